Source: an optimization exercise on an open RTL-to-GDS flow (aim: small area, a short achievable clock period and few clock cycles per item). Production flows keep margins and buffers that such runs may drop.
Function was checked by simulation only, so behaviour that the tests miss may differ from the original.
The runs stand in the order in which they began. Some may have run side by side, so a run need not build on the results above it, and the first need not be the original design.
Not every run is shown, and edits may drop behaviour that the tests do not exercise.
Power and IR drop assume default switching activity.

File: design.v
`default_nettype none
package gil_pkg;
   localparam logic [31:0] LN2_Q32 = 32'd2977044472;
endpackage
`default_nettype wire
`default_nettype none
module gil_front (
   input  logic        clock,
   input  logic        reset,
   input  logic        in_valid,
   output logic        in_ready,
   input  logic [31:0] uniform_time,
   input  logic [31:0] uniform_pick,
   output logic        out_valid,
   input  logic        out_ready,
   output logic [31:0] out_frac,
   output logic [5:0]  out_k,
   output logic [31:0] out_pick
);
   logic [2:0]  r_st;
   logic [32:0] r_x;
   logic [5:0]  r_k;
   logic [31:0] r_pick;
   logic [32:0] n1_x, n2_x;
   logic [5:0]  n1_k, n2_k;
   logic [30:0] ma;
   logic        va, vb;
   logic [31:0] fa, fb;
   logic [5:0]  ka, kb, ca, cb;
   logic [31:0] pa, pb;
   logic [61:0] cs_s, cs_c, ts, tc, sum;
   logic [30:0] mnew;
   logic        sbit, cont, park, load;
   logic        ta, tb, lt, et;
   assign in_ready = (r_st == 3'd0);
   always_comb begin
      n1_x = r_x;
      n1_k = r_k;
      if (n1_x[32:17] == 16'd0) begin n1_x = {n1_x[16:0], 16'b0}; n1_k = n1_k + 6'd16; end
      if (n1_x[32:25] == 8'd0)  begin n1_x = {n1_x[24:0], 8'b0};  n1_k = n1_k + 6'd8;  end
      if (n1_x[32:29] == 4'd0)  begin n1_x = {n1_x[28:0], 4'b0};  n1_k = n1_k + 6'd4;  end
      n2_x = r_x;
      n2_k = r_k;
      if (n2_x[32:31] == 2'd0)  begin n2_x = {n2_x[30:0], 2'b0};  n2_k = n2_k + 6'd2;  end
      if (!n2_x[32])            begin n2_x = {n2_x[31:0], 1'b0};  n2_k = n2_k + 6'd1;  end
      if (!n2_x[32])            begin n2_x = {n2_x[31:0], 1'b0};  n2_k = n2_k + 6'd1;  end
   end
   gil_sqtree u_tree (.m(ma), .s(ts), .c(tc));
   assign sum  = cs_s + cs_c;
   assign sbit = sum[61];
   assign mnew = sbit ? sum[61:31] : sum[60:30];
   assign out_valid = vb && (cb == 6'd32) && (tb == et);
   assign out_frac  = fb;
   assign out_k     = kb;
   assign out_pick  = pb;
   assign cont = vb && (cb != 6'd32);
   assign park = vb && (cb == 6'd32) && !(out_valid && out_ready);
   assign load = !cont && !park && (r_st == 3'd4);
   always_ff @(posedge clock) begin
      if (reset) begin
         r_st <= 3'd0;
      end else begin
         unique case (r_st)
            3'd0: if (in_valid) r_st <= 3'd1;
            3'd1: r_st <= 3'd2;
            3'd2: r_st <= 3'd3;
            3'd3: r_st <= 3'd4;
            3'd4: if (load) r_st <= 3'd0;
            default: r_st <= 3'd0;
         endcase
      end
      unique case (r_st)
         3'd0: begin
            r_x    <= {1'b0, uniform_time};
            r_k    <= 6'd0;
            r_pick <= uniform_pick;
         end
         3'd1: r_x <= r_x + 33'd1;
         3'd2: begin r_x <= n1_x; r_k <= n1_k; end
         3'd3: begin r_x <= n2_x; r_k <= n2_k; end
         default: begin
         end
      endcase
   end
   always_ff @(posedge clock) begin
      if (reset) begin
         va <= 1'b0;
         vb <= 1'b0;
         lt <= 1'b0;
         et <= 1'b0;
      end else begin
         va <= cont || park || load;
         vb <= va;
         if (load) lt <= !lt;
         if (out_valid && out_ready) et <= !et;
      end
      tb   <= ta;
      ta   <= load ? lt : tb;
      cs_s <= ts;
      cs_c <= tc;
      fb   <= fa;
      kb   <= ka;
      cb   <= ca;
      pb   <= pa;
      ma   <= load ? r_x[32:2] : mnew;
      ka   <= load ? r_k : kb;
      pa   <= load ? r_pick : pb;
      fa   <= load ? 32'd0 : (cont ? {fb[30:0], sbit} : fb);
      ca   <= load ? 6'd0 : (cont ? cb + 6'd1 : cb);
   end
endmodule
`default_nettype wire
`default_nettype none
module gil_sqtree (
   input  wire [30:0] m,
   output wire [61:0] s,
   output wire [61:0] c
);
   wire t1, t2, t3, t4, t5, t6, t7, t8, t9, t10, t11, t12, t13, t14, t15, t16, t17, t18, t19, t20, t21, t22, t23, t24, t25, t26, t27, t28, t29, t30, t31, t32, t33, t34, t35, t36, t37, t38, t39, t40, t41, t42, t43, t44, t45, t46, t47, t48, t49, t50, t51, t52, t53, t54, t55, t56, t57, t58, t59, t60, t61, t62, t63, t64, t65, t66, t67, t68, t69, t70, t71, t72, t73, t74, t75, t76, t77, t78, t79, t80, t81, t82, t83, t84, t85, t86, t87, t88, t89, t90, t91, t92, t93, t94, t95, t96, t97, t98, t99, t100, t101, t102, t103, t104, t105, t106, t107, t108, t109, t110, t111, t112, t113, t114, t115, t116, t117, t118, t119, t120, t121, t122, t123, t124, t125, t126, t127, t128, t129, t130, t131, t132, t133, t134, t135, t136, t137, t138, t139, t140, t141, t142, t143, t144, t145, t146, t147, t148, t149, t150, t151, t152, t153, t154, t155, t156, t157, t158, t159, t160, t161, t162, t163, t164, t165, t166, t167, t168, t169, t170, t171, t172, t173, t174, t175, t176, t177, t178, t179, t180, t181, t182, t183, t184, t185, t186, t187, t188, t189, t190, t191, t192, t193, t194, t195, t196, t197, t198, t199, t200, t201, t202, t203, t204, t205, t206, t207, t208, t209, t210, t211, t212, t213, t214, t215, t216, t217, t218, t219, t220, t221, t222, t223, t224, t225, t226, t227, t228, t229, t230, t231, t232, t233, t234, t235, t236, t237, t238, t239, t240, t241, t242, t243, t244, t245, t246, t247, t248, t249, t250, t251, t252, t253, t254, t255, t256, t257, t258, t259, t260, t261, t262, t263, t264, t265, t266, t267, t268, t269, t270, t271, t272, t273, t274, t275, t276, t277, t278, t279, t280, t281, t282, t283, t284, t285, t286, t287, t288, t289, t290, t291, t292, t293, t294, t295, t296, t297, t298, t299, t300, t301, t302, t303, t304, t305, t306, t307, t308, t309, t310, t311, t312, t313, t314, t315, t316, t317, t318, t319, t320, t321, t322, t323, t324, t325, t326, t327, t328, t329, t330, t331, t332, t333, t334, t335, t336, t337, t338, t339, t340, t341, t342, t343, t344, t345, t346, t347, t348, t349, t350, t351, t352, t353, t354, t355, t356, t357, t358, t359, t360, t361, t362, t363, t364, t365, t366, t367, t368, t369, t370, t371, t372, t373, t374, t375, t376, t377, t378, t379, t380, t381, t382, t383, t384, t385, t386, t387, t388, t389, t390, t391, t392, t393, t394, t395, t396, t397, t398, t399, t400, t401, t402, t403, t404, t405, t406, t407, t408, t409, t410, t411, t412, t413, t414, t415, t416, t417, t418, t419, t420, t421, t422, t423, t424, t425, t426, t427, t428, t429, t430, t431, t432, t433, t434, t435, t436, t437, t438, t439, t440, t441, t442, t443, t444, t445, t446, t447, t448, t449, t450, t451, t452, t453, t454, t455, t456, t457, t458, t459, t460, t461, t462, t463, t464, t465, t466, t467, t468, t469, t470, t471, t472, t473, t474, t475, t476, t477, t478, t479, t480, t481, t482, t483, t484, t485, t486, t487, t488, t489, t490, t491, t492, t493, t494, t495, t496, t497, t498, t499, t500, t501, t502, t503, t504, t505, t506, t507, t508, t509, t510, t511, t512, t513, t514, t515, t516, t517, t518, t519, t520, t521, t522, t523, t524, t525, t526, t527, t528, t529, t530, t531, t532, t533, t534, t535, t536, t537, t538, t539, t540, t541, t542, t543, t544, t545, t546, t547, t548, t549, t550, t551, t552, t553, t554, t555, t556, t557, t558, t559, t560, t561, t562, t563, t564, t565, t566, t567, t568, t569, t570, t571, t572, t573, t574, t575, t576, t577, t578, t579, t580, t581, t582, t583, t584, t585, t586, t587, t588, t589, t590, t591, t592, t593, t594, t595, t596, t597, t598, t599, t600, t601, t602, t603, t604, t605, t606, t607, t608, t609, t610, t611, t612, t613, t614, t615, t616, t617, t618, t619, t620, t621, t622, t623, t624, t625, t626, t627, t628, t629, t630, t631, t632, t633, t634, t635, t636, t637, t638, t639, t640, t641, t642, t643, t644, t645, t646, t647, t648, t649, t650, t651, t652, t653, t654, t655, t656, t657, t658, t659, t660, t661, t662, t663, t664, t665, t666, t667, t668, t669, t670, t671, t672, t673, t674, t675, t676, t677, t678, t679, t680, t681, t682, t683, t684, t685, t686, t687, t688, t689, t690, t691, t692, t693, t694, t695, t696, t697, t698, t699, t700, t701, t702, t703, t704, t705, t706, t707, t708, t709, t710, t711, t712, t713, t714, t715, t716, t717, t718, t719, t720, t721, t722, t723, t724, t725, t726, t727, t728, t729, t730, t731, t732, t733, t734, t735, t736, t737, t738, t739, t740, t741, t742, t743, t744, t745, t746, t747, t748, t749, t750, t751, t752, t753, t754, t755, t756, t757, t758, t759, t760, t761, t762, t763, t764, t765, t766, t767, t768, t769, t770, t771, t772, t773, t774, t775, t776, t777, t778, t779, t780, t781, t782, t783, t784, t785, t786, t787, t788, t789, t790, t791, t792, t793, t794, t795, t796, t797, t798, t799, t800, t801, t802, t803, t804, t805, t806, t807, t808, t809, t810, t811, t812, t813, t814, t815, t816, t817, t818, t819, t820, t821, t822, t823, t824, t825, t826, t827, t828, t829, t830, t831, t832, t833, t834, t835, t836, t837, t838, t839, t840, t841, t842, t843, t844, t845, t846, t847, t848, t849, t850, t851, t852, t853, t854, t855, t856, t857, t858, t859, t860, t861, t862, t863, t864, t865, t866, t867, t868, t869, t870, t871, t872, t873, t874, t875, t876, t877, t878, t879, t880, t881, t882, t883, t884, t885, t886, t887, t888, t889, t890, t891, t892, t893, t894, t895, t896, t897, t898, t899, t900, t901, t902, t903, t904, t905, t906, t907, t908, t909, t910, t911, t912, t913, t914, t915, t916, t917, t918, t919, t920, t921, t922, t923, t924, t925, t926, t927, t928, t929, t930, t931, t932, t933, t934, t935, t936, t937, t938, t939, t940, t941, t942, t943, t944, t945, t946, t947, t948, t949, t950, t951, t952, t953, t954, t955, t956, t957, t958, t959, t960, t961, t962, t963, t964, t965, t966, t967, t968, t969, t970, t971, t972, t973, t974, t975, t976, t977, t978, t979, t980, t981, t982, t983, t984, t985, t986, t987, t988, t989, t990, t991, t992, t993, t994, t995, t996, t997, t998, t999, t1000, t1001, t1002, t1003, t1004, t1005, t1006, t1007, t1008, t1009, t1010, t1011, t1012, t1013, t1014, t1015, t1016, t1017, t1018, t1019, t1020, t1021, t1022, t1023, t1024, t1025, t1026, t1027, t1028, t1029, t1030, t1031, t1032, t1033, t1034, t1035, t1036, t1037, t1038, t1039, t1040, t1041, t1042, t1043, t1044, t1045, t1046, t1047, t1048, t1049, t1050, t1051, t1052, t1053, t1054, t1055, t1056, t1057, t1058, t1059, t1060, t1061, t1062, t1063, t1064, t1065, t1066, t1067, t1068, t1069, t1070, t1071, t1072, t1073, t1074, t1075, t1076, t1077, t1078, t1079, t1080, t1081, t1082, t1083, t1084, t1085, t1086, t1087, t1088, t1089, t1090, t1091, t1092, t1093, t1094, t1095, t1096, t1097, t1098, t1099, t1100, t1101, t1102, t1103, t1104, t1105, t1106, t1107, t1108, t1109, t1110, t1111, t1112, t1113, t1114, t1115, t1116, t1117, t1118, t1119, t1120, t1121, t1122, t1123, t1124, t1125, t1126, t1127, t1128, t1129, t1130, t1131, t1132, t1133, t1134, t1135, t1136, t1137, t1138, t1139, t1140, t1141, t1142, t1143, t1144, t1145, t1146, t1147, t1148, t1149, t1150, t1151, t1152, t1153, t1154, t1155, t1156, t1157, t1158, t1159, t1160, t1161, t1162, t1163, t1164, t1165, t1166, t1167, t1168, t1169, t1170, t1171, t1172, t1173, t1174, t1175, t1176, t1177, t1178, t1179, t1180, t1181, t1182, t1183, t1184, t1185, t1186, t1187, t1188, t1189, t1190, t1191, t1192, t1193, t1194, t1195, t1196, t1197, t1198, t1199, t1200, t1201, t1202, t1203, t1204, t1205, t1206, t1207, t1208, t1209, t1210, t1211, t1212, t1213, t1214, t1215, t1216, t1217, t1218, t1219, t1220, t1221, t1222, t1223, t1224, t1225, t1226, t1227, t1228, t1229, t1230, t1231, t1232, t1233, t1234, t1235, t1236, t1237, t1238, t1239, t1240, t1241, t1242, t1243, t1244, t1245, t1246, t1247, t1248, t1249, t1250, t1251, t1252, t1253, t1254, t1255, t1256, t1257, t1258, t1259, t1260, t1261, t1262, t1263, t1264, t1265, t1266, t1267, t1268, t1269, t1270, t1271, t1272, t1273, t1274, t1275, t1276, t1277;
   assign t1 = m[0] & m[1];
   assign t2 = m[0] & m[2];
   assign t3 = m[0] & m[3];
   assign t4 = m[0] & m[4];
   assign t5 = m[0] & m[5];
   assign t6 = m[0] & m[6];
   assign t7 = m[0] & m[7];
   assign t8 = m[0] & m[8];
   assign t9 = m[0] & m[9];
   assign t10 = m[0] & m[10];
   assign t11 = m[0] & m[11];
   assign t12 = m[0] & m[12];
   assign t13 = m[0] & m[13];
   assign t14 = m[0] & m[14];
   assign t15 = m[0] & m[15];
   assign t16 = m[0] & m[16];
   assign t17 = m[0] & m[17];
   assign t18 = m[0] & m[18];
   assign t19 = m[0] & m[19];
   assign t20 = m[0] & m[20];
   assign t21 = m[0] & m[21];
   assign t22 = m[0] & m[22];
   assign t23 = m[0] & m[23];
   assign t24 = m[0] & m[24];
   assign t25 = m[0] & m[25];
   assign t26 = m[0] & m[26];
   assign t27 = m[0] & m[27];
   assign t28 = m[0] & m[28];
   assign t29 = m[0] & m[29];
   assign t30 = m[0] & m[30];
   assign t31 = m[1] & m[2];
   assign t32 = m[1] & m[3];
   assign t33 = m[1] & m[4];
   assign t34 = m[1] & m[5];
   assign t35 = m[1] & m[6];
   assign t36 = m[1] & m[7];
   assign t37 = m[1] & m[8];
   assign t38 = m[1] & m[9];
   assign t39 = m[1] & m[10];
   assign t40 = m[1] & m[11];
   assign t41 = m[1] & m[12];
   assign t42 = m[1] & m[13];
   assign t43 = m[1] & m[14];
   assign t44 = m[1] & m[15];
   assign t45 = m[1] & m[16];
   assign t46 = m[1] & m[17];
   assign t47 = m[1] & m[18];
   assign t48 = m[1] & m[19];
   assign t49 = m[1] & m[20];
   assign t50 = m[1] & m[21];
   assign t51 = m[1] & m[22];
   assign t52 = m[1] & m[23];
   assign t53 = m[1] & m[24];
   assign t54 = m[1] & m[25];
   assign t55 = m[1] & m[26];
   assign t56 = m[1] & m[27];
   assign t57 = m[1] & m[28];
   assign t58 = m[1] & m[29];
   assign t59 = m[1] & m[30];
   assign t60 = m[2] & m[3];
   assign t61 = m[2] & m[4];
   assign t62 = m[2] & m[5];
   assign t63 = m[2] & m[6];
   assign t64 = m[2] & m[7];
   assign t65 = m[2] & m[8];
   assign t66 = m[2] & m[9];
   assign t67 = m[2] & m[10];
   assign t68 = m[2] & m[11];
   assign t69 = m[2] & m[12];
   assign t70 = m[2] & m[13];
   assign t71 = m[2] & m[14];
   assign t72 = m[2] & m[15];
   assign t73 = m[2] & m[16];
   assign t74 = m[2] & m[17];
   assign t75 = m[2] & m[18];
   assign t76 = m[2] & m[19];
   assign t77 = m[2] & m[20];
   assign t78 = m[2] & m[21];
   assign t79 = m[2] & m[22];
   assign t80 = m[2] & m[23];
   assign t81 = m[2] & m[24];
   assign t82 = m[2] & m[25];
   assign t83 = m[2] & m[26];
   assign t84 = m[2] & m[27];
   assign t85 = m[2] & m[28];
   assign t86 = m[2] & m[29];
   assign t87 = m[2] & m[30];
   assign t88 = m[3] & m[4];
   assign t89 = m[3] & m[5];
   assign t90 = m[3] & m[6];
   assign t91 = m[3] & m[7];
   assign t92 = m[3] & m[8];
   assign t93 = m[3] & m[9];
   assign t94 = m[3] & m[10];
   assign t95 = m[3] & m[11];
   assign t96 = m[3] & m[12];
   assign t97 = m[3] & m[13];
   assign t98 = m[3] & m[14];
   assign t99 = m[3] & m[15];
   assign t100 = m[3] & m[16];
   assign t101 = m[3] & m[17];
   assign t102 = m[3] & m[18];
   assign t103 = m[3] & m[19];
   assign t104 = m[3] & m[20];
   assign t105 = m[3] & m[21];
   assign t106 = m[3] & m[22];
   assign t107 = m[3] & m[23];
   assign t108 = m[3] & m[24];
   assign t109 = m[3] & m[25];
   assign t110 = m[3] & m[26];
   assign t111 = m[3] & m[27];
   assign t112 = m[3] & m[28];
   assign t113 = m[3] & m[29];
   assign t114 = m[3] & m[30];
   assign t115 = m[4] & m[5];
   assign t116 = m[4] & m[6];
   assign t117 = m[4] & m[7];
   assign t118 = m[4] & m[8];
   assign t119 = m[4] & m[9];
   assign t120 = m[4] & m[10];
   assign t121 = m[4] & m[11];
   assign t122 = m[4] & m[12];
   assign t123 = m[4] & m[13];
   assign t124 = m[4] & m[14];
   assign t125 = m[4] & m[15];
   assign t126 = m[4] & m[16];
   assign t127 = m[4] & m[17];
   assign t128 = m[4] & m[18];
   assign t129 = m[4] & m[19];
   assign t130 = m[4] & m[20];
   assign t131 = m[4] & m[21];
   assign t132 = m[4] & m[22];
   assign t133 = m[4] & m[23];
   assign t134 = m[4] & m[24];
   assign t135 = m[4] & m[25];
   assign t136 = m[4] & m[26];
   assign t137 = m[4] & m[27];
   assign t138 = m[4] & m[28];
   assign t139 = m[4] & m[29];
   assign t140 = m[4] & m[30];
   assign t141 = m[5] & m[6];
   assign t142 = m[5] & m[7];
   assign t143 = m[5] & m[8];
   assign t144 = m[5] & m[9];
   assign t145 = m[5] & m[10];
   assign t146 = m[5] & m[11];
   assign t147 = m[5] & m[12];
   assign t148 = m[5] & m[13];
   assign t149 = m[5] & m[14];
   assign t150 = m[5] & m[15];
   assign t151 = m[5] & m[16];
   assign t152 = m[5] & m[17];
   assign t153 = m[5] & m[18];
   assign t154 = m[5] & m[19];
   assign t155 = m[5] & m[20];
   assign t156 = m[5] & m[21];
   assign t157 = m[5] & m[22];
   assign t158 = m[5] & m[23];
   assign t159 = m[5] & m[24];
   assign t160 = m[5] & m[25];
   assign t161 = m[5] & m[26];
   assign t162 = m[5] & m[27];
   assign t163 = m[5] & m[28];
   assign t164 = m[5] & m[29];
   assign t165 = m[5] & m[30];
   assign t166 = m[6] & m[7];
   assign t167 = m[6] & m[8];
   assign t168 = m[6] & m[9];
   assign t169 = m[6] & m[10];
   assign t170 = m[6] & m[11];
   assign t171 = m[6] & m[12];
   assign t172 = m[6] & m[13];
   assign t173 = m[6] & m[14];
   assign t174 = m[6] & m[15];
   assign t175 = m[6] & m[16];
   assign t176 = m[6] & m[17];
   assign t177 = m[6] & m[18];
   assign t178 = m[6] & m[19];
   assign t179 = m[6] & m[20];
   assign t180 = m[6] & m[21];
   assign t181 = m[6] & m[22];
   assign t182 = m[6] & m[23];
   assign t183 = m[6] & m[24];
   assign t184 = m[6] & m[25];
   assign t185 = m[6] & m[26];
   assign t186 = m[6] & m[27];
   assign t187 = m[6] & m[28];
   assign t188 = m[6] & m[29];
   assign t189 = m[6] & m[30];
   assign t190 = m[7] & m[8];
   assign t191 = m[7] & m[9];
   assign t192 = m[7] & m[10];
   assign t193 = m[7] & m[11];
   assign t194 = m[7] & m[12];
   assign t195 = m[7] & m[13];
   assign t196 = m[7] & m[14];
   assign t197 = m[7] & m[15];
   assign t198 = m[7] & m[16];
   assign t199 = m[7] & m[17];
   assign t200 = m[7] & m[18];
   assign t201 = m[7] & m[19];
   assign t202 = m[7] & m[20];
   assign t203 = m[7] & m[21];
   assign t204 = m[7] & m[22];
   assign t205 = m[7] & m[23];
   assign t206 = m[7] & m[24];
   assign t207 = m[7] & m[25];
   assign t208 = m[7] & m[26];
   assign t209 = m[7] & m[27];
   assign t210 = m[7] & m[28];
   assign t211 = m[7] & m[29];
   assign t212 = m[7] & m[30];
   assign t213 = m[8] & m[9];
   assign t214 = m[8] & m[10];
   assign t215 = m[8] & m[11];
   assign t216 = m[8] & m[12];
   assign t217 = m[8] & m[13];
   assign t218 = m[8] & m[14];
   assign t219 = m[8] & m[15];
   assign t220 = m[8] & m[16];
   assign t221 = m[8] & m[17];
   assign t222 = m[8] & m[18];
   assign t223 = m[8] & m[19];
   assign t224 = m[8] & m[20];
   assign t225 = m[8] & m[21];
   assign t226 = m[8] & m[22];
   assign t227 = m[8] & m[23];
   assign t228 = m[8] & m[24];
   assign t229 = m[8] & m[25];
   assign t230 = m[8] & m[26];
   assign t231 = m[8] & m[27];
   assign t232 = m[8] & m[28];
   assign t233 = m[8] & m[29];
   assign t234 = m[8] & m[30];
   assign t235 = m[9] & m[10];
   assign t236 = m[9] & m[11];
   assign t237 = m[9] & m[12];
   assign t238 = m[9] & m[13];
   assign t239 = m[9] & m[14];
   assign t240 = m[9] & m[15];
   assign t241 = m[9] & m[16];
   assign t242 = m[9] & m[17];
   assign t243 = m[9] & m[18];
   assign t244 = m[9] & m[19];
   assign t245 = m[9] & m[20];
   assign t246 = m[9] & m[21];
   assign t247 = m[9] & m[22];
   assign t248 = m[9] & m[23];
   assign t249 = m[9] & m[24];
   assign t250 = m[9] & m[25];
   assign t251 = m[9] & m[26];
   assign t252 = m[9] & m[27];
   assign t253 = m[9] & m[28];
   assign t254 = m[9] & m[29];
   assign t255 = m[9] & m[30];
   assign t256 = m[10] & m[11];
   assign t257 = m[10] & m[12];
   assign t258 = m[10] & m[13];
   assign t259 = m[10] & m[14];
   assign t260 = m[10] & m[15];
   assign t261 = m[10] & m[16];
   assign t262 = m[10] & m[17];
   assign t263 = m[10] & m[18];
   assign t264 = m[10] & m[19];
   assign t265 = m[10] & m[20];
   assign t266 = m[10] & m[21];
   assign t267 = m[10] & m[22];
   assign t268 = m[10] & m[23];
   assign t269 = m[10] & m[24];
   assign t270 = m[10] & m[25];
   assign t271 = m[10] & m[26];
   assign t272 = m[10] & m[27];
   assign t273 = m[10] & m[28];
   assign t274 = m[10] & m[29];
   assign t275 = m[10] & m[30];
   assign t276 = m[11] & m[12];
   assign t277 = m[11] & m[13];
   assign t278 = m[11] & m[14];
   assign t279 = m[11] & m[15];
   assign t280 = m[11] & m[16];
   assign t281 = m[11] & m[17];
   assign t282 = m[11] & m[18];
   assign t283 = m[11] & m[19];
   assign t284 = m[11] & m[20];
   assign t285 = m[11] & m[21];
   assign t286 = m[11] & m[22];
   assign t287 = m[11] & m[23];
   assign t288 = m[11] & m[24];
   assign t289 = m[11] & m[25];
   assign t290 = m[11] & m[26];
   assign t291 = m[11] & m[27];
   assign t292 = m[11] & m[28];
   assign t293 = m[11] & m[29];
   assign t294 = m[11] & m[30];
   assign t295 = m[12] & m[13];
   assign t296 = m[12] & m[14];
   assign t297 = m[12] & m[15];
   assign t298 = m[12] & m[16];
   assign t299 = m[12] & m[17];
   assign t300 = m[12] & m[18];
   assign t301 = m[12] & m[19];
   assign t302 = m[12] & m[20];
   assign t303 = m[12] & m[21];
   assign t304 = m[12] & m[22];
   assign t305 = m[12] & m[23];
   assign t306 = m[12] & m[24];
   assign t307 = m[12] & m[25];
   assign t308 = m[12] & m[26];
   assign t309 = m[12] & m[27];
   assign t310 = m[12] & m[28];
   assign t311 = m[12] & m[29];
   assign t312 = m[12] & m[30];
   assign t313 = m[13] & m[14];
   assign t314 = m[13] & m[15];
   assign t315 = m[13] & m[16];
   assign t316 = m[13] & m[17];
   assign t317 = m[13] & m[18];
   assign t318 = m[13] & m[19];
   assign t319 = m[13] & m[20];
   assign t320 = m[13] & m[21];
   assign t321 = m[13] & m[22];
   assign t322 = m[13] & m[23];
   assign t323 = m[13] & m[24];
   assign t324 = m[13] & m[25];
   assign t325 = m[13] & m[26];
   assign t326 = m[13] & m[27];
   assign t327 = m[13] & m[28];
   assign t328 = m[13] & m[29];
   assign t329 = m[13] & m[30];
   assign t330 = m[14] & m[15];
   assign t331 = m[14] & m[16];
   assign t332 = m[14] & m[17];
   assign t333 = m[14] & m[18];
   assign t334 = m[14] & m[19];
   assign t335 = m[14] & m[20];
   assign t336 = m[14] & m[21];
   assign t337 = m[14] & m[22];
   assign t338 = m[14] & m[23];
   assign t339 = m[14] & m[24];
   assign t340 = m[14] & m[25];
   assign t341 = m[14] & m[26];
   assign t342 = m[14] & m[27];
   assign t343 = m[14] & m[28];
   assign t344 = m[14] & m[29];
   assign t345 = m[14] & m[30];
   assign t346 = m[15] & m[16];
   assign t347 = m[15] & m[17];
   assign t348 = m[15] & m[18];
   assign t349 = m[15] & m[19];
   assign t350 = m[15] & m[20];
   assign t351 = m[15] & m[21];
   assign t352 = m[15] & m[22];
   assign t353 = m[15] & m[23];
   assign t354 = m[15] & m[24];
   assign t355 = m[15] & m[25];
   assign t356 = m[15] & m[26];
   assign t357 = m[15] & m[27];
   assign t358 = m[15] & m[28];
   assign t359 = m[15] & m[29];
   assign t360 = m[15] & m[30];
   assign t361 = m[16] & m[17];
   assign t362 = m[16] & m[18];
   assign t363 = m[16] & m[19];
   assign t364 = m[16] & m[20];
   assign t365 = m[16] & m[21];
   assign t366 = m[16] & m[22];
   assign t367 = m[16] & m[23];
   assign t368 = m[16] & m[24];
   assign t369 = m[16] & m[25];
   assign t370 = m[16] & m[26];
   assign t371 = m[16] & m[27];
   assign t372 = m[16] & m[28];
   assign t373 = m[16] & m[29];
   assign t374 = m[16] & m[30];
   assign t375 = m[17] & m[18];
   assign t376 = m[17] & m[19];
   assign t377 = m[17] & m[20];
   assign t378 = m[17] & m[21];
   assign t379 = m[17] & m[22];
   assign t380 = m[17] & m[23];
   assign t381 = m[17] & m[24];
   assign t382 = m[17] & m[25];
   assign t383 = m[17] & m[26];
   assign t384 = m[17] & m[27];
   assign t385 = m[17] & m[28];
   assign t386 = m[17] & m[29];
   assign t387 = m[17] & m[30];
   assign t388 = m[18] & m[19];
   assign t389 = m[18] & m[20];
   assign t390 = m[18] & m[21];
   assign t391 = m[18] & m[22];
   assign t392 = m[18] & m[23];
   assign t393 = m[18] & m[24];
   assign t394 = m[18] & m[25];
   assign t395 = m[18] & m[26];
   assign t396 = m[18] & m[27];
   assign t397 = m[18] & m[28];
   assign t398 = m[18] & m[29];
   assign t399 = m[18] & m[30];
   assign t400 = m[19] & m[20];
   assign t401 = m[19] & m[21];
   assign t402 = m[19] & m[22];
   assign t403 = m[19] & m[23];
   assign t404 = m[19] & m[24];
   assign t405 = m[19] & m[25];
   assign t406 = m[19] & m[26];
   assign t407 = m[19] & m[27];
   assign t408 = m[19] & m[28];
   assign t409 = m[19] & m[29];
   assign t410 = m[19] & m[30];
   assign t411 = m[20] & m[21];
   assign t412 = m[20] & m[22];
   assign t413 = m[20] & m[23];
   assign t414 = m[20] & m[24];
   assign t415 = m[20] & m[25];
   assign t416 = m[20] & m[26];
   assign t417 = m[20] & m[27];
   assign t418 = m[20] & m[28];
   assign t419 = m[20] & m[29];
   assign t420 = m[20] & m[30];
   assign t421 = m[21] & m[22];
   assign t422 = m[21] & m[23];
   assign t423 = m[21] & m[24];
   assign t424 = m[21] & m[25];
   assign t425 = m[21] & m[26];
   assign t426 = m[21] & m[27];
   assign t427 = m[21] & m[28];
   assign t428 = m[21] & m[29];
   assign t429 = m[21] & m[30];
   assign t430 = m[22] & m[23];
   assign t431 = m[22] & m[24];
   assign t432 = m[22] & m[25];
   assign t433 = m[22] & m[26];
   assign t434 = m[22] & m[27];
   assign t435 = m[22] & m[28];
   assign t436 = m[22] & m[29];
   assign t437 = m[22] & m[30];
   assign t438 = m[23] & m[24];
   assign t439 = m[23] & m[25];
   assign t440 = m[23] & m[26];
   assign t441 = m[23] & m[27];
   assign t442 = m[23] & m[28];
   assign t443 = m[23] & m[29];
   assign t444 = m[23] & m[30];
   assign t445 = m[24] & m[25];
   assign t446 = m[24] & m[26];
   assign t447 = m[24] & m[27];
   assign t448 = m[24] & m[28];
   assign t449 = m[24] & m[29];
   assign t450 = m[24] & m[30];
   assign t451 = m[25] & m[26];
   assign t452 = m[25] & m[27];
   assign t453 = m[25] & m[28];
   assign t454 = m[25] & m[29];
   assign t455 = m[25] & m[30];
   assign t456 = m[26] & m[27];
   assign t457 = m[26] & m[28];
   assign t458 = m[26] & m[29];
   assign t459 = m[26] & m[30];
   assign t460 = m[27] & m[28];
   assign t461 = m[27] & m[29];
   assign t462 = m[27] & m[30];
   assign t463 = m[28] & m[29];
   assign t464 = m[28] & m[30];
   assign t465 = m[29] & m[30];
   assign t466 = t25 ^ t53;
   assign t467 = t25 & t53;
   assign t468 = t26 ^ t54;
   assign t469 = t26 & t54;
   assign t470 = t27 ^ t55 ^ t82;
   assign t471 = (t27 & t55) | (t27 & t82) | (t55 & t82);
   assign t472 = t108 ^ t133;
   assign t473 = t108 & t133;
   assign t474 = t28 ^ t56 ^ t83;
   assign t475 = (t28 & t56) | (t28 & t83) | (t56 & t83);
   assign t476 = t109 ^ t134;
   assign t477 = t109 & t134;
   assign t478 = t29 ^ t57 ^ t84;
   assign t479 = (t29 & t57) | (t29 & t84) | (t57 & t84);
   assign t480 = t110 ^ t135 ^ t159;
   assign t481 = (t110 & t135) | (t110 & t159) | (t135 & t159);
   assign t482 = t182 ^ t204;
   assign t483 = t182 & t204;
   assign t484 = t30 ^ t58 ^ t85;
   assign t485 = (t30 & t58) | (t30 & t85) | (t58 & t85);
   assign t486 = t111 ^ t136 ^ t160;
   assign t487 = (t111 & t136) | (t111 & t160) | (t136 & t160);
   assign t488 = t183 ^ t205;
   assign t489 = t183 & t205;
   assign t490 = t59 ^ t86 ^ t112;
   assign t491 = (t59 & t86) | (t59 & t112) | (t86 & t112);
   assign t492 = t137 ^ t161 ^ t184;
   assign t493 = (t137 & t161) | (t137 & t184) | (t161 & t184);
   assign t494 = t206 ^ t227 ^ t247;
   assign t495 = (t206 & t227) | (t206 & t247) | (t227 & t247);
   assign t496 = t87 ^ t113 ^ t138;
   assign t497 = (t87 & t113) | (t87 & t138) | (t113 & t138);
   assign t498 = t162 ^ t185 ^ t207;
   assign t499 = (t162 & t185) | (t162 & t207) | (t185 & t207);
   assign t500 = t114 ^ t139 ^ t163;
   assign t501 = (t114 & t139) | (t114 & t163) | (t139 & t163);
   assign t502 = t186 ^ t208 ^ t229;
   assign t503 = (t186 & t208) | (t186 & t229) | (t208 & t229);
   assign t504 = t140 ^ t164 ^ t187;
   assign t505 = (t140 & t164) | (t140 & t187) | (t164 & t187);
   assign t506 = t165 ^ t188 ^ t210;
   assign t507 = (t165 & t188) | (t165 & t210) | (t188 & t210);
   assign t508 = t17 ^ t45;
   assign t509 = t17 & t45;
   assign t510 = t18 ^ t46;
   assign t511 = t18 & t46;
   assign t512 = t19 ^ t47 ^ t74;
   assign t513 = (t19 & t47) | (t19 & t74) | (t47 & t74);
   assign t514 = t100 ^ t125;
   assign t515 = t100 & t125;
   assign t516 = t20 ^ t48 ^ t75;
   assign t517 = (t20 & t48) | (t20 & t75) | (t48 & t75);
   assign t518 = t101 ^ t126;
   assign t519 = t101 & t126;
   assign t520 = t21 ^ t49 ^ t76;
   assign t521 = (t21 & t49) | (t21 & t76) | (t49 & t76);
   assign t522 = t102 ^ t127 ^ t151;
   assign t523 = (t102 & t127) | (t102 & t151) | (t127 & t151);
   assign t524 = t174 ^ t196;
   assign t525 = t174 & t196;
   assign t526 = t22 ^ t50 ^ t77;
   assign t527 = (t22 & t50) | (t22 & t77) | (t50 & t77);
   assign t528 = t103 ^ t128 ^ t152;
   assign t529 = (t103 & t128) | (t103 & t152) | (t128 & t152);
   assign t530 = t175 ^ t197;
   assign t531 = t175 & t197;
   assign t532 = t23 ^ t51 ^ t78;
   assign t533 = (t23 & t51) | (t23 & t78) | (t51 & t78);
   assign t534 = t104 ^ t129 ^ t153;
   assign t535 = (t104 & t129) | (t104 & t153) | (t129 & t153);
   assign t536 = t176 ^ t198 ^ t219;
   assign t537 = (t176 & t198) | (t176 & t219) | (t198 & t219);
   assign t538 = t239 ^ t258;
   assign t539 = t239 & t258;
   assign t540 = t24 ^ t52 ^ t79;
   assign t541 = (t24 & t52) | (t24 & t79) | (t52 & t79);
   assign t542 = t105 ^ t130 ^ t154;
   assign t543 = (t105 & t130) | (t105 & t154) | (t130 & t154);
   assign t544 = t177 ^ t199 ^ t220;
   assign t545 = (t177 & t199) | (t177 & t220) | (t199 & t220);
   assign t546 = t240 ^ t259;
   assign t547 = t240 & t259;
   assign t548 = t466 ^ t80 ^ t106;
   assign t549 = (t466 & t80) | (t466 & t106) | (t80 & t106);
   assign t550 = t131 ^ t155 ^ t178;
   assign t551 = (t131 & t155) | (t131 & t178) | (t155 & t178);
   assign t552 = t200 ^ t221 ^ t241;
   assign t553 = (t200 & t221) | (t200 & t241) | (t221 & t241);
   assign t554 = t260 ^ t278 ^ t295;
   assign t555 = (t260 & t278) | (t260 & t295) | (t278 & t295);
   assign t556 = t467 ^ t468 ^ t81;
   assign t557 = (t467 & t468) | (t467 & t81) | (t468 & t81);
   assign t558 = t107 ^ t132 ^ t156;
   assign t559 = (t107 & t132) | (t107 & t156) | (t132 & t156);
   assign t560 = t179 ^ t201 ^ t222;
   assign t561 = (t179 & t201) | (t179 & t222) | (t201 & t222);
   assign t562 = t242 ^ t261 ^ t279;
   assign t563 = (t242 & t261) | (t242 & t279) | (t261 & t279);
   assign t564 = t469 ^ t470 ^ t472;
   assign t565 = (t469 & t470) | (t469 & t472) | (t470 & t472);
   assign t566 = t157 ^ t180 ^ t202;
   assign t567 = (t157 & t180) | (t157 & t202) | (t180 & t202);
   assign t568 = t223 ^ t243 ^ t262;
   assign t569 = (t223 & t243) | (t223 & t262) | (t243 & t262);
   assign t570 = t280 ^ t297 ^ t313;
   assign t571 = (t280 & t297) | (t280 & t313) | (t297 & t313);
   assign t572 = t471 ^ t473 ^ t474;
   assign t573 = (t471 & t473) | (t471 & t474) | (t473 & t474);
   assign t574 = t476 ^ t158 ^ t181;
   assign t575 = (t476 & t158) | (t476 & t181) | (t158 & t181);
   assign t576 = t203 ^ t224 ^ t244;
   assign t577 = (t203 & t224) | (t203 & t244) | (t224 & t244);
   assign t578 = t263 ^ t281 ^ t298;
   assign t579 = (t263 & t281) | (t263 & t298) | (t281 & t298);
   assign t580 = t475 ^ t477 ^ t478;
   assign t581 = (t475 & t477) | (t475 & t478) | (t477 & t478);
   assign t582 = t480 ^ t482 ^ t225;
   assign t583 = (t480 & t482) | (t480 & t225) | (t482 & t225);
   assign t584 = t245 ^ t264 ^ t282;
   assign t585 = (t245 & t264) | (t245 & t282) | (t264 & t282);
   assign t586 = t299 ^ t315 ^ t330;
   assign t587 = (t299 & t315) | (t299 & t330) | (t315 & t330);
   assign t588 = t479 ^ t481 ^ t483;
   assign t589 = (t479 & t481) | (t479 & t483) | (t481 & t483);
   assign t590 = t484 ^ t486 ^ t488;
   assign t591 = (t484 & t486) | (t484 & t488) | (t486 & t488);
   assign t592 = t226 ^ t246 ^ t265;
   assign t593 = (t226 & t246) | (t226 & t265) | (t246 & t265);
   assign t594 = t283 ^ t300 ^ t316;
   assign t595 = (t283 & t300) | (t283 & t316) | (t300 & t316);
   assign t596 = t485 ^ t487 ^ t489;
   assign t597 = (t485 & t487) | (t485 & t489) | (t487 & t489);
   assign t598 = t490 ^ t492 ^ t494;
   assign t599 = (t490 & t492) | (t490 & t494) | (t492 & t494);
   assign t600 = t266 ^ t284 ^ t301;
   assign t601 = (t266 & t284) | (t266 & t301) | (t284 & t301);
   assign t602 = t317 ^ t332 ^ t346;
   assign t603 = (t317 & t332) | (t317 & t346) | (t332 & t346);
   assign t604 = t491 ^ t493 ^ t495;
   assign t605 = (t491 & t493) | (t491 & t495) | (t493 & t495);
   assign t606 = t496 ^ t498 ^ t228;
   assign t607 = (t496 & t498) | (t496 & t228) | (t498 & t228);
   assign t608 = t248 ^ t267 ^ t285;
   assign t609 = (t248 & t267) | (t248 & t285) | (t267 & t285);
   assign t610 = t302 ^ t318 ^ t333;
   assign t611 = (t302 & t318) | (t302 & t333) | (t318 & t333);
   assign t612 = t497 ^ t499 ^ t500;
   assign t613 = (t497 & t499) | (t497 & t500) | (t499 & t500);
   assign t614 = t502 ^ t249 ^ t268;
   assign t615 = (t502 & t249) | (t502 & t268) | (t249 & t268);
   assign t616 = t286 ^ t303 ^ t319;
   assign t617 = (t286 & t303) | (t286 & t319) | (t303 & t319);
   assign t618 = t334 ^ t348 ^ t361;
   assign t619 = (t334 & t348) | (t334 & t361) | (t348 & t361);
   assign t620 = t501 ^ t503 ^ t504;
   assign t621 = (t501 & t503) | (t501 & t504) | (t503 & t504);
   assign t622 = t209 ^ t230 ^ t250;
   assign t623 = (t209 & t230) | (t209 & t250) | (t230 & t250);
   assign t624 = t269 ^ t287 ^ t304;
   assign t625 = (t269 & t287) | (t269 & t304) | (t287 & t304);
   assign t626 = t320 ^ t335 ^ t349;
   assign t627 = (t320 & t335) | (t320 & t349) | (t335 & t349);
   assign t628 = t505 ^ t506 ^ t231;
   assign t629 = (t505 & t506) | (t505 & t231) | (t506 & t231);
   assign t630 = t251 ^ t270 ^ t288;
   assign t631 = (t251 & t270) | (t251 & t288) | (t270 & t288);
   assign t632 = t305 ^ t321 ^ t336;
   assign t633 = (t305 & t321) | (t305 & t336) | (t321 & t336);
   assign t634 = t350 ^ t363 ^ t375;
   assign t635 = (t350 & t363) | (t350 & t375) | (t363 & t375);
   assign t636 = t507 ^ t189 ^ t211;
   assign t637 = (t507 & t189) | (t507 & t211) | (t189 & t211);
   assign t638 = t232 ^ t252 ^ t271;
   assign t639 = (t232 & t252) | (t232 & t271) | (t252 & t271);
   assign t640 = t289 ^ t306 ^ t322;
   assign t641 = (t289 & t306) | (t289 & t322) | (t306 & t322);
   assign t642 = t337 ^ t351 ^ t364;
   assign t643 = (t337 & t351) | (t337 & t364) | (t351 & t364);
   assign t644 = t212 ^ t233 ^ t253;
   assign t645 = (t212 & t233) | (t212 & t253) | (t233 & t253);
   assign t646 = t272 ^ t290 ^ t307;
   assign t647 = (t272 & t290) | (t272 & t307) | (t290 & t307);
   assign t648 = t323 ^ t338 ^ t352;
   assign t649 = (t323 & t338) | (t323 & t352) | (t338 & t352);
   assign t650 = t365 ^ t377 ^ t388;
   assign t651 = (t365 & t377) | (t365 & t388) | (t377 & t388);
   assign t652 = t234 ^ t254 ^ t273;
   assign t653 = (t234 & t254) | (t234 & t273) | (t254 & t273);
   assign t654 = t291 ^ t308 ^ t324;
   assign t655 = (t291 & t308) | (t291 & t324) | (t308 & t324);
   assign t656 = t339 ^ t353 ^ t366;
   assign t657 = (t339 & t353) | (t339 & t366) | (t353 & t366);
   assign t658 = t255 ^ t274 ^ t292;
   assign t659 = (t255 & t274) | (t255 & t292) | (t274 & t292);
   assign t660 = t309 ^ t325 ^ t340;
   assign t661 = (t309 & t325) | (t309 & t340) | (t325 & t340);
   assign t662 = t354 ^ t367 ^ t379;
   assign t663 = (t354 & t367) | (t354 & t379) | (t367 & t379);
   assign t664 = t275 ^ t293 ^ t310;
   assign t665 = (t275 & t293) | (t275 & t310) | (t293 & t310);
   assign t666 = t326 ^ t341 ^ t355;
   assign t667 = (t326 & t341) | (t326 & t355) | (t341 & t355);
   assign t668 = t294 ^ t311 ^ t327;
   assign t669 = (t294 & t311) | (t294 & t327) | (t311 & t327);
   assign t670 = t342 ^ t356 ^ t369;
   assign t671 = (t342 & t356) | (t342 & t369) | (t356 & t369);
   assign t672 = t312 ^ t328 ^ t343;
   assign t673 = (t312 & t328) | (t312 & t343) | (t328 & t343);
   assign t674 = t329 ^ t344 ^ t358;
   assign t675 = (t329 & t344) | (t329 & t358) | (t344 & t358);
   assign t676 = t11 ^ t39;
   assign t677 = t11 & t39;
   assign t678 = t12 ^ t40;
   assign t679 = t12 & t40;
   assign t680 = t13 ^ t41 ^ t68;
   assign t681 = (t13 & t41) | (t13 & t68) | (t41 & t68);
   assign t682 = t94 ^ t119;
   assign t683 = t94 & t119;
   assign t684 = t14 ^ t42 ^ t69;
   assign t685 = (t14 & t42) | (t14 & t69) | (t42 & t69);
   assign t686 = t95 ^ t120;
   assign t687 = t95 & t120;
   assign t688 = t15 ^ t43 ^ t70;
   assign t689 = (t15 & t43) | (t15 & t70) | (t43 & t70);
   assign t690 = t96 ^ t121 ^ t145;
   assign t691 = (t96 & t121) | (t96 & t145) | (t121 & t145);
   assign t692 = t168 ^ t190;
   assign t693 = t168 & t190;
   assign t694 = t16 ^ t44 ^ t71;
   assign t695 = (t16 & t44) | (t16 & t71) | (t44 & t71);
   assign t696 = t97 ^ t122 ^ t146;
   assign t697 = (t97 & t122) | (t97 & t146) | (t122 & t146);
   assign t698 = t169 ^ t191;
   assign t699 = t169 & t191;
   assign t700 = t508 ^ t72 ^ t98;
   assign t701 = (t508 & t72) | (t508 & t98) | (t72 & t98);
   assign t702 = t123 ^ t147 ^ t170;
   assign t703 = (t123 & t147) | (t123 & t170) | (t147 & t170);
   assign t704 = t192 ^ t213 ^ m[9];
   assign t705 = (t192 & t213) | (t192 & m[9]) | (t213 & m[9]);
   assign t706 = t509 ^ t510 ^ t73;
   assign t707 = (t509 & t510) | (t509 & t73) | (t510 & t73);
   assign t708 = t99 ^ t124 ^ t148;
   assign t709 = (t99 & t124) | (t99 & t148) | (t124 & t148);
   assign t710 = t171 ^ t193 ^ t214;
   assign t711 = (t171 & t193) | (t171 & t214) | (t193 & t214);
   assign t712 = t511 ^ t512 ^ t514;
   assign t713 = (t511 & t512) | (t511 & t514) | (t512 & t514);
   assign t714 = t149 ^ t172 ^ t194;
   assign t715 = (t149 & t172) | (t149 & t194) | (t172 & t194);
   assign t716 = t215 ^ t235 ^ m[10];
   assign t717 = (t215 & t235) | (t215 & m[10]) | (t235 & m[10]);
   assign t718 = t513 ^ t515 ^ t516;
   assign t719 = (t513 & t515) | (t513 & t516) | (t515 & t516);
   assign t720 = t518 ^ t150 ^ t173;
   assign t721 = (t518 & t150) | (t518 & t173) | (t150 & t173);
   assign t722 = t195 ^ t216 ^ t236;
   assign t723 = (t195 & t216) | (t195 & t236) | (t216 & t236);
   assign t724 = t517 ^ t519 ^ t520;
   assign t725 = (t517 & t519) | (t517 & t520) | (t519 & t520);
   assign t726 = t522 ^ t524 ^ t217;
   assign t727 = (t522 & t524) | (t522 & t217) | (t524 & t217);
   assign t728 = t237 ^ t256 ^ m[11];
   assign t729 = (t237 & t256) | (t237 & m[11]) | (t256 & m[11]);
   assign t730 = t521 ^ t523 ^ t525;
   assign t731 = (t521 & t523) | (t521 & t525) | (t523 & t525);
   assign t732 = t526 ^ t528 ^ t530;
   assign t733 = (t526 & t528) | (t526 & t530) | (t528 & t530);
   assign t734 = t218 ^ t238 ^ t257;
   assign t735 = (t218 & t238) | (t218 & t257) | (t238 & t257);
   assign t736 = t527 ^ t529 ^ t531;
   assign t737 = (t527 & t529) | (t527 & t531) | (t529 & t531);
   assign t738 = t532 ^ t534 ^ t536;
   assign t739 = (t532 & t534) | (t532 & t536) | (t534 & t536);
   assign t740 = t538 ^ t276 ^ m[12];
   assign t741 = (t538 & t276) | (t538 & m[12]) | (t276 & m[12]);
   assign t742 = t533 ^ t535 ^ t537;
   assign t743 = (t533 & t535) | (t533 & t537) | (t535 & t537);
   assign t744 = t539 ^ t540 ^ t542;
   assign t745 = (t539 & t540) | (t539 & t542) | (t540 & t542);
   assign t746 = t544 ^ t546 ^ t277;
   assign t747 = (t544 & t546) | (t544 & t277) | (t546 & t277);
   assign t748 = t541 ^ t543 ^ t545;
   assign t749 = (t541 & t543) | (t541 & t545) | (t543 & t545);
   assign t750 = t547 ^ t548 ^ t550;
   assign t751 = (t547 & t548) | (t547 & t550) | (t548 & t550);
   assign t752 = t552 ^ t554 ^ m[13];
   assign t753 = (t552 & t554) | (t552 & m[13]) | (t554 & m[13]);
   assign t754 = t549 ^ t551 ^ t553;
   assign t755 = (t549 & t551) | (t549 & t553) | (t551 & t553);
   assign t756 = t555 ^ t556 ^ t558;
   assign t757 = (t555 & t556) | (t555 & t558) | (t556 & t558);
   assign t758 = t560 ^ t562 ^ t296;
   assign t759 = (t560 & t562) | (t560 & t296) | (t562 & t296);
   assign t760 = t557 ^ t559 ^ t561;
   assign t761 = (t557 & t559) | (t557 & t561) | (t559 & t561);
   assign t762 = t563 ^ t564 ^ t566;
   assign t763 = (t563 & t564) | (t563 & t566) | (t564 & t566);
   assign t764 = t568 ^ t570 ^ m[14];
   assign t765 = (t568 & t570) | (t568 & m[14]) | (t570 & m[14]);
   assign t766 = t565 ^ t567 ^ t569;
   assign t767 = (t565 & t567) | (t565 & t569) | (t567 & t569);
   assign t768 = t571 ^ t572 ^ t574;
   assign t769 = (t571 & t572) | (t571 & t574) | (t572 & t574);
   assign t770 = t576 ^ t578 ^ t314;
   assign t771 = (t576 & t578) | (t576 & t314) | (t578 & t314);
   assign t772 = t573 ^ t575 ^ t577;
   assign t773 = (t573 & t575) | (t573 & t577) | (t575 & t577);
   assign t774 = t579 ^ t580 ^ t582;
   assign t775 = (t579 & t580) | (t579 & t582) | (t580 & t582);
   assign t776 = t584 ^ t586 ^ m[15];
   assign t777 = (t584 & t586) | (t584 & m[15]) | (t586 & m[15]);
   assign t778 = t581 ^ t583 ^ t585;
   assign t779 = (t581 & t583) | (t581 & t585) | (t583 & t585);
   assign t780 = t587 ^ t588 ^ t590;
   assign t781 = (t587 & t588) | (t587 & t590) | (t588 & t590);
   assign t782 = t592 ^ t594 ^ t331;
   assign t783 = (t592 & t594) | (t592 & t331) | (t594 & t331);
   assign t784 = t589 ^ t591 ^ t593;
   assign t785 = (t589 & t591) | (t589 & t593) | (t591 & t593);
   assign t786 = t595 ^ t596 ^ t598;
   assign t787 = (t595 & t596) | (t595 & t598) | (t596 & t598);
   assign t788 = t600 ^ t602 ^ m[16];
   assign t789 = (t600 & t602) | (t600 & m[16]) | (t602 & m[16]);
   assign t790 = t597 ^ t599 ^ t601;
   assign t791 = (t597 & t599) | (t597 & t601) | (t599 & t601);
   assign t792 = t603 ^ t604 ^ t606;
   assign t793 = (t603 & t604) | (t603 & t606) | (t604 & t606);
   assign t794 = t608 ^ t610 ^ t347;
   assign t795 = (t608 & t610) | (t608 & t347) | (t610 & t347);
   assign t796 = t605 ^ t607 ^ t609;
   assign t797 = (t605 & t607) | (t605 & t609) | (t607 & t609);
   assign t798 = t611 ^ t612 ^ t614;
   assign t799 = (t611 & t612) | (t611 & t614) | (t612 & t614);
   assign t800 = t616 ^ t618 ^ m[17];
   assign t801 = (t616 & t618) | (t616 & m[17]) | (t618 & m[17]);
   assign t802 = t613 ^ t615 ^ t617;
   assign t803 = (t613 & t615) | (t613 & t617) | (t615 & t617);
   assign t804 = t619 ^ t620 ^ t622;
   assign t805 = (t619 & t620) | (t619 & t622) | (t620 & t622);
   assign t806 = t624 ^ t626 ^ t362;
   assign t807 = (t624 & t626) | (t624 & t362) | (t626 & t362);
   assign t808 = t621 ^ t623 ^ t625;
   assign t809 = (t621 & t623) | (t621 & t625) | (t623 & t625);
   assign t810 = t627 ^ t628 ^ t630;
   assign t811 = (t627 & t628) | (t627 & t630) | (t628 & t630);
   assign t812 = t632 ^ t634 ^ m[18];
   assign t813 = (t632 & t634) | (t632 & m[18]) | (t634 & m[18]);
   assign t814 = t629 ^ t631 ^ t633;
   assign t815 = (t629 & t631) | (t629 & t633) | (t631 & t633);
   assign t816 = t635 ^ t636 ^ t638;
   assign t817 = (t635 & t636) | (t635 & t638) | (t636 & t638);
   assign t818 = t640 ^ t642 ^ t376;
   assign t819 = (t640 & t642) | (t640 & t376) | (t642 & t376);
   assign t820 = t637 ^ t639 ^ t641;
   assign t821 = (t637 & t639) | (t637 & t641) | (t639 & t641);
   assign t822 = t643 ^ t644 ^ t646;
   assign t823 = (t643 & t644) | (t643 & t646) | (t644 & t646);
   assign t824 = t648 ^ t650 ^ m[19];
   assign t825 = (t648 & t650) | (t648 & m[19]) | (t650 & m[19]);
   assign t826 = t645 ^ t647 ^ t649;
   assign t827 = (t645 & t647) | (t645 & t649) | (t647 & t649);
   assign t828 = t651 ^ t652 ^ t654;
   assign t829 = (t651 & t652) | (t651 & t654) | (t652 & t654);
   assign t830 = t656 ^ t378 ^ t389;
   assign t831 = (t656 & t378) | (t656 & t389) | (t378 & t389);
   assign t832 = t653 ^ t655 ^ t657;
   assign t833 = (t653 & t655) | (t653 & t657) | (t655 & t657);
   assign t834 = t658 ^ t660 ^ t662;
   assign t835 = (t658 & t660) | (t658 & t662) | (t660 & t662);
   assign t836 = t390 ^ t400 ^ m[20];
   assign t837 = (t390 & t400) | (t390 & m[20]) | (t400 & m[20]);
   assign t838 = t659 ^ t661 ^ t663;
   assign t839 = (t659 & t661) | (t659 & t663) | (t661 & t663);
   assign t840 = t664 ^ t666 ^ t368;
   assign t841 = (t664 & t666) | (t664 & t368) | (t666 & t368);
   assign t842 = t380 ^ t391 ^ t401;
   assign t843 = (t380 & t391) | (t380 & t401) | (t391 & t401);
   assign t844 = t665 ^ t667 ^ t668;
   assign t845 = (t665 & t667) | (t665 & t668) | (t667 & t668);
   assign t846 = t670 ^ t381 ^ t392;
   assign t847 = (t670 & t381) | (t670 & t392) | (t381 & t392);
   assign t848 = t402 ^ t411 ^ m[21];
   assign t849 = (t402 & t411) | (t402 & m[21]) | (t411 & m[21]);
   assign t850 = t669 ^ t671 ^ t672;
   assign t851 = (t669 & t671) | (t669 & t672) | (t671 & t672);
   assign t852 = t357 ^ t370 ^ t382;
   assign t853 = (t357 & t370) | (t357 & t382) | (t370 & t382);
   assign t854 = t393 ^ t403 ^ t412;
   assign t855 = (t393 & t403) | (t393 & t412) | (t403 & t412);
   assign t856 = t673 ^ t674 ^ t371;
   assign t857 = (t673 & t674) | (t673 & t371) | (t674 & t371);
   assign t858 = t383 ^ t394 ^ t404;
   assign t859 = (t383 & t394) | (t383 & t404) | (t394 & t404);
   assign t860 = t413 ^ t421 ^ m[22];
   assign t861 = (t413 & t421) | (t413 & m[22]) | (t421 & m[22]);
   assign t862 = t675 ^ t345 ^ t359;
   assign t863 = (t675 & t345) | (t675 & t359) | (t345 & t359);
   assign t864 = t372 ^ t384 ^ t395;
   assign t865 = (t372 & t384) | (t372 & t395) | (t384 & t395);
   assign t866 = t405 ^ t414 ^ t422;
   assign t867 = (t405 & t414) | (t405 & t422) | (t414 & t422);
   assign t868 = t360 ^ t373 ^ t385;
   assign t869 = (t360 & t373) | (t360 & t385) | (t373 & t385);
   assign t870 = t396 ^ t406 ^ t415;
   assign t871 = (t396 & t406) | (t396 & t415) | (t406 & t415);
   assign t872 = t423 ^ t430 ^ m[23];
   assign t873 = (t423 & t430) | (t423 & m[23]) | (t430 & m[23]);
   assign t874 = t374 ^ t386 ^ t397;
   assign t875 = (t374 & t386) | (t374 & t397) | (t386 & t397);
   assign t876 = t407 ^ t416 ^ t424;
   assign t877 = (t407 & t416) | (t407 & t424) | (t416 & t424);
   assign t878 = t387 ^ t398 ^ t408;
   assign t879 = (t387 & t398) | (t387 & t408) | (t398 & t408);
   assign t880 = t417 ^ t425 ^ t432;
   assign t881 = (t417 & t425) | (t417 & t432) | (t425 & t432);
   assign t882 = t399 ^ t409 ^ t418;
   assign t883 = (t399 & t409) | (t399 & t418) | (t409 & t418);
   assign t884 = t410 ^ t419 ^ t427;
   assign t885 = (t410 & t419) | (t410 & t427) | (t419 & t427);
   assign t886 = t7 ^ t35;
   assign t887 = t7 & t35;
   assign t888 = t8 ^ t36;
   assign t889 = t8 & t36;
   assign t890 = t9 ^ t37 ^ t64;
   assign t891 = (t9 & t37) | (t9 & t64) | (t37 & t64);
   assign t892 = t90 ^ t115;
   assign t893 = t90 & t115;
   assign t894 = t10 ^ t38 ^ t65;
   assign t895 = (t10 & t38) | (t10 & t65) | (t38 & t65);
   assign t896 = t91 ^ t116;
   assign t897 = t91 & t116;
   assign t898 = t676 ^ t66 ^ t92;
   assign t899 = (t676 & t66) | (t676 & t92) | (t66 & t92);
   assign t900 = t117 ^ t141 ^ m[6];
   assign t901 = (t117 & t141) | (t117 & m[6]) | (t141 & m[6]);
   assign t902 = t677 ^ t678 ^ t67;
   assign t903 = (t677 & t678) | (t677 & t67) | (t678 & t67);
   assign t904 = t93 ^ t118 ^ t142;
   assign t905 = (t93 & t118) | (t93 & t142) | (t118 & t142);
   assign t906 = t679 ^ t680 ^ t682;
   assign t907 = (t679 & t680) | (t679 & t682) | (t680 & t682);
   assign t908 = t143 ^ t166 ^ m[7];
   assign t909 = (t143 & t166) | (t143 & m[7]) | (t166 & m[7]);
   assign t910 = t681 ^ t683 ^ t684;
   assign t911 = (t681 & t683) | (t681 & t684) | (t683 & t684);
   assign t912 = t686 ^ t144 ^ t167;
   assign t913 = (t686 & t144) | (t686 & t167) | (t144 & t167);
   assign t914 = t685 ^ t687 ^ t688;
   assign t915 = (t685 & t687) | (t685 & t688) | (t687 & t688);
   assign t916 = t690 ^ t692 ^ m[8];
   assign t917 = (t690 & t692) | (t690 & m[8]) | (t692 & m[8]);
   assign t918 = t689 ^ t691 ^ t693;
   assign t919 = (t689 & t691) | (t689 & t693) | (t691 & t693);
   assign t920 = t694 ^ t696 ^ t698;
   assign t921 = (t694 & t696) | (t694 & t698) | (t696 & t698);
   assign t922 = t695 ^ t697 ^ t699;
   assign t923 = (t695 & t697) | (t695 & t699) | (t697 & t699);
   assign t924 = t700 ^ t702 ^ t704;
   assign t925 = (t700 & t702) | (t700 & t704) | (t702 & t704);
   assign t926 = t701 ^ t703 ^ t705;
   assign t927 = (t701 & t703) | (t701 & t705) | (t703 & t705);
   assign t928 = t706 ^ t708 ^ t710;
   assign t929 = (t706 & t708) | (t706 & t710) | (t708 & t710);
   assign t930 = t707 ^ t709 ^ t711;
   assign t931 = (t707 & t709) | (t707 & t711) | (t709 & t711);
   assign t932 = t712 ^ t714 ^ t716;
   assign t933 = (t712 & t714) | (t712 & t716) | (t714 & t716);
   assign t934 = t713 ^ t715 ^ t717;
   assign t935 = (t713 & t715) | (t713 & t717) | (t715 & t717);
   assign t936 = t718 ^ t720 ^ t722;
   assign t937 = (t718 & t720) | (t718 & t722) | (t720 & t722);
   assign t938 = t719 ^ t721 ^ t723;
   assign t939 = (t719 & t721) | (t719 & t723) | (t721 & t723);
   assign t940 = t724 ^ t726 ^ t728;
   assign t941 = (t724 & t726) | (t724 & t728) | (t726 & t728);
   assign t942 = t725 ^ t727 ^ t729;
   assign t943 = (t725 & t727) | (t725 & t729) | (t727 & t729);
   assign t944 = t730 ^ t732 ^ t734;
   assign t945 = (t730 & t732) | (t730 & t734) | (t732 & t734);
   assign t946 = t731 ^ t733 ^ t735;
   assign t947 = (t731 & t733) | (t731 & t735) | (t733 & t735);
   assign t948 = t736 ^ t738 ^ t740;
   assign t949 = (t736 & t738) | (t736 & t740) | (t738 & t740);
   assign t950 = t737 ^ t739 ^ t741;
   assign t951 = (t737 & t739) | (t737 & t741) | (t739 & t741);
   assign t952 = t742 ^ t744 ^ t746;
   assign t953 = (t742 & t744) | (t742 & t746) | (t744 & t746);
   assign t954 = t743 ^ t745 ^ t747;
   assign t955 = (t743 & t745) | (t743 & t747) | (t745 & t747);
   assign t956 = t748 ^ t750 ^ t752;
   assign t957 = (t748 & t750) | (t748 & t752) | (t750 & t752);
   assign t958 = t749 ^ t751 ^ t753;
   assign t959 = (t749 & t751) | (t749 & t753) | (t751 & t753);
   assign t960 = t754 ^ t756 ^ t758;
   assign t961 = (t754 & t756) | (t754 & t758) | (t756 & t758);
   assign t962 = t755 ^ t757 ^ t759;
   assign t963 = (t755 & t757) | (t755 & t759) | (t757 & t759);
   assign t964 = t760 ^ t762 ^ t764;
   assign t965 = (t760 & t762) | (t760 & t764) | (t762 & t764);
   assign t966 = t761 ^ t763 ^ t765;
   assign t967 = (t761 & t763) | (t761 & t765) | (t763 & t765);
   assign t968 = t766 ^ t768 ^ t770;
   assign t969 = (t766 & t768) | (t766 & t770) | (t768 & t770);
   assign t970 = t767 ^ t769 ^ t771;
   assign t971 = (t767 & t769) | (t767 & t771) | (t769 & t771);
   assign t972 = t772 ^ t774 ^ t776;
   assign t973 = (t772 & t774) | (t772 & t776) | (t774 & t776);
   assign t974 = t773 ^ t775 ^ t777;
   assign t975 = (t773 & t775) | (t773 & t777) | (t775 & t777);
   assign t976 = t778 ^ t780 ^ t782;
   assign t977 = (t778 & t780) | (t778 & t782) | (t780 & t782);
   assign t978 = t779 ^ t781 ^ t783;
   assign t979 = (t779 & t781) | (t779 & t783) | (t781 & t783);
   assign t980 = t784 ^ t786 ^ t788;
   assign t981 = (t784 & t786) | (t784 & t788) | (t786 & t788);
   assign t982 = t785 ^ t787 ^ t789;
   assign t983 = (t785 & t787) | (t785 & t789) | (t787 & t789);
   assign t984 = t790 ^ t792 ^ t794;
   assign t985 = (t790 & t792) | (t790 & t794) | (t792 & t794);
   assign t986 = t791 ^ t793 ^ t795;
   assign t987 = (t791 & t793) | (t791 & t795) | (t793 & t795);
   assign t988 = t796 ^ t798 ^ t800;
   assign t989 = (t796 & t798) | (t796 & t800) | (t798 & t800);
   assign t990 = t797 ^ t799 ^ t801;
   assign t991 = (t797 & t799) | (t797 & t801) | (t799 & t801);
   assign t992 = t802 ^ t804 ^ t806;
   assign t993 = (t802 & t804) | (t802 & t806) | (t804 & t806);
   assign t994 = t803 ^ t805 ^ t807;
   assign t995 = (t803 & t805) | (t803 & t807) | (t805 & t807);
   assign t996 = t808 ^ t810 ^ t812;
   assign t997 = (t808 & t810) | (t808 & t812) | (t810 & t812);
   assign t998 = t809 ^ t811 ^ t813;
   assign t999 = (t809 & t811) | (t809 & t813) | (t811 & t813);
   assign t1000 = t814 ^ t816 ^ t818;
   assign t1001 = (t814 & t816) | (t814 & t818) | (t816 & t818);
   assign t1002 = t815 ^ t817 ^ t819;
   assign t1003 = (t815 & t817) | (t815 & t819) | (t817 & t819);
   assign t1004 = t820 ^ t822 ^ t824;
   assign t1005 = (t820 & t822) | (t820 & t824) | (t822 & t824);
   assign t1006 = t821 ^ t823 ^ t825;
   assign t1007 = (t821 & t823) | (t821 & t825) | (t823 & t825);
   assign t1008 = t826 ^ t828 ^ t830;
   assign t1009 = (t826 & t828) | (t826 & t830) | (t828 & t830);
   assign t1010 = t827 ^ t829 ^ t831;
   assign t1011 = (t827 & t829) | (t827 & t831) | (t829 & t831);
   assign t1012 = t832 ^ t834 ^ t836;
   assign t1013 = (t832 & t834) | (t832 & t836) | (t834 & t836);
   assign t1014 = t833 ^ t835 ^ t837;
   assign t1015 = (t833 & t835) | (t833 & t837) | (t835 & t837);
   assign t1016 = t838 ^ t840 ^ t842;
   assign t1017 = (t838 & t840) | (t838 & t842) | (t840 & t842);
   assign t1018 = t839 ^ t841 ^ t843;
   assign t1019 = (t839 & t841) | (t839 & t843) | (t841 & t843);
   assign t1020 = t844 ^ t846 ^ t848;
   assign t1021 = (t844 & t846) | (t844 & t848) | (t846 & t848);
   assign t1022 = t845 ^ t847 ^ t849;
   assign t1023 = (t845 & t847) | (t845 & t849) | (t847 & t849);
   assign t1024 = t850 ^ t852 ^ t854;
   assign t1025 = (t850 & t852) | (t850 & t854) | (t852 & t854);
   assign t1026 = t851 ^ t853 ^ t855;
   assign t1027 = (t851 & t853) | (t851 & t855) | (t853 & t855);
   assign t1028 = t856 ^ t858 ^ t860;
   assign t1029 = (t856 & t858) | (t856 & t860) | (t858 & t860);
   assign t1030 = t857 ^ t859 ^ t861;
   assign t1031 = (t857 & t859) | (t857 & t861) | (t859 & t861);
   assign t1032 = t862 ^ t864 ^ t866;
   assign t1033 = (t862 & t864) | (t862 & t866) | (t864 & t866);
   assign t1034 = t863 ^ t865 ^ t867;
   assign t1035 = (t863 & t865) | (t863 & t867) | (t865 & t867);
   assign t1036 = t868 ^ t870 ^ t872;
   assign t1037 = (t868 & t870) | (t868 & t872) | (t870 & t872);
   assign t1038 = t869 ^ t871 ^ t873;
   assign t1039 = (t869 & t871) | (t869 & t873) | (t871 & t873);
   assign t1040 = t874 ^ t876 ^ t431;
   assign t1041 = (t874 & t876) | (t874 & t431) | (t876 & t431);
   assign t1042 = t875 ^ t877 ^ t878;
   assign t1043 = (t875 & t877) | (t875 & t878) | (t877 & t878);
   assign t1044 = t880 ^ t438 ^ m[24];
   assign t1045 = (t880 & t438) | (t880 & m[24]) | (t438 & m[24]);
   assign t1046 = t879 ^ t881 ^ t882;
   assign t1047 = (t879 & t881) | (t879 & t882) | (t881 & t882);
   assign t1048 = t426 ^ t433 ^ t439;
   assign t1049 = (t426 & t433) | (t426 & t439) | (t433 & t439);
   assign t1050 = t883 ^ t884 ^ t434;
   assign t1051 = (t883 & t884) | (t883 & t434) | (t884 & t434);
   assign t1052 = t440 ^ t445 ^ m[25];
   assign t1053 = (t440 & t445) | (t440 & m[25]) | (t445 & m[25]);
   assign t1054 = t885 ^ t420 ^ t428;
   assign t1055 = (t885 & t420) | (t885 & t428) | (t420 & t428);
   assign t1056 = t435 ^ t441 ^ t446;
   assign t1057 = (t435 & t441) | (t435 & t446) | (t441 & t446);
   assign t1058 = t429 ^ t436 ^ t442;
   assign t1059 = (t429 & t436) | (t429 & t442) | (t436 & t442);
   assign t1060 = t447 ^ t451 ^ m[26];
   assign t1061 = (t447 & t451) | (t447 & m[26]) | (t451 & m[26]);
   assign t1062 = t437 ^ t443 ^ t448;
   assign t1063 = (t437 & t443) | (t437 & t448) | (t443 & t448);
   assign t1064 = t444 ^ t449 ^ t453;
   assign t1065 = (t444 & t449) | (t444 & t453) | (t449 & t453);
   assign t1066 = t5 ^ t33;
   assign t1067 = t5 & t33;
   assign t1068 = t6 ^ t34;
   assign t1069 = t6 & t34;
   assign t1070 = t886 ^ t62 ^ t88;
   assign t1071 = (t886 & t62) | (t886 & t88) | (t62 & t88);
   assign t1072 = t887 ^ t888 ^ t63;
   assign t1073 = (t887 & t888) | (t887 & t63) | (t888 & t63);
   assign t1074 = t889 ^ t890 ^ t892;
   assign t1075 = (t889 & t890) | (t889 & t892) | (t890 & t892);
   assign t1076 = t891 ^ t893 ^ t894;
   assign t1077 = (t891 & t893) | (t891 & t894) | (t893 & t894);
   assign t1078 = t895 ^ t897 ^ t898;
   assign t1079 = (t895 & t897) | (t895 & t898) | (t897 & t898);
   assign t1080 = t899 ^ t901 ^ t902;
   assign t1081 = (t899 & t901) | (t899 & t902) | (t901 & t902);
   assign t1082 = t903 ^ t905 ^ t906;
   assign t1083 = (t903 & t905) | (t903 & t906) | (t905 & t906);
   assign t1084 = t907 ^ t909 ^ t910;
   assign t1085 = (t907 & t909) | (t907 & t910) | (t909 & t910);
   assign t1086 = t911 ^ t913 ^ t914;
   assign t1087 = (t911 & t913) | (t911 & t914) | (t913 & t914);
   assign t1088 = t915 ^ t917 ^ t918;
   assign t1089 = (t915 & t917) | (t915 & t918) | (t917 & t918);
   assign t1090 = t919 ^ t921 ^ t922;
   assign t1091 = (t919 & t921) | (t919 & t922) | (t921 & t922);
   assign t1092 = t923 ^ t925 ^ t926;
   assign t1093 = (t923 & t925) | (t923 & t926) | (t925 & t926);
   assign t1094 = t927 ^ t929 ^ t930;
   assign t1095 = (t927 & t929) | (t927 & t930) | (t929 & t930);
   assign t1096 = t931 ^ t933 ^ t934;
   assign t1097 = (t931 & t933) | (t931 & t934) | (t933 & t934);
   assign t1098 = t935 ^ t937 ^ t938;
   assign t1099 = (t935 & t937) | (t935 & t938) | (t937 & t938);
   assign t1100 = t939 ^ t941 ^ t942;
   assign t1101 = (t939 & t941) | (t939 & t942) | (t941 & t942);
   assign t1102 = t943 ^ t945 ^ t946;
   assign t1103 = (t943 & t945) | (t943 & t946) | (t945 & t946);
   assign t1104 = t947 ^ t949 ^ t950;
   assign t1105 = (t947 & t949) | (t947 & t950) | (t949 & t950);
   assign t1106 = t951 ^ t953 ^ t954;
   assign t1107 = (t951 & t953) | (t951 & t954) | (t953 & t954);
   assign t1108 = t955 ^ t957 ^ t958;
   assign t1109 = (t955 & t957) | (t955 & t958) | (t957 & t958);
   assign t1110 = t959 ^ t961 ^ t962;
   assign t1111 = (t959 & t961) | (t959 & t962) | (t961 & t962);
   assign t1112 = t963 ^ t965 ^ t966;
   assign t1113 = (t963 & t965) | (t963 & t966) | (t965 & t966);
   assign t1114 = t967 ^ t969 ^ t970;
   assign t1115 = (t967 & t969) | (t967 & t970) | (t969 & t970);
   assign t1116 = t971 ^ t973 ^ t974;
   assign t1117 = (t971 & t973) | (t971 & t974) | (t973 & t974);
   assign t1118 = t975 ^ t977 ^ t978;
   assign t1119 = (t975 & t977) | (t975 & t978) | (t977 & t978);
   assign t1120 = t979 ^ t981 ^ t982;
   assign t1121 = (t979 & t981) | (t979 & t982) | (t981 & t982);
   assign t1122 = t983 ^ t985 ^ t986;
   assign t1123 = (t983 & t985) | (t983 & t986) | (t985 & t986);
   assign t1124 = t987 ^ t989 ^ t990;
   assign t1125 = (t987 & t989) | (t987 & t990) | (t989 & t990);
   assign t1126 = t991 ^ t993 ^ t994;
   assign t1127 = (t991 & t993) | (t991 & t994) | (t993 & t994);
   assign t1128 = t995 ^ t997 ^ t998;
   assign t1129 = (t995 & t997) | (t995 & t998) | (t997 & t998);
   assign t1130 = t999 ^ t1001 ^ t1002;
   assign t1131 = (t999 & t1001) | (t999 & t1002) | (t1001 & t1002);
   assign t1132 = t1003 ^ t1005 ^ t1006;
   assign t1133 = (t1003 & t1005) | (t1003 & t1006) | (t1005 & t1006);
   assign t1134 = t1007 ^ t1009 ^ t1010;
   assign t1135 = (t1007 & t1009) | (t1007 & t1010) | (t1009 & t1010);
   assign t1136 = t1011 ^ t1013 ^ t1014;
   assign t1137 = (t1011 & t1013) | (t1011 & t1014) | (t1013 & t1014);
   assign t1138 = t1015 ^ t1017 ^ t1018;
   assign t1139 = (t1015 & t1017) | (t1015 & t1018) | (t1017 & t1018);
   assign t1140 = t1019 ^ t1021 ^ t1022;
   assign t1141 = (t1019 & t1021) | (t1019 & t1022) | (t1021 & t1022);
   assign t1142 = t1023 ^ t1025 ^ t1026;
   assign t1143 = (t1023 & t1025) | (t1023 & t1026) | (t1025 & t1026);
   assign t1144 = t1027 ^ t1029 ^ t1030;
   assign t1145 = (t1027 & t1029) | (t1027 & t1030) | (t1029 & t1030);
   assign t1146 = t1031 ^ t1033 ^ t1034;
   assign t1147 = (t1031 & t1033) | (t1031 & t1034) | (t1033 & t1034);
   assign t1148 = t1035 ^ t1037 ^ t1038;
   assign t1149 = (t1035 & t1037) | (t1035 & t1038) | (t1037 & t1038);
   assign t1150 = t1039 ^ t1041 ^ t1042;
   assign t1151 = (t1039 & t1041) | (t1039 & t1042) | (t1041 & t1042);
   assign t1152 = t1043 ^ t1045 ^ t1046;
   assign t1153 = (t1043 & t1045) | (t1043 & t1046) | (t1045 & t1046);
   assign t1154 = t1047 ^ t1049 ^ t1050;
   assign t1155 = (t1047 & t1049) | (t1047 & t1050) | (t1049 & t1050);
   assign t1156 = t1051 ^ t1053 ^ t1054;
   assign t1157 = (t1051 & t1053) | (t1051 & t1054) | (t1053 & t1054);
   assign t1158 = t1055 ^ t1057 ^ t1058;
   assign t1159 = (t1055 & t1057) | (t1055 & t1058) | (t1057 & t1058);
   assign t1160 = t1059 ^ t1061 ^ t1062;
   assign t1161 = (t1059 & t1061) | (t1059 & t1062) | (t1061 & t1062);
   assign t1162 = t1063 ^ t1064 ^ t456;
   assign t1163 = (t1063 & t1064) | (t1063 & t456) | (t1064 & t456);
   assign t1164 = t1065 ^ t450 ^ t454;
   assign t1165 = (t1065 & t450) | (t1065 & t454) | (t450 & t454);
   assign t1166 = t455 ^ t458 ^ t460;
   assign t1167 = (t455 & t458) | (t455 & t460) | (t458 & t460);
   assign t1168 = t3 ^ t31;
   assign t1169 = t3 & t31;
   assign t1170 = t4 ^ t32;
   assign t1171 = t4 & t32;
   assign t1172 = t1066 ^ t60 ^ m[3];
   assign t1173 = (t1066 & t60) | (t1066 & m[3]) | (t60 & m[3]);
   assign t1174 = t1067 ^ t1068 ^ t61;
   assign t1175 = (t1067 & t1068) | (t1067 & t61) | (t1068 & t61);
   assign t1176 = t1069 ^ t1070 ^ m[4];
   assign t1177 = (t1069 & t1070) | (t1069 & m[4]) | (t1070 & m[4]);
   assign t1178 = t1071 ^ t1072 ^ t89;
   assign t1179 = (t1071 & t1072) | (t1071 & t89) | (t1072 & t89);
   assign t1180 = t1073 ^ t1074 ^ m[5];
   assign t1181 = (t1073 & t1074) | (t1073 & m[5]) | (t1074 & m[5]);
   assign t1182 = t1075 ^ t1076 ^ t896;
   assign t1183 = (t1075 & t1076) | (t1075 & t896) | (t1076 & t896);
   assign t1184 = t1077 ^ t1078 ^ t900;
   assign t1185 = (t1077 & t1078) | (t1077 & t900) | (t1078 & t900);
   assign t1186 = t1079 ^ t1080 ^ t904;
   assign t1187 = (t1079 & t1080) | (t1079 & t904) | (t1080 & t904);
   assign t1188 = t1081 ^ t1082 ^ t908;
   assign t1189 = (t1081 & t1082) | (t1081 & t908) | (t1082 & t908);
   assign t1190 = t1083 ^ t1084 ^ t912;
   assign t1191 = (t1083 & t1084) | (t1083 & t912) | (t1084 & t912);
   assign t1192 = t1085 ^ t1086 ^ t916;
   assign t1193 = (t1085 & t1086) | (t1085 & t916) | (t1086 & t916);
   assign t1194 = t1087 ^ t1088 ^ t920;
   assign t1195 = (t1087 & t1088) | (t1087 & t920) | (t1088 & t920);
   assign t1196 = t1089 ^ t1090 ^ t924;
   assign t1197 = (t1089 & t1090) | (t1089 & t924) | (t1090 & t924);
   assign t1198 = t1091 ^ t1092 ^ t928;
   assign t1199 = (t1091 & t1092) | (t1091 & t928) | (t1092 & t928);
   assign t1200 = t1093 ^ t1094 ^ t932;
   assign t1201 = (t1093 & t1094) | (t1093 & t932) | (t1094 & t932);
   assign t1202 = t1095 ^ t1096 ^ t936;
   assign t1203 = (t1095 & t1096) | (t1095 & t936) | (t1096 & t936);
   assign t1204 = t1097 ^ t1098 ^ t940;
   assign t1205 = (t1097 & t1098) | (t1097 & t940) | (t1098 & t940);
   assign t1206 = t1099 ^ t1100 ^ t944;
   assign t1207 = (t1099 & t1100) | (t1099 & t944) | (t1100 & t944);
   assign t1208 = t1101 ^ t1102 ^ t948;
   assign t1209 = (t1101 & t1102) | (t1101 & t948) | (t1102 & t948);
   assign t1210 = t1103 ^ t1104 ^ t952;
   assign t1211 = (t1103 & t1104) | (t1103 & t952) | (t1104 & t952);
   assign t1212 = t1105 ^ t1106 ^ t956;
   assign t1213 = (t1105 & t1106) | (t1105 & t956) | (t1106 & t956);
   assign t1214 = t1107 ^ t1108 ^ t960;
   assign t1215 = (t1107 & t1108) | (t1107 & t960) | (t1108 & t960);
   assign t1216 = t1109 ^ t1110 ^ t964;
   assign t1217 = (t1109 & t1110) | (t1109 & t964) | (t1110 & t964);
   assign t1218 = t1111 ^ t1112 ^ t968;
   assign t1219 = (t1111 & t1112) | (t1111 & t968) | (t1112 & t968);
   assign t1220 = t1113 ^ t1114 ^ t972;
   assign t1221 = (t1113 & t1114) | (t1113 & t972) | (t1114 & t972);
   assign t1222 = t1115 ^ t1116 ^ t976;
   assign t1223 = (t1115 & t1116) | (t1115 & t976) | (t1116 & t976);
   assign t1224 = t1117 ^ t1118 ^ t980;
   assign t1225 = (t1117 & t1118) | (t1117 & t980) | (t1118 & t980);
   assign t1226 = t1119 ^ t1120 ^ t984;
   assign t1227 = (t1119 & t1120) | (t1119 & t984) | (t1120 & t984);
   assign t1228 = t1121 ^ t1122 ^ t988;
   assign t1229 = (t1121 & t1122) | (t1121 & t988) | (t1122 & t988);
   assign t1230 = t1123 ^ t1124 ^ t992;
   assign t1231 = (t1123 & t1124) | (t1123 & t992) | (t1124 & t992);
   assign t1232 = t1125 ^ t1126 ^ t996;
   assign t1233 = (t1125 & t1126) | (t1125 & t996) | (t1126 & t996);
   assign t1234 = t1127 ^ t1128 ^ t1000;
   assign t1235 = (t1127 & t1128) | (t1127 & t1000) | (t1128 & t1000);
   assign t1236 = t1129 ^ t1130 ^ t1004;
   assign t1237 = (t1129 & t1130) | (t1129 & t1004) | (t1130 & t1004);
   assign t1238 = t1131 ^ t1132 ^ t1008;
   assign t1239 = (t1131 & t1132) | (t1131 & t1008) | (t1132 & t1008);
   assign t1240 = t1133 ^ t1134 ^ t1012;
   assign t1241 = (t1133 & t1134) | (t1133 & t1012) | (t1134 & t1012);
   assign t1242 = t1135 ^ t1136 ^ t1016;
   assign t1243 = (t1135 & t1136) | (t1135 & t1016) | (t1136 & t1016);
   assign t1244 = t1137 ^ t1138 ^ t1020;
   assign t1245 = (t1137 & t1138) | (t1137 & t1020) | (t1138 & t1020);
   assign t1246 = t1139 ^ t1140 ^ t1024;
   assign t1247 = (t1139 & t1140) | (t1139 & t1024) | (t1140 & t1024);
   assign t1248 = t1141 ^ t1142 ^ t1028;
   assign t1249 = (t1141 & t1142) | (t1141 & t1028) | (t1142 & t1028);
   assign t1250 = t1143 ^ t1144 ^ t1032;
   assign t1251 = (t1143 & t1144) | (t1143 & t1032) | (t1144 & t1032);
   assign t1252 = t1145 ^ t1146 ^ t1036;
   assign t1253 = (t1145 & t1146) | (t1145 & t1036) | (t1146 & t1036);
   assign t1254 = t1147 ^ t1148 ^ t1040;
   assign t1255 = (t1147 & t1148) | (t1147 & t1040) | (t1148 & t1040);
   assign t1256 = t1149 ^ t1150 ^ t1044;
   assign t1257 = (t1149 & t1150) | (t1149 & t1044) | (t1150 & t1044);
   assign t1258 = t1151 ^ t1152 ^ t1048;
   assign t1259 = (t1151 & t1152) | (t1151 & t1048) | (t1152 & t1048);
   assign t1260 = t1153 ^ t1154 ^ t1052;
   assign t1261 = (t1153 & t1154) | (t1153 & t1052) | (t1154 & t1052);
   assign t1262 = t1155 ^ t1156 ^ t1056;
   assign t1263 = (t1155 & t1156) | (t1155 & t1056) | (t1156 & t1056);
   assign t1264 = t1157 ^ t1158 ^ t1060;
   assign t1265 = (t1157 & t1158) | (t1157 & t1060) | (t1158 & t1060);
   assign t1266 = t1159 ^ t1160 ^ t452;
   assign t1267 = (t1159 & t1160) | (t1159 & t452) | (t1160 & t452);
   assign t1268 = t1161 ^ t1162 ^ m[27];
   assign t1269 = (t1161 & t1162) | (t1161 & m[27]) | (t1162 & m[27]);
   assign t1270 = t1163 ^ t1164 ^ t457;
   assign t1271 = (t1163 & t1164) | (t1163 & t457) | (t1164 & t457);
   assign t1272 = t1165 ^ t1166 ^ m[28];
   assign t1273 = (t1165 & t1166) | (t1165 & m[28]) | (t1166 & m[28]);
   assign t1274 = t1167 ^ t459 ^ t461;
   assign t1275 = (t1167 & t459) | (t1167 & t461) | (t459 & t461);
   assign t1276 = t462 ^ t463 ^ m[29];
   assign t1277 = (t462 & t463) | (t462 & m[29]) | (t463 & m[29]);
   assign s = {1'b0, t465, t1277, t1275, t1273, t1271, t1269, t1267, t1265, t1263, t1261, t1259, t1257, t1255, t1253, t1251, t1249, t1247, t1245, t1243, t1241, t1239, t1237, t1235, t1233, t1231, t1229, t1227, t1225, t1223, t1221, t1219, t1217, t1215, t1213, t1211, t1209, t1207, t1205, t1203, t1201, t1199, t1197, t1195, t1193, t1191, t1189, t1187, t1185, t1183, t1181, t1179, t1177, t1175, t1173, t1171, t1169, t1168, t2, t1, 1'b0, m[0]};
   assign c = {1'b0, m[30], t464, t1276, t1274, t1272, t1270, t1268, t1266, t1264, t1262, t1260, t1258, t1256, t1254, t1252, t1250, t1248, t1246, t1244, t1242, t1240, t1238, t1236, t1234, t1232, t1230, t1228, t1226, t1224, t1222, t1220, t1218, t1216, t1214, t1212, t1210, t1208, t1206, t1204, t1202, t1200, t1198, t1196, t1194, t1192, t1190, t1188, t1186, t1184, t1182, t1180, t1178, t1176, t1174, t1172, t1170, m[2], 1'b0, m[1], 1'b0, 1'b0};
endmodule
`default_nettype wire
`default_nettype none
module gil_divider (
   input  logic        clock,
   input  logic        reset,
   input  logic        start,
   input  logic [50:0] rem0,
   input  logic [53:0] d0,
   input  logic [50:0] dvs,
   input  logic [4:0]  npairs,
   output logic        busy,
   output logic [53:0] q
);
   logic [50:0] rem, dv, r2;
   logic [53:0] d;
   logic [4:0]  cnt;
   logic [52:0] tt;
   logic [53:0] m1, m2, m3;
   logic        q1, q2;
   logic [53:0] ca, cb, xs, xc;
   assign tt = {rem, d[53:52]};
   assign m1 = {1'b0, tt} - {3'b0, dv};
   assign m2 = {1'b0, tt} - {2'b0, dv, 1'b0};
   assign ca = ~{3'b0, dv};
   assign cb = ~{2'b0, dv, 1'b0};
   assign xs = {1'b0, tt} ^ ca ^ cb;
   assign xc = ({1'b0, tt} & ca) | ({1'b0, tt} & cb) | (ca & cb);
   assign m3 = xs + {xc[52:0], 1'b1} + 54'd1;
   assign q1 = !m2[53];
   assign q2 = q1 ? !m3[53] : !m1[53];
   always_comb begin
      unique case ({q1, q2})
         2'b11:   r2 = m3[50:0];
         2'b10:   r2 = m2[50:0];
         2'b01:   r2 = m1[50:0];
         default: r2 = tt[50:0];
      endcase
   end
   assign q = d;
   always_ff @(posedge clock) begin
      if (reset) begin
         busy <= 1'b0;
      end else if (start) begin
         busy <= 1'b1;
      end else if (busy && cnt == 5'd1) begin
         busy <= 1'b0;
      end
      if (start) begin
         rem <= rem0;
         d   <= d0;
         dv  <= dvs;
         cnt <= npairs;
      end else if (busy) begin
         rem <= r2;
         d   <= {d[51:0], q1, q2};
         cnt <= cnt - 5'd1;
      end
   end
endmodule
`default_nettype wire
`default_nettype none
module gil_back (
   input  logic        clock,
   input  logic        reset,
   input  logic        rc_go,
   input  logic [31:0] cfg_ind,
   input  logic [31:0] cfg_hkp,
   input  logic [31:0] cfg_dec,
   input  logic [31:0] cfg_mx,
   input  logic [31:0] cfg_half,
   input  logic        in_valid,
   output logic        in_ready,
   input  logic [31:0] in_frac,
   input  logic [5:0]  in_k,
   input  logic [31:0] in_pick,
   output logic        h_valid,
   input  logic        h_ready,
   output logic [37:0] h_ln,
   output logic [50:0] h_a0,
   output logic [3:0]  h_fired,
   output logic        h_satc,
   output logic [15:0] c_hk,
   output logic [15:0] c_hka,
   output logic [15:0] c_out,
   output logic        kd_start,
   output logic [50:0] kd_rem0,
   output logic [53:0] kd_d0,
   output logic [50:0] kd_dvs,
   input  logic        div_busy,
   input  logic [53:0] div_q
);
   localparam logic [4:0] S_WAIT = 5'd0,  S_MUL = 5'd1,  S_MULF = 5'd2,
                          S_C0 = 5'd3,    S_C1 = 5'd4,   S_C2 = 5'd5,
                          S_C3 = 5'd6,    S_C4 = 5'd7,   S_HOLD = 5'd8,
                          S_U1 = 5'd9,    S_U2 = 5'd10,  S_U3 = 5'd11,
                          S_U4 = 5'd12,   S_A0 = 5'd13,  S_A1 = 5'd14,
                          S_A2 = 5'd15,   S_A3 = 5'd16,  S_A4 = 5'd17,
                          R_KI = 5'd18,   R_LP1 = 5'd19, R_LP6 = 5'd20,
                          R_LP7 = 5'd21,  R_WK = 5'd22,  R_LP2 = 5'd23,
                          R_KID = 5'd24;
   localparam logic [2:0] M_ITEM = 3'd0, M_KI = 3'd1, M_P1 = 3'd2, M_P6 = 3'd3,
                          M_P7 = 3'd4, M_P2 = 3'd5;
   localparam logic [31:0] LN2 = gil_pkg::LN2_Q32;
   logic [4:0]  st, st_n;
   logic [2:0]  mode, mode_n;
   logic [3:0]  mcnt, mcnt_n;
   logic [53:0] acc, acc_n;
   logic [50:0] a0, a0_n;
   logic [31:0] pk, pk_n;
   logic        yprev, yprev_n;
   logic [3:0]  fired, fired_n;
   logic [47:0] p1, p1_n, p2, p2_n, p6, p6_n, p7, p7_n;
   logic [31:0] kap, kap_n;
   logic        kap_nz, kap_nz_n;
   logic [15:0] hk, hk_n, hka, hka_n, outc, outc_n;
   logic        uhk_en, uhk_neg, uhka_en, uhka_neg, uout_en, uout_neg;
   logic        uhk_en_n, uhk_neg_n, uhka_en_n, uhka_neg_n, uout_en_n, uout_neg_n;
   logic        m_busy, ln_done;
   logic [37:0] lv, la;
   logic [4:0]  lcnt;
   logic        xs_acc, xs_nacc, ys_a0, ys_2a0, ys_p1, ys_p2, ys_p6, ys_p7,
                ys_hkp, ys_dec, ys_kap, yneg;
   logic        xs_acc_n, xs_nacc_n, ys_a0_n, ys_2a0_n, ys_p1_n, ys_p2_n, ys_p6_n,
                ys_p7_n, ys_hkp_n, ys_dec_n, ys_kap_n, yneg_n;
   logic [53:0] xv, yv, sum;
   logic [47:0] usel, urate, usum;
   logic        uneg;
   logic [32:0] den;
   logic        den_nz, accept, hand, ln2bit, neg_acc;
   logic [38:0] lsum;
   logic [2:0]  bd;
   assign den     = {1'b0, cfg_ind} + {1'b0, cfg_half};
   assign den_nz  = (cfg_ind != 32'd0) || (cfg_half != 32'd0);
   assign neg_acc = acc[53];
   always_comb begin
      xv = ({54{xs_acc}} & acc) | ({54{xs_nacc}} & ~acc);
      yv = ({54{ys_a0}}  & {3'b0, a0}) |
           ({54{ys_2a0}} & {2'b0, a0, 1'b0}) |
           ({54{ys_p1}}  & {6'b0, p1}) |
           ({54{ys_p2}}  & {6'b0, p2}) |
           ({54{ys_p6}}  & {6'b0, p6}) |
           ({54{ys_p7}}  & {6'b0, p7}) |
           ({54{ys_hkp}} & {22'b0, cfg_hkp}) |
           ({54{ys_dec}} & {22'b0, cfg_dec}) |
           ({54{ys_kap}} & {22'b0, kap});
   end
   assign sum = xv + (yneg ? ~yv : yv) + {53'b0, yneg};
   always_comb begin
      unique case (st)
         S_U1:    begin usel = p1; uneg = uhk_neg; end
         S_U2:    begin usel = p2; uneg = uhk_neg; end
         S_U3:    begin usel = p7; uneg = uhka_neg; end
         default: begin usel = p6; uneg = uout_neg; end
      endcase
      urate = {16'b0, (st == S_U2) ? kap : cfg_dec};
   end
   assign usum = usel + (uneg ? ~urate : urate) + {47'b0, uneg};
   assign ln2bit = LN2[lcnt];
   assign lsum   = {1'b0, la} + (ln2bit ? {1'b0, lv} : 39'd0);
   assign in_ready = !m_busy && !rc_go &&
                     (st == S_WAIT || st == S_U1 || st == S_U2 || st == S_U3 || st == S_U4);
   assign accept   = in_valid && in_ready;
   assign h_valid  = m_busy && ln_done && (st == S_HOLD);
   assign hand     = h_valid && h_ready;
   assign h_ln     = la;
   assign h_a0     = a0;
   assign h_fired  = fired;
   assign h_satc   = ((fired == 4'd0) && (hk == 16'hFFFF)) ||
                     ((fired == 4'd2) && (hka == 16'hFFFF)) ||
                     ((fired == 4'd5) && (outc == 16'hFFFF));
   assign c_hk     = hk;
   assign c_hka    = hka;
   assign c_out    = outc;
   assign kd_start = (st == R_KID) && kap_nz;
   assign kd_rem0  = {19'b0, acc[31:0]};
   assign kd_d0    = {pk, 22'b0};
   assign kd_dvs   = {18'b0, den};
   always_ff @(posedge clock) begin
      if (reset) begin
         m_busy  <= 1'b0;
         ln_done <= 1'b0;
      end else if (accept) begin
         m_busy  <= 1'b1;
         ln_done <= 1'b0;
      end else begin
         if (hand) m_busy <= 1'b0;
         if (m_busy && !ln_done && lcnt == 5'd31) ln_done <= 1'b1;
      end
      if (accept) begin
         lv   <= {in_k, 32'b0} - {6'b0, in_frac};
         la   <= '0;
         lcnt <= 5'd3;
      end else if (m_busy && !ln_done) begin
         la   <= lsum[38:1];
         lcnt <= lcnt + 5'd1;
      end
   end
   always_comb begin
      st_n     = st;
      mode_n   = mode;
      mcnt_n   = mcnt;
      acc_n    = acc;
      a0_n     = a0;
      pk_n     = pk;
      yprev_n  = yprev;
      fired_n  = fired;
      p1_n     = p1;
      p2_n     = p2;
      p6_n     = p6;
      p7_n     = p7;
      kap_n    = kap;
      kap_nz_n = kap_nz;
      hk_n     = hk;
      hka_n    = hka;
      outc_n   = outc;
      uhk_en_n   = uhk_en;
      uhk_neg_n  = uhk_neg;
      uhka_en_n  = uhka_en;
      uhka_neg_n = uhka_neg;
      uout_en_n  = uout_en;
      uout_neg_n = uout_neg;
      if (accept) pk_n = in_pick;
      unique case (st)
         S_WAIT: begin
            if (m_busy) begin
               if (a0 == '0) begin
                  fired_n = 4'd8;
                  st_n    = S_HOLD;
               end else begin
                  acc_n   = '0;
                  yprev_n = 1'b0;
                  mcnt_n  = 4'd0;
                  mode_n  = M_ITEM;
                  st_n    = S_MUL;
               end
            end
         end
         S_MUL: begin
            acc_n   = {sum[53], sum[53], sum[53:2]};
            pk_n    = {sum[1:0], pk[31:2]};
            yprev_n = pk[1];
            mcnt_n  = mcnt + 4'd1;
            if (mcnt == 4'd15) st_n = S_MULF;
         end
         S_MULF: begin
            acc_n = sum;
            unique case (mode)
               M_ITEM: st_n = S_C0;
               M_KI: begin
                  kap_nz_n = den_nz;
                  if (!den_nz) kap_n = '0;
                  st_n = R_KID;
               end
               M_P1: begin p1_n = {sum[15:0], pk}; st_n = R_LP6; end
               M_P6: begin p6_n = {sum[15:0], pk}; st_n = R_LP7; end
               M_P7: begin p7_n = {sum[15:0], pk}; st_n = R_WK; end
               default: begin p2_n = {sum[15:0], pk}; st_n = S_A0; end
            endcase
         end
         S_C0: begin acc_n = sum; st_n = S_C1; end
         S_C1: begin
            if (!neg_acc) begin fired_n = 4'd0; st_n = S_HOLD; end
            else begin acc_n = sum; st_n = S_C2; end
         end
         S_C2: begin
            if (!neg_acc) begin fired_n = 4'd1; st_n = S_HOLD; end
            else begin acc_n = sum; st_n = S_C3; end
         end
         S_C3: begin
            if (!neg_acc) begin fired_n = 4'd2; st_n = S_HOLD; end
            else begin acc_n = sum; st_n = S_C4; end
         end
         S_C4: begin
            fired_n = neg_acc ? 4'd7 : 4'd6;
            st_n    = S_HOLD;
         end
         S_HOLD: begin
            if (hand) begin
               acc_n = sum;
               if (fired == 4'd8) begin
                  st_n = S_WAIT;
               end else begin
                  st_n = S_U1;
                  uhk_en_n   = ((fired == 4'd0) && (hk != 16'hFFFF)) ||
                               ((fired == 4'd1 || fired == 4'd2) && (hk != 16'd0));
                  uhk_neg_n  = (fired != 4'd0);
                  uhka_en_n  = ((fired == 4'd2) && (hka != 16'hFFFF)) ||
                               ((fired == 4'd3 || fired == 4'd4 || fired == 4'd7) && (hka != 16'd0));
                  uhka_neg_n = (fired != 4'd2);
                  uout_en_n  = ((fired == 4'd5) && (outc != 16'hFFFF)) ||
                               ((fired == 4'd6) && (outc != 16'd0));
                  uout_neg_n = (fired != 4'd5);
                  if (fired == 4'd0) begin
                     if (hk != 16'hFFFF) hk_n = hk + 16'd1;
                  end else if (fired == 4'd1 || fired == 4'd2) begin
                     if (hk != 16'd0) hk_n = hk - 16'd1;
                  end
                  if (fired == 4'd2) begin
                     if (hka != 16'hFFFF) hka_n = hka + 16'd1;
                  end else if (fired == 4'd3 || fired == 4'd4 || fired == 4'd7) begin
                     if (hka != 16'd0) hka_n = hka - 16'd1;
                  end
                  if (fired == 4'd5) begin
                     if (outc != 16'hFFFF) outc_n = outc + 16'd1;
                  end else if (fired == 4'd6) begin
                     if (outc != 16'd0) outc_n = outc - 16'd1;
                  end
               end
            end
         end
         S_U1: begin acc_n = sum; if (uhk_en) p1_n = usum; st_n = S_U2; end
         S_U2: begin acc_n = sum; if (uhk_en) p2_n = usum; st_n = S_U3; end
         S_U3: begin acc_n = sum; if (uhka_en) p7_n = usum; st_n = S_U4; end
         S_U4: begin a0_n = sum[50:0]; if (uout_en) p6_n = usum; st_n = S_WAIT; end
         S_A0: begin acc_n = sum; st_n = S_A1; end
         S_A1: begin acc_n = sum; st_n = S_A2; end
         S_A2: begin acc_n = sum; st_n = S_A3; end
         S_A3: begin acc_n = sum; st_n = S_A4; end
         S_A4: begin a0_n = sum[50:0]; st_n = S_WAIT; end
         R_KI: begin
            a0_n = {19'b0, cfg_mx}; pk_n = cfg_ind; acc_n = '0; yprev_n = 1'b0;
            mcnt_n = 4'd0; mode_n = M_KI; st_n = S_MUL;
         end
         R_KID: st_n = R_LP1;
         R_LP1: begin
            a0_n = {35'b0, hk}; pk_n = cfg_dec; acc_n = '0; yprev_n = 1'b0;
            mcnt_n = 4'd0; mode_n = M_P1; st_n = S_MUL;
         end
         R_LP6: begin
            a0_n = {35'b0, outc}; pk_n = cfg_dec; acc_n = '0; yprev_n = 1'b0;
            mcnt_n = 4'd0; mode_n = M_P6; st_n = S_MUL;
         end
         R_LP7: begin
            a0_n = {35'b0, hka}; pk_n = cfg_dec; acc_n = '0; yprev_n = 1'b0;
            mcnt_n = 4'd0; mode_n = M_P7; st_n = S_MUL;
         end
         R_WK: begin
            if (!div_busy) begin
               if (kap_nz) kap_n = div_q[31:0];
               st_n = R_LP2;
            end
         end
         R_LP2: begin
            a0_n = {35'b0, hk}; pk_n = kap; acc_n = '0; yprev_n = 1'b0;
            mcnt_n = 4'd0; mode_n = M_P2; st_n = S_MUL;
         end
         default: st_n = S_WAIT;
      endcase
      if (rc_go) st_n = R_KI;
   end
   always_comb begin
      xs_acc_n  = 1'b0;
      xs_nacc_n = 1'b0;
      ys_a0_n   = 1'b0;
      ys_2a0_n  = 1'b0;
      ys_p1_n   = 1'b0;
      ys_p2_n   = 1'b0;
      ys_p6_n   = 1'b0;
      ys_p7_n   = 1'b0;
      ys_hkp_n  = 1'b0;
      ys_dec_n  = 1'b0;
      ys_kap_n  = 1'b0;
      yneg_n    = 1'b0;
      bd        = {pk_n[1], pk_n[0], yprev_n};
      unique case (st_n)
         S_MUL: begin
            xs_acc_n = 1'b1;
            unique case (bd)
               3'b001, 3'b010: ys_a0_n = 1'b1;
               3'b011:         ys_2a0_n = 1'b1;
               3'b100:         begin ys_2a0_n = 1'b1; yneg_n = 1'b1; end
               3'b101, 3'b110: begin ys_a0_n = 1'b1;  yneg_n = 1'b1; end
               default: begin
               end
            endcase
         end
         S_MULF: begin xs_acc_n = 1'b1; ys_a0_n = yprev_n; end
         S_C0:   begin xs_nacc_n = 1'b1; ys_hkp_n = 1'b1; end
         S_C1:   begin xs_acc_n = 1'b1; ys_p1_n = 1'b1; end
         S_C2:   begin xs_acc_n = 1'b1; ys_p2_n = 1'b1; end
         S_C3:   begin xs_acc_n = 1'b1; ys_p6_n = 1'b1; end
         S_HOLD: ys_a0_n = 1'b1;
         S_U1:   begin xs_acc_n = 1'b1; ys_dec_n = uhk_en_n;  yneg_n = uhk_en_n && uhk_neg_n; end
         S_U2:   begin xs_acc_n = 1'b1; ys_kap_n = uhk_en_n;  yneg_n = uhk_en_n && uhk_neg_n; end
         S_U3:   begin xs_acc_n = 1'b1; ys_dec_n = uhka_en_n; yneg_n = uhka_en_n && uhka_neg_n; end
         S_U4:   begin xs_acc_n = 1'b1; ys_dec_n = uout_en_n; yneg_n = uout_en_n && uout_neg_n; end
         S_A0:   ys_hkp_n = 1'b1;
         S_A1:   begin xs_acc_n = 1'b1; ys_p1_n = 1'b1; end
         S_A2:   begin xs_acc_n = 1'b1; ys_p2_n = 1'b1; end
         S_A3:   begin xs_acc_n = 1'b1; ys_p6_n = 1'b1; end
         S_A4:   begin xs_acc_n = 1'b1; ys_p7_n = 1'b1; end
         default: begin
         end
      endcase
   end
   always_ff @(posedge clock) begin
      mode     <= mode_n;
      mcnt     <= mcnt_n;
      acc      <= acc_n;
      pk       <= pk_n;
      yprev    <= yprev_n;
      fired    <= fired_n;
      kap_nz   <= kap_nz_n;
      uhk_en   <= uhk_en_n;
      uhk_neg  <= uhk_neg_n;
      uhka_en  <= uhka_en_n;
      uhka_neg <= uhka_neg_n;
      uout_en  <= uout_en_n;
      uout_neg <= uout_neg_n;
      if (reset) begin
         st      <= S_WAIT;
         a0      <= 51'd65536;
         p1      <= '0;
         p2      <= '0;
         p6      <= '0;
         p7      <= '0;
         kap     <= 32'd32768;
         hk      <= '0;
         hka     <= '0;
         outc    <= '0;
         xs_acc  <= 1'b0;
         xs_nacc <= 1'b0;
         ys_a0   <= 1'b0;
         ys_2a0  <= 1'b0;
         ys_p1   <= 1'b0;
         ys_p2   <= 1'b0;
         ys_p6   <= 1'b0;
         ys_p7   <= 1'b0;
         ys_hkp  <= 1'b0;
         ys_dec  <= 1'b0;
         ys_kap  <= 1'b0;
         yneg    <= 1'b0;
      end else begin
         st      <= st_n;
         a0      <= a0_n;
         p1      <= p1_n;
         p2      <= p2_n;
         p6      <= p6_n;
         p7      <= p7_n;
         kap     <= kap_n;
         hk      <= hk_n;
         hka     <= hka_n;
         outc    <= outc_n;
         xs_acc  <= xs_acc_n;
         xs_nacc <= xs_nacc_n;
         ys_a0   <= ys_a0_n;
         ys_2a0  <= ys_2a0_n;
         ys_p1   <= ys_p1_n;
         ys_p2   <= ys_p2_n;
         ys_p6   <= ys_p6_n;
         ys_p7   <= ys_p7_n;
         ys_hkp  <= ys_hkp_n;
         ys_dec  <= ys_dec_n;
         ys_kap  <= ys_kap_n;
         yneg    <= yneg_n;
      end
   end
endmodule
`default_nettype wire
`default_nettype none
module gillespie_reaction_step_core #(
   parameter int COUNT_WIDTH = 16
) (
   input  logic         clock,
   input  logic         reset,
   input  logic         req_tvalid,
   output logic         req_tready,
   input  logic [63:0]  req_tdata,
   output logic         rsp_tvalid,
   input  logic         rsp_tready,
   output logic [151:0] rsp_tdata,
   input  logic         csr_valid,
   output logic         csr_ready,
   input  logic [3:0]   csr_index,
   input  logic [31:0]  csr_data
);
   logic        cv;
   logic [3:0]  ci;
   logic [31:0] cd;
   logic [31:0] cfg_ind, cfg_hkp, cfg_dec, cfg_mx, cfg_half;
   logic        f_valid, f_ready;
   logic [31:0] f_frac, f_pick;
   logic [5:0]  f_k;
   logic        h_valid, h_ready;
   logic [37:0] h_ln;
   logic [50:0] h_a0;
   logic [3:0]  h_fired;
   logic        kd_start;
   logic [50:0] kd_rem0, kd_dvs;
   logic [53:0] kd_d0;
   logic        div_start, div_busy;
   logic [53:0] div_q;
   logic        tau_start;
   logic        t_v;
   logic [3:0]  t_fired;
   logic        fin;
   logic        rsp_v;
   logic [63:0] o_time;
   logic [15:0] c_hk, c_hka, c_out;
   logic        h_satc, t_satc;
   logic        o_sat;
   logic [64:0] tsum;
   assign csr_ready = 1'b1;
   always_ff @(posedge clock) begin
      if (reset) begin
         cv       <= 1'b0;
         cfg_ind  <= 32'd65536;
         cfg_hkp  <= 32'd65536;
         cfg_dec  <= 32'd6554;
         cfg_mx   <= 32'd65536;
         cfg_half <= 32'd65536;
      end else begin
         cv <= csr_valid;
         if (cv) begin
            unique case (ci)
               4'd0: cfg_ind  <= cd;
               4'd1: cfg_hkp  <= cd;
               4'd2: cfg_dec  <= cd;
               4'd3: cfg_mx   <= cd;
               4'd4: cfg_half <= cd;
               default: begin
               end
            endcase
         end
      end
      ci <= csr_index;
      cd <= csr_data;
   end
   gil_front u_front (
      .clock        (clock),
      .reset        (reset),
      .in_valid     (req_tvalid),
      .in_ready     (req_tready),
      .uniform_time (req_tdata[31:0]),
      .uniform_pick (req_tdata[63:32]),
      .out_valid    (f_valid),
      .out_ready    (f_ready),
      .out_frac     (f_frac),
      .out_k        (f_k),
      .out_pick     (f_pick)
   );
   gil_back u_back (
      .clock    (clock),
      .reset    (reset),
      .rc_go    (cv),
      .cfg_ind  (cfg_ind),
      .cfg_hkp  (cfg_hkp),
      .cfg_dec  (cfg_dec),
      .cfg_mx   (cfg_mx),
      .cfg_half (cfg_half),
      .in_valid (f_valid),
      .in_ready (f_ready),
      .in_frac  (f_frac),
      .in_k     (f_k),
      .in_pick  (f_pick),
      .h_valid  (h_valid),
      .h_ready  (h_ready),
      .h_ln     (h_ln),
      .h_a0     (h_a0),
      .h_fired  (h_fired),
      .h_satc   (h_satc),
      .c_hk     (c_hk),
      .c_hka    (c_hka),
      .c_out    (c_out),
      .kd_start (kd_start),
      .kd_rem0  (kd_rem0),
      .kd_d0    (kd_d0),
      .kd_dvs   (kd_dvs),
      .div_busy (div_busy),
      .div_q    (div_q)
   );
   assign h_ready   = !t_v && !rsp_v;
   assign tau_start = h_valid && h_ready && (h_fired != 4'd8);
   assign div_start = tau_start || kd_start;
   gil_divider u_divider (
      .clock  (clock),
      .reset  (reset),
      .start  (div_start),
      .rem0   (tau_start ? 51'd0 : kd_rem0),
      .d0     (tau_start ? {h_ln, 16'b0} : kd_d0),
      .dvs    (tau_start ? h_a0 : kd_dvs),
      .npairs (tau_start ? 5'd27 : 5'd16),
      .busy   (div_busy),
      .q      (div_q)
   );
   assign fin  = t_v && !div_busy && !rsp_v;
   assign tsum = {1'b0, o_time} + {11'b0, div_q};
   always_ff @(posedge clock) begin
      if (reset) begin
         t_v    <= 1'b0;
         rsp_v  <= 1'b0;
         o_time <= '0;
      end else begin
         if (h_valid && h_ready) begin
            t_v     <= 1'b1;
            t_fired <= h_fired;
            t_satc  <= h_satc;
         end else if (fin) begin
            t_v <= 1'b0;
         end
         if (rsp_v) begin
            if (rsp_tready) rsp_v <= 1'b0;
         end else if (fin) begin
            rsp_v <= 1'b1;
         end
         if (fin) begin
            o_sat <= t_satc;
            if (t_fired != 4'd8) begin
               if (tsum[64]) begin
                  o_time <= '1;
                  o_sat  <= 1'b1;
               end else begin
                  o_time <= tsum[63:0];
               end
            end
         end
      end
   end
   assign rsp_tvalid = rsp_v;
   assign rsp_tdata  = {3'b0, o_sat, c_out, 16'b0, 16'b0, c_hka, c_hk, o_time, t_fired};
endmodule
`default_nettype wire
File: run.sh
#!/bin/bash
# synth_recipe.tcl (not shown) runs the flow's synth.tcl, then flattens the netlist and writes it again
# the make line also repeats each setting of config.mk as NAME=value (left out here)
make -C /OpenROAD-flow-scripts/flow DESIGN_CONFIG=/design/flow/config.mk WORK_HOME=/design/flow/orfs CLKGATE_MAP_FILE= SYNTH_SCRIPT=/design/flow/synth_recipe.tcl finish
File: config.mk
export PLATFORM = sky130hd
export DESIGN_NAME = gillespie_reaction_step_core
export DESIGN_NICKNAME = gillespie_reaction_step_core
export VERILOG_FILES = /design/flow/design.v
export SDC_FILE = /design/flow/constraint.sdc
export NUM_CORES = 4
export LEC_CHECK = 0
export CAP_MARGIN = 20
export CORE_MARGIN = 2
export CORE_UTILIZATION = 40
export SETUP_SLACK_MARGIN = 5
export SLEW_MARGIN = 20
File: constraint.sdc
create_clock -name core_clock -period 12.0 [get_ports {clock}]
set_input_delay 2.4000 -clock core_clock [delete_from_list [all_inputs] [get_ports {clock}]]
set_output_delay 2.4000 -clock core_clock [all_outputs]
set_load 0.01 [all_outputs]
==> results of run 1 <==
-- cells in the mapped netlist, drive strengths merged, types with 137 or more instances --
| cell type | number | share of area |
|---|---|---|
| nor2 | 807 | 0.032 |
| and2 | 343 | 0.022 |
| nor3 | 202 | 0.011 |
| dfxtp | 967 | 0.20 |
| nand3 | 261 | 0.014 |
| a21o | 247 | 0.019 |
| xor2 | 213 | 0.019 |
| xnor2 | 379 | 0.034 |
| a211oi | 137 | 0.011 |
| inv | 635 | 0.025 |
| a22oi | 203 | 0.016 |
| ha | 534 | 0.069 |
| nand2 | 1540 | 0.060 |
| fa | 424 | 0.088 |
| clkbuf | 649 | 0.025 |
| edfxtp | 372 | 0.12 |
| a21oi | 933 | 0.049 |
| o21ai | 517 | 0.027 |
-- path summary, 6_finish.rpt --
path	start	endpoint	slack [ns]	cells past startpoint
worst min register to register	u_front.pa[9]$_DFF_P_	u_front.pb[9]$_DFF_P_	0.31	0
worst max-delay path	u_back.st[3]$_SDFF_PP0_	u_back.p7[46]$_SDFFE_PP0P_	5.12	19
worst min-delay path	u_front.pa[9]$_DFF_P_	u_front.pb[9]$_DFF_P_	0.31	0
worst max register to register	u_back.st[3]$_SDFF_PP0_	u_back.p7[46]$_SDFFE_PP0P_	5.12	19
-- cell families (layout without fill, tap and decap cells) --
logic type | Yosys count | after routing | synth area share
DFF | 1339 | 1339 | 0.3173
other | 2 | 48 | 0.00007805
buffers and inverters | 1386 | 1310 | 0.05582
adders and majority gates | 958 | 958 | 0.1576
xor gates and xnor gates | 592 | 592 | 0.05388
AOI/OAI and AO/OA | 3140 | 3140 | 0.2161
and+or+nand+nor | 3745 | 3745 | 0.1791
muxes | 186 | 186 | 0.02018
-- per-stage QoR --
stage,instance area (um^2),hold slack (ns),util
3_5_place_dp,101200,0.3121,0.4218
2_1_floorplan,96350,0.3096,-
6_report,106600,0.3091,0.4446
4_1_cts,106500,0.3039,0.4441
3_3_place_gp,101200,0.3096,0.4218
5_1_grt,106600,0.3042,0.4445
-- power groups by stage --
stage | logic [uW] | clock network [uW] | registers, uW
final | 11900 | 5000 | 6290
after global placement | 11600 | 0 | 6340
after global routing | 14000 | 5240 | 6310
after floorplan | 8910 | 0 | 5790
after detailed placement | 12000 | 0 | 6350
after CTS | 12100 | 5060 | 6260
-- worst max-delay path, delay by kind of cell (launching register included) --
kind | cells | cell delay (ns)
buffers and inverters | 2 | 0.89
XOR/XNOR | 1 | 0.22
AND/OR/NAND/NOR | 3 | 1.64
flip-flops | 1 | 0.74
AO/OA/AOI/OAI | 12 | 3.02
adder cells (fa/ha/maj) | 1 | 0.21
-- flip-flops by register name, summed over array words and instances (netlist names), 33 cells and up --
name	count
u_divider.dv	51
u_back.a0	51
u_front.cs_s	59
u_divider.d	54
u_front.cs_c	58
u_front.r_x	33
u_divider.rem	51
u_back.acc	54
u_back.p1	48
u_back.la	38
u_back.p2	48
u_back.p7	48
u_back.p6	48
u_back.lv	38
o_time	64
-- what timing repair did --
| item | in CTS | in global routing |
|---|---|---|
| setup buffers | 0 | 0 |
| gates resized for setup | 0 | 2 |
| setup endpoints to repair | 0 | 16 |
-- routing by layer --
| layer | routed length [um] | GRT usage |
|---|---|---|
| met2 | 159000 | 0.4449 |
| met5 | 85 | 0 |
| met1 | 149200 | 0.3808 |
| met3 | 35390 | 0.06510 |
| met4 | 15680 | 0.1146 |
-- layout make-up --
cell class                 count  area share
multi-input combinational   8657      0.5706
sequential                  1339      0.2866
clock buffer                 206     0.04025
tap                         3185     0.03737
timing repair buffer         385     0.03265
inverter                     637     0.02242
clock inverter                82    0.009821
antenna                       12   0.0002816
==> flow_summary.toml, run 1 <==
[status]
outcome = "finished clean"

[place]
place_hpwl_mm = 259.2
place_worst_setup_slack_ns = 5.276
gp_congestion = 1.002
dp_cells = 14200
portBuffers = 223

[sta]
slew_headroom = 0.09021
tightest_slew_ns = 1.365
slew_viol_final = 0
fmax_mhz = 145.4
skew_ns = 0.06569
setup_viol_count_final = 0
finalHoldViolCount = 0
rsz0062_at_grt = "yes"
fin_tns_setup_ns = 0
setup_slack_ns = 5.120
final.period_utilization = 0.5733
fin_crit_ns = 6.880

[drt]
post_drt_via_cell_ratio = 6.113
routed-via-count = 88650
drtIter0Drc = 10770
wl_mm = 359.3
drtPass1Iterations = 11
antenna_left = 0
drcViolationCount = 0
routedWlPerCell_um = 24.78

[finish]
areaGrowthSynthToFinish_pct = 10.82
finalNetCount = 12240
seq_area_um2 = 30560
fin_cells = 14500
drive_gt1_frac = 0.05643
final_common_cell = "nand2_1"
final_cell_mix = "nand2_1, dfxtp_1, a21oi_1"
nFillCells = 23410
multi_input_area_um2 = 60850

[pwr]
p_leak_uw = 0.04354
clkPwrFrac = 0.215
power_density_nw_per_um2 = 217.5
comb_power_share = 0.514
p_total_uw = 23190
p_switching_uw = 10050
max-vdd-ir-drop_mv = 0.3051
netSwitchingFraction = 0.4335
pwr-share-seq = 0.271
p_int_uw = 13140

[yosys]
synthFlopType = "dfxtp_1"
synth_cell_type_count = 100
syn-instance-count = 11350
synth_edf_count = 372
yosysSeqAreaShare = 0.3173
syn_area_um2 = 96220
ys_async_sr_fraction = 0
syn_avg_cell_area_um2 = 8.479
yosysWarnings = 4
synth_seq_cells = 1339

[global_route]
grt_pass1_vias = 84800
grt_max_degree = 117
grt_use_total = 0.2853
grt_antenna_before_repair = 18
grt_pass1_wl_mm = 537.2
grt-ovfl-total = 0

[setup_path]
required_ns = 12.70
worstPathArrival_ns = 7.58
critPathLaunchType = "flop"
crit_fanout = 51
critPathCaptureType = "flop"
criticalPathCategory = "reg -> reg"
crit_slowest_cell = "nor2_4"
crit_chain = "or3b_1, nor2_4, buf_4, a22o_1, a221o_1, ha_1, a21o_1, a21oi_1, o211ai_1, a41o_1, nand2_1, a211oi_1, o31ai_1, buf_4, o211ai_1, a311oi_1, o41ai_1, xor2_1, a221o_1"
slowest_delay_ns = 0.89

[clocking]
numCtsBuffers = 154
cts_hold_buf = 0
clkTransAtPathRegs_ns = 0.06
cts_tree = "built"
worstSkewPairLatency_ns = 0.85
cts_root_buf = "clkbuf_16"
htree_levels = 4
cts_buffer_depth = 3
cts_sinks = 1339

[floorplanning]
die-width_um = 494.5
fp.dieH_um = 494.5
num_rows = 180
initial_utilization = 0.4012
core_um2 = 239900
die_area_um2 = 244500
num_io_pins = 260

[hold_path]
hold_class = "reg -> reg"

[run]
drv_cap = 0
Testbench counts, summed over its fixed seeds: cycles 46,440, items 1,280.
==> run 2, diff against run 1 <==
--- a/design.v
+++ b/design.v
@@ -23,8 +23,8 @@
    logic [31:0] r_pick;
-   logic [32:0] n1_x, n2_x;
-   logic [5:0]  n1_k, n2_k;
+   logic [32:0] n1_x, n2_x, n3_x;
+   logic [5:0]  n1_k, n2_k, n3_k;
    logic [30:0] ma;
    logic        va, vb;
-   logic [31:0] fa, fb;
-   logic [5:0]  ka, kb, ca, cb;
+   logic [32:0] fa, fb;
+   logic [5:0]  ka, kb;
    logic [31:0] pa, pb;
@@ -40,8 +40,10 @@
       if (n1_x[32:25] == 8'd0)  begin n1_x = {n1_x[24:0], 8'b0};  n1_k = n1_k + 6'd8;  end
-      if (n1_x[32:29] == 4'd0)  begin n1_x = {n1_x[28:0], 4'b0};  n1_k = n1_k + 6'd4;  end
       n2_x = r_x;
       n2_k = r_k;
+      if (n2_x[32:29] == 4'd0)  begin n2_x = {n2_x[28:0], 4'b0};  n2_k = n2_k + 6'd4;  end
       if (n2_x[32:31] == 2'd0)  begin n2_x = {n2_x[30:0], 2'b0};  n2_k = n2_k + 6'd2;  end
-      if (!n2_x[32])            begin n2_x = {n2_x[31:0], 1'b0};  n2_k = n2_k + 6'd1;  end
-      if (!n2_x[32])            begin n2_x = {n2_x[31:0], 1'b0};  n2_k = n2_k + 6'd1;  end
+      n3_x = r_x;
+      n3_k = r_k;
+      if (!n3_x[32])            begin n3_x = {n3_x[31:0], 1'b0};  n3_k = n3_k + 6'd1;  end
+      if (!n3_x[32])            begin n3_x = {n3_x[31:0], 1'b0};  n3_k = n3_k + 6'd1;  end
    end
@@ -51,9 +53,9 @@
    assign mnew = sbit ? sum[61:31] : sum[60:30];
-   assign out_valid = vb && (cb == 6'd32) && (tb == et);
-   assign out_frac  = fb;
+   assign out_valid = vb && fb[32] && (tb == et);
+   assign out_frac  = fb[31:0];
    assign out_k     = kb;
    assign out_pick  = pb;
-   assign cont = vb && (cb != 6'd32);
-   assign park = vb && (cb == 6'd32) && !(out_valid && out_ready);
-   assign load = !cont && !park && (r_st == 3'd4);
+   assign cont = vb && !fb[32];
+   assign park = vb && fb[32] && !(out_valid && out_ready);
+   assign load = !cont && !park && (r_st == 3'd5);
    always_ff @(posedge clock) begin
@@ -67,3 +69,4 @@
             3'd3: r_st <= 3'd4;
-            3'd4: if (load) r_st <= 3'd0;
+            3'd4: r_st <= 3'd5;
+            3'd5: if (load) r_st <= 3'd0;
             default: r_st <= 3'd0;
@@ -80,2 +83,3 @@
          3'd3: begin r_x <= n2_x; r_k <= n2_k; end
+         3'd4: begin r_x <= n3_x; r_k <= n3_k; end
          default: begin
@@ -102,3 +106,2 @@
       kb   <= ka;
-      cb   <= ca;
       pb   <= pa;
@@ -107,4 +110,3 @@
       pa   <= load ? r_pick : pb;
-      fa   <= load ? 32'd0 : (cont ? {fb[30:0], sbit} : fb);
-      ca   <= load ? 6'd0 : (cont ? cb + 6'd1 : cb);
+      fa   <= load ? 33'd1 : (cont ? {fb[31:0], sbit} : fb);
    end
@@ -1523,2 +1525,3 @@
                 ys_p7_n, ys_hkp_n, ys_dec_n, ys_kap_n, yneg_n;
+   logic        us_p1, us_p2, us_p7, us_p6, in_rdy;
    logic [53:0] xv, yv, sum;
@@ -1527,3 +1530,3 @@
    logic [32:0] den;
-   logic        den_nz, accept, hand, ln2bit, neg_acc;
+   logic        den_nz, accept, hand, ln2bit, lkz, neg_acc;
    logic [38:0] lsum;
@@ -1547,15 +1550,10 @@
    always_comb begin
-      unique case (st)
-         S_U1:    begin usel = p1; uneg = uhk_neg; end
-         S_U2:    begin usel = p2; uneg = uhk_neg; end
-         S_U3:    begin usel = p7; uneg = uhka_neg; end
-         default: begin usel = p6; uneg = uout_neg; end
-      endcase
-      urate = {16'b0, (st == S_U2) ? kap : cfg_dec};
+      usel  = ({48{us_p1}} & p1) | ({48{us_p2}} & p2) | ({48{us_p7}} & p7) |
+              ({48{us_p6}} & p6);
+      uneg  = (us_p1 || us_p2) ? uhk_neg : (us_p7 ? uhka_neg : uout_neg);
+      urate = {16'b0, us_p2 ? kap : cfg_dec};
    end
    assign usum = usel + (uneg ? ~urate : urate) + {47'b0, uneg};
-   assign ln2bit = LN2[lcnt];
-   assign lsum   = {1'b0, la} + (ln2bit ? {1'b0, lv} : 39'd0);
-   assign in_ready = !m_busy && !rc_go &&
-                     (st == S_WAIT || st == S_U1 || st == S_U2 || st == S_U3 || st == S_U4);
+   assign lsum   = {1'b0, la} + (ln2bit ? {1'b0, lv} : 39'd0) + {38'b0, ln2bit && !lkz};
+   assign in_ready = in_rdy && !rc_go;
    assign accept   = in_valid && in_ready;
@@ -1588,8 +1586,11 @@
       if (accept) begin
-         lv   <= {in_k, 32'b0} - {6'b0, in_frac};
-         la   <= '0;
-         lcnt <= 5'd3;
+         lkz    <= (in_k == 6'd0);
+         lv     <= (in_k == 6'd0) ? 38'd0 : {in_k - 6'd1, ~in_frac};
+         la     <= '0;
+         lcnt   <= 5'd3;
+         ln2bit <= LN2[3];
       end else if (m_busy && !ln_done) begin
-         la   <= lsum[38:1];
-         lcnt <= lcnt + 5'd1;
+         la     <= lsum[38:1];
+         lcnt   <= lcnt + 5'd1;
+         ln2bit <= LN2[lcnt + 5'd1];
       end
@@ -1641,3 +1642,4 @@
             mcnt_n  = mcnt + 4'd1;
-            if (mcnt == 4'd15) st_n = S_MULF;
+            if (mcnt == 4'd15 || (mode != M_ITEM && mode != M_KI && mcnt == 4'd7))
+               st_n = S_MULF;
          end
@@ -1652,6 +1654,6 @@
                end
-               M_P1: begin p1_n = {sum[15:0], pk}; st_n = R_LP6; end
-               M_P6: begin p6_n = {sum[15:0], pk}; st_n = R_LP7; end
-               M_P7: begin p7_n = {sum[15:0], pk}; st_n = R_WK; end
-               default: begin p2_n = {sum[15:0], pk}; st_n = S_A0; end
+               M_P1: begin p1_n = {sum[31:0], pk[31:16]}; st_n = R_LP6; end
+               M_P6: begin p6_n = {sum[31:0], pk[31:16]}; st_n = R_LP7; end
+               M_P7: begin p7_n = {sum[31:0], pk[31:16]}; st_n = R_WK; end
+               default: begin p2_n = {sum[31:0], pk[31:16]}; st_n = S_A0; end
             endcase
@@ -1724,3 +1726,3 @@
          R_LP1: begin
-            a0_n = {35'b0, hk}; pk_n = cfg_dec; acc_n = '0; yprev_n = 1'b0;
+            a0_n = {19'b0, cfg_dec}; pk_n = {16'b0, hk}; acc_n = '0; yprev_n = 1'b0;
             mcnt_n = 4'd0; mode_n = M_P1; st_n = S_MUL;
@@ -1728,3 +1730,3 @@
          R_LP6: begin
-            a0_n = {35'b0, outc}; pk_n = cfg_dec; acc_n = '0; yprev_n = 1'b0;
+            a0_n = {19'b0, cfg_dec}; pk_n = {16'b0, outc}; acc_n = '0; yprev_n = 1'b0;
             mcnt_n = 4'd0; mode_n = M_P6; st_n = S_MUL;
@@ -1732,3 +1734,3 @@
          R_LP7: begin
-            a0_n = {35'b0, hka}; pk_n = cfg_dec; acc_n = '0; yprev_n = 1'b0;
+            a0_n = {19'b0, cfg_dec}; pk_n = {16'b0, hka}; acc_n = '0; yprev_n = 1'b0;
             mcnt_n = 4'd0; mode_n = M_P7; st_n = S_MUL;
@@ -1742,3 +1744,3 @@
          R_LP2: begin
-            a0_n = {35'b0, hk}; pk_n = kap; acc_n = '0; yprev_n = 1'b0;
+            a0_n = {19'b0, kap}; pk_n = {16'b0, hk}; acc_n = '0; yprev_n = 1'b0;
             mcnt_n = 4'd0; mode_n = M_P2; st_n = S_MUL;
@@ -1795,2 +1797,9 @@
    always_ff @(posedge clock) begin
+      in_rdy   <= !reset && !(accept || (m_busy && !hand)) &&
+                  (st_n == S_WAIT || st_n == S_U1 || st_n == S_U2 || st_n == S_U3 ||
+                   st_n == S_U4);
+      us_p1    <= (st_n == S_U1);
+      us_p2    <= (st_n == S_U2);
+      us_p7    <= (st_n == S_U3);
+      us_p6    <= (st_n == S_U4);
       mode     <= mode_n;
==> flow/run.sh (new file) <==
#!/bin/bash
export SETUP_SLACK_MARGIN=7.5
bash standard.sh > standard.log 2>&1
==> standard.sh (new file) <==
#!/bin/bash
# synth_recipe.tcl (not shown) runs the flow's synth.tcl, then flattens the netlist and writes it again
# the make line also repeats each setting of config.mk as NAME=value (left out here)
make -C /OpenROAD-flow-scripts/flow DESIGN_CONFIG=/design/flow/config.mk WORK_HOME=/design/flow/orfs CLKGATE_MAP_FILE= SYNTH_SCRIPT=/design/flow/synth_recipe.tcl "${@:-finish}"
--- a/config.mk
+++ b/config.mk
@@ -10,3 +10,2 @@
 export CORE_UTILIZATION = 40
-export SETUP_SLACK_MARGIN = 5
 export SLEW_MARGIN = 20
removed: run.sh
==> flow_summary.toml, run 2 <==
[finish]
top_register = "o_time"
fin_area_um2 = 110500
nFillCells = 22910
finalNetCount = 12340
drive_gt1_frac = 0.09806
final_common_cell = "nand2_1"
areaGrowthSynthToFinish_pct = 15.01
final_cell_mix = "nand2_1, dfxtp_1, a21oi_1"
largest_register_ffs = 64
reg.largest.list = "o_time (64), u_front.cs_s (59), u_front.cs_c (58)"

[sta]
setup_viol_count_final = 0
final.period_utilization = 0.3935
skew_ns = 0.04996
fin_tns_setup_ns = 0
slew_headroom = 0.1185
tightest_slew_ns = 1.322
slew_viol_final = 0
finalHoldViolCount = 0
rsz0062_at_grt = "yes"
fin_crit_ns = 4.722
fmax_mhz = 211.8

[drt]
drtIter0Drc = 11170
routed-via-count = 90480
drcViolationCount = 0
antenna_left = 0
wl_mm = 391.6
routedWlPerCell_um = 26.83
drtPass1Iterations = 13
post_drt_via_cell_ratio = 6.198

[setup_path]
critPathCaptureType = "flop"
cp.buffers_inverters = 7
reg2reg_depth = 21
crit_slowest_cell = "fa_1"
worstPathArrival_ns = 5.27
slowest_delay_ns = 0.51
crit_fanout = 7
cp.depth = 21
r2r_start = "u_divider.d[53]$_DFFE_PP_"
crit_chain = "buf_12, fa_1, inv_1, ha_2, inv_2, fa_2, a211oi_2, nor2_1, o211ai_1, buf_4, a2111oi_4, nor3_4, a31oi_4, a32oi_4, buf_6, o31ai_4, buf_6, buf_12, mux2_4, a21oi_2, a21oi_1"
required_ns = 12.54
crit_family = "compound AO/OA/AOI/OAI gates"
cp-startpoint = "u_divider.d[53]$_DFFE_PP_"
criticalPathCategory = "reg -> reg"
critPathLaunchType = "flop"

[yosys]
synth.area.top_cells = "dfxtp_1, edfxtp_1, fa_1"
synth_seq_cells = 1336
syn_avg_cell_area_um2 = 8.520
syn-instance-count = 11280
netlist_top_cells_count = "nand2_1, dfxtp_1, a21oi_1, nor2_1, inv_1"
yosysTopAreaCellShare = 0.2006
yosysTopAreaCell = "dfxtp_1"
synth_cell_type_count = 103
yosysSeqAreaShare = 0.3171
yosysWarnings = 4
synth_edf_count = 373
ys_async_sr_fraction = 0
syn_area_um2 = 96120
yosysMostFrequentCell = "nand2_1"
synthFlopType = "dfxtp_1"

[clocking]
numCtsBuffers = 156
htree_levels = 4
cts_hold_buf = 0
cts_tree = "built"
cts_buffer_depth = 3
worstSkewPairLatency_ns = 0.86
cts_sinks = 1336
cts_root_buf = "clkbuf_16"
clkTransAtPathRegs_ns = 0.06

[global_route]
grt_max_degree = 182
grt_use_total = 0.3064
grt_pass1_vias = 86120
grt-ovfl-total = 0
grt_antenna_before_repair = 37
grt_pass1_wl_mm = 568.0

[place]
place_hpwl_mm = 275.5
place_area_um2 = 100900
portBuffers = 223
gp_congestion = 0.9908

[pwr]
max-vdd-ir-drop_mv = 0.4709
p_total_uw = 24590
p_leak_uw = 0.04502
power_density_nw_per_um2 = 222.4

[hold_path]
hold_class = "reg -> reg"
worstHoldPathCells = 0
min_from = "u_front.pa[29]$_DFF_P_"

[floorplanning]
die-width_um = 494.2
num_io_pins = 260
die_area_um2 = 244200
num_rows = 179
fp.dieH_um = 494.2
initial_utilization = 0.4030
core_um2 = 238500

[run]
drv_cap = 0

[status]
outcome = "finished clean"
==> run 2: metrics by stage <==
step                hold WS (ns)  utilization  instances  setup slack [ns]
floorplan                 0.3096            -      11320             7.569
global placement          0.3099       0.4230      14110             6.485
finish                    0.3128       0.4635      14600             7.278
detailed placement        0.3121       0.4231      14110             6.439
global route              0.3130       0.4634      14590             7.147
CTS                       0.3091       0.4546      14500             7.437
==> run 2: worst reg2reg max path, delay by kind of cell, from the launching register on <==
kind / cells / cell delay [ns]
AOI/OAI and AO/OA: 8 / 1.57
buffers and inverters: 7 / 0.93
adders and majority gates: 3 / 0.90
DFF: 1 / 0.41
muxes: 1 / 0.35
and+or+nand+nor: 2 / 0.26
==> run 2: layout make-up <==
class,instances,area (um^2),area share
clock buffer,214,4468,0.04042
sequential,1336,30560,0.2764
inverter,668,2534,0.02292
clock inverter,77,922.1,0.008341
multi-input combinational,8575,62550,0.5658
antenna,21,52.55,0.0004754
timing repair buffer,541,5508,0.04982
tap,3167,3963,0.03584
==> run 2: power breakdown <==
part | switching, uW | internal [uW]
logic | 7820 | 5380
registers | 809 | 5540
clock network | 2150 | 2900
==> run 2: timing repair <==
action                                  in CTS  in global routing
pin swaps                                   76                152
cloned                                      14                 10
hold endpoints to repair                     0                  0
endpoints found under the setup margin     410                363
setup buffers                               86                 68
resized for setup                          249                264
==> run 2: logic make-up (layout without fill, tap and decap cells) <==
group | after synthesis | after routing | synth area share
AND/OR/NAND/NOR | 3684 | 3684 | 0.1756
AO/OA/AOI/OAI | 3113 | 3114 | 0.2160
buffers and inverters | 1406 | 1500 | 0.05694
flip-flops | 1336 | 1336 | 0.3171
adder cells (fa/ha/maj) | 957 | 957 | 0.1577
XOR/XNOR | 543 | 543 | 0.04948
multiplexers | 241 | 241 | 0.02719
other | 2 | 57 | 0.00007813
==> run 2: metal layers <==
metal	share of wire	track usage	up-vias	wire length, um
met5	0.00024	0.003718	-	93
met4	0.059	0.1558	14	23020
met3	0.10	0.06928	1121	40020
met2	0.44	0.4767	4950	171500
met1	0.40	0.3976	44280	157000
li1	-	-	40120	-
==> run 2: path summary, 6_finish.rpt <==
kind	to	slack [ns]
worst min-delay path	u_front.pb[29]$_DFF_P_	0.31
worst max register to register	u_divider.rem[2]$_DFFE_PP_	7.28
worst max-delay path	u_divider.rem[2]$_DFFE_PP_	7.28
worst min register to register	u_front.pb[29]$_DFF_P_	0.31
Testbench counts for the RTL of run 2, summed over its fixed seeds: cycles 45,576, items 1,280.
==> run 3, diff against run 2 <==
--- a/design.v
+++ b/design.v
@@ -32,3 +32,3 @@
    logic [30:0] mnew;
-   logic        sbit, cont, park, load;
+   logic        sbit, keep, load, fin_now;
    logic        ta, tb, lt, et;
@@ -53,9 +53,9 @@
    assign mnew = sbit ? sum[61:31] : sum[60:30];
-   assign out_valid = vb && fb[32] && (tb == et);
-   assign out_frac  = fb[31:0];
+   assign fin_now   = vb && fb[31];
+   assign out_valid = vb && (fb[31] || fb[32]) && (tb == et);
+   assign out_frac  = fb[32] ? fb[31:0] : {fb[30:0], sbit};
    assign out_k     = kb;
    assign out_pick  = pb;
-   assign cont = vb && !fb[32];
-   assign park = vb && fb[32] && !(out_valid && out_ready);
-   assign load = !cont && !park && (r_st == 3'd5);
+   assign keep = vb && !(out_valid && out_ready);
+   assign load = !keep && (r_st == 3'd5);
    always_ff @(posedge clock) begin
@@ -95,3 +95,3 @@
       end else begin
-         va <= cont || park || load;
+         va <= keep || load;
          vb <= va;
@@ -110,3 +110,3 @@
       pa   <= load ? r_pick : pb;
-      fa   <= load ? 33'd1 : (cont ? {fb[31:0], sbit} : fb);
+      fa   <= load ? 33'd1 : (fb[32] ? fb : {fb[31:0], sbit});
    end
@@ -1403,2 +1403,700 @@
 `default_nettype none
+module gil_bk32 (input wire [31:0] a, input wire [31:0] b, input wire ci, output wire [31:0] y, output wire co);
+   wire [31:0] p0 = a ^ b;
+   wire [31:0] g0 = a & b;
+   wire w1 = g0[0] | (p0[0] & ci);
+   wire w2 = g0[1] | (p0[1] & w1);
+   wire w3 = p0[1] & p0[0];
+   wire w4 = g0[3] | (p0[3] & g0[2]);
+   wire w5 = p0[3] & p0[2];
+   wire w6 = g0[5] | (p0[5] & g0[4]);
+   wire w7 = p0[5] & p0[4];
+   wire w8 = g0[7] | (p0[7] & g0[6]);
+   wire w9 = p0[7] & p0[6];
+   wire w10 = g0[9] | (p0[9] & g0[8]);
+   wire w11 = p0[9] & p0[8];
+   wire w12 = g0[11] | (p0[11] & g0[10]);
+   wire w13 = p0[11] & p0[10];
+   wire w14 = g0[13] | (p0[13] & g0[12]);
+   wire w15 = p0[13] & p0[12];
+   wire w16 = g0[15] | (p0[15] & g0[14]);
+   wire w17 = p0[15] & p0[14];
+   wire w18 = g0[17] | (p0[17] & g0[16]);
+   wire w19 = p0[17] & p0[16];
+   wire w20 = g0[19] | (p0[19] & g0[18]);
+   wire w21 = p0[19] & p0[18];
+   wire w22 = g0[21] | (p0[21] & g0[20]);
+   wire w23 = p0[21] & p0[20];
+   wire w24 = g0[23] | (p0[23] & g0[22]);
+   wire w25 = p0[23] & p0[22];
+   wire w26 = g0[25] | (p0[25] & g0[24]);
+   wire w27 = p0[25] & p0[24];
+   wire w28 = g0[27] | (p0[27] & g0[26]);
+   wire w29 = p0[27] & p0[26];
+   wire w30 = g0[29] | (p0[29] & g0[28]);
+   wire w31 = p0[29] & p0[28];
+   wire w32 = g0[31] | (p0[31] & g0[30]);
+   wire w33 = p0[31] & p0[30];
+   wire w34 = w4 | (w5 & w2);
+   wire w35 = w5 & w3;
+   wire w36 = w8 | (w9 & w6);
+   wire w37 = w9 & w7;
+   wire w38 = w12 | (w13 & w10);
+   wire w39 = w13 & w11;
+   wire w40 = w16 | (w17 & w14);
+   wire w41 = w17 & w15;
+   wire w42 = w20 | (w21 & w18);
+   wire w43 = w21 & w19;
+   wire w44 = w24 | (w25 & w22);
+   wire w45 = w25 & w23;
+   wire w46 = w28 | (w29 & w26);
+   wire w47 = w29 & w27;
+   wire w48 = w32 | (w33 & w30);
+   wire w49 = w33 & w31;
+   wire w50 = w36 | (w37 & w34);
+   wire w51 = w37 & w35;
+   wire w52 = w40 | (w41 & w38);
+   wire w53 = w41 & w39;
+   wire w54 = w44 | (w45 & w42);
+   wire w55 = w45 & w43;
+   wire w56 = w48 | (w49 & w46);
+   wire w57 = w49 & w47;
+   wire w58 = w52 | (w53 & w50);
+   wire w59 = w53 & w51;
+   wire w60 = w56 | (w57 & w54);
+   wire w61 = w57 & w55;
+   wire w62 = w60 | (w61 & w58);
+   wire w63 = w61 & w59;
+   wire w64 = w54 | (w55 & w58);
+   wire w65 = w55 & w59;
+   wire w66 = w38 | (w39 & w50);
+   wire w67 = w39 & w51;
+   wire w68 = w42 | (w43 & w58);
+   wire w69 = w43 & w59;
+   wire w70 = w46 | (w47 & w64);
+   wire w71 = w47 & w65;
+   wire w72 = w6 | (w7 & w34);
+   wire w73 = w7 & w35;
+   wire w74 = w10 | (w11 & w50);
+   wire w75 = w11 & w51;
+   wire w76 = w14 | (w15 & w66);
+   wire w77 = w15 & w67;
+   wire w78 = w18 | (w19 & w58);
+   wire w79 = w19 & w59;
+   wire w80 = w22 | (w23 & w68);
+   wire w81 = w23 & w69;
+   wire w82 = w26 | (w27 & w64);
+   wire w83 = w27 & w65;
+   wire w84 = w30 | (w31 & w70);
+   wire w85 = w31 & w71;
+   wire w86 = g0[2] | (p0[2] & w2);
+   wire w87 = p0[2] & w3;
+   wire w88 = g0[4] | (p0[4] & w34);
+   wire w89 = p0[4] & w35;
+   wire w90 = g0[6] | (p0[6] & w72);
+   wire w91 = p0[6] & w73;
+   wire w92 = g0[8] | (p0[8] & w50);
+   wire w93 = p0[8] & w51;
+   wire w94 = g0[10] | (p0[10] & w74);
+   wire w95 = p0[10] & w75;
+   wire w96 = g0[12] | (p0[12] & w66);
+   wire w97 = p0[12] & w67;
+   wire w98 = g0[14] | (p0[14] & w76);
+   wire w99 = p0[14] & w77;
+   wire w100 = g0[16] | (p0[16] & w58);
+   wire w101 = p0[16] & w59;
+   wire w102 = g0[18] | (p0[18] & w78);
+   wire w103 = p0[18] & w79;
+   wire w104 = g0[20] | (p0[20] & w68);
+   wire w105 = p0[20] & w69;
+   wire w106 = g0[22] | (p0[22] & w80);
+   wire w107 = p0[22] & w81;
+   wire w108 = g0[24] | (p0[24] & w64);
+   wire w109 = p0[24] & w65;
+   wire w110 = g0[26] | (p0[26] & w82);
+   wire w111 = p0[26] & w83;
+   wire w112 = g0[28] | (p0[28] & w70);
+   wire w113 = p0[28] & w71;
+   wire w114 = g0[30] | (p0[30] & w84);
+   wire w115 = p0[30] & w85;
+   wire [31:0] c = {w114, w84, w112, w70, w110, w82, w108, w64, w106, w80, w104, w68, w102, w78, w100, w58, w98, w76, w96, w66, w94, w74, w92, w50, w90, w72, w88, w34, w86, w2, w1, ci};
+   assign y = p0 ^ c;
+   assign co = w62;
+endmodule
+module gil_bk38 (input wire [37:0] a, input wire [37:0] b, input wire ci, output wire [37:0] y, output wire co);
+   wire [37:0] p0 = a ^ b;
+   wire [37:0] g0 = a & b;
+   wire w1 = g0[0] | (p0[0] & ci);
+   wire w2 = g0[1] | (p0[1] & w1);
+   wire w3 = p0[1] & p0[0];
+   wire w4 = g0[3] | (p0[3] & g0[2]);
+   wire w5 = p0[3] & p0[2];
+   wire w6 = g0[5] | (p0[5] & g0[4]);
+   wire w7 = p0[5] & p0[4];
+   wire w8 = g0[7] | (p0[7] & g0[6]);
+   wire w9 = p0[7] & p0[6];
+   wire w10 = g0[9] | (p0[9] & g0[8]);
+   wire w11 = p0[9] & p0[8];
+   wire w12 = g0[11] | (p0[11] & g0[10]);
+   wire w13 = p0[11] & p0[10];
+   wire w14 = g0[13] | (p0[13] & g0[12]);
+   wire w15 = p0[13] & p0[12];
+   wire w16 = g0[15] | (p0[15] & g0[14]);
+   wire w17 = p0[15] & p0[14];
+   wire w18 = g0[17] | (p0[17] & g0[16]);
+   wire w19 = p0[17] & p0[16];
+   wire w20 = g0[19] | (p0[19] & g0[18]);
+   wire w21 = p0[19] & p0[18];
+   wire w22 = g0[21] | (p0[21] & g0[20]);
+   wire w23 = p0[21] & p0[20];
+   wire w24 = g0[23] | (p0[23] & g0[22]);
+   wire w25 = p0[23] & p0[22];
+   wire w26 = g0[25] | (p0[25] & g0[24]);
+   wire w27 = p0[25] & p0[24];
+   wire w28 = g0[27] | (p0[27] & g0[26]);
+   wire w29 = p0[27] & p0[26];
+   wire w30 = g0[29] | (p0[29] & g0[28]);
+   wire w31 = p0[29] & p0[28];
+   wire w32 = g0[31] | (p0[31] & g0[30]);
+   wire w33 = p0[31] & p0[30];
+   wire w34 = g0[33] | (p0[33] & g0[32]);
+   wire w35 = p0[33] & p0[32];
+   wire w36 = g0[35] | (p0[35] & g0[34]);
+   wire w37 = p0[35] & p0[34];
+   wire w38 = g0[37] | (p0[37] & g0[36]);
+   wire w39 = p0[37] & p0[36];
+   wire w40 = w4 | (w5 & w2);
+   wire w41 = w5 & w3;
+   wire w42 = w8 | (w9 & w6);
+   wire w43 = w9 & w7;
+   wire w44 = w12 | (w13 & w10);
+   wire w45 = w13 & w11;
+   wire w46 = w16 | (w17 & w14);
+   wire w47 = w17 & w15;
+   wire w48 = w20 | (w21 & w18);
+   wire w49 = w21 & w19;
+   wire w50 = w24 | (w25 & w22);
+   wire w51 = w25 & w23;
+   wire w52 = w28 | (w29 & w26);
+   wire w53 = w29 & w27;
+   wire w54 = w32 | (w33 & w30);
+   wire w55 = w33 & w31;
+   wire w56 = w36 | (w37 & w34);
+   wire w57 = w37 & w35;
+   wire w58 = w42 | (w43 & w40);
+   wire w59 = w43 & w41;
+   wire w60 = w46 | (w47 & w44);
+   wire w61 = w47 & w45;
+   wire w62 = w50 | (w51 & w48);
+   wire w63 = w51 & w49;
+   wire w64 = w54 | (w55 & w52);
+   wire w65 = w55 & w53;
+   wire w66 = w60 | (w61 & w58);
+   wire w67 = w61 & w59;
+   wire w68 = w64 | (w65 & w62);
+   wire w69 = w65 & w63;
+   wire w70 = w68 | (w69 & w66);
+   wire w71 = w69 & w67;
+   wire w72 = w62 | (w63 & w66);
+   wire w73 = w63 & w67;
+   wire w74 = w44 | (w45 & w58);
+   wire w75 = w45 & w59;
+   wire w76 = w48 | (w49 & w66);
+   wire w77 = w49 & w67;
+   wire w78 = w52 | (w53 & w72);
+   wire w79 = w53 & w73;
+   wire w80 = w56 | (w57 & w70);
+   wire w81 = w57 & w71;
+   wire w82 = w6 | (w7 & w40);
+   wire w83 = w7 & w41;
+   wire w84 = w10 | (w11 & w58);
+   wire w85 = w11 & w59;
+   wire w86 = w14 | (w15 & w74);
+   wire w87 = w15 & w75;
+   wire w88 = w18 | (w19 & w66);
+   wire w89 = w19 & w67;
+   wire w90 = w22 | (w23 & w76);
+   wire w91 = w23 & w77;
+   wire w92 = w26 | (w27 & w72);
+   wire w93 = w27 & w73;
+   wire w94 = w30 | (w31 & w78);
+   wire w95 = w31 & w79;
+   wire w96 = w34 | (w35 & w70);
+   wire w97 = w35 & w71;
+   wire w98 = w38 | (w39 & w80);
+   wire w99 = w39 & w81;
+   wire w100 = g0[2] | (p0[2] & w2);
+   wire w101 = p0[2] & w3;
+   wire w102 = g0[4] | (p0[4] & w40);
+   wire w103 = p0[4] & w41;
+   wire w104 = g0[6] | (p0[6] & w82);
+   wire w105 = p0[6] & w83;
+   wire w106 = g0[8] | (p0[8] & w58);
+   wire w107 = p0[8] & w59;
+   wire w108 = g0[10] | (p0[10] & w84);
+   wire w109 = p0[10] & w85;
+   wire w110 = g0[12] | (p0[12] & w74);
+   wire w111 = p0[12] & w75;
+   wire w112 = g0[14] | (p0[14] & w86);
+   wire w113 = p0[14] & w87;
+   wire w114 = g0[16] | (p0[16] & w66);
+   wire w115 = p0[16] & w67;
+   wire w116 = g0[18] | (p0[18] & w88);
+   wire w117 = p0[18] & w89;
+   wire w118 = g0[20] | (p0[20] & w76);
+   wire w119 = p0[20] & w77;
+   wire w120 = g0[22] | (p0[22] & w90);
+   wire w121 = p0[22] & w91;
+   wire w122 = g0[24] | (p0[24] & w72);
+   wire w123 = p0[24] & w73;
+   wire w124 = g0[26] | (p0[26] & w92);
+   wire w125 = p0[26] & w93;
+   wire w126 = g0[28] | (p0[28] & w78);
+   wire w127 = p0[28] & w79;
+   wire w128 = g0[30] | (p0[30] & w94);
+   wire w129 = p0[30] & w95;
+   wire w130 = g0[32] | (p0[32] & w70);
+   wire w131 = p0[32] & w71;
+   wire w132 = g0[34] | (p0[34] & w96);
+   wire w133 = p0[34] & w97;
+   wire w134 = g0[36] | (p0[36] & w80);
+   wire w135 = p0[36] & w81;
+   wire [37:0] c = {w134, w80, w132, w96, w130, w70, w128, w94, w126, w78, w124, w92, w122, w72, w120, w90, w118, w76, w116, w88, w114, w66, w112, w86, w110, w74, w108, w84, w106, w58, w104, w82, w102, w40, w100, w2, w1, ci};
+   assign y = p0 ^ c;
+   assign co = w98;
+endmodule
+module gil_bk48 (input wire [47:0] a, input wire [47:0] b, input wire ci, output wire [47:0] y, output wire co);
+   wire [47:0] p0 = a ^ b;
+   wire [47:0] g0 = a & b;
+   wire w1 = g0[0] | (p0[0] & ci);
+   wire w2 = g0[1] | (p0[1] & w1);
+   wire w3 = p0[1] & p0[0];
+   wire w4 = g0[3] | (p0[3] & g0[2]);
+   wire w5 = p0[3] & p0[2];
+   wire w6 = g0[5] | (p0[5] & g0[4]);
+   wire w7 = p0[5] & p0[4];
+   wire w8 = g0[7] | (p0[7] & g0[6]);
+   wire w9 = p0[7] & p0[6];
+   wire w10 = g0[9] | (p0[9] & g0[8]);
+   wire w11 = p0[9] & p0[8];
+   wire w12 = g0[11] | (p0[11] & g0[10]);
+   wire w13 = p0[11] & p0[10];
+   wire w14 = g0[13] | (p0[13] & g0[12]);
+   wire w15 = p0[13] & p0[12];
+   wire w16 = g0[15] | (p0[15] & g0[14]);
+   wire w17 = p0[15] & p0[14];
+   wire w18 = g0[17] | (p0[17] & g0[16]);
+   wire w19 = p0[17] & p0[16];
+   wire w20 = g0[19] | (p0[19] & g0[18]);
+   wire w21 = p0[19] & p0[18];
+   wire w22 = g0[21] | (p0[21] & g0[20]);
+   wire w23 = p0[21] & p0[20];
+   wire w24 = g0[23] | (p0[23] & g0[22]);
+   wire w25 = p0[23] & p0[22];
+   wire w26 = g0[25] | (p0[25] & g0[24]);
+   wire w27 = p0[25] & p0[24];
+   wire w28 = g0[27] | (p0[27] & g0[26]);
+   wire w29 = p0[27] & p0[26];
+   wire w30 = g0[29] | (p0[29] & g0[28]);
+   wire w31 = p0[29] & p0[28];
+   wire w32 = g0[31] | (p0[31] & g0[30]);
+   wire w33 = p0[31] & p0[30];
+   wire w34 = g0[33] | (p0[33] & g0[32]);
+   wire w35 = p0[33] & p0[32];
+   wire w36 = g0[35] | (p0[35] & g0[34]);
+   wire w37 = p0[35] & p0[34];
+   wire w38 = g0[37] | (p0[37] & g0[36]);
+   wire w39 = p0[37] & p0[36];
+   wire w40 = g0[39] | (p0[39] & g0[38]);
+   wire w41 = p0[39] & p0[38];
+   wire w42 = g0[41] | (p0[41] & g0[40]);
+   wire w43 = p0[41] & p0[40];
+   wire w44 = g0[43] | (p0[43] & g0[42]);
+   wire w45 = p0[43] & p0[42];
+   wire w46 = g0[45] | (p0[45] & g0[44]);
+   wire w47 = p0[45] & p0[44];
+   wire w48 = g0[47] | (p0[47] & g0[46]);
+   wire w49 = p0[47] & p0[46];
+   wire w50 = w4 | (w5 & w2);
+   wire w51 = w5 & w3;
+   wire w52 = w8 | (w9 & w6);
+   wire w53 = w9 & w7;
+   wire w54 = w12 | (w13 & w10);
+   wire w55 = w13 & w11;
+   wire w56 = w16 | (w17 & w14);
+   wire w57 = w17 & w15;
+   wire w58 = w20 | (w21 & w18);
+   wire w59 = w21 & w19;
+   wire w60 = w24 | (w25 & w22);
+   wire w61 = w25 & w23;
+   wire w62 = w28 | (w29 & w26);
+   wire w63 = w29 & w27;
+   wire w64 = w32 | (w33 & w30);
+   wire w65 = w33 & w31;
+   wire w66 = w36 | (w37 & w34);
+   wire w67 = w37 & w35;
+   wire w68 = w40 | (w41 & w38);
+   wire w69 = w41 & w39;
+   wire w70 = w44 | (w45 & w42);
+   wire w71 = w45 & w43;
+   wire w72 = w48 | (w49 & w46);
+   wire w73 = w49 & w47;
+   wire w74 = w52 | (w53 & w50);
+   wire w75 = w53 & w51;
+   wire w76 = w56 | (w57 & w54);
+   wire w77 = w57 & w55;
+   wire w78 = w60 | (w61 & w58);
+   wire w79 = w61 & w59;
+   wire w80 = w64 | (w65 & w62);
+   wire w81 = w65 & w63;
+   wire w82 = w68 | (w69 & w66);
+   wire w83 = w69 & w67;
+   wire w84 = w72 | (w73 & w70);
+   wire w85 = w73 & w71;
+   wire w86 = w76 | (w77 & w74);
+   wire w87 = w77 & w75;
+   wire w88 = w80 | (w81 & w78);
+   wire w89 = w81 & w79;
+   wire w90 = w84 | (w85 & w82);
+   wire w91 = w85 & w83;
+   wire w92 = w88 | (w89 & w86);
+   wire w93 = w89 & w87;
+   wire w94 = w90 | (w91 & w92);
+   wire w95 = w91 & w93;
+   wire w96 = w78 | (w79 & w86);
+   wire w97 = w79 & w87;
+   wire w98 = w82 | (w83 & w92);
+   wire w99 = w83 & w93;
+   wire w100 = w54 | (w55 & w74);
+   wire w101 = w55 & w75;
+   wire w102 = w58 | (w59 & w86);
+   wire w103 = w59 & w87;
+   wire w104 = w62 | (w63 & w96);
+   wire w105 = w63 & w97;
+   wire w106 = w66 | (w67 & w92);
+   wire w107 = w67 & w93;
+   wire w108 = w70 | (w71 & w98);
+   wire w109 = w71 & w99;
+   wire w110 = w6 | (w7 & w50);
+   wire w111 = w7 & w51;
+   wire w112 = w10 | (w11 & w74);
+   wire w113 = w11 & w75;
+   wire w114 = w14 | (w15 & w100);
+   wire w115 = w15 & w101;
+   wire w116 = w18 | (w19 & w86);
+   wire w117 = w19 & w87;
+   wire w118 = w22 | (w23 & w102);
+   wire w119 = w23 & w103;
+   wire w120 = w26 | (w27 & w96);
+   wire w121 = w27 & w97;
+   wire w122 = w30 | (w31 & w104);
+   wire w123 = w31 & w105;
+   wire w124 = w34 | (w35 & w92);
+   wire w125 = w35 & w93;
+   wire w126 = w38 | (w39 & w106);
+   wire w127 = w39 & w107;
+   wire w128 = w42 | (w43 & w98);
+   wire w129 = w43 & w99;
+   wire w130 = w46 | (w47 & w108);
+   wire w131 = w47 & w109;
+   wire w132 = g0[2] | (p0[2] & w2);
+   wire w133 = p0[2] & w3;
+   wire w134 = g0[4] | (p0[4] & w50);
+   wire w135 = p0[4] & w51;
+   wire w136 = g0[6] | (p0[6] & w110);
+   wire w137 = p0[6] & w111;
+   wire w138 = g0[8] | (p0[8] & w74);
+   wire w139 = p0[8] & w75;
+   wire w140 = g0[10] | (p0[10] & w112);
+   wire w141 = p0[10] & w113;
+   wire w142 = g0[12] | (p0[12] & w100);
+   wire w143 = p0[12] & w101;
+   wire w144 = g0[14] | (p0[14] & w114);
+   wire w145 = p0[14] & w115;
+   wire w146 = g0[16] | (p0[16] & w86);
+   wire w147 = p0[16] & w87;
+   wire w148 = g0[18] | (p0[18] & w116);
+   wire w149 = p0[18] & w117;
+   wire w150 = g0[20] | (p0[20] & w102);
+   wire w151 = p0[20] & w103;
+   wire w152 = g0[22] | (p0[22] & w118);
+   wire w153 = p0[22] & w119;
+   wire w154 = g0[24] | (p0[24] & w96);
+   wire w155 = p0[24] & w97;
+   wire w156 = g0[26] | (p0[26] & w120);
+   wire w157 = p0[26] & w121;
+   wire w158 = g0[28] | (p0[28] & w104);
+   wire w159 = p0[28] & w105;
+   wire w160 = g0[30] | (p0[30] & w122);
+   wire w161 = p0[30] & w123;
+   wire w162 = g0[32] | (p0[32] & w92);
+   wire w163 = p0[32] & w93;
+   wire w164 = g0[34] | (p0[34] & w124);
+   wire w165 = p0[34] & w125;
+   wire w166 = g0[36] | (p0[36] & w106);
+   wire w167 = p0[36] & w107;
+   wire w168 = g0[38] | (p0[38] & w126);
+   wire w169 = p0[38] & w127;
+   wire w170 = g0[40] | (p0[40] & w98);
+   wire w171 = p0[40] & w99;
+   wire w172 = g0[42] | (p0[42] & w128);
+   wire w173 = p0[42] & w129;
+   wire w174 = g0[44] | (p0[44] & w108);
+   wire w175 = p0[44] & w109;
+   wire w176 = g0[46] | (p0[46] & w130);
+   wire w177 = p0[46] & w131;
+   wire [47:0] c = {w176, w130, w174, w108, w172, w128, w170, w98, w168, w126, w166, w106, w164, w124, w162, w92, w160, w122, w158, w104, w156, w120, w154, w96, w152, w118, w150, w102, w148, w116, w146, w86, w144, w114, w142, w100, w140, w112, w138, w74, w136, w110, w134, w50, w132, w2, w1, ci};
+   assign y = p0 ^ c;
+   assign co = w94;
+endmodule
+module gil_bk64 (input wire [63:0] a, input wire [63:0] b, input wire ci, output wire [63:0] y, output wire co);
+   wire [63:0] p0 = a ^ b;
+   wire [63:0] g0 = a & b;
+   wire w1 = g0[0] | (p0[0] & ci);
+   wire w2 = g0[1] | (p0[1] & w1);
+   wire w3 = p0[1] & p0[0];
+   wire w4 = g0[3] | (p0[3] & g0[2]);
+   wire w5 = p0[3] & p0[2];
+   wire w6 = g0[5] | (p0[5] & g0[4]);
+   wire w7 = p0[5] & p0[4];
+   wire w8 = g0[7] | (p0[7] & g0[6]);
+   wire w9 = p0[7] & p0[6];
+   wire w10 = g0[9] | (p0[9] & g0[8]);
+   wire w11 = p0[9] & p0[8];
+   wire w12 = g0[11] | (p0[11] & g0[10]);
+   wire w13 = p0[11] & p0[10];
+   wire w14 = g0[13] | (p0[13] & g0[12]);
+   wire w15 = p0[13] & p0[12];
+   wire w16 = g0[15] | (p0[15] & g0[14]);
+   wire w17 = p0[15] & p0[14];
+   wire w18 = g0[17] | (p0[17] & g0[16]);
+   wire w19 = p0[17] & p0[16];
+   wire w20 = g0[19] | (p0[19] & g0[18]);
+   wire w21 = p0[19] & p0[18];
+   wire w22 = g0[21] | (p0[21] & g0[20]);
+   wire w23 = p0[21] & p0[20];
+   wire w24 = g0[23] | (p0[23] & g0[22]);
+   wire w25 = p0[23] & p0[22];
+   wire w26 = g0[25] | (p0[25] & g0[24]);
+   wire w27 = p0[25] & p0[24];
+   wire w28 = g0[27] | (p0[27] & g0[26]);
+   wire w29 = p0[27] & p0[26];
+   wire w30 = g0[29] | (p0[29] & g0[28]);
+   wire w31 = p0[29] & p0[28];
+   wire w32 = g0[31] | (p0[31] & g0[30]);
+   wire w33 = p0[31] & p0[30];
+   wire w34 = g0[33] | (p0[33] & g0[32]);
+   wire w35 = p0[33] & p0[32];
+   wire w36 = g0[35] | (p0[35] & g0[34]);
+   wire w37 = p0[35] & p0[34];
+   wire w38 = g0[37] | (p0[37] & g0[36]);
+   wire w39 = p0[37] & p0[36];
+   wire w40 = g0[39] | (p0[39] & g0[38]);
+   wire w41 = p0[39] & p0[38];
+   wire w42 = g0[41] | (p0[41] & g0[40]);
+   wire w43 = p0[41] & p0[40];
+   wire w44 = g0[43] | (p0[43] & g0[42]);
+   wire w45 = p0[43] & p0[42];
+   wire w46 = g0[45] | (p0[45] & g0[44]);
+   wire w47 = p0[45] & p0[44];
+   wire w48 = g0[47] | (p0[47] & g0[46]);
+   wire w49 = p0[47] & p0[46];
+   wire w50 = g0[49] | (p0[49] & g0[48]);
+   wire w51 = p0[49] & p0[48];
+   wire w52 = g0[51] | (p0[51] & g0[50]);
+   wire w53 = p0[51] & p0[50];
+   wire w54 = g0[53] | (p0[53] & g0[52]);
+   wire w55 = p0[53] & p0[52];
+   wire w56 = g0[55] | (p0[55] & g0[54]);
+   wire w57 = p0[55] & p0[54];
+   wire w58 = g0[57] | (p0[57] & g0[56]);
+   wire w59 = p0[57] & p0[56];
+   wire w60 = g0[59] | (p0[59] & g0[58]);
+   wire w61 = p0[59] & p0[58];
+   wire w62 = g0[61] | (p0[61] & g0[60]);
+   wire w63 = p0[61] & p0[60];
+   wire w64 = g0[63] | (p0[63] & g0[62]);
+   wire w65 = p0[63] & p0[62];
+   wire w66 = w4 | (w5 & w2);
+   wire w67 = w5 & w3;
+   wire w68 = w8 | (w9 & w6);
+   wire w69 = w9 & w7;
+   wire w70 = w12 | (w13 & w10);
+   wire w71 = w13 & w11;
+   wire w72 = w16 | (w17 & w14);
+   wire w73 = w17 & w15;
+   wire w74 = w20 | (w21 & w18);
+   wire w75 = w21 & w19;
+   wire w76 = w24 | (w25 & w22);
+   wire w77 = w25 & w23;
+   wire w78 = w28 | (w29 & w26);
+   wire w79 = w29 & w27;
+   wire w80 = w32 | (w33 & w30);
+   wire w81 = w33 & w31;
+   wire w82 = w36 | (w37 & w34);
+   wire w83 = w37 & w35;
+   wire w84 = w40 | (w41 & w38);
+   wire w85 = w41 & w39;
+   wire w86 = w44 | (w45 & w42);
+   wire w87 = w45 & w43;
+   wire w88 = w48 | (w49 & w46);
+   wire w89 = w49 & w47;
+   wire w90 = w52 | (w53 & w50);
+   wire w91 = w53 & w51;
+   wire w92 = w56 | (w57 & w54);
+   wire w93 = w57 & w55;
+   wire w94 = w60 | (w61 & w58);
+   wire w95 = w61 & w59;
+   wire w96 = w64 | (w65 & w62);
+   wire w97 = w65 & w63;
+   wire w98 = w68 | (w69 & w66);
+   wire w99 = w69 & w67;
+   wire w100 = w72 | (w73 & w70);
+   wire w101 = w73 & w71;
+   wire w102 = w76 | (w77 & w74);
+   wire w103 = w77 & w75;
+   wire w104 = w80 | (w81 & w78);
+   wire w105 = w81 & w79;
+   wire w106 = w84 | (w85 & w82);
+   wire w107 = w85 & w83;
+   wire w108 = w88 | (w89 & w86);
+   wire w109 = w89 & w87;
+   wire w110 = w92 | (w93 & w90);
+   wire w111 = w93 & w91;
+   wire w112 = w96 | (w97 & w94);
+   wire w113 = w97 & w95;
+   wire w114 = w100 | (w101 & w98);
+   wire w115 = w101 & w99;
+   wire w116 = w104 | (w105 & w102);
+   wire w117 = w105 & w103;
+   wire w118 = w108 | (w109 & w106);
+   wire w119 = w109 & w107;
+   wire w120 = w112 | (w113 & w110);
+   wire w121 = w113 & w111;
+   wire w122 = w116 | (w117 & w114);
+   wire w123 = w117 & w115;
+   wire w124 = w120 | (w121 & w118);
+   wire w125 = w121 & w119;
+   wire w126 = w124 | (w125 & w122);
+   wire w127 = w125 & w123;
+   wire w128 = w118 | (w119 & w122);
+   wire w129 = w119 & w123;
+   wire w130 = w102 | (w103 & w114);
+   wire w131 = w103 & w115;
+   wire w132 = w106 | (w107 & w122);
+   wire w133 = w107 & w123;
+   wire w134 = w110 | (w111 & w128);
+   wire w135 = w111 & w129;
+   wire w136 = w70 | (w71 & w98);
+   wire w137 = w71 & w99;
+   wire w138 = w74 | (w75 & w114);
+   wire w139 = w75 & w115;
+   wire w140 = w78 | (w79 & w130);
+   wire w141 = w79 & w131;
+   wire w142 = w82 | (w83 & w122);
+   wire w143 = w83 & w123;
+   wire w144 = w86 | (w87 & w132);
+   wire w145 = w87 & w133;
+   wire w146 = w90 | (w91 & w128);
+   wire w147 = w91 & w129;
+   wire w148 = w94 | (w95 & w134);
+   wire w149 = w95 & w135;
+   wire w150 = w6 | (w7 & w66);
+   wire w151 = w7 & w67;
+   wire w152 = w10 | (w11 & w98);
+   wire w153 = w11 & w99;
+   wire w154 = w14 | (w15 & w136);
+   wire w155 = w15 & w137;
+   wire w156 = w18 | (w19 & w114);
+   wire w157 = w19 & w115;
+   wire w158 = w22 | (w23 & w138);
+   wire w159 = w23 & w139;
+   wire w160 = w26 | (w27 & w130);
+   wire w161 = w27 & w131;
+   wire w162 = w30 | (w31 & w140);
+   wire w163 = w31 & w141;
+   wire w164 = w34 | (w35 & w122);
+   wire w165 = w35 & w123;
+   wire w166 = w38 | (w39 & w142);
+   wire w167 = w39 & w143;
+   wire w168 = w42 | (w43 & w132);
+   wire w169 = w43 & w133;
+   wire w170 = w46 | (w47 & w144);
+   wire w171 = w47 & w145;
+   wire w172 = w50 | (w51 & w128);
+   wire w173 = w51 & w129;
+   wire w174 = w54 | (w55 & w146);
+   wire w175 = w55 & w147;
+   wire w176 = w58 | (w59 & w134);
+   wire w177 = w59 & w135;
+   wire w178 = w62 | (w63 & w148);
+   wire w179 = w63 & w149;
+   wire w180 = g0[2] | (p0[2] & w2);
+   wire w181 = p0[2] & w3;
+   wire w182 = g0[4] | (p0[4] & w66);
+   wire w183 = p0[4] & w67;
+   wire w184 = g0[6] | (p0[6] & w150);
+   wire w185 = p0[6] & w151;
+   wire w186 = g0[8] | (p0[8] & w98);
+   wire w187 = p0[8] & w99;
+   wire w188 = g0[10] | (p0[10] & w152);
+   wire w189 = p0[10] & w153;
+   wire w190 = g0[12] | (p0[12] & w136);
+   wire w191 = p0[12] & w137;
+   wire w192 = g0[14] | (p0[14] & w154);
+   wire w193 = p0[14] & w155;
+   wire w194 = g0[16] | (p0[16] & w114);
+   wire w195 = p0[16] & w115;
+   wire w196 = g0[18] | (p0[18] & w156);
+   wire w197 = p0[18] & w157;
+   wire w198 = g0[20] | (p0[20] & w138);
+   wire w199 = p0[20] & w139;
+   wire w200 = g0[22] | (p0[22] & w158);
+   wire w201 = p0[22] & w159;
+   wire w202 = g0[24] | (p0[24] & w130);
+   wire w203 = p0[24] & w131;
+   wire w204 = g0[26] | (p0[26] & w160);
+   wire w205 = p0[26] & w161;
+   wire w206 = g0[28] | (p0[28] & w140);
+   wire w207 = p0[28] & w141;
+   wire w208 = g0[30] | (p0[30] & w162);
+   wire w209 = p0[30] & w163;
+   wire w210 = g0[32] | (p0[32] & w122);
+   wire w211 = p0[32] & w123;
+   wire w212 = g0[34] | (p0[34] & w164);
+   wire w213 = p0[34] & w165;
+   wire w214 = g0[36] | (p0[36] & w142);
+   wire w215 = p0[36] & w143;
+   wire w216 = g0[38] | (p0[38] & w166);
+   wire w217 = p0[38] & w167;
+   wire w218 = g0[40] | (p0[40] & w132);
+   wire w219 = p0[40] & w133;
+   wire w220 = g0[42] | (p0[42] & w168);
+   wire w221 = p0[42] & w169;
+   wire w222 = g0[44] | (p0[44] & w144);
+   wire w223 = p0[44] & w145;
+   wire w224 = g0[46] | (p0[46] & w170);
+   wire w225 = p0[46] & w171;
+   wire w226 = g0[48] | (p0[48] & w128);
+   wire w227 = p0[48] & w129;
+   wire w228 = g0[50] | (p0[50] & w172);
+   wire w229 = p0[50] & w173;
+   wire w230 = g0[52] | (p0[52] & w146);
+   wire w231 = p0[52] & w147;
+   wire w232 = g0[54] | (p0[54] & w174);
+   wire w233 = p0[54] & w175;
+   wire w234 = g0[56] | (p0[56] & w134);
+   wire w235 = p0[56] & w135;
+   wire w236 = g0[58] | (p0[58] & w176);
+   wire w237 = p0[58] & w177;
+   wire w238 = g0[60] | (p0[60] & w148);
+   wire w239 = p0[60] & w149;
+   wire w240 = g0[62] | (p0[62] & w178);
+   wire w241 = p0[62] & w179;
+   wire [63:0] c = {w240, w178, w238, w148, w236, w176, w234, w134, w232, w174, w230, w146, w228, w172, w226, w128, w224, w170, w222, w144, w220, w168, w218, w132, w216, w166, w214, w142, w212, w164, w210, w122, w208, w162, w206, w140, w204, w160, w202, w130, w200, w158, w198, w138, w196, w156, w194, w114, w192, w154, w190, w136, w188, w152, w186, w98, w184, w150, w182, w66, w180, w2, w1, ci};
+   assign y = p0 ^ c;
+   assign co = w126;
+endmodule
+`default_nettype wire
+`default_nettype none
 module gil_divider (
@@ -1500,3 +2198,3 @@
                           R_LP7 = 5'd21,  R_WK = 5'd22,  R_LP2 = 5'd23,
-                          R_KID = 5'd24;
+                          R_KID = 5'd24,  S_CW = 5'd25,  R_WR = 5'd26;
    localparam logic [2:0] M_ITEM = 3'd0, M_KI = 3'd1, M_P1 = 3'd2, M_P6 = 3'd3,
@@ -1512,3 +2210,4 @@
    logic [3:0]  fired, fired_n;
-   logic [47:0] p1, p1_n, p2, p2_n, p6, p6_n, p7, p7_n;
+   logic [47:0] q0, q1, q2, q3, qin;
+   logic [1:0]  ph, ph_n;
    logic [31:0] kap, kap_n;
@@ -1521,10 +2220,8 @@
    logic [4:0]  lcnt;
-   logic        xs_acc, xs_nacc, ys_a0, ys_2a0, ys_p1, ys_p2, ys_p6, ys_p7,
-                ys_hkp, ys_dec, ys_kap, yneg;
-   logic        xs_acc_n, xs_nacc_n, ys_a0_n, ys_2a0_n, ys_p1_n, ys_p2_n, ys_p6_n,
-                ys_p7_n, ys_hkp_n, ys_dec_n, ys_kap_n, yneg_n;
-   logic        us_p1, us_p2, us_p7, us_p6, in_rdy;
+   logic        xs_acc, xs_nacc, ys_a0, ys_2a0, ys_q, ys_hkp, ys_dec, ys_kap, yneg;
+   logic        xs_acc_n, xs_nacc_n, ys_a0_n, ys_2a0_n, ys_q_n, ys_hkp_n, ys_dec_n,
+                ys_kap_n, yneg_n;
+   logic        u_on, u_kap, u_neg, u_on_n, u_kap_n, u_neg_n, in_rdy;
    logic [53:0] xv, yv, sum;
-   logic [47:0] usel, urate, usum;
-   logic        uneg;
+   logic [47:0] urate, usum;
    logic [32:0] den;
@@ -1533,3 +2230,4 @@
    logic [2:0]  bd;
-   assign den     = {1'b0, cfg_ind} + {1'b0, cfg_half};
+   logic [1:0]  widx;
+   gil_bk32 u_dadd (.a(cfg_ind), .b(cfg_half), .ci(1'b0), .y(den[31:0]), .co(den[32]));
    assign den_nz  = (cfg_ind != 32'd0) || (cfg_half != 32'd0);
@@ -1540,6 +2238,3 @@
            ({54{ys_2a0}} & {2'b0, a0, 1'b0}) |
-           ({54{ys_p1}}  & {6'b0, p1}) |
-           ({54{ys_p2}}  & {6'b0, p2}) |
-           ({54{ys_p6}}  & {6'b0, p6}) |
-           ({54{ys_p7}}  & {6'b0, p7}) |
+           ({54{ys_q}}   & {6'b0, q0}) |
            ({54{ys_hkp}} & {22'b0, cfg_hkp}) |
@@ -1549,10 +2244,6 @@
    assign sum = xv + (yneg ? ~yv : yv) + {53'b0, yneg};
-   always_comb begin
-      usel  = ({48{us_p1}} & p1) | ({48{us_p2}} & p2) | ({48{us_p7}} & p7) |
-              ({48{us_p6}} & p6);
-      uneg  = (us_p1 || us_p2) ? uhk_neg : (us_p7 ? uhka_neg : uout_neg);
-      urate = {16'b0, us_p2 ? kap : cfg_dec};
-   end
-   assign usum = usel + (uneg ? ~urate : urate) + {47'b0, uneg};
-   assign lsum   = {1'b0, la} + (ln2bit ? {1'b0, lv} : 39'd0) + {38'b0, ln2bit && !lkz};
+   assign urate = {16'b0, u_kap ? kap : cfg_dec};
+   gil_bk48 u_uadd (.a(q0), .b(urate ^ {48{u_neg}}), .ci(u_neg), .y(usum), .co());
+   gil_bk38 u_ladd (.a(la), .b(lv & {38{ln2bit}}), .ci(ln2bit && !lkz),
+                    .y(lsum[37:0]), .co(lsum[38]));
    assign in_ready = in_rdy && !rc_go;
@@ -1598,2 +2289,10 @@
    always_comb begin
+      unique case (mode)
+         M_P1:    widx = 2'd0;
+         M_P2:    widx = 2'd1;
+         M_P6:    widx = 2'd2;
+         default: widx = 2'd3;
+      endcase
+   end
+   always_comb begin
       st_n     = st;
@@ -1606,6 +2305,3 @@
       fired_n  = fired;
-      p1_n     = p1;
-      p2_n     = p2;
-      p6_n     = p6;
-      p7_n     = p7;
+      qin      = q0;
       kap_n    = kap;
@@ -1621,2 +2317,3 @@
       uout_neg_n = uout_neg;
+      ph_n     = ph + 2'd1;
       if (accept) pk_n = in_pick;
@@ -1648,3 +2345,3 @@
             unique case (mode)
-               M_ITEM: st_n = S_C0;
+               M_ITEM: st_n = (ph_n == 2'd3) ? S_C0 : S_CW;
                M_KI: begin
@@ -1654,8 +2351,6 @@
                end
-               M_P1: begin p1_n = {sum[31:0], pk[31:16]}; st_n = R_LP6; end
-               M_P6: begin p6_n = {sum[31:0], pk[31:16]}; st_n = R_LP7; end
-               M_P7: begin p7_n = {sum[31:0], pk[31:16]}; st_n = R_WK; end
-               default: begin p2_n = {sum[31:0], pk[31:16]}; st_n = S_A0; end
+               default: st_n = R_WR;
             endcase
          end
+         S_CW: if (ph_n == 2'd3) st_n = S_C0;
          S_C0: begin acc_n = sum; st_n = S_C1; end
@@ -1711,6 +2406,6 @@
          end
-         S_U1: begin acc_n = sum; if (uhk_en) p1_n = usum; st_n = S_U2; end
-         S_U2: begin acc_n = sum; if (uhk_en) p2_n = usum; st_n = S_U3; end
-         S_U3: begin acc_n = sum; if (uhka_en) p7_n = usum; st_n = S_U4; end
-         S_U4: begin a0_n = sum[50:0]; if (uout_en) p6_n = usum; st_n = S_WAIT; end
+         S_U1: begin acc_n = sum; if (u_on) qin = usum; st_n = S_U2; end
+         S_U2: begin acc_n = sum; if (u_on) qin = usum; st_n = S_U3; end
+         S_U3: begin acc_n = sum; if (u_on) qin = usum; st_n = S_U4; end
+         S_U4: begin a0_n = sum[50:0]; if (u_on) qin = usum; st_n = S_WAIT; end
          S_A0: begin acc_n = sum; st_n = S_A1; end
@@ -1737,2 +2432,13 @@
          end
+         R_WR: begin
+            if (ph == widx) begin
+               qin = {acc[31:0], pk[31:16]};
+               unique case (mode)
+                  M_P1:    st_n = R_LP6;
+                  M_P6:    st_n = R_LP7;
+                  M_P7:    st_n = R_WK;
+                  default: st_n = S_A0;
+               endcase
+            end
+         end
          R_WK: begin
@@ -1749,3 +2455,9 @@
       endcase
-      if (rc_go) st_n = R_KI;
+      if (reset || rc_go) st_n = R_KI;
+      if (reset) begin
+         hk_n   = '0;
+         hka_n  = '0;
+         outc_n = '0;
+         ph_n   = 2'd0;
+      end
    end
@@ -1756,6 +2468,3 @@
       ys_2a0_n  = 1'b0;
-      ys_p1_n   = 1'b0;
-      ys_p2_n   = 1'b0;
-      ys_p6_n   = 1'b0;
-      ys_p7_n   = 1'b0;
+      ys_q_n    = 1'b0;
       ys_hkp_n  = 1'b0;
@@ -1764,3 +2473,12 @@
       yneg_n    = 1'b0;
+      u_on_n    = 1'b0;
+      u_kap_n   = 1'b0;
+      u_neg_n   = 1'b0;
       bd        = {pk_n[1], pk_n[0], yprev_n};
+      unique case (ph_n)
+         2'd0:    begin u_on_n = uhk_en_n;  u_neg_n = uhk_neg_n; end
+         2'd1:    begin u_on_n = uhk_en_n;  u_neg_n = uhk_neg_n; u_kap_n = 1'b1; end
+         2'd2:    begin u_on_n = uout_en_n; u_neg_n = uout_neg_n; end
+         default: begin u_on_n = uhka_en_n; u_neg_n = uhka_neg_n; end
+      endcase
       unique case (st_n)
@@ -1778,16 +2496,15 @@
          S_MULF: begin xs_acc_n = 1'b1; ys_a0_n = yprev_n; end
+         S_CW:   xs_acc_n = 1'b1;
          S_C0:   begin xs_nacc_n = 1'b1; ys_hkp_n = 1'b1; end
-         S_C1:   begin xs_acc_n = 1'b1; ys_p1_n = 1'b1; end
-         S_C2:   begin xs_acc_n = 1'b1; ys_p2_n = 1'b1; end
-         S_C3:   begin xs_acc_n = 1'b1; ys_p6_n = 1'b1; end
+         S_C1, S_C2, S_C3, S_A1, S_A2, S_A3, S_A4: begin
+            xs_acc_n = 1'b1; ys_q_n = 1'b1;
+         end
          S_HOLD: ys_a0_n = 1'b1;
-         S_U1:   begin xs_acc_n = 1'b1; ys_dec_n = uhk_en_n;  yneg_n = uhk_en_n && uhk_neg_n; end
-         S_U2:   begin xs_acc_n = 1'b1; ys_kap_n = uhk_en_n;  yneg_n = uhk_en_n && uhk_neg_n; end
-         S_U3:   begin xs_acc_n = 1'b1; ys_dec_n = uhka_en_n; yneg_n = uhka_en_n && uhka_neg_n; end
-         S_U4:   begin xs_acc_n = 1'b1; ys_dec_n = uout_en_n; yneg_n = uout_en_n && uout_neg_n; end
+         S_U1, S_U2, S_U3, S_U4: begin
+            xs_acc_n = 1'b1;
+            ys_dec_n = u_on_n && !u_kap_n;
+            ys_kap_n = u_on_n && u_kap_n;
+            yneg_n   = u_on_n && u_neg_n;
+         end
          S_A0:   ys_hkp_n = 1'b1;
-         S_A1:   begin xs_acc_n = 1'b1; ys_p1_n = 1'b1; end
-         S_A2:   begin xs_acc_n = 1'b1; ys_p2_n = 1'b1; end
-         S_A3:   begin xs_acc_n = 1'b1; ys_p6_n = 1'b1; end
-         S_A4:   begin xs_acc_n = 1'b1; ys_p7_n = 1'b1; end
          default: begin
@@ -1795,2 +2512,3 @@
       endcase
+      if (!(st_n == S_U1 || st_n == S_U2 || st_n == S_U3 || st_n == S_U4)) u_on_n = 1'b0;
    end
@@ -1800,6 +2518,3 @@
                    st_n == S_U4);
-      us_p1    <= (st_n == S_U1);
-      us_p2    <= (st_n == S_U2);
-      us_p7    <= (st_n == S_U3);
-      us_p6    <= (st_n == S_U4);
+      st       <= st_n;
       mode     <= mode_n;
@@ -1807,2 +2522,3 @@
       acc      <= acc_n;
+      a0       <= a0_n;
       pk       <= pk_n;
@@ -1810,3 +2526,7 @@
       fired    <= fired_n;
+      kap      <= kap_n;
       kap_nz   <= kap_nz_n;
+      hk       <= hk_n;
+      hka      <= hka_n;
+      outc     <= outc_n;
       uhk_en   <= uhk_en_n;
@@ -1817,49 +2537,19 @@
       uout_neg <= uout_neg_n;
-      if (reset) begin
-         st      <= S_WAIT;
-         a0      <= 51'd65536;
-         p1      <= '0;
-         p2      <= '0;
-         p6      <= '0;
-         p7      <= '0;
-         kap     <= 32'd32768;
-         hk      <= '0;
-         hka     <= '0;
-         outc    <= '0;
-         xs_acc  <= 1'b0;
-         xs_nacc <= 1'b0;
-         ys_a0   <= 1'b0;
-         ys_2a0  <= 1'b0;
-         ys_p1   <= 1'b0;
-         ys_p2   <= 1'b0;
-         ys_p6   <= 1'b0;
-         ys_p7   <= 1'b0;
-         ys_hkp  <= 1'b0;
-         ys_dec  <= 1'b0;
-         ys_kap  <= 1'b0;
-         yneg    <= 1'b0;
-      end else begin
-         st      <= st_n;
-         a0      <= a0_n;
-         p1      <= p1_n;
-         p2      <= p2_n;
-         p6      <= p6_n;
-         p7      <= p7_n;
-         kap     <= kap_n;
-         hk      <= hk_n;
-         hka     <= hka_n;
-         outc    <= outc_n;
-         xs_acc  <= xs_acc_n;
-         xs_nacc <= xs_nacc_n;
-         ys_a0   <= ys_a0_n;
-         ys_2a0  <= ys_2a0_n;
-         ys_p1   <= ys_p1_n;
-         ys_p2   <= ys_p2_n;
-         ys_p6   <= ys_p6_n;
-         ys_p7   <= ys_p7_n;
-         ys_hkp  <= ys_hkp_n;
-         ys_dec  <= ys_dec_n;
-         ys_kap  <= ys_kap_n;
-         yneg    <= yneg_n;
-      end
+      ph       <= ph_n;
+      q0       <= q1;
+      q1       <= q2;
+      q2       <= q3;
+      q3       <= qin;
+      xs_acc   <= xs_acc_n;
+      xs_nacc  <= xs_nacc_n;
+      ys_a0    <= ys_a0_n;
+      ys_2a0   <= ys_2a0_n;
+      ys_q     <= ys_q_n;
+      ys_hkp   <= ys_hkp_n;
+      ys_dec   <= ys_dec_n;
+      ys_kap   <= ys_kap_n;
+      yneg     <= yneg_n;
+      u_on     <= u_on_n;
+      u_kap    <= u_kap_n;
+      u_neg    <= u_neg_n;
    end
@@ -1994,3 +2684,3 @@
    assign fin  = t_v && !div_busy && !rsp_v;
-   assign tsum = {1'b0, o_time} + {11'b0, div_q};
+   gil_bk64 u_tadd (.a(o_time), .b({10'b0, div_q}), .ci(1'b0), .y(tsum[63:0]), .co(tsum[64]));
    always_ff @(posedge clock) begin
==> flow_summary.toml, run 3 <==
[place]
dp_cells = 12510
place_area_um2 = 94540
portBuffers = 223
place_worst_setup_slack_ns = 6.266
place_hpwl_mm = 220.6
gp_congestion = 0.9576

[pwr]
power_density_nw_per_um2 = 257.5
p_leak_uw = 0.04343
p_total_uw = 26350
max-vdd-ir-drop_mv = 0.3882

[finish]
finalNetCount = 10960
areaGrowthSynthToFinish_pct = 14.09
fin_cells = 12930
final_cell_mix = "nand2_1, dfxtp_1, inv_1"
largest_register_ffs = 64
nFillCells = 21300
multi_input_area_um2 = 54810
drive_gt1_frac = 0.08517
top_register = "o_time"
fin_area_um2 = 102300
seq_area_um2 = 31340
reg.largest.list = "o_time (64), u_front.cs_s (59), u_front.cs_c (58)"
final_common_cell = "nand2_1"

[setup_path]
crit_fanout = 13
critPathCaptureType = "flop"
worstPathArrival_ns = 5.34
critPathLaunchType = "flop"
crit_top_cell = "buf_6"
crit_slowest_cell = "dfxtp_4"
criticalPathCategory = "reg -> reg"
required_ns = 12.69
slowest_delay_ns = 0.42

[sta]
final.period_utilization = 0.3874
setup_viol_count_final = 0
rsz0062_at_grt = "yes"
slew_headroom = 0.1107
slew_viol_final = 0
setup_slack_ns = 7.351
finalHoldViolCount = 0
tightest_slew_ns = 1.329
skew_ns = 0.04458
fin_tns_setup_ns = 0
fmax_mhz = 215.1
fin_crit_ns = 4.649

[clocking]
htree_levels = 4
cts_tree = "built"
numCtsBuffers = 154
cts_sinks = 1334
cts_buffer_depth = 3
cts_root_buf = "clkbuf_16"
worstSkewPairLatency_ns = 0.82
clkTransAtPathRegs_ns = 0.06

[drt]
routed-via-count = 75480
antenna_left = 0
drcViolationCount = 0
post_drt_via_cell_ratio = 5.838
drtIter0Drc = 8407
drtPass1Iterations = 9
wl_mm = 310.4
routedWlPerCell_um = 24.01

[floorplanning]
num_rows = 173
die-width_um = 477.5
num_io_pins = 260
die_area_um2 = 228000
core_um2 = 222500
initial_utilization = 0.4031
fp.dieH_um = 477.5

[yosys]
yosysWarnings = 4
yosysTopAreaCellShare = 0.1960
syn_avg_cell_area_um2 = 9.202
syn_area_um2 = 89690
yosysSeqAreaShare = 0.3486
synthFlopType = "dfxtp_1"
synth_cell_type_count = 102
yosysMostFrequentCell = "nand2_1"
synth_seq_cells = 1334
ys_async_sr_fraction = 0
synth_edf_count = 456
yosysTopAreaCell = "dfxtp_1"
synth.area.top_cells = "dfxtp_1, edfxtp_1, fa_1"
netlist_top_cells_count = "nand2_1, dfxtp_1, inv_1, a21oi_1, nor2_1"
syn-instance-count = 9747

[hold_path]
hold_class = "reg -> reg"

[global_route]
grt-busiest-layer = "met2"
grt_pass1_wl_mm = 464.6
grt_pass1_vias = 73820
grt_use_total = 0.2631
use_met1 = 0.3666
grt_antenna_before_repair = 21
use_met3 = 0.04879
use_met2 = 0.4044
grt_max_degree = 156
grt-ovfl-total = 0

[status]
outcome = "finished clean"

[run]
drv_cap = 0
[run 3: changes by cell type after synthesis, sizes merged, moves of 83 or more]
cell    previous run  this run
nor2             824       560
nand2           1496      1255
a21oi            869       642
a22oi            312       158
clkbuf           624       477
o21ai            510       383
xor2             240       148
dfxtp            963       878
edfxtp           373       456
[run 3: logic make-up (layout without fill, tap and decap cells)]
kind of cell,after synthesis,after routing,synth area share
other,2,45,0.00008373
AO/OA/AOI/OAI,2274,2275,0.1694
adder cells (fa/ha/maj),1040,1040,0.1874
XOR/XNOR,490,490,0.04785
AND/OR/NAND/NOR,3075,3076,0.1605
flip-flops,1334,1334,0.3486
buffers and inverters,1267,1429,0.05545
multiplexers,265,265,0.03058
[run 3: layout make-up]
class / count / area share
clock buffer: 206 / 0.04316
timing repair buffer: 471 / 0.04433
clock inverter: 82 / 0.009268
inverter: 670 / 0.02482
multi-input combinational: 7182 / 0.5356
antenna: 9 / 0.0002201
sequential: 1334 / 0.3062
tap: 2975 / 0.03637
[run 3: worst paths after layout]
kind | startpoint | to | slack (ns) | cells after the start
setup reg to reg | u_back.u_kap$_DFF_P_ | u_back.q3[41]$_DFF_P_ | 7.35 | 26
setup / recovery | u_back.u_kap$_DFF_P_ | u_back.q3[41]$_DFF_P_ | 7.35 | 26
hold / removal | u_back.q3[5]$_DFF_P_ | u_back.q2[5]$_DFF_P_ | 0.32 | 0
hold reg to reg | u_back.q3[5]$_DFF_P_ | u_back.q2[5]$_DFF_P_ | 0.32 | 0
[run 3: critical path, delay by kind of cell (launching register included)]
| kind | cells | cell delay [ns] |
|---|---|---|
| and+or+nand+nor | 2 | 0.23 |
| muxes | 1 | 0.24 |
| adders and majority gates | 2 | 0.53 |
| buffers and inverters | 11 | 1.25 |
| DFF | 1 | 0.42 |
| AOI/OAI and AO/OA | 8 | 1.52 |
| xor gates and xnor gates | 2 | 0.34 |
[run 3: through the flow]
step / utilization / hold WS, ns
after floorplan: - / 0.3096
after CTS: 0.4535 / 0.3102
after global placement: 0.4249 / 0.3095
final: 0.4599 / 0.3189
after detailed placement: 0.4249 / 0.3121
after global routing: 0.4598 / 0.3271
[run 3: report_power, final]
part	switching, uW	leakage, uW	internal (uW)
clock network	2120	0.00263	2850
registers	1100	0.0116	5890
logic	8540	0.0292	5850
[run 3: timing repair]
item,CTS,global route
resized for setup,127,169
setup buffers,50,68
pin swaps,38,108
setup endpoints to repair,263,280
gates cloned,4,4
hold buffers,0,0
[run 3: metal layers]
layer | up-vias | share of wire | routed length, um
li1 | 34250 | - | -
met1 | 37030 | 0.43 | 132800
met2 | 3531 | 0.44 | 137100
met3 | 663 | 0.089 | 27740
met4 | 4 | 0.041 | 12680
met5 | - | 0.00011 | 33
Testbench counts for the RTL of run 3, summed over its fixed seeds: cycles 44,664, items 1,280.
==> run 4, diff against run 3 <==
--- a/design.v
+++ b/design.v
@@ -1525,576 +1525,2 @@
 endmodule
-module gil_bk38 (input wire [37:0] a, input wire [37:0] b, input wire ci, output wire [37:0] y, output wire co);
-   wire [37:0] p0 = a ^ b;
-   wire [37:0] g0 = a & b;
-   wire w1 = g0[0] | (p0[0] & ci);
-   wire w2 = g0[1] | (p0[1] & w1);
-   wire w3 = p0[1] & p0[0];
-   wire w4 = g0[3] | (p0[3] & g0[2]);
-   wire w5 = p0[3] & p0[2];
-   wire w6 = g0[5] | (p0[5] & g0[4]);
-   wire w7 = p0[5] & p0[4];
-   wire w8 = g0[7] | (p0[7] & g0[6]);
-   wire w9 = p0[7] & p0[6];
-   wire w10 = g0[9] | (p0[9] & g0[8]);
-   wire w11 = p0[9] & p0[8];
-   wire w12 = g0[11] | (p0[11] & g0[10]);
-   wire w13 = p0[11] & p0[10];
-   wire w14 = g0[13] | (p0[13] & g0[12]);
-   wire w15 = p0[13] & p0[12];
-   wire w16 = g0[15] | (p0[15] & g0[14]);
-   wire w17 = p0[15] & p0[14];
-   wire w18 = g0[17] | (p0[17] & g0[16]);
-   wire w19 = p0[17] & p0[16];
-   wire w20 = g0[19] | (p0[19] & g0[18]);
-   wire w21 = p0[19] & p0[18];
-   wire w22 = g0[21] | (p0[21] & g0[20]);
-   wire w23 = p0[21] & p0[20];
-   wire w24 = g0[23] | (p0[23] & g0[22]);
-   wire w25 = p0[23] & p0[22];
-   wire w26 = g0[25] | (p0[25] & g0[24]);
-   wire w27 = p0[25] & p0[24];
-   wire w28 = g0[27] | (p0[27] & g0[26]);
-   wire w29 = p0[27] & p0[26];
-   wire w30 = g0[29] | (p0[29] & g0[28]);
-   wire w31 = p0[29] & p0[28];
-   wire w32 = g0[31] | (p0[31] & g0[30]);
-   wire w33 = p0[31] & p0[30];
-   wire w34 = g0[33] | (p0[33] & g0[32]);
-   wire w35 = p0[33] & p0[32];
-   wire w36 = g0[35] | (p0[35] & g0[34]);
-   wire w37 = p0[35] & p0[34];
-   wire w38 = g0[37] | (p0[37] & g0[36]);
-   wire w39 = p0[37] & p0[36];
-   wire w40 = w4 | (w5 & w2);
-   wire w41 = w5 & w3;
-   wire w42 = w8 | (w9 & w6);
-   wire w43 = w9 & w7;
-   wire w44 = w12 | (w13 & w10);
-   wire w45 = w13 & w11;
-   wire w46 = w16 | (w17 & w14);
-   wire w47 = w17 & w15;
-   wire w48 = w20 | (w21 & w18);
-   wire w49 = w21 & w19;
-   wire w50 = w24 | (w25 & w22);
-   wire w51 = w25 & w23;
-   wire w52 = w28 | (w29 & w26);
-   wire w53 = w29 & w27;
-   wire w54 = w32 | (w33 & w30);
-   wire w55 = w33 & w31;
-   wire w56 = w36 | (w37 & w34);
-   wire w57 = w37 & w35;
-   wire w58 = w42 | (w43 & w40);
-   wire w59 = w43 & w41;
-   wire w60 = w46 | (w47 & w44);
-   wire w61 = w47 & w45;
-   wire w62 = w50 | (w51 & w48);
-   wire w63 = w51 & w49;
-   wire w64 = w54 | (w55 & w52);
-   wire w65 = w55 & w53;
-   wire w66 = w60 | (w61 & w58);
-   wire w67 = w61 & w59;
-   wire w68 = w64 | (w65 & w62);
-   wire w69 = w65 & w63;
-   wire w70 = w68 | (w69 & w66);
-   wire w71 = w69 & w67;
-   wire w72 = w62 | (w63 & w66);
-   wire w73 = w63 & w67;
-   wire w74 = w44 | (w45 & w58);
-   wire w75 = w45 & w59;
-   wire w76 = w48 | (w49 & w66);
-   wire w77 = w49 & w67;
-   wire w78 = w52 | (w53 & w72);
-   wire w79 = w53 & w73;
-   wire w80 = w56 | (w57 & w70);
-   wire w81 = w57 & w71;
-   wire w82 = w6 | (w7 & w40);
-   wire w83 = w7 & w41;
-   wire w84 = w10 | (w11 & w58);
-   wire w85 = w11 & w59;
-   wire w86 = w14 | (w15 & w74);
-   wire w87 = w15 & w75;
-   wire w88 = w18 | (w19 & w66);
-   wire w89 = w19 & w67;
-   wire w90 = w22 | (w23 & w76);
-   wire w91 = w23 & w77;
-   wire w92 = w26 | (w27 & w72);
-   wire w93 = w27 & w73;
-   wire w94 = w30 | (w31 & w78);
-   wire w95 = w31 & w79;
-   wire w96 = w34 | (w35 & w70);
-   wire w97 = w35 & w71;
-   wire w98 = w38 | (w39 & w80);
-   wire w99 = w39 & w81;
-   wire w100 = g0[2] | (p0[2] & w2);
-   wire w101 = p0[2] & w3;
-   wire w102 = g0[4] | (p0[4] & w40);
-   wire w103 = p0[4] & w41;
-   wire w104 = g0[6] | (p0[6] & w82);
-   wire w105 = p0[6] & w83;
-   wire w106 = g0[8] | (p0[8] & w58);
-   wire w107 = p0[8] & w59;
-   wire w108 = g0[10] | (p0[10] & w84);
-   wire w109 = p0[10] & w85;
-   wire w110 = g0[12] | (p0[12] & w74);
-   wire w111 = p0[12] & w75;
-   wire w112 = g0[14] | (p0[14] & w86);
-   wire w113 = p0[14] & w87;
-   wire w114 = g0[16] | (p0[16] & w66);
-   wire w115 = p0[16] & w67;
-   wire w116 = g0[18] | (p0[18] & w88);
-   wire w117 = p0[18] & w89;
-   wire w118 = g0[20] | (p0[20] & w76);
-   wire w119 = p0[20] & w77;
-   wire w120 = g0[22] | (p0[22] & w90);
-   wire w121 = p0[22] & w91;
-   wire w122 = g0[24] | (p0[24] & w72);
-   wire w123 = p0[24] & w73;
-   wire w124 = g0[26] | (p0[26] & w92);
-   wire w125 = p0[26] & w93;
-   wire w126 = g0[28] | (p0[28] & w78);
-   wire w127 = p0[28] & w79;
-   wire w128 = g0[30] | (p0[30] & w94);
-   wire w129 = p0[30] & w95;
-   wire w130 = g0[32] | (p0[32] & w70);
-   wire w131 = p0[32] & w71;
-   wire w132 = g0[34] | (p0[34] & w96);
-   wire w133 = p0[34] & w97;
-   wire w134 = g0[36] | (p0[36] & w80);
-   wire w135 = p0[36] & w81;
-   wire [37:0] c = {w134, w80, w132, w96, w130, w70, w128, w94, w126, w78, w124, w92, w122, w72, w120, w90, w118, w76, w116, w88, w114, w66, w112, w86, w110, w74, w108, w84, w106, w58, w104, w82, w102, w40, w100, w2, w1, ci};
-   assign y = p0 ^ c;
-   assign co = w98;
-endmodule
-module gil_bk48 (input wire [47:0] a, input wire [47:0] b, input wire ci, output wire [47:0] y, output wire co);
-   wire [47:0] p0 = a ^ b;
-   wire [47:0] g0 = a & b;
-   wire w1 = g0[0] | (p0[0] & ci);
-   wire w2 = g0[1] | (p0[1] & w1);
-   wire w3 = p0[1] & p0[0];
-   wire w4 = g0[3] | (p0[3] & g0[2]);
-   wire w5 = p0[3] & p0[2];
-   wire w6 = g0[5] | (p0[5] & g0[4]);
-   wire w7 = p0[5] & p0[4];
-   wire w8 = g0[7] | (p0[7] & g0[6]);
-   wire w9 = p0[7] & p0[6];
-   wire w10 = g0[9] | (p0[9] & g0[8]);
-   wire w11 = p0[9] & p0[8];
-   wire w12 = g0[11] | (p0[11] & g0[10]);
-   wire w13 = p0[11] & p0[10];
-   wire w14 = g0[13] | (p0[13] & g0[12]);
-   wire w15 = p0[13] & p0[12];
-   wire w16 = g0[15] | (p0[15] & g0[14]);
-   wire w17 = p0[15] & p0[14];
-   wire w18 = g0[17] | (p0[17] & g0[16]);
-   wire w19 = p0[17] & p0[16];
-   wire w20 = g0[19] | (p0[19] & g0[18]);
-   wire w21 = p0[19] & p0[18];
-   wire w22 = g0[21] | (p0[21] & g0[20]);
-   wire w23 = p0[21] & p0[20];
-   wire w24 = g0[23] | (p0[23] & g0[22]);
-   wire w25 = p0[23] & p0[22];
-   wire w26 = g0[25] | (p0[25] & g0[24]);
-   wire w27 = p0[25] & p0[24];
-   wire w28 = g0[27] | (p0[27] & g0[26]);
-   wire w29 = p0[27] & p0[26];
-   wire w30 = g0[29] | (p0[29] & g0[28]);
-   wire w31 = p0[29] & p0[28];
-   wire w32 = g0[31] | (p0[31] & g0[30]);
-   wire w33 = p0[31] & p0[30];
-   wire w34 = g0[33] | (p0[33] & g0[32]);
-   wire w35 = p0[33] & p0[32];
-   wire w36 = g0[35] | (p0[35] & g0[34]);
-   wire w37 = p0[35] & p0[34];
-   wire w38 = g0[37] | (p0[37] & g0[36]);
-   wire w39 = p0[37] & p0[36];
-   wire w40 = g0[39] | (p0[39] & g0[38]);
-   wire w41 = p0[39] & p0[38];
-   wire w42 = g0[41] | (p0[41] & g0[40]);
-   wire w43 = p0[41] & p0[40];
-   wire w44 = g0[43] | (p0[43] & g0[42]);
-   wire w45 = p0[43] & p0[42];
-   wire w46 = g0[45] | (p0[45] & g0[44]);
-   wire w47 = p0[45] & p0[44];
-   wire w48 = g0[47] | (p0[47] & g0[46]);
-   wire w49 = p0[47] & p0[46];
-   wire w50 = w4 | (w5 & w2);
-   wire w51 = w5 & w3;
-   wire w52 = w8 | (w9 & w6);
-   wire w53 = w9 & w7;
-   wire w54 = w12 | (w13 & w10);
-   wire w55 = w13 & w11;
-   wire w56 = w16 | (w17 & w14);
-   wire w57 = w17 & w15;
-   wire w58 = w20 | (w21 & w18);
-   wire w59 = w21 & w19;
-   wire w60 = w24 | (w25 & w22);
-   wire w61 = w25 & w23;
-   wire w62 = w28 | (w29 & w26);
-   wire w63 = w29 & w27;
-   wire w64 = w32 | (w33 & w30);
-   wire w65 = w33 & w31;
-   wire w66 = w36 | (w37 & w34);
-   wire w67 = w37 & w35;
-   wire w68 = w40 | (w41 & w38);
-   wire w69 = w41 & w39;
-   wire w70 = w44 | (w45 & w42);
-   wire w71 = w45 & w43;
-   wire w72 = w48 | (w49 & w46);
-   wire w73 = w49 & w47;
-   wire w74 = w52 | (w53 & w50);
-   wire w75 = w53 & w51;
-   wire w76 = w56 | (w57 & w54);
-   wire w77 = w57 & w55;
-   wire w78 = w60 | (w61 & w58);
-   wire w79 = w61 & w59;
-   wire w80 = w64 | (w65 & w62);
-   wire w81 = w65 & w63;
-   wire w82 = w68 | (w69 & w66);
-   wire w83 = w69 & w67;
-   wire w84 = w72 | (w73 & w70);
-   wire w85 = w73 & w71;
-   wire w86 = w76 | (w77 & w74);
-   wire w87 = w77 & w75;
-   wire w88 = w80 | (w81 & w78);
-   wire w89 = w81 & w79;
-   wire w90 = w84 | (w85 & w82);
-   wire w91 = w85 & w83;
-   wire w92 = w88 | (w89 & w86);
-   wire w93 = w89 & w87;
-   wire w94 = w90 | (w91 & w92);
-   wire w95 = w91 & w93;
-   wire w96 = w78 | (w79 & w86);
-   wire w97 = w79 & w87;
-   wire w98 = w82 | (w83 & w92);
-   wire w99 = w83 & w93;
-   wire w100 = w54 | (w55 & w74);
-   wire w101 = w55 & w75;
-   wire w102 = w58 | (w59 & w86);
-   wire w103 = w59 & w87;
-   wire w104 = w62 | (w63 & w96);
-   wire w105 = w63 & w97;
-   wire w106 = w66 | (w67 & w92);
-   wire w107 = w67 & w93;
-   wire w108 = w70 | (w71 & w98);
-   wire w109 = w71 & w99;
-   wire w110 = w6 | (w7 & w50);
-   wire w111 = w7 & w51;
-   wire w112 = w10 | (w11 & w74);
-   wire w113 = w11 & w75;
-   wire w114 = w14 | (w15 & w100);
-   wire w115 = w15 & w101;
-   wire w116 = w18 | (w19 & w86);
-   wire w117 = w19 & w87;
-   wire w118 = w22 | (w23 & w102);
-   wire w119 = w23 & w103;
-   wire w120 = w26 | (w27 & w96);
-   wire w121 = w27 & w97;
-   wire w122 = w30 | (w31 & w104);
-   wire w123 = w31 & w105;
-   wire w124 = w34 | (w35 & w92);
-   wire w125 = w35 & w93;
-   wire w126 = w38 | (w39 & w106);
-   wire w127 = w39 & w107;
-   wire w128 = w42 | (w43 & w98);
-   wire w129 = w43 & w99;
-   wire w130 = w46 | (w47 & w108);
-   wire w131 = w47 & w109;
-   wire w132 = g0[2] | (p0[2] & w2);
-   wire w133 = p0[2] & w3;
-   wire w134 = g0[4] | (p0[4] & w50);
-   wire w135 = p0[4] & w51;
-   wire w136 = g0[6] | (p0[6] & w110);
-   wire w137 = p0[6] & w111;
-   wire w138 = g0[8] | (p0[8] & w74);
-   wire w139 = p0[8] & w75;
-   wire w140 = g0[10] | (p0[10] & w112);
-   wire w141 = p0[10] & w113;
-   wire w142 = g0[12] | (p0[12] & w100);
-   wire w143 = p0[12] & w101;
-   wire w144 = g0[14] | (p0[14] & w114);
-   wire w145 = p0[14] & w115;
-   wire w146 = g0[16] | (p0[16] & w86);
-   wire w147 = p0[16] & w87;
-   wire w148 = g0[18] | (p0[18] & w116);
-   wire w149 = p0[18] & w117;
-   wire w150 = g0[20] | (p0[20] & w102);
-   wire w151 = p0[20] & w103;
-   wire w152 = g0[22] | (p0[22] & w118);
-   wire w153 = p0[22] & w119;
-   wire w154 = g0[24] | (p0[24] & w96);
-   wire w155 = p0[24] & w97;
-   wire w156 = g0[26] | (p0[26] & w120);
-   wire w157 = p0[26] & w121;
-   wire w158 = g0[28] | (p0[28] & w104);
-   wire w159 = p0[28] & w105;
-   wire w160 = g0[30] | (p0[30] & w122);
-   wire w161 = p0[30] & w123;
-   wire w162 = g0[32] | (p0[32] & w92);
-   wire w163 = p0[32] & w93;
-   wire w164 = g0[34] | (p0[34] & w124);
-   wire w165 = p0[34] & w125;
-   wire w166 = g0[36] | (p0[36] & w106);
-   wire w167 = p0[36] & w107;
-   wire w168 = g0[38] | (p0[38] & w126);
-   wire w169 = p0[38] & w127;
-   wire w170 = g0[40] | (p0[40] & w98);
-   wire w171 = p0[40] & w99;
-   wire w172 = g0[42] | (p0[42] & w128);
-   wire w173 = p0[42] & w129;
-   wire w174 = g0[44] | (p0[44] & w108);
-   wire w175 = p0[44] & w109;
-   wire w176 = g0[46] | (p0[46] & w130);
-   wire w177 = p0[46] & w131;
-   wire [47:0] c = {w176, w130, w174, w108, w172, w128, w170, w98, w168, w126, w166, w106, w164, w124, w162, w92, w160, w122, w158, w104, w156, w120, w154, w96, w152, w118, w150, w102, w148, w116, w146, w86, w144, w114, w142, w100, w140, w112, w138, w74, w136, w110, w134, w50, w132, w2, w1, ci};
-   assign y = p0 ^ c;
-   assign co = w94;
-endmodule
-module gil_bk64 (input wire [63:0] a, input wire [63:0] b, input wire ci, output wire [63:0] y, output wire co);
-   wire [63:0] p0 = a ^ b;
-   wire [63:0] g0 = a & b;
-   wire w1 = g0[0] | (p0[0] & ci);
-   wire w2 = g0[1] | (p0[1] & w1);
-   wire w3 = p0[1] & p0[0];
-   wire w4 = g0[3] | (p0[3] & g0[2]);
-   wire w5 = p0[3] & p0[2];
-   wire w6 = g0[5] | (p0[5] & g0[4]);
-   wire w7 = p0[5] & p0[4];
-   wire w8 = g0[7] | (p0[7] & g0[6]);
-   wire w9 = p0[7] & p0[6];
-   wire w10 = g0[9] | (p0[9] & g0[8]);
-   wire w11 = p0[9] & p0[8];
-   wire w12 = g0[11] | (p0[11] & g0[10]);
-   wire w13 = p0[11] & p0[10];
-   wire w14 = g0[13] | (p0[13] & g0[12]);
-   wire w15 = p0[13] & p0[12];
-   wire w16 = g0[15] | (p0[15] & g0[14]);
-   wire w17 = p0[15] & p0[14];
-   wire w18 = g0[17] | (p0[17] & g0[16]);
-   wire w19 = p0[17] & p0[16];
-   wire w20 = g0[19] | (p0[19] & g0[18]);
-   wire w21 = p0[19] & p0[18];
-   wire w22 = g0[21] | (p0[21] & g0[20]);
-   wire w23 = p0[21] & p0[20];
-   wire w24 = g0[23] | (p0[23] & g0[22]);
-   wire w25 = p0[23] & p0[22];
-   wire w26 = g0[25] | (p0[25] & g0[24]);
-   wire w27 = p0[25] & p0[24];
-   wire w28 = g0[27] | (p0[27] & g0[26]);
-   wire w29 = p0[27] & p0[26];
-   wire w30 = g0[29] | (p0[29] & g0[28]);
-   wire w31 = p0[29] & p0[28];
-   wire w32 = g0[31] | (p0[31] & g0[30]);
-   wire w33 = p0[31] & p0[30];
-   wire w34 = g0[33] | (p0[33] & g0[32]);
-   wire w35 = p0[33] & p0[32];
-   wire w36 = g0[35] | (p0[35] & g0[34]);
-   wire w37 = p0[35] & p0[34];
-   wire w38 = g0[37] | (p0[37] & g0[36]);
-   wire w39 = p0[37] & p0[36];
-   wire w40 = g0[39] | (p0[39] & g0[38]);
-   wire w41 = p0[39] & p0[38];
-   wire w42 = g0[41] | (p0[41] & g0[40]);
-   wire w43 = p0[41] & p0[40];
-   wire w44 = g0[43] | (p0[43] & g0[42]);
-   wire w45 = p0[43] & p0[42];
-   wire w46 = g0[45] | (p0[45] & g0[44]);
-   wire w47 = p0[45] & p0[44];
-   wire w48 = g0[47] | (p0[47] & g0[46]);
-   wire w49 = p0[47] & p0[46];
-   wire w50 = g0[49] | (p0[49] & g0[48]);
-   wire w51 = p0[49] & p0[48];
-   wire w52 = g0[51] | (p0[51] & g0[50]);
-   wire w53 = p0[51] & p0[50];
-   wire w54 = g0[53] | (p0[53] & g0[52]);
-   wire w55 = p0[53] & p0[52];
-   wire w56 = g0[55] | (p0[55] & g0[54]);
-   wire w57 = p0[55] & p0[54];
-   wire w58 = g0[57] | (p0[57] & g0[56]);
-   wire w59 = p0[57] & p0[56];
-   wire w60 = g0[59] | (p0[59] & g0[58]);
-   wire w61 = p0[59] & p0[58];
-   wire w62 = g0[61] | (p0[61] & g0[60]);
-   wire w63 = p0[61] & p0[60];
-   wire w64 = g0[63] | (p0[63] & g0[62]);
-   wire w65 = p0[63] & p0[62];
-   wire w66 = w4 | (w5 & w2);
-   wire w67 = w5 & w3;
-   wire w68 = w8 | (w9 & w6);
-   wire w69 = w9 & w7;
-   wire w70 = w12 | (w13 & w10);
-   wire w71 = w13 & w11;
-   wire w72 = w16 | (w17 & w14);
-   wire w73 = w17 & w15;
-   wire w74 = w20 | (w21 & w18);
-   wire w75 = w21 & w19;
-   wire w76 = w24 | (w25 & w22);
-   wire w77 = w25 & w23;
-   wire w78 = w28 | (w29 & w26);
-   wire w79 = w29 & w27;
-   wire w80 = w32 | (w33 & w30);
-   wire w81 = w33 & w31;
-   wire w82 = w36 | (w37 & w34);
-   wire w83 = w37 & w35;
-   wire w84 = w40 | (w41 & w38);
-   wire w85 = w41 & w39;
-   wire w86 = w44 | (w45 & w42);
-   wire w87 = w45 & w43;
-   wire w88 = w48 | (w49 & w46);
-   wire w89 = w49 & w47;
-   wire w90 = w52 | (w53 & w50);
-   wire w91 = w53 & w51;
-   wire w92 = w56 | (w57 & w54);
-   wire w93 = w57 & w55;
-   wire w94 = w60 | (w61 & w58);
-   wire w95 = w61 & w59;
-   wire w96 = w64 | (w65 & w62);
-   wire w97 = w65 & w63;
-   wire w98 = w68 | (w69 & w66);
-   wire w99 = w69 & w67;
-   wire w100 = w72 | (w73 & w70);
-   wire w101 = w73 & w71;
-   wire w102 = w76 | (w77 & w74);
-   wire w103 = w77 & w75;
-   wire w104 = w80 | (w81 & w78);
-   wire w105 = w81 & w79;
-   wire w106 = w84 | (w85 & w82);
-   wire w107 = w85 & w83;
-   wire w108 = w88 | (w89 & w86);
-   wire w109 = w89 & w87;
-   wire w110 = w92 | (w93 & w90);
-   wire w111 = w93 & w91;
-   wire w112 = w96 | (w97 & w94);
-   wire w113 = w97 & w95;
-   wire w114 = w100 | (w101 & w98);
-   wire w115 = w101 & w99;
-   wire w116 = w104 | (w105 & w102);
-   wire w117 = w105 & w103;
-   wire w118 = w108 | (w109 & w106);
-   wire w119 = w109 & w107;
-   wire w120 = w112 | (w113 & w110);
-   wire w121 = w113 & w111;
-   wire w122 = w116 | (w117 & w114);
-   wire w123 = w117 & w115;
-   wire w124 = w120 | (w121 & w118);
-   wire w125 = w121 & w119;
-   wire w126 = w124 | (w125 & w122);
-   wire w127 = w125 & w123;
-   wire w128 = w118 | (w119 & w122);
-   wire w129 = w119 & w123;
-   wire w130 = w102 | (w103 & w114);
-   wire w131 = w103 & w115;
-   wire w132 = w106 | (w107 & w122);
-   wire w133 = w107 & w123;
-   wire w134 = w110 | (w111 & w128);
-   wire w135 = w111 & w129;
-   wire w136 = w70 | (w71 & w98);
-   wire w137 = w71 & w99;
-   wire w138 = w74 | (w75 & w114);
-   wire w139 = w75 & w115;
-   wire w140 = w78 | (w79 & w130);
-   wire w141 = w79 & w131;
-   wire w142 = w82 | (w83 & w122);
-   wire w143 = w83 & w123;
-   wire w144 = w86 | (w87 & w132);
-   wire w145 = w87 & w133;
-   wire w146 = w90 | (w91 & w128);
-   wire w147 = w91 & w129;
-   wire w148 = w94 | (w95 & w134);
-   wire w149 = w95 & w135;
-   wire w150 = w6 | (w7 & w66);
-   wire w151 = w7 & w67;
-   wire w152 = w10 | (w11 & w98);
-   wire w153 = w11 & w99;
-   wire w154 = w14 | (w15 & w136);
-   wire w155 = w15 & w137;
-   wire w156 = w18 | (w19 & w114);
-   wire w157 = w19 & w115;
-   wire w158 = w22 | (w23 & w138);
-   wire w159 = w23 & w139;
-   wire w160 = w26 | (w27 & w130);
-   wire w161 = w27 & w131;
-   wire w162 = w30 | (w31 & w140);
-   wire w163 = w31 & w141;
-   wire w164 = w34 | (w35 & w122);
-   wire w165 = w35 & w123;
-   wire w166 = w38 | (w39 & w142);
-   wire w167 = w39 & w143;
-   wire w168 = w42 | (w43 & w132);
-   wire w169 = w43 & w133;
-   wire w170 = w46 | (w47 & w144);
-   wire w171 = w47 & w145;
-   wire w172 = w50 | (w51 & w128);
-   wire w173 = w51 & w129;
-   wire w174 = w54 | (w55 & w146);
-   wire w175 = w55 & w147;
-   wire w176 = w58 | (w59 & w134);
-   wire w177 = w59 & w135;
-   wire w178 = w62 | (w63 & w148);
-   wire w179 = w63 & w149;
-   wire w180 = g0[2] | (p0[2] & w2);
-   wire w181 = p0[2] & w3;
-   wire w182 = g0[4] | (p0[4] & w66);
-   wire w183 = p0[4] & w67;
-   wire w184 = g0[6] | (p0[6] & w150);
-   wire w185 = p0[6] & w151;
-   wire w186 = g0[8] | (p0[8] & w98);
-   wire w187 = p0[8] & w99;
-   wire w188 = g0[10] | (p0[10] & w152);
-   wire w189 = p0[10] & w153;
-   wire w190 = g0[12] | (p0[12] & w136);
-   wire w191 = p0[12] & w137;
-   wire w192 = g0[14] | (p0[14] & w154);
-   wire w193 = p0[14] & w155;
-   wire w194 = g0[16] | (p0[16] & w114);
-   wire w195 = p0[16] & w115;
-   wire w196 = g0[18] | (p0[18] & w156);
-   wire w197 = p0[18] & w157;
-   wire w198 = g0[20] | (p0[20] & w138);
-   wire w199 = p0[20] & w139;
-   wire w200 = g0[22] | (p0[22] & w158);
-   wire w201 = p0[22] & w159;
-   wire w202 = g0[24] | (p0[24] & w130);
-   wire w203 = p0[24] & w131;
-   wire w204 = g0[26] | (p0[26] & w160);
-   wire w205 = p0[26] & w161;
-   wire w206 = g0[28] | (p0[28] & w140);
-   wire w207 = p0[28] & w141;
-   wire w208 = g0[30] | (p0[30] & w162);
-   wire w209 = p0[30] & w163;
-   wire w210 = g0[32] | (p0[32] & w122);
-   wire w211 = p0[32] & w123;
-   wire w212 = g0[34] | (p0[34] & w164);
-   wire w213 = p0[34] & w165;
-   wire w214 = g0[36] | (p0[36] & w142);
-   wire w215 = p0[36] & w143;
-   wire w216 = g0[38] | (p0[38] & w166);
-   wire w217 = p0[38] & w167;
-   wire w218 = g0[40] | (p0[40] & w132);
-   wire w219 = p0[40] & w133;
-   wire w220 = g0[42] | (p0[42] & w168);
-   wire w221 = p0[42] & w169;
-   wire w222 = g0[44] | (p0[44] & w144);
-   wire w223 = p0[44] & w145;
-   wire w224 = g0[46] | (p0[46] & w170);
-   wire w225 = p0[46] & w171;
-   wire w226 = g0[48] | (p0[48] & w128);
-   wire w227 = p0[48] & w129;
-   wire w228 = g0[50] | (p0[50] & w172);
-   wire w229 = p0[50] & w173;
-   wire w230 = g0[52] | (p0[52] & w146);
-   wire w231 = p0[52] & w147;
-   wire w232 = g0[54] | (p0[54] & w174);
-   wire w233 = p0[54] & w175;
-   wire w234 = g0[56] | (p0[56] & w134);
-   wire w235 = p0[56] & w135;
-   wire w236 = g0[58] | (p0[58] & w176);
-   wire w237 = p0[58] & w177;
-   wire w238 = g0[60] | (p0[60] & w148);
-   wire w239 = p0[60] & w149;
-   wire w240 = g0[62] | (p0[62] & w178);
-   wire w241 = p0[62] & w179;
-   wire [63:0] c = {w240, w178, w238, w148, w236, w176, w234, w134, w232, w174, w230, w146, w228, w172, w226, w128, w224, w170, w222, w144, w220, w168, w218, w132, w216, w166, w214, w142, w212, w164, w210, w122, w208, w162, w206, w140, w204, w160, w202, w130, w200, w158, w198, w138, w196, w156, w194, w114, w192, w154, w190, w136, w188, w152, w186, w98, w184, w150, w182, w66, w180, w2, w1, ci};
-   assign y = p0 ^ c;
-   assign co = w126;
-endmodule
 `default_nettype wire
@@ -2146,4 +1572,4 @@
       end
+      rem <= start ? rem0 : r2;
       if (start) begin
-         rem <= rem0;
          d   <= d0;
@@ -2152,3 +1578,2 @@
       end else if (busy) begin
-         rem <= r2;
          d   <= {d[51:0], q1, q2};
@@ -2245,5 +1670,4 @@
    assign urate = {16'b0, u_kap ? kap : cfg_dec};
-   gil_bk48 u_uadd (.a(q0), .b(urate ^ {48{u_neg}}), .ci(u_neg), .y(usum), .co());
-   gil_bk38 u_ladd (.a(la), .b(lv & {38{ln2bit}}), .ci(ln2bit && !lkz),
-                    .y(lsum[37:0]), .co(lsum[38]));
+   assign usum  = q0 + (urate ^ {48{u_neg}}) + {47'b0, u_neg};
+   assign lsum   = {1'b0, la} + {1'b0, lv & {38{ln2bit}}} + {38'b0, ln2bit && !lkz};
    assign in_ready = in_rdy && !rc_go;
@@ -2684,3 +2108,3 @@
    assign fin  = t_v && !div_busy && !rsp_v;
-   gil_bk64 u_tadd (.a(o_time), .b({10'b0, div_q}), .ci(1'b0), .y(tsum[63:0]), .co(tsum[64]));
+   assign tsum = {1'b0, o_time} + {11'b0, div_q};
    always_ff @(posedge clock) begin
==> flow_summary.toml, run 4 <==
[setup_path]
critPathLaunchType = "flop"
worstPathArrival_ns = 5.20
cp.buffers_inverters = 3
crit_family = "compound AO/OA/AOI/OAI gates"
slowest_delay_ns = 0.60
crit_slowest_cell = "edfxtp_1"
criticalPathCategory = "reg -> reg"
critPathCaptureType = "flop"
required_ns = 12.71
crit_fanout = 7
crit_chain = "inv_1, nor3_2, clkinvlp_4, buf_4, ha_1, a21o_1, a21oi_1, nor2b_1, o21ai_0, a21oi_1, a41o_1, o41a_1, nand4_1, nand3_1, mux2_2, o21ai_0, o31ai_1"

[drt]
antenna_left = 0
drtIter0Drc = 8612
routedWlPerCell_um = 23.61
wl_mm = 308.0
drcViolationCount = 0
post_drt_via_cell_ratio = 5.874
routed-via-count = 76630
drtPass1Iterations = 13

[yosys]
yosysMostFrequentCell = "nand2_1"
yosysWarnings = 4
ys_async_sr_fraction = 0
synth_edf_count = 405
synth_cell_type_count = 100
syn_area_um2 = 89510
synthFlopType = "dfxtp_1"
synth_seq_cells = 1334
syn-instance-count = 9983
synth.area.top_cells = "dfxtp_1, edfxtp_1, fa_1"
syn_avg_cell_area_um2 = 8.966
yosysSeqAreaShare = 0.3436
netlist_top_cells_count = "nand2_1, dfxtp_1, a21oi_1, inv_1, nor2_1"
yosysTopAreaCellShare = 0.2078
yosysTopAreaCell = "dfxtp_1"

[sta]
timing.hold.ws_ns = 0.3130
fin_crit_ns = 4.496
fin_tns_setup_ns = 0
skew_ns = 0.03933
slew_viol_final = 0
finalHoldViolCount = 0
fmax_mhz = 222.4
setup_viol_count_final = 0
setup_slack_ns = 7.504
slew_headroom = 0.2584
final.period_utilization = 0.3746
rsz0062_at_grt = "yes"
tightest_slew_ns = 1.112

[finish]
fin_cells = 13050
top_register = "o_time"
drive_gt1_frac = 0.06670
nFillCells = 21340
areaGrowthSynthToFinish_pct = 12.77
final_common_cell = "nand2_1"
largest_register_ffs = 64
finalNetCount = 11010
reg.largest.list = "o_time (64), u_front.cs_s (59), u_front.cs_c (58)"
final_cell_mix = "nand2_1, dfxtp_1, a21oi_1"

[floorplanning]
core_um2 = 222300
die_area_um2 = 227600
num_rows = 173
die-width_um = 477.0
fp.dieH_um = 477.0
num_io_pins = 260
initial_utilization = 0.4026

[run]
drv_cap = 0

[place]
gp_congestion = 0.9588
dp_cells = 12700
place_worst_setup_slack_ns = 6.177
portBuffers = 223
place_hpwl_mm = 225.1

[global_route]
grt_max_degree = 187
grt-ovfl-total = 0
grt_pass1_vias = 73960
grt_antenna_before_repair = 27
grt_use_total = 0.2611
grt_pass1_wl_mm = 462.1

[clocking]
cts_sinks = 1334
numCtsBuffers = 152
cts_buffer_depth = 3
htree_levels = 4
clkTransAtPathRegs_ns = 0.06
cts_root_buf = "clkbuf_16"
worstSkewPairLatency_ns = 0.83
cts_tree = "built"

[pwr]
p_leak_uw = 0.04194
max-vdd-ir-drop_mv = 0.3074
p_total_uw = 28130
power_density_nw_per_um2 = 278.6

[hold_path]
hold_class = "reg -> reg"

[status]
outcome = "finished clean"
==> run 4: final timing paths <==
kind,to,from,depth (start not counted),slack [ns]
setup / recovery,u_back.outc[15]$_SDFFE_PP0P_,u_back.fired[2]$_DFFE_PP_,17,7.50
hold / removal,u_front.fb[24]$_DFF_P_,u_front.fa[24]$_SDFF_PP0_,0,0.31
setup reg to reg,u_back.outc[15]$_SDFFE_PP0P_,u_back.fired[2]$_DFFE_PP_,17,7.50
hold reg to reg,u_front.fb[24]$_DFF_P_,u_front.fa[24]$_SDFF_PP0_,0,0.31
==> run 4: area by class of cell <==
| cell class | count | area, um^2 | share of cell area |
|---|---|---|---|
| diodes | 12 | 30.03 | 0.0002975 |
| clock buffers | 217 | 4483 | 0.04441 |
| clock inverters | 69 | 999.7 | 0.009904 |
| inverters | 626 | 2359 | 0.02337 |
| multi-input cells | 7445 | 54980 | 0.5447 |
| flip-flops and latches | 1334 | 30800 | 0.3051 |
| well taps | 2975 | 3722 | 0.03688 |
| repair buffers | 369 | 3565 | 0.03532 |
==> run 4: power breakdown <==
group	internal [uW]	total (uW)	switching (uW)
clock	2990	5060	2070
sequential	5770	6760	989
combinational	6600	16300	9700
total	15400	28100	12800
==> run 4: what timing repair did <==
item,4_1_cts,5_1_grt
pin swaps,22,26
resized for setup,100,100
endpoints found under the setup margin,188,155
hold endpoints to repair,0,0
setup buffers,23,19
gates cloned,3,1
hold buffers,0,0
==> run 4: cell families (layout without fill, tap and decap cells) <==
kind of cell / Yosys count / after routing / synth area share
AND/OR/NAND/NOR: 3134 / 3135 / 0.1649
AO/OA/AOI/OAI: 2492 / 2494 / 0.1809
flip-flops: 1334 / 1334 / 0.3436
buffers and inverters: 1241 / 1281 / 0.05419
adder cells (fa/ha/maj): 972 / 972 / 0.1727
XOR/XNOR: 550 / 550 / 0.05382
multiplexers: 258 / 258 / 0.02977
other: 2 / 48 / 0.00008390
==> run 4: metrics by stage <==
stage	area (um^2)	util
floorplan	89650	-
global placement	94160	0.4236
detailed placement	94180	0.4236
CTS	100300	0.4510
global route	100900	0.4540
finish	100900	0.4541
==> run 4: metal layers <==
metal / GRT usage / up-vias / part of all wire
met1: 0.3654 / 37560 / 0.44
li1: - / 34930 / -
met3: 0.04173 / 615 / 0.085
met5: 0 / - / 0.00015
met4: 0.1007 / 6 / 0.041
met2: 0.4029 / 3520 / 0.44
Testbench counts for the RTL of run 4, summed over its fixed seeds: cycles 44,664, items 1,280.
==> run 5, diff against run 4 <==
--- a/design.v
+++ b/design.v
@@ -1999,4 +1999,2 @@
    logic        cv;
-   logic [3:0]  ci;
-   logic [31:0] cd;
    logic [31:0] cfg_ind, cfg_hkp, cfg_dec, cfg_mx, cfg_half;
@@ -2035,9 +2033,9 @@
          cv <= csr_valid;
-         if (cv) begin
-            unique case (ci)
-               4'd0: cfg_ind  <= cd;
-               4'd1: cfg_hkp  <= cd;
-               4'd2: cfg_dec  <= cd;
-               4'd3: cfg_mx   <= cd;
-               4'd4: cfg_half <= cd;
+         if (csr_valid) begin
+            unique case (csr_index)
+               4'd0: cfg_ind  <= csr_data;
+               4'd1: cfg_hkp  <= csr_data;
+               4'd2: cfg_dec  <= csr_data;
+               4'd3: cfg_mx   <= csr_data;
+               4'd4: cfg_half <= csr_data;
                default: begin
@@ -2047,4 +2045,2 @@
       end
-      ci <= csr_index;
-      cd <= csr_data;
    end
--- a/config.mk
+++ b/config.mk
@@ -9,3 +9,3 @@
 export CORE_MARGIN = 2
-export CORE_UTILIZATION = 40
+export CORE_UTILIZATION = 50
 export SLEW_MARGIN = 20
==> flow_summary.toml, run 5 <==
[yosys]
synth_cell_type_count = 98
syn_area_um2 = 89350
yosysTopAreaCell = "dfxtp_1"
netlist_top_cells_count = "nand2_1, dfxtp_1, a21oi_1, inv_1, nor2_1"
yosysTopAreaCellShare = 0.2001
yosysMostFrequentCell = "nand2_1"
synth.area.top_cells = "dfxtp_1, edfxtp_1, fa_1"
syn-instance-count = 10010
yosysSeqAreaShare = 0.3362
ys_async_sr_fraction = 0
synth_edf_count = 405
yosysWarnings = 4
synth_seq_cells = 1298
synthFlopType = "dfxtp_1"
syn_avg_cell_area_um2 = 8.927

[clocking]
cts_sinks = 1298
cts_hold_buf = 0
numCtsBuffers = 150
htree_levels = 4
worstSkewPairLatency_ns = 0.83
cts_tree = "built"
cts_root_buf = "clkbuf_16"
cts_buffer_depth = 3
clkTransAtPathRegs_ns = 0.06

[setup_path]
reg2reg_depth = 18
reg2reg_to = "u_back.a0[49]$_DFFE_PP_"
critPathLaunchType = "flop"
r2r_start = "u_back.ys_hkp$_DFF_P_"
criticalPathCategory = "reg -> reg"
crit_fanout = 16
crit_path_end = "u_back.a0[49]$_DFFE_PP_"
cp.buffers_inverters = 4
crit_family = "compound AO/OA/AOI/OAI gates"
required_ns = 12.53
critPathCaptureType = "flop"
slowest_delay_ns = 0.57
crit_top_cell = "buf_4"
cp-startpoint = "u_back.ys_hkp$_DFF_P_"
crit_slowest_cell = "or4_4"
worstPathArrival_ns = 5.22
reg2reg_slack_ns = 7.31
cp.depth = 18
crit_chain = "buf_4, buf_4, clkbuf_16, a22oi_1, nand3_1, xor2_1, ha_2, nand4_1, or4_4, a211oi_4, o211a_1, a211o_1, a31oi_4, o31ai_4, a21boi_0, xor2_1, buf_4, nor2_1"

[sta]
final.period_utilization = 0.3909
rsz0062_at_grt = "yes"
slew_headroom = 0.1436
tightest_slew_ns = 1.273
skew_ns = 0.05320
fin_tns_setup_ns = 0
finalHoldViolCount = 0
slew_viol_final = 0
fmax_mhz = 213.2
fin_crit_ns = 4.691
setup_viol_count_final = 0

[finish]
final_cell_mix = "nand2_1, dfxtp_1, a21oi_1"
areaGrowthSynthToFinish_pct = 12.47
largest_register_ffs = 64
finalNetCount = 11080
reg.largest.list = "o_time (64), u_front.cs_s (59), u_front.cs_c (58)"
drive_gt1_frac = 0.07755
top_register = "o_time"
nFillCells = 16250
fin_area_um2 = 100500
final_common_cell = "nand2_1"

[run]
drv_cap = 0

[place]
place_hpwl_mm = 223.6
place_area_um2 = 93270
portBuffers = 223
gp_congestion = 0.9874

[floorplanning]
core_um2 = 178000
num_io_pins = 260
num_rows = 155
die-width_um = 426.7
die_area_um2 = 182100
fp.dieH_um = 426.7
initial_utilization = 0.5019

[drt]
routed-via-count = 77010
post_drt_via_cell_ratio = 6.160
drtPass1Iterations = 12
wl_mm = 311.2
routedWlPerCell_um = 24.89
drtIter0Drc = 8288
antenna_left = 0
drcViolationCount = 0

[pwr]
power_density_nw_per_um2 = 173.5
pwr-share-seq = 0.350
p_int_uw = 10460
comb_power_share = 0.379
netSwitchingFraction = 0.3999
p_switching_uw = 6972
clkPwrFrac = 0.272
p_leak_uw = 0.04267
max-vdd-ir-drop_mv = 0.1610

[global_route]
grt_antenna_before_repair = 12
grt_pass1_wl_mm = 461.0
grt_use_total = 0.3312
grt_pass1_vias = 73300
grt-ovfl-total = 0
grt_max_degree = 89

[status]
outcome = "finished clean"

[hold_path]
hold_class = "reg -> reg"
worstHoldPathCells = 0
==> run 5: power by group through the flow <==
stage	sequential [uW]	clock, uW	combinational, uW
floorplan	5650	0	4470
global placement	6130	0	5930
detailed placement	6140	0	5960
CTS	6050	4800	6140
global route	6120	4980	7120
finish	6090	4740	6600
==> run 5: logic make-up after synthesis <==
group           after synthesis  share of synthesized area
flops                      1298                     0.3362
other cells                   2                 0.00008405
mux                         260                    0.03018
fa+ha+maj                   972                     0.1730
simple gates               3139                     0.1657
xor+xnor                    551                    0.05401
buf+inv                    1254                    0.05461
compound gates             2533                     0.1862
==> run 5: repair_timing <==
item | CTS | global route
gates resized for setup | 134 | 139
pin swaps | 22 | 60
endpoints found under the setup margin | 213 | 179
cloned | 4 | 9
setup buffers | 18 | 57
==> run 5: metal layers <==
| metal | wire length [um] | track usage | part of all wire |
|---|---|---|---|
| met1 | 130800 | 0.4507 | 0.42 |
| met2 | 139000 | 0.5169 | 0.45 |
| met3 | 27340 | 0.06186 | 0.088 |
| met4 | 14090 | 0.1374 | 0.045 |
| met5 | 0 | 0 | 0 |
==> run 5: cell type report <==
cell class | count | area [um^2] | area share
multi-input cells | 7494 | 55810 | 0.5554
well taps | 2355 | 2947 | 0.02932
diodes | 11 | 27.53 | 0.0002739
inverters | 640 | 2411 | 0.02399
flip-flops and latches | 1298 | 30090 | 0.2994
clock buffers | 209 | 4243 | 0.04222
repair buffers | 421 | 4124 | 0.04104
clock inverters | 73 | 839.6 | 0.008355
==> run 5: per-stage QoR <==
| step | setup slack, ns | util | hold slack, ns | power [uW] | instances |
|---|---|---|---|---|---|
| after floorplan | 7.598 | - | 0.3096 | 10130 | 10040 |
| after global placement | 6.309 | 0.5239 | 0.3096 | 12060 | 12120 |
| after detailed placement | 6.204 | 0.5239 | 0.3121 | 12090 | 12120 |
| after CTS | 7.364 | 0.5569 | 0.3071 | 16990 | 12420 |
| after global routing | 7.143 | 0.5643 | 0.3090 | 18230 | 12490 |
| final | 7.309 | 0.5645 | 0.3101 | 17430 | 12500 |
==> run 5: worst min path at each step <==
stage / startpoint / end / slack (ns)
after detailed placement: u_back.q1[14]$_DFF_P_ / u_back.q0[14]$_DFF_P_ / 0.31
after CTS: u_front.fa[8]$_SDFF_PP0_ / u_front.fb[8]$_DFF_P_ / 0.31
final: u_back.q1[21]$_DFF_P_ / u_back.q0[21]$_DFF_P_ / 0.31
after floorplan: u_back.q1[0]$_DFF_P_ / u_back.q0[0]$_DFF_P_ / 0.31
after global routing: u_front.fa[8]$_SDFF_PP0_ / u_front.fb[8]$_DFF_P_ / 0.31
after global placement: u_front.pa[4]$_DFF_P_ / u_front.pb[4]$_DFF_P_ / 0.31
Testbench counts for the RTL of run 5, summed over its fixed seeds: cycles 44,664, items 1,280.
==> run 6, diff against run 5 <==
==> flow/run.sh (replaced) <==
#!/bin/bash
export SETUP_SLACK_MARGIN=7.8
bash standard.sh > standard.log 2>&1
--- a/config.mk
+++ b/config.mk
@@ -9,3 +9,3 @@
 export CORE_MARGIN = 2
-export CORE_UTILIZATION = 50
+export CORE_UTILIZATION = 40
 export SLEW_MARGIN = 20
==> flow_summary.toml, run 6 <==
[yosys]
synthFlopType = "dfxtp_1"
synth_compound_area_frac = 0.1862
synth_cell_type_count = 98
yosysTopAreaCellShare = 0.2001
synth_comb_area_leader = "compound AO/OA/AOI/OAI gates"
syn_area_um2 = 89350
synth_xor_xnor_area_share = 0.05401
synth_seq_cells = 1298
yosysTopAreaCell = "dfxtp_1"
yosysWarnings = 4
yosysSeqAreaShare = 0.3362
ys_async_sr_fraction = 0
synth.area.top_cells = "dfxtp_1, edfxtp_1, fa_1"
synthMuxAreaShare = 0.03018
synth_fa_ha_area_frac = 0.1730
synth_edf_count = 405
netlist_top_cells_count = "nand2_1, dfxtp_1, a21oi_1, inv_1, nor2_1"
syn-instance-count = 10010
syn_avg_cell_area_um2 = 8.927
synthSimpleGateAreaFrac = 0.1657
yosysMostFrequentCell = "nand2_1"

[finish]
final_cell_mix = "nand2_1, dfxtp_1, a21oi_1"
largest_register_ffs = 64
final_common_cell = "nand2_1"
reg.largest.list = "o_time (64), u_front.cs_s (59), u_front.cs_c (58)"
areaGrowthSynthToFinish_pct = 16.94
top_register = "o_time"
drive_gt1_frac = 0.1133
finalNetCount = 11230

[setup_path]
worstPathArrival_ns = 5.37
required_ns = 12.51
critPathLaunchType = "flop"
critPathCaptureType = "flop"
crit_fanout = 6
criticalPathCategory = "reg -> reg"

[clocking]
cts_root_buf = "clkbuf_16"
htree_levels = 4
numCtsBuffers = 151
clkTransAtPathRegs_ns = 0.06
cts_buffer_depth = 3
cts_sinks = 1298
cts_hold_buf = 0
worstSkewPairLatency_ns = 0.84
cts_tree = "built"

[floorplanning]
die_area_um2 = 227200
die-width_um = 476.6
core_um2 = 222100
initial_utilization = 0.4023
fp.dieH_um = 476.6
num_rows = 173
num_io_pins = 260

[pwr]
clkPwrFrac = 0.276
p_leak_uw = 0.04461
comb_power_share = 0.390
pwr-share-seq = 0.334
netSwitchingFraction = 0.3993
p_total_uw = 18440
power_density_nw_per_um2 = 176.5
p_switching_uw = 7362
p_int_uw = 11080
max-vdd-ir-drop_mv = 0.1317

[run]
drv_cap = 0

[drt]
post_drt_via_cell_ratio = 5.902
drcViolationCount = 0
routedWlPerCell_um = 24.13
routed-via-count = 78270
wl_mm = 320.0
drtPass1Iterations = 12
drtIter0Drc = 8578
antenna_left = 0

[global_route]
grt_use_total = 0.2689
grt_antenna_before_repair = 12
grt_max_degree = 113
grt-ovfl-total = 0
grt_pass1_wl_mm = 474.5
grt_pass1_vias = 75860

[sta]
skew_ns = 0.03630
slew_headroom = 0.2613
tightest_slew_ns = 1.105
finalHoldViolCount = 0
fin_tns_setup_ns = 0
slew_viol_final = 0
setup_viol_count_final = 0
fmax_mhz = 205.9
rsz0062_at_grt = "yes"
fin_crit_ns = 4.857
final.period_utilization = 0.4048

[place]
portBuffers = 223
place_hpwl_mm = 223.2
gp_congestion = 1.011

[hold_path]
hold_class = "reg -> reg"

[status]
outcome = "finished clean"
[run 6: repair_timing]
item	CTS	global route
gates cloned	15	11
resized for setup	481	275
pin swaps	136	175
setup buffers	109	98
setup endpoints to repair	473	301
[run 6: area by class of cell]
| cell class | count | area, um^2 |
|---|---|---|
| repair buffers | 557 | 5520 |
| diodes | 5 | 12.51 |
| fillers | 21140 | 117600 |
| inverters | 640 | 2415 |
| flip-flops and latches | 1298 | 30260 |
| multi-input cells | 7502 | 57010 |
| clock buffers | 200 | 4272 |
| clock inverters | 84 | 1277 |
| well taps | 2975 | 3722 |
[run 6: cells by family (layout without fill, tap and decap cells)]
kind of cell,after synthesis,in the layout
AOI/OAI and AO/OA,2533,2538
xor gates and xnor gates,551,551
adders and majority gates,972,972
buffers and inverters,1254,1481
DFF,1298,1298
muxes,260,260
other,2,41
and+or+nand+nor,3139,3145
[run 6: stage by stage]
step                      utilization  std cells  worst slack [ns]  cell area (um^2)  hold slack (ns)
after floorplan                     -      10040             7.808             89510           0.3096
after global placement         0.4236      12740             6.447             94080           0.3097
after detailed placement       0.4237      12740             6.366             94100           0.3121
after CTS                      0.4601      13150             7.454            102200           0.3128
after global routing           0.4704      13260             7.034            104500           0.3230
final                          0.4705      13260             7.143            104500           0.3127
[run 6: routing by layer]
layer | up-vias | share of wire | track usage
met4 | 10 | 0.046 | 0.1037
met5 | - | 0.00025 | 0
met2 | 3635 | 0.45 | 0.4285
met3 | 800 | 0.089 | 0.04499
li1 | 35480 | - | -
met1 | 38340 | 0.42 | 0.3639
[run 6: worst paths after layout]
kind | from | end | slack (ns) | cells after the start
worst max-delay path | u_back.ys_hkp$_DFF_P_ | u_back.acc[44]$_DFFE_PP_ | 7.14 | 20
worst min-delay path | u_back.q1[23]$_DFF_P_ | u_back.q0[23]$_DFF_P_ | 0.31 | 0
worst max register to register | u_back.ys_hkp$_DFF_P_ | u_back.acc[44]$_DFFE_PP_ | 7.14 | 20
worst min register to register | u_back.q1[23]$_DFF_P_ | u_back.q0[23]$_DFF_P_ | 0.31 | 0
[run 6: power by group through the flow]
| stage | Combinational [uW] | Sequential (uW) | Clock, uW |
|---|---|---|---|
| 6_report | 7200 | 6160 | 5080 |
| 3_5_place_dp | 5960 | 6200 | 0 |
| 2_1_floorplan | 4480 | 5650 | 0 |
| 3_3_place_gp | 5930 | 6190 | 0 |
| 4_1_cts | 6640 | 6100 | 5150 |
| 5_1_grt | 7730 | 6170 | 5330 |
[run 6: critical path: stages, from the launching register on]
cell,delay (ns)
dfxtp_4,0.36
buf_12,0.14
a222oi_1,0.49
nand2_1,0.17
o21ai_1,0.18
inv_1,0.08
fa_2,0.38
a21o_4,0.24
a2111oi_4,0.33
buf_4,0.19
o41ai_4,0.11
nand4_1,0.21
a21oi_2,0.10
nor3_2,0.27
o21bai_2,0.14
a2111oi_4,0.39
o31ai_4,0.11
buf_6,0.16
a31oi_4,0.18
xor2_2,0.19
o22ai_1,0.10
==> run 7, diff against run 6 <==
--- a/design.v
+++ b/design.v
@@ -1812,17 +1812,2 @@
                   uout_neg_n = (fired != 4'd5);
-                  if (fired == 4'd0) begin
-                     if (hk != 16'hFFFF) hk_n = hk + 16'd1;
-                  end else if (fired == 4'd1 || fired == 4'd2) begin
-                     if (hk != 16'd0) hk_n = hk - 16'd1;
-                  end
-                  if (fired == 4'd2) begin
-                     if (hka != 16'hFFFF) hka_n = hka + 16'd1;
-                  end else if (fired == 4'd3 || fired == 4'd4 || fired == 4'd7) begin
-                     if (hka != 16'd0) hka_n = hka - 16'd1;
-                  end
-                  if (fired == 4'd5) begin
-                     if (outc != 16'hFFFF) outc_n = outc + 16'd1;
-                  end else if (fired == 4'd6) begin
-                     if (outc != 16'd0) outc_n = outc - 16'd1;
-                  end
                end
@@ -1830,3 +1815,10 @@
          end
-         S_U1: begin acc_n = sum; if (u_on) qin = usum; st_n = S_U2; end
+         S_U1: begin
+            acc_n = sum;
+            if (u_on) qin = usum;
+            if (uhk_en)  hk_n   = uhk_neg  ? hk - 16'd1   : hk + 16'd1;
+            if (uhka_en) hka_n  = uhka_neg ? hka - 16'd1  : hka + 16'd1;
+            if (uout_en) outc_n = uout_neg ? outc - 16'd1 : outc + 16'd1;
+            st_n = S_U2;
+         end
          S_U2: begin acc_n = sum; if (u_on) qin = usum; st_n = S_U3; end
==> flow/run.sh (replaced) <==
#!/bin/bash
export SETUP_SLACK_MARGIN=7.5
bash standard.sh > standard.log 2>&1
==> flow_summary.toml, run 7 <==
[drt]
drcViolationCount = 0
routed-via-count = 78790
routedWlPerCell_um = 24.71
post_drt_via_cell_ratio = 5.942
wl_mm = 327.7
drtIter0Drc = 8900
drtPass1Iterations = 14
antenna_left = 0

[clocking]
clkTransAtPathRegs_ns = 0.06
cts_root_buf = "clkbuf_16"
cts_tree = "built"
worstSkewPairLatency_ns = 0.87
cts_buffer_depth = 3
cts_hold_buf = 0
numCtsBuffers = 152
cts_sinks = 1298
htree_levels = 4

[finish]
nFillCells = 21620
seq_area_um2 = 30100
multi_input_area_um2 = 56470
fin_util = 0.4553
largest_register_ffs = 64
reg.largest.list = "o_time (64), u_front.cs_s (59), u_front.cs_c (58)"
fin_cells = 13260
final_common_cell = "nand2_1"
areaGrowthSynthToFinish_pct = 13.18
final_cell_mix = "nand2_1, dfxtp_1, a21oi_1"
drive_gt1_frac = 0.07866
top_register = "o_time"
finalNetCount = 11210

[yosys]
syn-instance-count = 10160
ys_async_sr_fraction = 0
syn_avg_cell_area_um2 = 8.896
synthFlopType = "dfxtp_1"
yosysTopAreaCell = "dfxtp_1"
yosysTopAreaCellShare = 0.1978
yosysWarnings = 4
synth_edf_count = 405
netlist_top_cells_count = "nand2_1, dfxtp_1, a21oi_1, inv_1, ha_1"
synth.area.top_cells = "dfxtp_1, edfxtp_1, fa_1"
syn_area_um2 = 90380
yosysMostFrequentCell = "nand2_1"
synth_cell_type_count = 111
yosysSeqAreaShare = 0.3324
synth_seq_cells = 1298

[setup_path]
crit_top_cell = "buf_4"
crit_chain = "buf_12, buf_4, clkbuf_16, a22oi_1, nand3_1, xnor2_1, ha_1, a21oi_1, o211ai_1, nand4b_1, a31oi_1, nand3_1, o211ai_1, buf_4, o41ai_4, o21ai_1, a31oi_1, xor2_1, buf_4, o22ai_1"
slowest_delay_ns = 0.38
crit_fanout = 24
critPathLaunchType = "flop"
r2r_start = "u_back.ys_q$_DFF_P_"
criticalPathCategory = "reg -> reg"
crit_path_end = "u_back.acc[45]$_DFFE_PP_"
reg2reg_to = "u_back.acc[45]$_DFFE_PP_"
required_ns = 12.54
critPathCaptureType = "flop"
reg2reg_depth = 20
crit_slowest_cell = "o41ai_4"
reg2reg_slack_ns = 7.52
cp-startpoint = "u_back.ys_q$_DFF_P_"
worstPathArrival_ns = 5.02

[sta]
fin_crit_ns = 4.478
slew_headroom = 0.2341
slew_viol_final = 0
skew_ns = 0.06856
final.period_utilization = 0.3732
setup_viol_count_final = 0
rsz0062_at_grt = "yes"
fin_tns_setup_ns = 0
timing.hold.ws_ns = 0.3181
fmax_mhz = 223.3
finalHoldViolCount = 0
tightest_slew_ns = 1.145

[floorplanning]
core_um2 = 224700
die-width_um = 479.3
num_rows = 174
initial_utilization = 0.4023
num_io_pins = 260
die_area_um2 = 229800
fp.dieH_um = 479.3

[pwr]
netSwitchingFraction = 0.4581
comb_power_share = 0.567
clkPwrFrac = 0.182
max-vdd-ir-drop_mv = 0.2264
pwr-share-seq = 0.252
power_density_nw_per_um2 = 266.8
p_leak_uw = 0.04313
p_switching_uw = 12500
p_total_uw = 27290
p_int_uw = 14790

[global_route]
grt_max_degree = 93
grt-ovfl-total = 0
grt_pass1_vias = 76080
grt_antenna_before_repair = 13
grt_pass1_wl_mm = 484.5
grt_use_total = 0.2735

[hold_path]
hold_class = "reg -> reg"

[place]
place_hpwl_mm = 236.1
gp_congestion = 0.9780
portBuffers = 223
dp_cells = 12890

[run]
drv_cap = 0

[status]
outcome = "finished clean"
run 7: changes by cell type in the layout (fill, tap and decap cells not counted), moves of 38 or more:
cell	change
dfxtp_1	+51
nand3_1	+43
clkdlybuf4s50_1	+103
buf_4	-86
a211oi_1	-39
dlygate4sd2_1	-93
buf_6	-39
xor2_1	-43
nand2_1	+117
o21ai_0	+50
nor2_1	-61
xnor2_1	+52
dfxtp_4	-38
run 7: worst min-delay path by stage:
stage                              startpoint  cells past startpoint                      to
floorplan                u_back.q1[0]$_DFF_P_                      0    u_back.q0[0]$_DFF_P_
detailed placement  u_front.fa[32]$_SDFF_PP0_                      0  u_front.fb[32]$_DFF_P_
global placement        u_back.q3[33]$_DFF_P_                      0   u_back.q2[33]$_DFF_P_
global route            u_back.q3[22]$_DFF_P_                      0   u_back.q2[22]$_DFF_P_
finish                  u_back.q1[19]$_DFF_P_                      0   u_back.q0[19]$_DFF_P_
CTS                     u_back.q3[22]$_DFF_P_                      0   u_back.q2[22]$_DFF_P_
run 7: critical path: cells and delay by family (launching register included):
kind / cells / cell delay (ns)
AOI/OAI and AO/OA: 9 / 1.74
xor gates and xnor gates: 2 / 0.45
adders and majority gates: 1 / 0.33
buffers and inverters: 5 / 0.79
DFF: 1 / 0.36
and+or+nand+nor: 3 / 0.52
run 7: logic make-up (layout without fill, tap and decap cells):
logic type | after synthesis | in the layout | synth area share
other | 2 | 45 | 0.00008310
adder cells (fa/ha/maj) | 972 | 972 | 0.1710
AND/OR/NAND/NOR | 3286 | 3288 | 0.1733
XOR/XNOR | 535 | 535 | 0.05185
flip-flops | 1298 | 1298 | 0.3324
multiplexers | 226 | 226 | 0.02599
buffers and inverters | 1271 | 1335 | 0.05576
AO/OA/AOI/OAI | 2569 | 2569 | 0.1897
run 7: timing repair:
item,4_1_cts,5_1_grt
setup buffers,17,49
gates cloned,1,16
gates resized for setup,89,140
endpoints found under the hold margin,0,0
setup endpoints to repair,162,197
pin swaps,13,42
run 7: per-layer routing:
metal	global-route usage	vias up	share of wire
met1	0.3791	38660	0.43
met5	0	-	0.000061
met2	0.4238	3704	0.44
met4	0.09603	2	0.039
met3	0.05310	663	0.092
li1	-	35760	-
run 7: final cells by class:
type,instances,share of cell area
inverter,643,0.02371
sequential,1298,0.2943
clock inverter,69,0.009676
tap,2992,0.03660
timing repair buffer,413,0.04042
clock buffer,210,0.04301
antenna,9,0.0002202
multi-input combinational,7626,0.5521
run 7: stage by stage:
stage | area [um^2] | worst slack (ns)
2_1_floorplan | 90510 | 7.678
3_3_place_gp | 94980 | 6.796
3_5_place_dp | 95000 | 6.646
4_1_cts | 100900 | 7.453
5_1_grt | 102300 | 7.400
6_report | 102300 | 7.522
run 7: power groups by stage:
stage / sequential (uW) / clock [uW] / combinational [uW]
after CTS: 6830 / 5020 / 15300
final: 6870 / 4950 / 15500
after global placement: 6910 / 0 / 14800
after floorplan: 6100 / 0 / 11400
after global routing: 6910 / 5190 / 17900
after detailed placement: 6920 / 0 / 15100
Testbench counts for the RTL of run 7, summed over its fixed seeds: cycles 44,664, items 1,280.
==> run 8, diff against run 7 <==
--- a/config.mk
+++ b/config.mk
@@ -7,2 +7,3 @@
 export LEC_CHECK = 0
+export ABC_AREA = 1
 export CAP_MARGIN = 20
==> flow_summary.toml, run 8 <==
[floorplanning]
num_rows = 184
fp.dieH_um = 505.2
die_area_um2 = 255200
initial_utilization = 0.4011
core_um2 = 250500
num_io_pins = 260
die-width_um = 505.2

[yosys]
yosysTopAreaCellShare = 0.1779
yosysWarnings = 4
yosysSeqAreaShare = 0.2990
ys_async_sr_fraction = 0
yosysTopAreaCell = "dfxtp_1"
synthFlopType = "dfxtp_1"
syn-instance-count = 14430
syn_avg_cell_area_um2 = 6.963
synth_cell_type_count = 65
syn_area_um2 = 100500
synth.area.top_cells = "dfxtp_1, nand2_1, edfxtp_1"
netlist_top_cells_count = "nand2_1, inv_1, nor2_1, o21ai_0, a21oi_1"
yosysMostFrequentCell = "nand2_1"
synth_edf_count = 405
synth_seq_cells = 1298

[global_route]
grt_pass1_wl_mm = 627.1
grt_antenna_before_repair = 27
grt_use_total = 0.3281
grt_max_degree = 74
grt_pass1_vias = 93930
grt-ovfl-total = 0

[setup_path]
crit_fanout = 4
cp.buffers_inverters = 1
r2r_start = "u_back.ys_kap$_SDFF_PN0_"
required_ns = 9.60
reg2reg_depth = 17
cp.depth = 1
cp-startpoint = "u_back.hka[8]$_SDFFE_PP0P_"
slowest_delay_ns = 0.63
crit_family = "buffers and inverters"
crit_slowest_cell = "clkdlybuf4s50_1"
crit_chain = "clkdlybuf4s50_1"
critPathCaptureType = "output port"
worstPathArrival_ns = 2.06
critPathLaunchType = "flop"
criticalPathCategory = "reg -> out"
reg2reg_to = "u_back.a0[23]$_DFFE_PP_"
reg2reg_slack_ns = 7.59
crit_path_end = "rsp_tdata[92]"

[pwr]
p_leak_uw = 0.05302
clkPwrFrac = 0.158
max-vdd-ir-drop_mv = 0.4920
power_density_nw_per_um2 = 278.9
comb_power_share = 0.622
pwr-share-seq = 0.220
p_int_uw = 15130
p_switching_uw = 15900
netSwitchingFraction = 0.5124

[clocking]
htree_levels = 4
worstSkewPairLatency_ns = 0.87
cts_buffer_depth = 3
cts_root_buf = "clkbuf_16"
clkTransAtPathRegs_ns = 0.06
numCtsBuffers = 154
cts_sinks = 1298
cts_tree = "built"
cts_hold_buf = 0

[finish]
final_common_cell = "nand2_1"
fin_util = 0.4443
multi_input_area_um2 = 59500
nFillCells = 26430
final_cell_mix = "nand2_1, inv_1, nor2_1"
largest_register_ffs = 64
top_register = "o_time"
drive_gt1_frac = 0.03642
seq_area_um2 = 30050
fin_area_um2 = 111300
finalNetCount = 15520
reg.largest.list = "o_time (64), u_front.cs_s (59), u_front.cs_c (58)"
areaGrowthSynthToFinish_pct = 10.77

[sta]
setup_viol_count_final = 0
setup_slack_ns = 7.541
rsz0062_at_grt = "yes"
fmax_mhz = 224.3
finalHoldViolCount = 0
skew_ns = 0.09485
timing.hold.ws_ns = 0.2910
fin_crit_ns = 4.459
slew_headroom = 0.1745
tightest_slew_ns = 1.225
slew_viol_final = 0
fin_tns_setup_ns = 0
final.period_utilization = 0.3716

[place]
place_area_um2 = 105800
gp_congestion = 1.027
place_worst_setup_slack_ns = 7.085
place_hpwl_mm = 337.8
portBuffers = 223

[hold_path]
hold_class = "reg -> reg"

[drt]
drcViolationCount = 0
routedWlPerCell_um = 23.98
drtIter0Drc = 10650
antenna_left = 0
wl_mm = 430.4
routed-via-count = 98720
drtPass1Iterations = 9
post_drt_via_cell_ratio = 5.501

[run]
drv_cap = 0

[status]
outcome = "finished clean"
run 8: cell types whose count changed after synthesis, moves of 98 or more:
cell,delta
nand2_1,+2024
nor2b_1,-115
nand3_1,+476
nor2_1,+1033
mux2i_1,-155
a21o_1,-181
inv_1,+1738
o21ai_0,+705
clkbuf_1,-122
and2_1,-433
a222oi_1,-98
xnor2_1,-253
a22oi_1,-161
a21oi_1,+152
run 8: worst min path at each step:
stage / start / end / slack [ns] / cells after the start
3_3_place_gp: u_back.q2[2]$_DFF_P_ / u_back.q1[2]$_DFF_P_ / 0.31 / 0
4_1_cts: u_back.q1[19]$_DFF_P_ / u_back.q0[19]$_DFF_P_ / 0.30 / 0
3_5_place_dp: u_back.q1[32]$_DFF_P_ / u_back.q0[32]$_DFF_P_ / 0.31 / 0
5_1_grt: u_back.q3[35]$_DFF_P_ / u_back.q2[35]$_DFF_P_ / 0.30 / 0
2_1_floorplan: u_back.q1[0]$_DFF_P_ / u_back.q0[0]$_DFF_P_ / 0.31 / 0
6_report: u_back.q3[35]$_DFF_P_ / u_back.q2[35]$_DFF_P_ / 0.29 / 0
run 8: cells by family (layout without fill, tap and decap cells):
| logic type | count (synthesis) | count (layout) | share of synthesized area |
|---|---|---|---|
| AO/OA/AOI/OAI | 2756 | 2756 | 0.1547 |
| adder cells (fa/ha/maj) | 972 | 972 | 0.1538 |
| XOR/XNOR | 349 | 349 | 0.03042 |
| AND/OR/NAND/NOR | 6123 | 6123 | 0.2495 |
| other | 2 | 54 | 0.00007474 |
| buffers and inverters | 2929 | 3044 | 0.1123 |
| flip-flops | 1298 | 1298 | 0.2990 |
| multiplexers | 2 | 2 | 0.0001992 |
run 8: layout make-up:
type	instances	share of cell area
repair buffers	338	0.02835
multi-input cells	10240	0.5346
well taps	3348	0.03764
repair inverters	1	0.00004497
clock buffers	222	0.03984
inverters	2416	0.08165
diodes	18	0.0004047
flip-flops and latches	1298	0.2700
clock inverters	67	0.007532
run 8: worst reg2reg max path, stage by stage (launching register included):
cell	delay, ns
dfxtp_2	0.62
a22o_1	0.33
a221oi_1	0.43
nand3_1	0.20
xor2_1	0.18
inv_1	0.18
ha_1	0.32
nand2_1	0.08
nand2_1	0.07
a31oi_1	0.32
a21boi_0	0.23
nand2_1	0.21
nand2_1	0.11
nand2_1	0.21
nand2_1	0.22
nand3b_1	0.15
nand3_1	0.24
nand2_1	0.07
run 8: power groups by stage:
stage	logic, uW	registers [uW]	clock network (uW)
floorplan	12800	6350	0
global placement	18900	6860	0
detailed placement	19000	6870	0
CTS	19300	6780	4960
global route	22000	6870	5110
finish	19300	6830	4890
run 8: metrics by stage:
| stage | power, uW | std cells |
|---|---|---|
| finish | 31040 | 17950 |
| floorplan | 19130 | 14470 |
| CTS | 31000 | 17930 |
| global route | 33970 | 17930 |
| detailed placement | 25870 | 17630 |
| global placement | 25770 | 17630 |
run 8: what timing repair did:
| action | CTS | global route |
|---|---|---|
| pin swaps | 1 | 0 |
| gates resized for setup | 11 | 25 |
| gates cloned | 2 | 0 |
| setup endpoints to repair | 25 | 186 |
| setup buffers | 2 | 1 |
run 8: layer usage:
metal  vias up  track usage  share of wire
li1      46560            -              -
met1     46710       0.4356           0.42
met2      4432       0.5048           0.43
met3      1004      0.05781          0.082
met4        14       0.1807          0.063
met5         -            0        0.00024
==> run 9, diff against run 8 <==
--- a/config.mk
+++ b/config.mk
@@ -7,3 +7,2 @@
 export LEC_CHECK = 0
-export ABC_AREA = 1
 export CAP_MARGIN = 20
@@ -12 +11,2 @@
 export SLEW_MARGIN = 20
+export TNS_END_PERCENT = 30
==> flow_summary.toml, run 9 <==
[yosys]
syn-instance-count = 10160
yosysWarnings = 4
synth_cell_type_count = 111
synth_comb_area_leader = "compound AO/OA/AOI/OAI gates"
synthMuxAreaShare = 0.02599
ys_async_sr_fraction = 0
yosysMostFrequentCell = "nand2_1"
yosysTopAreaCellShare = 0.1978
syn_area_um2 = 90380
synth_seq_cells = 1298
synth_xor_xnor_area_share = 0.05185
netlist_top_cells_count = "nand2_1, dfxtp_1, a21oi_1, inv_1, ha_1"
synthSimpleGateAreaFrac = 0.1733
yosysTopAreaCell = "dfxtp_1"
synth_compound_area_frac = 0.1897
synthFlopType = "dfxtp_1"
yosysSeqAreaShare = 0.3324
synth.area.top_cells = "dfxtp_1, edfxtp_1, fa_1"
synth_fa_ha_area_frac = 0.1710
syn_avg_cell_area_um2 = 8.896
synth_edf_count = 405

[setup_path]
criticalPathCategory = "reg -> reg"
worstPathArrival_ns = 5.24
required_ns = 12.69
critPathLaunchType = "flop"
critPathCaptureType = "flop"
crit_fanout = 19

[drt]
routedWlPerCell_um = 24.68
post_drt_via_cell_ratio = 5.952
routed-via-count = 78860
wl_met2_mm = 144.9
drtPass1Iterations = 15
top_layer_used = "met5"
drcViolationCount = 0
drtIter0Drc = 8601
antenna_left = 0
met3_length_mm = 30.00
wl_mm = 327.0
route.layer.met1.wl_mm = 139.5

[sta]
setup_viol_count_final = 0
final.period_utilization = 0.3797
finalHoldViolCount = 0
skew_ns = 0.06579
slew_headroom = 0.2101
slew_viol_final = 0
tightest_slew_ns = 1.182
fin_crit_ns = 4.556
timing.hold.ws_ns = 0.3139
fin_tns_setup_ns = 0
rsz0062_at_grt = "yes"
fmax_mhz = 219.5

[place]
portBuffers = 223
gp_congestion = 0.9780
place_area_um2 = 95000
place_hpwl_mm = 236.1

[pwr]
max-vdd-ir-drop_mv = 0.2256
p_switching_uw = 12500
pwr-share-seq = 0.252
p_leak_uw = 0.04306
p_int_uw = 14780
power_density_nw_per_um2 = 267.2
p_total_uw = 27280
clkPwrFrac = 0.182
comb_power_share = 0.567
netSwitchingFraction = 0.4582

[global_route]
grt_max_degree = 93
grt-ovfl-total = 0
grt_antenna_before_repair = 12
grt_use_total = 0.2735
grt_pass1_vias = 76070
grt_pass1_wl_mm = 484.4

[finish]
finalNetCount = 11200
final_common_cell = "nand2_1"
top_register = "o_time"
fin_area_um2 = 102100
reg.largest.list = "o_time (64), u_front.cs_s (59), u_front.cs_c (58)"
areaGrowthSynthToFinish_pct = 12.97
drive_gt1_frac = 0.07533
final_cell_mix = "nand2_1, dfxtp_1, a21oi_1"
nFillCells = 21610
largest_register_ffs = 64
multi_input_area_um2 = 56370
seq_area_um2 = 30080

[clocking]
htree_levels = 4
cts_sinks = 1298
cts_buffer_depth = 3
clkTransAtPathRegs_ns = 0.06
cts_hold_buf = 0
numCtsBuffers = 152
cts_tree = "built"
worstSkewPairLatency_ns = 0.86
cts_root_buf = "clkbuf_16"

[floorplanning]
core_um2 = 224700
fp.dieH_um = 479.3
die_area_um2 = 229800
initial_utilization = 0.4023
num_rows = 174
die-width_um = 479.3
num_io_pins = 260

[run]
drv_cap = 0

[hold_path]
hold_class = "reg -> reg"

[status]
outcome = "finished clean"
==> run 9: cell count changes in the layout (fill, tap and decap cells not counted), sizes merged, moves of 82 or more <==
cell    delta
a222oi    +98
nand2   -2031
mux2i    +155
nand3    -480
o21ai    -720
nor2    -1039
and3      +82
xnor2    +253
a21o     +181
and2     +436
a21oi    -153
nor2b    +115
a22oi    +161
inv     -1768
==> run 9: timing repair <==
| action | in CTS | in global routing |
|---|---|---|
| setup endpoints to repair | 162 | 229 |
| pin swaps | 12 | 39 |
| gates cloned | 1 | 15 |
| gates resized for setup | 69 | 127 |
| setup buffers | 16 | 40 |
==> run 9: critical path: stages (launching register included) <==
cell	delay, ns
dfxtp_1	0.78
buf_4	0.39
nand2_1	0.13
fa_1	0.55
inv_1	0.05
fa_1	0.51
fa_1	0.49
inv_1	0.05
fa_1	0.42
fa_1	0.51
inv_1	0.06
fa_1	0.45
==> run 9: cells by family (layout without fill, tap and decap cells) <==
group | after synthesis | count (layout)
AOI/OAI and AO/OA | 2569 | 2569
muxes | 226 | 226
buffers and inverters | 1271 | 1325
xor gates and xnor gates | 535 | 535
other | 2 | 45
DFF | 1298 | 1298
and+or+nand+nor | 3286 | 3287
adders and majority gates | 972 | 972
==> run 9: per-layer routing <==
| metal | global-route usage | vias to the layer above |
|---|---|---|
| li1 | - | 35740 |
| met1 | 0.3794 | 38740 |
| met2 | 0.4237 | 3708 |
| met3 | 0.05265 | 669 |
| met4 | 0.09603 | 2 |
| met5 | 0 | - |
==> run 9: power by group through the flow <==
stage,clock [uW],combinational (uW),sequential [uW]
after detailed placement,0,15100,6920
final,4950,15500,6870
after CTS,5020,15300,6830
after global routing,5190,17900,6910
after global placement,0,14800,6910
after floorplan,0,11400,6100
==> run 9: final cells by class <==
type	instances	area share
multi-input combinational	7625	0.5521
sequential	1298	0.2946
clock buffer	210	0.04309
timing repair buffer	403	0.03988
tap	2992	0.03667
inverter	643	0.02371
clock inverter	69	0.009694
antenna	9	0.0002206
==> run 9: final timing paths <==
path / start / to / slack (ns) / cells past startpoint
hold reg to reg: u_back.q3[22]$_DFF_P_ / u_back.q2[22]$_DFF_P_ / 0.31 / 0
setup / recovery: u_front.ma[2]$_DFF_P_ / u_front.cs_c[34]$_DFF_P_ / 7.44 / 11
hold / removal: u_back.q3[22]$_DFF_P_ / u_back.q2[22]$_DFF_P_ / 0.31 / 0
setup reg to reg: u_front.ma[2]$_DFF_P_ / u_front.cs_c[34]$_DFF_P_ / 7.44 / 11
==> run 9: metrics by stage <==
stage	worst slack (ns)	std cells	util
after floorplan	7.678	10190	-
after CTS	7.310	13190	0.4490
after global placement	6.796	12890	0.4228
after global routing	7.303	13240	0.4544
after detailed placement	6.646	12890	0.4229
final	7.444	13250	0.4544

## what the ideal ports hide
The flow's constraints put no driver on any port. The routed layouts listed below were extracted and timed again, unchanged, in two steps. Step 1 sets driving cells, clkbuf_16 on the clock port and buf_2 on the other inputs (assumed; they add their load-dependent delay and slew). Step 2, shift: input delay + t, output delay - t, t = (earliest + latest rising clock arrival at the registers) / 2. This alone moves slack from input paths to output paths. a / b / c = no drivers / after step 1 / after step 2; a / b = the first two.
run | shift t [ns] | setup slack, ns | worst register clock-pin slew, ns
run 1 | 0.914 | 5.120 / 5.120 / 5.120 | 0.07 / 0.07
run 2 | 0.936 | 7.278 / 7.278 / 6.750 | 0.07 / 0.07
run 3 | 0.891 | 7.351 / 7.351 / 6.930 | 0.07 / 0.07
run 4 | 0.905 | 7.504 / 7.461 / 6.734 | 0.07 / 0.07
run 5 | 0.889 | 7.309 / 7.309 / 6.885 | 0.07 / 0.07
run 6 | 0.911 | 7.143 / 7.143 / 7.008 | 0.07 / 0.07
run 7 | 0.921 | 7.522 / 7.432 / 6.795 | 0.07 / 0.07
run 8 | 0.934 | 7.541 / 7.433 / 7.016 | 0.07 / 0.07
run 9 | 0.918 | 7.444 / 7.358 / 6.727 | 0.07 / 0.07
After both steps setup and hold are still met in every run listed. The setup slack of run 4, which loses most, moves by -0.043 ns with the drivers and by -0.770 ns with both steps.
